From an optimization exercise on the open Yosys and OpenROAD flow, aimed at small area, a short achievable clock period and few clock cycles per item; shortcuts taken in it are not production practice. Where RTL was checked, it was by simulation tests only, not by an equivalence proof against the original. Order is by start time. A run may have started before the one above it ended, and the first run may already hold edits. The series may have gaps, and a smaller design here may also do less where the tests do not look. The RTL of runs 6, 7, 9, 12 and 23 was laid out without a check of its function. The flow treats the clock pin as an ideal source, which a real chip does not have. Power and IR drop assume default switching activity.

==> design.v <==
package tsph_pkg;
  localparam int unsigned PACKET_BYTES = 188;
  localparam int unsigned REC_DEPTH    = 4;
  localparam logic [7:0] SYNC_CODE = 8'h47;
  localparam logic [3:0] KIND_HEADER  = 4'd0;
  localparam logic [3:0] KIND_PCR     = 4'd1;
  localparam logic [3:0] KIND_OPCR    = 4'd2;
  localparam logic [3:0] KIND_SPLICE  = 4'd3;
  localparam logic [3:0] KIND_PRIVLEN = 4'd4;
  localparam logic [3:0] KIND_LTW     = 4'd5;
  localparam logic [3:0] KIND_RATE    = 4'd6;
  localparam logic [3:0] KIND_SEAM    = 4'd7;
  localparam logic [3:0] KIND_PAYLOAD = 4'd8;
  localparam logic [1:0] ST_OK       = 2'd0;
  localparam logic [1:0] ST_BAD_SYNC = 2'd1;
  localparam logic [1:0] ST_TRUNC    = 2'd2;
  typedef enum logic [3:0] {
    PH_IDLE     = 4'd0,
    PH_HDR      = 4'd1,
    PH_ALEN     = 4'd2,
    PH_AFLAGS   = 4'd3,
    PH_PCR      = 4'd4,
    PH_OPCR     = 4'd5,
    PH_SPLICE   = 4'd6,
    PH_PRIVLEN  = 4'd7,
    PH_PRIVSKIP = 4'd8,
    PH_EXT      = 4'd9,
    PH_LTW      = 4'd10,
    PH_RATE     = 4'd11,
    PH_SEAM     = 4'd12,
    PH_STUFF    = 4'd13,
    PH_PAYLOAD  = 4'd15
  } phase_t;
  typedef struct packed {
    logic [7:0] data_byte;
    logic       packet_first;
  } in_item_t;
  typedef struct packed {
    logic [3:0]  record_kind;
    logic [12:0] packet_id;
    logic        error_flag;
    logic        unit_start;
    logic        priority_flag;
    logic [1:0]  scrambling;
    logic [1:0]  field_control;
    logic [3:0]  continuity;
    logic [32:0] value_main;
    logic [8:0]  value_aux;
    logic [1:0]  status;
    logic        last_of_packet;
  } out_rec_t;
  typedef struct packed {
    logic [1:0] count;
    out_rec_t   rec0;
    out_rec_t   rec1;
  } push_t;
endpackage
module tsph_fifo (
  input  logic     clk,
  input  logic     rst,
  input  logic [1:0]  push_count,
  input  logic [72:0] push_rec0,
  input  logic [72:0] push_rec1,
  input  logic     stall,
  output logic     valid,
  output logic [72:0] data,
  output logic     room
);
  localparam int unsigned PTR_W = $clog2(tsph_pkg::REC_DEPTH);
  localparam int unsigned CNT_W = $clog2(tsph_pkg::REC_DEPTH + 1);
  logic [72:0]      mem [0:tsph_pkg::REC_DEPTH-1];
  logic [PTR_W-1:0] wr_ptr, rd_ptr;
  logic [CNT_W-1:0] cnt, cnt_next;
  logic             pop;
  assign valid    = (cnt != '0);
  assign data     = mem[rd_ptr];
  assign pop      = valid && !stall;
  assign room     = (cnt - CNT_W'(pop)) <= CNT_W'(tsph_pkg::REC_DEPTH - 2);
  assign cnt_next = cnt + CNT_W'(push_count) - CNT_W'(pop);
  always_ff @(posedge clk) begin
    if (rst) begin
      wr_ptr <= '0;
      rd_ptr <= '0;
      cnt    <= '0;
    end else begin
      wr_ptr <= wr_ptr + PTR_W'(push_count);
      rd_ptr <= rd_ptr + PTR_W'(pop);
      cnt    <= cnt_next;
    end
  end
  always_ff @(posedge clk) begin
    if (push_count != 2'd0) begin
      mem[wr_ptr] <= push_rec0;
    end
    if (push_count == 2'd2) begin
      mem[wr_ptr + PTR_W'(1)] <= push_rec1;
    end
  end
endmodule
module tsph_parse (
  input  logic     clk,
  input  logic     rst,
  input  logic     step,
  input  logic [8:0]  item,        
  output logic [1:0]  push_count,  
  output logic [72:0] push_rec0,
  output logic [72:0] push_rec1
);
  typedef enum logic [1:0] {ACT_NONE, ACT_TRUNC, ACT_PAY, ACT_ADV} act_t;
  localparam logic [8:0] PKT_LEN  = 9'(tsph_pkg::PACKET_BYTES);
  localparam logic [7:0] ALEN_MAX = 8'(tsph_pkg::PACKET_BYTES - 5);
  tsph_pkg::phase_t      phase, phase_next;
  logic [7:0]  bpos, bpos_next;
  logic [47:0] shift, shift_next;
  logic [7:0]  fbl, fbl_next;
  logic [7:0]  abl, abl_next;
  logic [4:0]  aflags, aflags_next;
  logic [2:0]  eflags, eflags_next;
  logic [23:0] hl, hl_next;
  logic [7:0]  pos;
  logic [8:0]  pos_inc;
  logic [7:0]  b;
  act_t        act;
  logic [8:0]  pay_off;
  logic [8:0]  pay_len;
  tsph_pkg::phase_t      nph;
  logic [7:0]  need;
  logic        adv_go;
  logic [1:0]  p_count;
  logic [72:0] p_rec0, p_rec1, r_tmp;
  function automatic logic [72:0] mk_rec(logic [3:0] kind, logic [23:0] h, logic [32:0] vm,
                                         logic [8:0] va, logic [1:0] st, logic last);
    mk_rec = {kind, h[20:8], h[23], h[22], h[21], h[7:6], h[5:4], h[3:0], vm, va, st, last};
  endfunction
  function automatic logic [7:0] dec_sat(logic [7:0] x);
    dec_sat = (x != 8'd0) ? x - 8'd1 : x;
  endfunction
  always_comb begin
    pos         = item[0] ? 8'd0 : bpos;
    pos_inc     = {1'b0, pos} + 9'd1;
    b           = item[8:1];
    phase_next  = phase;
    shift_next  = shift;
    fbl_next    = fbl;
    abl_next    = abl;
    aflags_next = aflags;
    eflags_next = eflags;
    hl_next     = hl;
    act         = ACT_NONE;
    pay_off     = pos_inc;
    pay_len     = 9'd0;
    nph         = tsph_pkg::PH_IDLE;
    need        = 8'd0;
    adv_go      = 1'b0;
    p_count     = 2'd0;
    p_rec0      = 73'd0;
    p_rec1      = 73'd0;
    r_tmp       = 73'd0;
    if (pos == 8'd0) begin
      if (phase != tsph_pkg::PH_IDLE && phase != tsph_pkg::PH_PAYLOAD) begin
        begin
          r_tmp = mk_rec(tsph_pkg::KIND_PAYLOAD, hl, 33'd0, 9'd0, tsph_pkg::ST_TRUNC, 1'b1);
          if (p_count == 2'd0) p_rec0 = r_tmp; else p_rec1 = r_tmp;
          p_count = p_count + 2'd1;
        end
      end
      hl_next     = 24'd0;
      shift_next  = 48'd0;
      fbl_next    = 8'd0;
      abl_next    = 8'd0;
      aflags_next = 5'd0;
      eflags_next = 3'd0;
      if (b != tsph_pkg::SYNC_CODE) begin
        phase_next = tsph_pkg::PH_IDLE;
        begin
          r_tmp = mk_rec(tsph_pkg::KIND_HEADER, 24'd0, 33'd0, 9'd0, tsph_pkg::ST_BAD_SYNC, 1'b1);
          if (p_count == 2'd0) p_rec0 = r_tmp; else p_rec1 = r_tmp;
          p_count = p_count + 2'd1;
        end
      end else begin
        phase_next = tsph_pkg::PH_HDR;
      end
    end else begin
      case (phase)
        tsph_pkg::PH_HDR: begin
          hl_next = {hl[15:0], b};
          if (pos >= 8'd3) begin
            begin
              r_tmp = mk_rec(tsph_pkg::KIND_HEADER, hl_next, 33'd0, 9'd0, tsph_pkg::ST_OK, 1'b0);
              if (p_count == 2'd0) p_rec0 = r_tmp; else p_rec1 = r_tmp;
              p_count = p_count + 2'd1;
            end
            if (hl_next[5]) begin
              phase_next = tsph_pkg::PH_ALEN;
            end else begin
              act     = ACT_PAY;
              pay_off = 9'd4;
            end
          end
        end
        tsph_pkg::PH_ALEN: begin
          if (b > ALEN_MAX) begin
            act = ACT_TRUNC;
          end else begin
            abl_next = b;
            if (b == 8'd0) begin
              act = ACT_PAY;
            end else begin
              phase_next = tsph_pkg::PH_AFLAGS;
            end
          end
        end
        tsph_pkg::PH_AFLAGS: begin
          abl_next    = dec_sat(abl);
          aflags_next = b[4:0];
          act         = ACT_ADV;
        end
        tsph_pkg::PH_PRIVSKIP: begin
          abl_next = dec_sat(abl);
          fbl_next = dec_sat(fbl);
          if (fbl_next == 8'd0) begin
            act = ACT_ADV;
          end
        end
        tsph_pkg::PH_STUFF: begin
          abl_next = dec_sat(abl);
          if (abl_next == 8'd0) begin
            act = ACT_PAY;
          end
        end
        tsph_pkg::PH_PCR, tsph_pkg::PH_OPCR, tsph_pkg::PH_SPLICE, tsph_pkg::PH_PRIVLEN, tsph_pkg::PH_EXT, tsph_pkg::PH_LTW, tsph_pkg::PH_RATE, tsph_pkg::PH_SEAM: begin
          shift_next = {shift[39:0], b};
          abl_next   = dec_sat(abl);
          fbl_next   = dec_sat(fbl);
          if (fbl_next == 8'd0) begin
            act = ACT_ADV;
            case (phase)
              tsph_pkg::PH_PCR: begin
                r_tmp = mk_rec(tsph_pkg::KIND_PCR, hl_next, shift_next[47:15],
                               shift_next[8:0], tsph_pkg::ST_OK, 1'b0);
                if (p_count == 2'd0) p_rec0 = r_tmp; else p_rec1 = r_tmp;
                p_count = p_count + 2'd1;
              end
              tsph_pkg::PH_OPCR: begin
                r_tmp = mk_rec(tsph_pkg::KIND_OPCR, hl_next, shift_next[47:15],
                               shift_next[8:0], tsph_pkg::ST_OK, 1'b0);
                if (p_count == 2'd0) p_rec0 = r_tmp; else p_rec1 = r_tmp;
                p_count = p_count + 2'd1;
              end
              tsph_pkg::PH_SPLICE: begin
                r_tmp = mk_rec(tsph_pkg::KIND_SPLICE, hl_next,
                               {25'd0, shift_next[7:0]}, 9'd0, tsph_pkg::ST_OK, 1'b0);
                if (p_count == 2'd0) p_rec0 = r_tmp; else p_rec1 = r_tmp;
                p_count = p_count + 2'd1;
              end
              tsph_pkg::PH_PRIVLEN: begin
                begin
                  r_tmp = mk_rec(tsph_pkg::KIND_PRIVLEN, hl_next, {25'd0, shift_next[7:0]},
                                 9'd0, tsph_pkg::ST_OK, 1'b0);
                  if (p_count == 2'd0) p_rec0 = r_tmp; else p_rec1 = r_tmp;
                  p_count = p_count + 2'd1;
                end
                if (shift_next[7:0] != 8'd0) begin
                  if (shift_next[7:0] > abl_next) begin
                    act = ACT_TRUNC;
                  end else begin
                    phase_next = tsph_pkg::PH_PRIVSKIP;
                    fbl_next   = shift_next[7:0];
                    act        = ACT_NONE;
                  end
                end
              end
              tsph_pkg::PH_EXT: eflags_next = shift_next[7:5];
              tsph_pkg::PH_LTW: begin
                r_tmp = mk_rec(tsph_pkg::KIND_LTW, hl_next, {18'd0, shift_next[14:0]},
                               {8'd0, shift_next[15]}, tsph_pkg::ST_OK, 1'b0);
                if (p_count == 2'd0) p_rec0 = r_tmp; else p_rec1 = r_tmp;
                p_count = p_count + 2'd1;
              end
              tsph_pkg::PH_RATE: begin
                r_tmp = mk_rec(tsph_pkg::KIND_RATE, hl_next, {11'd0, shift_next[21:0]},
                               9'd0, tsph_pkg::ST_OK, 1'b0);
                if (p_count == 2'd0) p_rec0 = r_tmp; else p_rec1 = r_tmp;
                p_count = p_count + 2'd1;
              end
              default: begin
                r_tmp = mk_rec(tsph_pkg::KIND_SEAM, hl_next,
                               {shift_next[35:33], shift_next[31:17],
                               shift_next[15:1]},
                               {5'd0, shift_next[39:36]}, tsph_pkg::ST_OK, 1'b0);
                if (p_count == 2'd0) p_rec0 = r_tmp; else p_rec1 = r_tmp;
                p_count = p_count + 2'd1;
              end
            endcase
          end
        end
        default: ;
      endcase
    end
    if (act == ACT_ADV) begin
      adv_go = 1'b1;
      if (aflags_next[4]) begin
        aflags_next[4] = 1'b0; nph = tsph_pkg::PH_PCR; need = 8'd6;
      end else if (aflags_next[3]) begin
        aflags_next[3] = 1'b0; nph = tsph_pkg::PH_OPCR; need = 8'd6;
      end else if (aflags_next[2]) begin
        aflags_next[2] = 1'b0; nph = tsph_pkg::PH_SPLICE; need = 8'd1;
      end else if (aflags_next[1]) begin
        aflags_next[1] = 1'b0; nph = tsph_pkg::PH_PRIVLEN; need = 8'd1;
      end else if (aflags_next[0]) begin
        aflags_next[0] = 1'b0; nph = tsph_pkg::PH_EXT; need = 8'd2;
      end else if (eflags_next[2]) begin
        eflags_next[2] = 1'b0; nph = tsph_pkg::PH_LTW; need = 8'd2;
      end else if (eflags_next[1]) begin
        eflags_next[1] = 1'b0; nph = tsph_pkg::PH_RATE; need = 8'd3;
      end else if (eflags_next[0]) begin
        eflags_next[0] = 1'b0; nph = tsph_pkg::PH_SEAM; need = 8'd5;
      end else begin
        adv_go = 1'b0;
      end
      if (adv_go) begin
        if (need > abl_next) begin
          act = ACT_TRUNC;
        end else begin
          phase_next = nph;
          fbl_next   = need;
          shift_next = 48'd0;
          act        = ACT_NONE;
        end
      end else if (abl_next == 8'd0) begin
        act = ACT_PAY;
      end else begin
        phase_next = tsph_pkg::PH_STUFF;
        act        = ACT_NONE;
      end
    end
    if (act == ACT_TRUNC) begin
      phase_next = tsph_pkg::PH_IDLE;
      begin
        r_tmp = mk_rec(tsph_pkg::KIND_PAYLOAD, hl_next, 33'd0, 9'd0, tsph_pkg::ST_TRUNC, 1'b1);
        if (p_count == 2'd0) p_rec0 = r_tmp; else p_rec1 = r_tmp;
        p_count = p_count + 2'd1;
      end
    end else if (act == ACT_PAY) begin
      if (hl_next[4] && pay_off <= PKT_LEN) begin
        pay_len = PKT_LEN - pay_off;
      end
      phase_next = tsph_pkg::PH_PAYLOAD;
      begin
        r_tmp = mk_rec(tsph_pkg::KIND_PAYLOAD, hl_next, {24'd0, pay_off}, pay_len, tsph_pkg::ST_OK, 1'b1);
        if (p_count == 2'd0) p_rec0 = r_tmp; else p_rec1 = r_tmp;
        p_count = p_count + 2'd1;
      end
    end
    bpos_next = (pos_inc >= PKT_LEN) ? 8'd0 : pos_inc[7:0];
    push_count = step ? p_count : 2'd0;
    push_rec0  = p_rec0;
    push_rec1  = p_rec1;
  end
  always_ff @(posedge clk) begin
    if (rst) begin
      phase <= tsph_pkg::PH_IDLE;
      bpos  <= 8'd0;
    end else if (step) begin
      phase <= phase_next;
      bpos  <= bpos_next;
    end
  end
  always_ff @(posedge clk) begin
    if (step) begin
      shift  <= shift_next;
      fbl    <= fbl_next;
      abl    <= abl_next;
      aflags <= aflags_next;
      eflags <= eflags_next;
      hl     <= hl_next;
    end
  end
endmodule
module ts_packet_header_parser (
  input  logic     clk,
  input  logic     rst,
  input  logic     byte_valid,
  output logic     byte_stall,
  input  logic [8:0]  byte_data,   
  output logic     rec_valid,
  input  logic     rec_stall,
  output logic [72:0] rec_data     
);
  logic     in_vld;
  logic [8:0] in_q;
  logic     room;
  logic     step;
  logic [1:0]  push_count;
  logic [72:0] push_rec0, push_rec1;
  assign step       = in_vld && room;
  assign byte_stall = in_vld && !room;
  always_ff @(posedge clk) begin
    if (rst) begin
      in_vld <= 1'b0;
    end else if (byte_valid && !byte_stall) begin
      in_vld <= 1'b1;
    end else if (step) begin
      in_vld <= 1'b0;
    end
  end
  always_ff @(posedge clk) begin
    if (byte_valid && !byte_stall) begin
      in_q <= byte_data;
    end
  end
  tsph_parse u_parse (
    .clk  (clk),
    .rst  (rst),
    .step (step),
    .item (in_q),
    .push_count (push_count),
    .push_rec0  (push_rec0),
    .push_rec1  (push_rec1)
  );
  tsph_fifo u_fifo (
    .clk   (clk),
    .rst   (rst),
    .push_count (push_count),
    .push_rec0  (push_rec0),
    .push_rec1  (push_rec1),
    .stall (rec_stall),
    .valid (rec_valid),
    .data  (rec_data),
    .room  (room)
  );
endmodule
==> run.sh <==
#!/bin/bash
# synth_recipe.tcl (not shown) runs the flow's synth.tcl, then flattens the netlist and writes it again
# the make line also repeats each setting of config.mk as NAME=value (left out here)
make -C /OpenROAD-flow-scripts/flow DESIGN_CONFIG=/design/flow/config.mk WORK_HOME=/design/flow/orfs CLKGATE_MAP_FILE= SYNTH_SCRIPT=/design/flow/synth_recipe.tcl finish
==> config.mk <==
export PLATFORM = sky130hd
export DESIGN_NAME = ts_packet_header_parser
export DESIGN_NICKNAME = ts_packet_header_parser
export VERILOG_FILES = /design/flow/design.v
export SDC_FILE = /design/flow/constraint.sdc
export NUM_CORES = 4
export LEC_CHECK = 0
export CAP_MARGIN = 20
export CORE_MARGIN = 2
export CORE_UTILIZATION = 40
export SLEW_MARGIN = 20
==> constraint.sdc <==
create_clock -name core_clock -period 8.0 [get_ports {clk}]
set_input_delay 1.6000 -clock core_clock [delete_from_list [all_inputs] [get_ports {clk}]]
set_output_delay 1.6000 -clock core_clock [all_outputs]
set_load 0.01 [all_outputs]
==> metrics.csv, run 1 <==
metric,value,unit
p_per_area,258,nW/µm²
grt_overflow_total,0,
synth_area_per_cell,10.6,µm²
tns,0,ns
hold_viol_final,0,
wl_per_cell,23.0,µm
die-height,238,µm
outcome,finished clean,
pwr-share-clk,31.2,%
clockBufferDepth,3,
ys_seq_area_share,50.2,%
end_kind,flip-flop,
regArea,11000,µm²
pwr-share-comb,25.5,%
max-vdd-ir-drop,130,µV
design_area,24800,µm²
drc,0,
synth_area_leaders,"edfxtp_1, dfxtp_1, mux4_2",
diodes,0,
htreeDepth,2,
gp_congestion,0.905,
hpwl,40600,µm
startpoint_type,flip-flop,
synth_flop_cell,edfxtp_1,
drive_gt1_share,11.0,%
hold_class,reg -> reg,
switching_share,31.5,%
ys_types,90,
rsz0062_at_grt,no,
grt_util_all_layers,22.6,%
syn_inst,2068,
syn2layout_area_growth,12.9,%
fin_crit,7.01,ns
use_met1,32.3,%
root_buffer,clkbuf_16,
grt_use_met3,3.62,%
final_common_cell,nand2_1,
busiest_layer,met2,
timing.final.crit_share,87.6,%
num-nets-final,2116,
clock-sinks,409,
p_switching,0.00202,W
die_area,56700,µm²
drt-initial-drc-count,1802,
hold_slack,0.459,ns
avgViaCountPerCell,6.21,
crit_type,reg -> reg,
max_freq,143,MHz
internal_power,0.00438,W
worstSetupStartpoint,u_parse.fbl[0],
cts_buffers,43,
crit_fanout,39,
multi_input_area,10100,µm²
r2r_slack,0.99,ns
synth_top_area_share,38.5,%
cts_resized,0,
power.leakage,8.77,nW
worstPathArrival,7.21,ns
use_met2,35.6,%
synth_nets,2111,
cap_violations,0,
slew_headroom,29.1,%
setup_viol_count_final,0,
grt_pass1_wl,101000,µm
cts_tree,done,
place_area,23400,µm²
slew_violations,0,
pin_count,88,
postCtsSetupBuffers,0,
antenna_found_initial,1,
synth_edf_count,281,
clk_latency,0.57,ns
synthArstFlopShare,0,%
skew,0.0177,ns
die_w,238,µm
seq_power_share,43.2,%
syn-cell-area,21900,µm²
final_cell_mix,"nand2_1, edfxtp_1, o22ai_1",
hp-start,u_fifo.mem[1][30],
io_buffer_count,87,
core,54000,µm²
cp.required,8.20,ns
clkTransAtPathRegs,0.06,ns
synth_top_area_cell,edfxtp_1,
ys.warnings.count,3,
grt_start_max_net_pins,70,
initial_utilization,40.6,%
fillers,4923,
grt_pass1_vias,17000,
routed_wl,64400,µm
dr.pass1.iters,9,
via_count,17400,
rows,85,
ant_nets,0,
ys_ff_latch,409,
rr_startpoint,u_parse.fbl[0],
worst_slew_pin_slew,1.06,ns
holdBufCountCts,0,
==> stage by stage <==
| step | worst slack (ns) | instances | total power (W) | util (%) |
|---|---|---|---|---|
| final | 0.994 | 2802 | 0.00640 | 45.8 |
| after detailed placement | 1.12 | 2724 | 0.00444 | 43.2 |
| after global routing | 0.401 | 2802 | 0.00668 | 45.8 |
| after floorplan | 1.26 | 2068 | 0.00378 | - |
| after global placement | 1.33 | 2724 | 0.00442 | 43.2 |
| after CTS | 1.07 | 2802 | 0.00643 | 45.8 |
==> path summary, 6_finish.rpt <==
path                                           to  cells after the start
worst min register to register  u_fifo.mem[1][30]                      2
worst max register to register  u_fifo.mem[0][18]                     18
worst min-delay path            u_fifo.mem[1][30]                      2
worst max-delay path            u_fifo.mem[0][18]                     18
==> state kept, by name, summed over array words and instances (netlist names) <==
name            count
u_parse.phase       4
in_vld              1
u_parse.aflags      5
u_fifo.rd_ptr       2
u_parse.shift      40
u_fifo.mem        292
u_parse.hl         24
u_parse.eflags      3
u_fifo.wr_ptr       2
u_parse.fbl         8
u_fifo.cnt          3
in_q                9
u_parse.bpos        8
u_parse.abl         8
==> power groups by stage <==
| stage | Combinational [W] | Clock, W | Sequential, W |
|---|---|---|---|
| 2_1_floorplan | 0.00113 | 0 | 0.00265 |
| 3_3_place_gp | 0.00162 | 0 | 0.00280 |
| 3_5_place_dp | 0.00164 | 0 | 0.00281 |
| 4_1_cts | 0.00164 | 0.00203 | 0.00276 |
| 5_1_grt | 0.00177 | 0.00211 | 0.00280 |
| 6_report | 0.00163 | 0.00200 | 0.00277 |
==> logic make-up (layout without fill, tap and decap cells) <==
logic type               Yosys count  count (layout)  synth area share, %
XOR/XNOR                          23              23                0.919
flip-flops                       409             409                 50.2
buffers and inverters            226             264                 4.22
multiplexers                     190             190                 12.9
AND/OR/NAND/NOR                  653             653                 13.5
AO/OA/AOI/OAI                    537             537                 16.6
adder cells (fa/ha/maj)           30              30                 1.75
==> critical path, stage by stage, from the launching register on <==
cell and delay, ns:
edfxtp_1 0.50, inv_1 0.15, ha_1 0.26, nor3b_2 0.38, nand2_1 0.16, o22ai_1 0.36
nand4_1 0.29, mux2i_1 0.30, o21ai_0 0.21, or4_1 0.49, o21ai_0 0.25, ha_1 0.29
a31oi_1 0.23, o221a_2 0.30, o211a_1 0.44, mux2i_4 0.49, nand2_4 0.40, nand2_2 0.58
buf_4 0.51
==> layout make-up <==
cell class	instances	share of cell area, %
clock inverter	19	0.616
inverter	61	0.930
sequential	409	44.5
multi-input combinational	1433	40.8
clock buffer	59	5.01
tap	696	3.52
timing repair buffer	125	4.68
==> cells in the mapped netlist, drive strengths merged (6+ instances only) <==
cell type	count
nand2	397
edfxtp	281
o22ai	163
dfxtp	128
mux2i	115
clkbuf	103
a21oi	88
nor2	84
mux4	73
o21ai	69
buf	62
inv	61
a22oi	40
ha	29
o2bb2ai	27
nand2b	25
nor3	25
a22o	22
nand3	22
and2	18
a222oi	16
nor2b	14
o211ai	13
xnor2	13
a221oi	10
nand4	10
or3	10
xor2	10
a31oi	9
and3	9
o21a	9
or4b	7
a211oi	6
a21boi	6
a32oi	6
o31a	6
o31ai	6
or2	6
==> routing by layer <==
layer	wire length [µm]	share of wire, %
met1	28100	44
met2	29600	46
met3	4970	7.7
met4	1690	2.6
met5	0	0
Testbench counts, summed over its fixed seeds: cycles 36,152, bytes 36,128.
==> run 2, diff against run 1 <==
==> design.v (replaced) <==
package tsph_pkg;
  localparam int unsigned PACKET_BYTES = 188;
  localparam logic [7:0] SYNC_CODE = 8'h47;
  localparam logic [3:0] KIND_HEADER  = 4'd0;
  localparam logic [3:0] KIND_PAYLOAD = 4'd8;
  localparam logic [1:0] ST_OK       = 2'd0;
  localparam logic [1:0] ST_BAD_SYNC = 2'd1;
  localparam logic [1:0] ST_TRUNC    = 2'd2;
  localparam int P_IDLE  = 0;    
  localparam int P_PAY   = 1;    
  localparam int P_HDR   = 2;    
  localparam int P_ALEN  = 3;    
  localparam int P_AFL   = 4;    
  localparam int P_STUFF = 5;    
  localparam int P_PSKIP = 6;    
  localparam int P_PEND  = 7;    
  localparam int P_PCR   = 8;    
  localparam int P_OPCR  = 9;
  localparam int P_SPL   = 10;
  localparam int P_PRIV  = 11;
  localparam int P_EXT   = 12;   
  localparam int P_LTW   = 13;
  localparam int P_RATE  = 14;
  localparam int P_SEAM  = 15;
endpackage
module ts_packet_header_parser (
  input  logic        clk,
  input  logic        rst,
  input  logic        byte_valid,
  output logic        byte_stall,
  input  logic [8:0]  byte_data,   
  output logic        rec_valid,
  input  logic        rec_stall,
  output logic [72:0] rec_data
);
  localparam logic [7:0] ALEN_MAX = 8'(tsph_pkg::PACKET_BYTES - 5);
  localparam logic [7:0] POS_WRAP = 8'(tsph_pkg::PACKET_BYTES);
  localparam int P_IDLE  = tsph_pkg::P_IDLE;
  localparam int P_PAY   = tsph_pkg::P_PAY;
  localparam int P_HDR   = tsph_pkg::P_HDR;
  localparam int P_ALEN  = tsph_pkg::P_ALEN;
  localparam int P_AFL   = tsph_pkg::P_AFL;
  localparam int P_STUFF = tsph_pkg::P_STUFF;
  localparam int P_PSKIP = tsph_pkg::P_PSKIP;
  localparam int P_PEND  = tsph_pkg::P_PEND;
  localparam int P_PCR   = tsph_pkg::P_PCR;
  localparam int P_OPCR  = tsph_pkg::P_OPCR;
  localparam int P_SPL   = tsph_pkg::P_SPL;
  localparam int P_PRIV  = tsph_pkg::P_PRIV;
  localparam int P_EXT   = tsph_pkg::P_EXT;
  localparam int P_LTW   = tsph_pkg::P_LTW;
  localparam int P_RATE  = tsph_pkg::P_RATE;
  localparam int P_SEAM  = tsph_pkg::P_SEAM;
  logic        in_vld, in_vld_n;
  logic [8:0]  in_q, in_q_n;
  logic        bs_q, bs_n;
  logic        ov, ov_n;
  logic [3:0]  okind, ekind;
  logic [1:0]  ost, est;
  logic        olast, elast;
  logic        emit;
  logic [15:0] ph, ph_n;        
  logic        pt, pt_n;        
  logic [5:0]  fcnt, fcnt_n;    
  logic [7:0]  bpos, bpos_n;    
  logic        wrap, wrap_n;    
  logic [7:0]  abl, abl_n;      
  logic [7:0]  fl, fl_n;        
  logic [23:0] hl;              
  logic [41:0] val;             
  logic [7:0]  b;
  logic        pos0, quiet, calm, fld, last;
  logic        do_pend, do_t0, consume, cq, cn;
  logic        sync;
  logic        t_hdr, t_alen, t_afl, t_pskip, t_stuff, t_fld, t_priv;
  logic        adv;
  logic [7:0]  fs;
  logic [15:0] adv_ph;
  logic        adv_pt;
  logic [5:0]  adv_cnt;
  logic [7:0]  adv_fl;
  logic [41:0] vd, ve;
  logic        v_clr, v_pay, v_dec, v_all;
  logic [5:0]  s_pcr;
  logic [4:0]  s_seam;
  logic [2:0]  s_rate;
  logic [1:0]  s_ltw;
  logic        s_one;
  logic [7:0]  pay_len;
  logic        pos0_n, quiet_n, calm_n, free_n;
  assign b     = in_q[8:1];
  assign pos0  = in_q[0] || wrap;
  assign quiet = ph[P_IDLE] || ph[P_PAY];
  assign calm  = quiet || ph[P_ALEN] || ph[P_AFL] || ph[P_STUFF] || ph[P_EXT];
  assign fld   = ph[P_PCR] || ph[P_OPCR] || ph[P_SPL] || ph[P_PRIV] || ph[P_EXT] ||
                 ph[P_LTW] || ph[P_RATE] || ph[P_SEAM];
  assign last  = fcnt[0];
  assign sync  = (b == tsph_pkg::SYNC_CODE);
  assign do_pend = !ov && ph[P_PEND];
  assign do_t0   = !ov && in_vld && pos0 && !quiet && !ph[P_PEND];
  assign consume = in_vld && (ph[P_PEND] ? (!ov && !pos0)
                                         : (!(pos0 && !quiet) && (!ov || (calm && !pos0))));
  assign cq      = consume && pos0;     
  assign cn      = consume && !pos0 && !ph[P_PEND];
  assign t_hdr   = cn && ph[P_HDR] && last;
  assign t_alen  = cn && ph[P_ALEN];
  assign t_afl   = cn && ph[P_AFL];
  assign t_pskip = cn && ph[P_PSKIP] && (val[16:9] == 8'd1);
  assign t_stuff = cn && ph[P_STUFF] && (abl == 8'd1);
  assign t_fld   = cn && fld && last;
  assign t_priv  = t_fld && ph[P_PRIV] && (b != 8'd0);
  assign adv     = t_afl || t_pskip || (t_fld && !t_priv);
  always_comb begin
    if (ph[P_AFL])      fs = {b[4:0], 3'd0};
    else if (ph[P_EXT]) fs = {5'd0, b[7:5]};
    else                fs = fl;
    adv_ph  = '0;
    adv_pt  = 1'b0;
    adv_cnt = '0;
    adv_fl  = fs;
    if (fs[7]) begin
      adv_fl[7] = 1'b0;
      if (abl <= 8'd6) adv_pt = 1'b1; else adv_ph[P_PCR] = 1'b1;
      adv_cnt[5] = 1'b1;
    end else if (fs[6]) begin
      adv_fl[6] = 1'b0;
      if (abl <= 8'd6) adv_pt = 1'b1; else adv_ph[P_OPCR] = 1'b1;
      adv_cnt[5] = 1'b1;
    end else if (fs[5]) begin
      adv_fl[5] = 1'b0;
      if (abl <= 8'd1) adv_pt = 1'b1; else adv_ph[P_SPL] = 1'b1;
      adv_cnt[0] = 1'b1;
    end else if (fs[4]) begin
      adv_fl[4] = 1'b0;
      if (abl <= 8'd1) adv_pt = 1'b1; else adv_ph[P_PRIV] = 1'b1;
      adv_cnt[0] = 1'b1;
    end else if (fs[3]) begin
      adv_fl[3] = 1'b0;
      if (abl <= 8'd2) adv_pt = 1'b1; else adv_ph[P_EXT] = 1'b1;
      adv_cnt[1] = 1'b1;
    end else if (fs[2]) begin
      adv_fl[2] = 1'b0;
      if (abl <= 8'd2) adv_pt = 1'b1; else adv_ph[P_LTW] = 1'b1;
      adv_cnt[1] = 1'b1;
    end else if (fs[1]) begin
      adv_fl[1] = 1'b0;
      if (abl <= 8'd3) adv_pt = 1'b1; else adv_ph[P_RATE] = 1'b1;
      adv_cnt[2] = 1'b1;
    end else if (fs[0]) begin
      adv_fl[0] = 1'b0;
      if (abl <= 8'd5) adv_pt = 1'b1; else adv_ph[P_SEAM] = 1'b1;
      adv_cnt[4] = 1'b1;
    end else if (abl != 8'd1) begin
      adv_ph[P_STUFF] = 1'b1;
    end
    if (adv_ph == '0) adv_ph[P_PEND] = 1'b1;
  end
  always_comb begin
    ph_n   = ph;
    pt_n   = pt;
    fcnt_n = fcnt;
    abl_n  = abl;
    fl_n   = fl;
    emit   = 1'b0;
    ekind  = tsph_pkg::KIND_HEADER;
    est    = tsph_pkg::ST_OK;
    elast  = 1'b0;
    v_clr  = 1'b0;
    v_pay  = 1'b0;
    if (cn && (fld || ph[P_HDR])) fcnt_n = fcnt >> 1;
    if (cn && (fld || ph[P_AFL] || ph[P_PSKIP] || ph[P_STUFF])) abl_n = abl - 8'd1;
    if (do_pend) begin
      emit  = 1'b1;
      ekind = tsph_pkg::KIND_PAYLOAD;
      elast = 1'b1;
      ph_n  = '0;
      if (pt) begin
        est   = tsph_pkg::ST_TRUNC;
        v_clr = 1'b1;
        ph_n[P_IDLE] = 1'b1;
      end else begin
        v_pay = 1'b1;
        ph_n[P_PAY] = 1'b1;
      end
    end
    if (do_t0) begin
      emit  = 1'b1;
      ekind = tsph_pkg::KIND_PAYLOAD;
      est   = tsph_pkg::ST_TRUNC;
      elast = 1'b1;
      v_clr = 1'b1;
      ph_n  = '0;
      ph_n[P_IDLE] = 1'b1;
    end
    if (cq) begin
      ph_n = '0;
      if (!sync) begin
        emit  = 1'b1;
        est   = tsph_pkg::ST_BAD_SYNC;
        elast = 1'b1;
        v_clr = 1'b1;
        ph_n[P_IDLE] = 1'b1;
      end else begin
        ph_n[P_HDR] = 1'b1;
        fcnt_n      = 6'b000100;
      end
    end
    if (t_hdr) begin
      emit  = 1'b1;
      v_clr = 1'b1;
      ph_n  = '0;
      if (b[5]) begin
        ph_n[P_ALEN] = 1'b1;
      end else begin
        ph_n[P_PEND] = 1'b1;
        pt_n         = 1'b0;
      end
    end
    if (t_alen) begin
      abl_n = b;
      ph_n  = '0;
      if (b > ALEN_MAX) begin
        ph_n[P_PEND] = 1'b1;
        pt_n         = 1'b1;
      end else if (b == 8'd0) begin
        ph_n[P_PEND] = 1'b1;
        pt_n         = 1'b0;
      end else begin
        ph_n[P_AFL] = 1'b1;
      end
    end
    if (t_stuff) begin
      ph_n = '0;
      ph_n[P_PEND] = 1'b1;
      pt_n         = 1'b0;
    end
    if (t_fld && !ph[P_EXT]) begin
      emit  = 1'b1;
      ekind = {1'b0,
               ph[P_PRIV] || ph[P_LTW] || ph[P_RATE] || ph[P_SEAM],
               ph[P_OPCR] || ph[P_SPL] || ph[P_RATE] || ph[P_SEAM],
               ph[P_PCR] || ph[P_SPL] || ph[P_LTW] || ph[P_SEAM]};
    end
    if (t_priv) begin
      ph_n = '0;
      if (b >= abl) begin
        ph_n[P_PEND] = 1'b1;
        pt_n         = 1'b1;
      end else begin
        ph_n[P_PSKIP] = 1'b1;
      end
    end
    if (adv) begin
      ph_n = adv_ph;
      pt_n = adv_pt;
      fl_n = adv_fl;
      if (adv_ph[P_PEND] == 1'b0) fcnt_n = adv_cnt;
    end
  end
  assign v_dec   = cn && ph[P_PSKIP];
  assign pay_len = hl[4] ? (POS_WRAP - bpos) : 8'd0;
  always_comb begin
    s_pcr  = {6{cn && (ph[P_PCR] || ph[P_OPCR])}} & {fcnt[0], fcnt[1], fcnt[2], fcnt[3], fcnt[4], fcnt[5]};
    s_seam = {5{cn && ph[P_SEAM]}} & {fcnt[0], fcnt[1], fcnt[2], fcnt[3], fcnt[4]};
    s_rate = {3{cn && ph[P_RATE]}} & {fcnt[0], fcnt[1], fcnt[2]};
    s_ltw  = {2{cn && ph[P_LTW]}} & {fcnt[0], fcnt[1]};
    s_one  = cn && (ph[P_SPL] || ph[P_PRIV]);
  end
  assign v_all = v_clr || v_pay || s_one || s_ltw[0] || s_rate[0] || s_seam[0];
  always_comb begin
    vd = '0;
    ve = {42{v_all}};
    vd[41:34] = vd[41:34] | ({8{s_pcr[0]}} & b);           ve[41:34] = ve[41:34] | {8{s_pcr[0]}};
    vd[33:26] = vd[33:26] | ({8{s_pcr[1]}} & b);           ve[33:26] = ve[33:26] | {8{s_pcr[1]}};
    vd[25:18] = vd[25:18] | ({8{s_pcr[2]}} & b);           ve[25:18] = ve[25:18] | {8{s_pcr[2]}};
    vd[17:10] = vd[17:10] | ({8{s_pcr[3]}} & b);           ve[17:10] = ve[17:10] | {8{s_pcr[3]}};
    vd[9:8]   = vd[9:8]   | ({2{s_pcr[4]}} & {b[7], b[0]}); ve[9:8]   = ve[9:8]   | {2{s_pcr[4]}};
    vd[7:0]   = vd[7:0]   | ({8{s_pcr[5]}} & b);           ve[7:0]   = ve[7:0]   | {8{s_pcr[5]}};
    vd[41:39] = vd[41:39] | ({3{s_seam[0]}} & b[3:1]);
    vd[3:0]   = vd[3:0]   | ({4{s_seam[0]}} & b[7:4]);
    vd[38:31] = vd[38:31] | ({8{s_seam[1]}} & b);           ve[38:31] = ve[38:31] | {8{s_seam[1]}};
    vd[30:24] = vd[30:24] | ({7{s_seam[2]}} & b[7:1]);      ve[30:24] = ve[30:24] | {7{s_seam[2]}};
    vd[23:16] = vd[23:16] | ({8{s_seam[3]}} & b);           ve[23:16] = ve[23:16] | {8{s_seam[3]}};
    vd[15:9]  = vd[15:9]  | ({7{s_seam[4]}} & b[7:1]);      ve[15:9]  = ve[15:9]  | {7{s_seam[4]}};
    vd[30:25] = vd[30:25] | ({6{s_rate[0]}} & b[5:0]);
    vd[24:17] = vd[24:17] | ({8{s_rate[1]}} & b);           ve[24:17] = ve[24:17] | {8{s_rate[1]}};
    vd[16:9]  = vd[16:9]  | ({8{s_rate[2]}} & b);           ve[16:9]  = ve[16:9]  | {8{s_rate[2]}};
    vd[23:17] = vd[23:17] | ({7{s_ltw[0]}} & b[6:0]);
    vd[0]     = vd[0]     | (s_ltw[0] & b[7]);
    vd[16:9]  = vd[16:9]  | ({8{s_ltw[1]}} & b);            ve[16:9]  = ve[16:9]  | {8{s_ltw[1]}};
    vd[16:9]  = vd[16:9]  | ({8{s_one}} & b);
    vd[16:9]  = vd[16:9]  | ({8{v_pay}} & bpos);
    vd[7:0]   = vd[7:0]   | ({8{v_pay}} & pay_len);
    vd[16:9]  = vd[16:9]  | ({8{v_dec}} & (val[16:9] - 8'd1));
    ve[16:9]  = ve[16:9]  | {8{v_dec}};
  end
  always_comb begin
    bpos_n = bpos;
    wrap_n = wrap;
    if (consume) begin
      bpos_n = pos0 ? 8'd1 : bpos + 8'd1;
      wrap_n = !pos0 && (bpos == POS_WRAP - 8'd1);
    end
  end
  assign ov_n     = ov ? rec_stall : emit;
  assign in_vld_n = (in_vld && !consume) || (byte_valid && !bs_q);
  assign in_q_n   = bs_q ? in_q : byte_data;
  assign pos0_n   = in_q_n[0] || wrap_n;
  assign quiet_n  = ph_n[P_IDLE] || ph_n[P_PAY];
  assign calm_n   = quiet_n || ph_n[P_ALEN] || ph_n[P_AFL] || ph_n[P_STUFF] || ph_n[P_EXT];
  assign free_n   = !ov_n;
  assign bs_n     = in_vld_n && (free_n ? (pos0_n && !quiet_n)
                                        : (ph_n[P_PEND] || !calm_n || pos0_n));
  always_ff @(posedge clk) begin
    if (rst) begin
      in_vld <= 1'b0;
      bs_q   <= 1'b0;
      ov     <= 1'b0;
      ph     <= 16'(1) << P_IDLE;
      wrap   <= 1'b1;
    end else begin
      in_vld <= in_vld_n;
      bs_q   <= bs_n;
      ov     <= ov_n;
      ph     <= ph_n;
      wrap   <= wrap_n;
    end
  end
  always_ff @(posedge clk) begin
    in_q <= in_q_n;
    bpos <= bpos_n;
    pt   <= pt_n;
    fcnt <= fcnt_n;
    abl  <= abl_n;
    fl   <= fl_n;
    if (cq) begin
      hl <= 24'd0;
    end else if (cn && ph[P_HDR]) begin
      hl <= {hl[15:0], b};
    end
    for (int i = 0; i < 42; i++) begin
      if (ve[i]) val[i] <= vd[i];
    end
    if (emit) begin
      okind <= ekind;
      ost   <= est;
      olast <= elast;
    end
  end
  assign byte_stall = bs_q;
  assign rec_valid  = ov;
  assign rec_data   = {okind, hl[20:8], hl[23], hl[22], hl[21], hl[7:6], hl[5:4], hl[3:0],
                       val, ost, olast};
endmodule
==> flow/run.sh (new file) <==
#!/bin/bash
# Standard layout, except that the port buffers are buf_2 cells rather than the
# delay cells buffer_ports picks by default: every port still gets its own buffer.
set -euo pipefail
export BUFFER_PORTS_ARGS="-buffer_cell sky130_fd_sc_hd__buf_2"
bash standard.sh finish > standard_flow.log 2>&1
==> standard.sh (new file) <==
#!/bin/bash
# synth_recipe.tcl (not shown) runs the flow's synth.tcl, then flattens the netlist and writes it again
# the make line also repeats each setting of config.mk as NAME=value (left out here)
make -C /OpenROAD-flow-scripts/flow DESIGN_CONFIG=/design/flow/config.mk WORK_HOME=/design/flow/orfs CLKGATE_MAP_FILE= SYNTH_SCRIPT=/design/flow/synth_recipe.tcl "${@:-finish}"
--- a/config.mk
+++ b/config.mk
@@ -5,7 +5,12 @@
 export SDC_FILE = /design/flow/constraint.sdc
 export NUM_CORES = 4
 export LEC_CHECK = 0
+export ABC_AREA = 1
 export CAP_MARGIN = 20
 export CORE_MARGIN = 2
-export CORE_UTILIZATION = 40
+export CORE_UTILIZATION = 50
+export CTS_BUF_LIST = sky130_fd_sc_hd__clkbuf_8
+export CTS_CLUSTER_DIAMETER = 100
+export CTS_CLUSTER_SIZE = 40
+export SETUP_SLACK_MARGIN = 5
 export SLEW_MARGIN = 20
removed: run.sh
==> metrics.csv, run 2 <==
metric,value,unit,change
initial_utilization,51.4,%,+11 points
clk_latency,0.47,ns,-0.10 ns
grt_pass1_vias,6056,,-64%
final_common_cell,nand2_1,,
worst_slew_pin_slew,0.984,ns,-0.0716 ns
ys_types,44,,-51%
drc,0,,unchanged
holdBufCountCts,0,,unchanged
drt-initial-drc-count,685,,-62%
synth_area_leaders,"edfxtp_1, dfxtp_1, nand2_1",,
synth_flop_cell,edfxtp_1,,
die-height,121,µm,-49%
crit_fanout,6,,-85%
syn_inst,816,,-61%
synth_top_area_cell,edfxtp_1,,
final_cells,1109,,-60%
synth_area_per_cell,8.38,µm²,-21%
clockBufferDepth,2,,-1
gp_congestion,0.992,,+9.5%
reg.largest.list,"val: 42 flops, hl: 24 flops, ph: 16 flops",,
rsz0062_at_grt,no,,
end_kind,output pin,,
routed_wl,21600,µm,-67%
io_buffer_count,87,,unchanged
root_buffer,clkbuf_8,,
skew,0.0172,ns,-0.000447 ns
placed_cells,1056,,-61%
startpoint_type,flip-flop,,
cts_buffers,17,,-60%
rows,42,,-51%
grt_pass1_wl,33200,µm,-67%
path_buf_inv,1,,-1
critPathSlowestCell,dfxtp_1,,
p_per_area,179,nW/µm²,-31%
slew_violations,0,,unchanged
max_freq,350,MHz,+150%
synth_commonest_cells,"nand2_1, nor2_1, inv_1, edfxtp_1, o21ai_0",,
diodes,0,,unchanged
synthArstFlopShare,0,%,unchanged
antenna_found_initial,1,,unchanged
wl_per_cell,19.4,µm,-15%
synth_nets,844,,-60%
hold_class,reg -> reg,,
max-vdd-ir-drop,109,µV,-16%
top_register,val,,
worstPathArrival,1.26,ns,-5.95 ns
crit_type,reg -> out,,
ys_ff_latch,132,,-68%
grt_overflow_total,0,,unchanged
htreeDepth,4,,+2
cts_tree,done,,
total_power,0.00144,W,-78%
cp_top_family,flip-flops,,
ant_nets,0,,unchanged
clock-sinks,132,,-68%
num-nets-final,948,,-55%
hpwl,16000,µm,-61%
core,13300,µm²,-75%
yosys.cell_count.top_type,nand2_1,,
timing.final.crit_share,35.7,%,-52 points
setup_viol_count_final,0,,unchanged
ys.warnings.count,1,,-2
finalWorstSetupSlack,5.14,ns,+4.15 ns
slew_headroom,33.8,%,+4.7 points
place_ws,4.61,ns,+3.50 ns
synth_top_area_share,35.1,%,-3.4 points
die_w,121,µm,-49%
fillers,1250,,-75%
crit_path_max_incr_delay,0.57,ns,about the same
cap_violations,0,,unchanged
hold_viol_final,0,,unchanged
drive_gt1_share,19.8,%,+8.9 points
syn-cell-area,6840,µm²,-69%
cp.required,6.40,ns,-1.80 ns
post-route-util,60.4,%,+15 points
dr.pass1.iters,5,,-4
tns,0,ns,unchanged
clkTransAtPathRegs,0.09,ns,+0.03 ns
crit_chain,buf_2,,
pin_count,88,,unchanged
die_area,14600,µm²,-74%
power.leakage,3.55,nW,-60%
ys_seq_area_share,50.3,%,+0.18 points
fin_crit,2.86,ns,-4.15 ns
final_cell_mix,"nand2_1, nor2_1, inv_1",,
synth_edf_count,80,,-72%
largest_reg_flops,42,,-86%
via_count,6450,,-63%
grt_start_max_net_pins,30,,-57%
outcome,finished clean,,
grt_util_all_layers,30.2,%,+7.6 points
syn2layout_area_growth,17.3,%,
avgViaCountPerCell,5.82,,-6.4%
run 2: changes by cell type after synthesis, sizes merged, moves of 27 or more:
| cell | before | now |
|---|---|---|
| dfxtp | 128 | 52 |
| clkbuf | 103 | 17 |
| mux2i | 115 | 0 |
| edfxtp | 281 | 80 |
| o22ai | 163 | 24 |
| o2bb2ai | 27 | 0 |
| inv | 61 | 104 |
| a21oi | 88 | 47 |
| nand2 | 397 | 151 |
| a22oi | 40 | 0 |
| mux4 | 73 | 0 |
| buf | 62 | 7 |
| nor2 | 84 | 114 |
run 2: stage by stage:
stage,hold WS [ns],cell area [µm²]
2_1_floorplan,0.439,6840
3_3_place_gp,0.452,7400
3_5_place_dp,0.456,7400
4_1_cts,0.484,7930
5_1_grt,0.510,8030
6_report,0.477,8030
run 2: report_power, final:
group / total (W) / switching [W] / internal [W] / leakage (nW)
logic: 0.000133 / 0.0000929 / 0.0000398 / 2.17
registers: 0.000766 / 0.0000209 / 0.000745 / 1.18
clock network: 0.000539 / 0.000310 / 0.000229 / 0.191
total: 0.00144 / 0.000424 / 0.00101 / 3.55
run 2: repair_timing:
action	4_1_cts	5_1_grt
setup endpoints to repair	58	43
pin swaps	1	1
gates cloned	1	0
setup buffers	13	7
resized for setup	13	11
run 2: area by class of cell:
class	count	area, µm²	share of cell area, %
Clock buffer	17	234	2.92
Clock inverter	15	135	1.68
Inverter	107	428	5.33
Multi-Input combinational cell	554	2970	37.0
Sequential cell	132	3440	42.9
Tap cell	176	220	2.74
Timing Repair Buffer	108	593	7.39
run 2: path summary, 6_finish.rpt:
check / start / endpoint / slack [ns] / depth (start not counted)
max reg2reg: in_q[8] / fcnt[2] / 5.19 / 12
min: ph[11] / ph[11] / 0.48 / 2
min reg2reg: ph[11] / ph[11] / 0.48 / 2
max: hl[4] / rec_data[49] / 5.14 / 1
run 2: cell families (layout without fill, tap and decap cells):
group | Yosys count | after routing | share of synthesized area, %
AND/OR/NAND/NOR | 347 | 348 | 22.2
buffers and inverters | 131 | 247 | 7.35
flip-flops | 132 | 132 | 50.3
XOR/XNOR | 16 | 16 | 2.05
AO/OA/AOI/OAI | 175 | 175 | 15.3
adder cells (fa/ha/maj) | 15 | 15 | 2.74
run 2: routing by layer:
layer / up-vias / track usage [%] / part of all wire [%] / wire (µm)
li1: 3022 / - / - / -
met1: 3051 / 37.0 / 40 / 8520
met2: 314 / 50.2 / 49 / 10500
met3: 61 / 6.30 / 7.7 / 1660
met4: 2 / 15.7 / 4.2 / 906
met5: - / 0 / 0.060 / 13
Testbench counts for the RTL of run 2, summed over its fixed seeds: cycles 36,328, bytes 36,128.
==> run 3, diff against run 2 <==
==> flow/run.sh (replaced) <==
#!/bin/bash
# The standard layout (standard.sh: the standard flow's synthesis and ORFS flow) with three
# changes to how it is made:
#  - port buffers are buf_2 cells rather than the delay cells buffer_ports picks by
#    default; every port still gets its own buffer;
#  - the clock tree uses clkbuf_8 cells under a clkbuf_16 root and no dummy loads;
set -euo pipefail
export BUFFER_PORTS_ARGS="-buffer_cell sky130_fd_sc_hd__buf_2"
export CTS_ARGS="-sink_clustering_enable -repair_clock_nets -buf_list sky130_fd_sc_hd__clkbuf_8 -root_buf sky130_fd_sc_hd__clkbuf_16 -dont_use_dummy_load"
bash standard.sh SETUP_SLACK_5.0=MARGIN finish > standard_flow.log 2>&1
--- a/config.mk
+++ b/config.mk
@@ -9,8 +9,5 @@
 export CAP_MARGIN = 20
 export CORE_MARGIN = 2
 export CORE_UTILIZATION = 50
-export CTS_BUF_LIST = sky130_fd_sc_hd__clkbuf_8
-export CTS_CLUSTER_DIAMETER = 100
-export CTS_CLUSTER_SIZE = 40
 export SETUP_SLACK_MARGIN = 5
 export SLEW_MARGIN = 20
==> metrics.csv, run 3 <==
metric,value,unit,change
outcome,finished clean,,
avgViaCountPerCell,5.90,,+1.4%
grt_util_all_layers,29.8,%,-0.39 points
setup_viol_count_final,0,,unchanged
wl_per_cell,19.7,µm,+1.1%
end_kind,flip-flop,,
grt_start_max_net_pins,30,,unchanged
gp_congestion,0.992,,unchanged
final_cell_mix,"nand2_1, nor2_1, inv_1",,
synth_area_per_cell,8.38,µm²,unchanged
clk_latency,0.39,ns,-0.08 ns
clock-sinks,132,,unchanged
clockBufferDepth,2,,unchanged
fin_crit,2.87,ns,+0.00831 ns
hpwl,16000,µm,unchanged
slew_violations,0,,unchanged
htreeDepth,4,,unchanged
top_register,val,,
skew,0.0351,ns,+0.0179 ns
rsz0062_at_grt,no,,
via_count,6447,,-0.047%
synth_flop_cell,edfxtp_1,,
multi_input_area,2980,µm²,+0.17%
root_buffer,clkbuf_16,,
diodes,0,,unchanged
synth_top_area_cell,edfxtp_1,,
final_common_cell,nand2_1,,
cap_violations,0,,unchanged
hold_viol_final,0,,unchanged
synth_top_area_share,35.1,%,unchanged
hold_slack,0.460,ns,-0.0173 ns
syn2layout_area_growth,15.5,%,
tns,0,ns,unchanged
crit_chain,clkinvlp_4 > buf_4 > nand4_1 > nor4_2 > nor2_1 > o21ai_1 > buf_4 > nand2_2 > nor2_1 > nand2_1 > o21ai_0,,
core,13300,µm²,unchanged
fillers,1265,,+1.2%
largest_reg_flops,42,,unchanged
grt_pass1_wl,32800,µm,-1.4%
path_buf_inv,3,,+2
cp.required,8.27,ns,+1.87 ns
syn-cell-area,6840,µm²,unchanged
total_power,0.00132,W,-7.9%
synth_area_leaders,"edfxtp_1, dfxtp_1, nand2_1",,
p_per_area,168,nW/µm²,-6.5%
timing.final.crit_share,35.8,%,+0.10 points
hold_class,reg -> reg,,
finalWorstSetupSlack,5.13,ns,-0.00831 ns
crit_type,reg -> reg,,
initial_utilization,51.4,%,unchanged
worstPathArrival,3.14,ns,+1.88 ns
max-vdd-ir-drop,102,µV,-6.4%
antenna_found_initial,1,,unchanged
yosys.cell_count.top_type,nand2_1,,
drive_gt1_share,18.4,%,-1.4 points
synth_commonest_cells,"nand2_1, nor2_1, inv_1, edfxtp_1, o21ai_0",,
grt_pass1_vias,6016,,-0.66%
dr.pass1.iters,5,,unchanged
drc,0,,unchanged
ys_ff_latch,132,,unchanged
place_ws,4.61,ns,unchanged
cp_top_family,simple AND/OR/NAND/NOR gates,,
die-height,121,µm,unchanged
synth_nets,844,,unchanged
clkTransAtPathRegs,0.06,ns,-0.03 ns
max_freq,349,MHz,-0.29%
ys_seq_area_share,50.3,%,unchanged
critPathSlowestCell,edfxtp_1,,
drt-initial-drc-count,628,,-8.3%
num-nets-final,947,,-0.11%
grt_overflow_total,0,,unchanged
syn_inst,816,,unchanged
cts_tree,done,,
crit_path_max_incr_delay,0.61,ns,+0.04 ns
die_w,121,µm,unchanged
startpoint_type,flip-flop,,
ys.warnings.count,1,,unchanged
io_buffer_count,87,,unchanged
reg.largest.list,"val: 42 flops, hl: 24 flops, ph: 16 flops",,
routed_wl,21500,µm,-0.33%
slew_headroom,34.1,%,+0.30 points
die_area,14600,µm²,unchanged
power.leakage,3.48,nW,-2.0%
ant_nets,0,,unchanged
pin_count,88,,unchanged
rows,42,,unchanged
regArea,3440,µm²,unchanged
ys_types,44,,unchanged
worst_slew_pin_slew,0.980,ns,-0.00441 ns
crit_fanout,18,,+12
cts_buffers,17,,unchanged
synthArstFlopShare,0,%,unchanged
synth_edf_count,80,,unchanged
[run 3: changes by cell type in the layout (fill, tap and decap cells not counted), sizes merged]
cell / before / now
inv: 109 / 97
clkinv: 5 / 3
buf: 108 / 107
clkinvlp: 8 / 7
[run 3: worst min-delay path, cell delays in order (launching register included)]
cell and delay [ns]:
dfxtp_1 0.31, nand2_1 0.06, a21oi_1 0.05
[run 3: path summary, 6_finish.rpt]
kind,from,slack (ns),cells past startpoint,endpoint
worst max-delay path,in_q[3],5.13,11,fcnt[0]
worst min-delay path,ph[11],0.46,2,ph[11]
worst max register to register,in_q[3],5.13,11,fcnt[0]
worst min register to register,ph[11],0.46,2,ph[11]
[run 3: cell type report]
class / count / share of cell area [%]
repair buffers: 107 / 7.41
multi-input cells: 554 / 37.7
clock buffers: 17 / 3.10
inverters: 107 / 5.42
flip-flops and latches: 132 / 43.6
well taps: 176 / 2.79
[run 3: repair_timing]
action                     in CTS  in global routing
hold buffers                    0                  0
gates cloned                    1                  0
pin swaps                       1                  1
setup buffers                   9                 10
resized for setup              11                 14
setup endpoints to repair      58                 61
[run 3: report_power, final]
| part | internal [W] | total [W] | switching, W | leakage (nW) |
|---|---|---|---|---|
| Combinational | 0.0000391 | 0.000131 | 0.0000919 | 2.17 |
| Sequential | 0.000746 | 0.000768 | 0.0000222 | 1.18 |
| Clock | 0.000200 | 0.000424 | 0.000224 | 0.127 |
| Total | 0.000985 | 0.00132 | 0.000338 | 3.48 |
[run 3: per-stage QoR]
stage               area [µm²]  instances  utilization, %
finish                    7900       1093            59.4
global route              7900       1093            59.4
CTS                       7770       1083            58.5
detailed placement        7400       1056            55.7
global placement          7400       1056            55.7
floorplan                 6840        816               -
[run 3: metal layers]
layer  vias to the layer above  wire [µm]  GRT usage [%]
met4                         2       1140           17.1
met5                         -         13              0
met3                        78       1570           6.67
li1                       3004          -              -
met1                      3063       8610           36.3
met2                       300      10200           48.7
[run 3: kinds of logic after synthesis]
logic type	after synthesis	synth area share, %
simple gates	347	22.2
compound gates	175	15.3
xor+xnor	16	2.05
buf+inv	131	7.35
fa+ha+maj	15	2.74
flops	132	50.3
==> run 4, diff against run 3 <==
--- a/flow/run.sh
+++ b/flow/run.sh
@@ -7,4 +7,4 @@
 set -euo pipefail
 export BUFFER_PORTS_ARGS="-buffer_cell sky130_fd_sc_hd__buf_2"
 export CTS_ARGS="-sink_clustering_enable -repair_clock_nets -buf_list sky130_fd_sc_hd__clkbuf_8 -root_buf sky130_fd_sc_hd__clkbuf_16 -dont_use_dummy_load"
-bash standard.sh SETUP_SLACK_5.0=MARGIN finish > standard_flow.log 2>&1
+bash standard.sh SETUP_SLACK_5.4=MARGIN finish > standard_flow.log 2>&1
==> metrics.csv, run 4 <==
metric,value,unit,change
outcome,finished clean,,
cts_tree,done,,
skew,0.0351,ns,unchanged
synth_nets,844,,unchanged
core,13300,µm²,unchanged
slew_violations,0,,unchanged
wl_per_cell,19.7,µm,unchanged
setup_viol_count_final,0,,unchanged
drt-initial-drc-count,628,,unchanged
pin_count,88,,unchanged
synth_edf_count,80,,unchanged
synthArstFlopShare,0,%,unchanged
grt_pass1_wl,32800,µm,unchanged
cap_violations,0,,unchanged
pwr-share-clk,32.0,%,about the same
design_area,7900,µm²,unchanged
clkTransAtPathRegs,0.06,ns,about the same
antenna_found_initial,1,,unchanged
power.leakage,3.48,nW,unchanged
syn2layout_area_growth,15.5,%,unchanged
synth_commonest_cells,"nand2_1, nor2_1, inv_1, edfxtp_1, o21ai_0",,
via_count,6447,,unchanged
initial_utilization,51.4,%,unchanged
grt_pass1_vias,6016,,unchanged
routed_wl,21500,µm,unchanged
yosys.cell_count.top_type,nand2_1,,
avgViaCountPerCell,5.90,,unchanged
hold_class,reg -> reg,,
crit_path_max_incr_delay,0.61,ns,about the same
internal_power,0.000985,W,unchanged
final_common_cell,nand2_1,,
clockBufferDepth,2,,unchanged
clk_latency,0.39,ns,about the same
max-vdd-ir-drop,102,µV,unchanged
hold_viol_final,0,,unchanged
ys_ff_latch,132,,unchanged
timing.final.crit_share,35.8,%,unchanged
ys_types,44,,unchanged
p_switching,0.000338,W,unchanged
hpwl,16000,µm,unchanged
place_area,7400,µm²,unchanged
p_per_area,168,nW/µm²,unchanged
synth_top_area_cell,edfxtp_1,,
htreeDepth,4,,unchanged
cts_buffers,17,,unchanged
drive_gt1_share,18.4,%,unchanged
switching_share,25.6,%,unchanged
synth_top_area_share,35.1,%,unchanged
reg.largest.list,"val: 42 flops, hl: 24 flops, ph: 16 flops",,
crit_type,reg -> reg,,
drc,0,,unchanged
holdBufCountCts,0,,unchanged
top_register,val,,
path_buf_inv,3,,unchanged
crit_fanout,18,,unchanged
dr.pass1.iters,5,,unchanged
cp.required,8.27,ns,about the same
grt_util_all_layers,29.8,%,unchanged
crit_chain,clkinvlp_4 > buf_4 > nand4_1 > nor4_2 > nor2_1 > o21ai_1 > buf_4 > nand2_2 > nor2_1 > nand2_1 > o21ai_0,,
end_kind,flip-flop,,
die-height,121,µm,unchanged
rsz0062_at_grt,no,,
die_area,14600,µm²,unchanged
synth_flop_cell,edfxtp_1,,
grt_overflow_total,0,,unchanged
grt_start_max_net_pins,30,,unchanged
ant_nets,0,,unchanged
gp_congestion,0.992,,unchanged
tns,0,ns,unchanged
hold_slack,0.460,ns,unchanged
ys_seq_area_share,50.3,%,unchanged
synth_area_leaders,"edfxtp_1, dfxtp_1, nand2_1",,
io_buffer_count,87,,unchanged
cp_top_family,simple AND/OR/NAND/NOR gates,,
multi_input_area,2980,µm²,unchanged
final_cell_mix,"nand2_1, nor2_1, inv_1",,
slew_headroom,34.1,%,unchanged
regArea,3440,µm²,unchanged
synth_area_per_cell,8.38,µm²,unchanged
worst_slew_pin_slew,0.980,ns,unchanged
num-nets-final,947,,unchanged
max_freq,349,MHz,unchanged
pwr-share-comb,9.9,%,about the same
seq_power_share,58.1,%,about the same
startpoint_type,flip-flop,,
die_w,121,µm,unchanged
root_buffer,clkbuf_16,,
worstPathArrival,3.14,ns,about the same
diodes,0,,unchanged
fin_crit,2.87,ns,unchanged
syn_inst,816,,unchanged
largest_reg_flops,42,,unchanged
critPathSlowestCell,edfxtp_1,,
fillers,1265,,unchanged
rows,42,,unchanged
ys.warnings.count,1,,unchanged
clock-sinks,132,,unchanged
syn-cell-area,6840,µm²,unchanged
run 4: cell counts in the layout (fill, tap and decap cells not counted):
Identical to the previous run, type by type.
run 4: per-layer routing:
metal,GRT usage (%),up-vias,part of all wire (%)
li1,-,3004,-
met1,36.3,3063,40
met2,48.7,300,47
met3,6.67,78,7.3
met4,17.1,2,5.3
met5,0,-,0.060
run 4: final cells by class:
cell class / instances / share of cell area (%)
tap: 176 / 2.79
sequential: 132 / 43.6
timing repair buffer: 107 / 7.41
multi-input combinational: 554 / 37.7
inverter: 107 / 5.42
clock buffer: 17 / 3.10
run 4: worst paths after layout:
path / endpoint / start / cells past startpoint / slack [ns]
max reg2reg: fcnt[0] / in_q[3] / 11 / 5.13
min: ph[11] / ph[11] / 2 / 0.46
max: fcnt[0] / in_q[3] / 11 / 5.13
min reg2reg: ph[11] / ph[11] / 2 / 0.46
run 4: stage by stage:
step	instances	power (W)	util [%]	setup WS, ns
floorplan	816	0.000846	-	5.69
global placement	1056	0.000893	55.7	4.67
detailed placement	1056	0.000896	55.7	4.61
CTS	1083	0.00132	58.5	4.97
global route	1093	0.00136	59.4	5.01
finish	1093	0.00132	59.4	5.13
run 4: repair_timing:
| action | CTS | global route |
|---|---|---|
| endpoints found under the hold margin | 0 | 0 |
| cloned | 1 | 0 |
| resized for setup | 11 | 14 |
| endpoints found under the setup margin | 58 | 61 |
| setup buffers | 9 | 10 |
| pin swaps | 1 | 1 |
run 4: power by group through the flow:
stage	logic (W)	registers, W	clock network [W]
3_5_place_dp	0.000109	0.000787	0
3_3_place_gp	0.000107	0.000786	0
4_1_cts	0.000121	0.000770	0.000424
5_1_grt	0.000141	0.000770	0.000452
6_report	0.000131	0.000768	0.000424
2_1_floorplan	0.0000635	0.000783	0
run 4: logic make-up after synthesis:
group,after synthesis,share of synthesized area [%]
XOR/XNOR,16,2.05
buffers and inverters,131,7.35
flip-flops,132,50.3
AND/OR/NAND/NOR,347,22.2
adder cells (fa/ha/maj),15,2.74
AO/OA/AOI/OAI,175,15.3
run 4: worst reg2reg max path: cells and delay by family (launching register included):
kind,cells,cell delay [ns]
buf+inv,3,0.70
compound gates,2,0.29
flops,1,0.61
simple gates,6,1.18
==> run 5, diff against run 4 <==
--- a/design.v
+++ b/design.v
@@ -54,6 +54,8 @@
   logic        in_vld, in_vld_n;
   logic [8:0]  in_q, in_q_n;
   logic        bs_q, bs_n;
+  logic        in_sync, in_zero, in_long;    
+  logic        in_sync_n, in_zero_n, in_long_n;
   logic        ov, ov_n;
   logic [3:0]  okind, ekind;
   logic [1:0]  ost, est;
@@ -87,6 +89,7 @@
   logic [1:0]  s_ltw;
   logic        s_one;
   logic [7:0]  pay_len;
+  logic        hshift;        
   logic        pos0_n, quiet_n, calm_n, free_n;
   assign b     = in_q[8:1];
   assign pos0  = in_q[0] || wrap;
@@ -95,7 +98,7 @@
   assign fld   = ph[P_PCR] || ph[P_OPCR] || ph[P_SPL] || ph[P_PRIV] || ph[P_EXT] ||
                  ph[P_LTW] || ph[P_RATE] || ph[P_SEAM];
   assign last  = fcnt[0];
-  assign sync  = (b == tsph_pkg::SYNC_CODE);
+  assign sync  = in_sync;
   assign do_pend = !ov && ph[P_PEND];
   assign do_t0   = !ov && in_vld && pos0 && !quiet && !ph[P_PEND];
   assign consume = in_vld && (ph[P_PEND] ? (!ov && !pos0)
@@ -108,7 +111,7 @@
   assign t_pskip = cn && ph[P_PSKIP] && (val[16:9] == 8'd1);
   assign t_stuff = cn && ph[P_STUFF] && (abl == 8'd1);
   assign t_fld   = cn && fld && last;
-  assign t_priv  = t_fld && ph[P_PRIV] && (b != 8'd0);
+  assign t_priv  = t_fld && ph[P_PRIV] && !in_zero;
   assign adv     = t_afl || t_pskip || (t_fld && !t_priv);
   always_comb begin
     if (ph[P_AFL])      fs = {b[4:0], 3'd0};
@@ -219,10 +222,10 @@
     if (t_alen) begin
       abl_n = b;
       ph_n  = '0;
-      if (b > ALEN_MAX) begin
+      if (in_long) begin
         ph_n[P_PEND] = 1'b1;
         pt_n         = 1'b1;
-      end else if (b == 8'd0) begin
+      end else if (in_zero) begin
         ph_n[P_PEND] = 1'b1;
         pt_n         = 1'b0;
       end else begin
@@ -258,6 +261,7 @@
     end
   end
   assign v_dec   = cn && ph[P_PSKIP];
+  assign hshift  = cn && ph[P_HDR];
   assign pay_len = hl[4] ? (POS_WRAP - bpos) : 8'd0;
   always_comb begin
     s_pcr  = {6{cn && (ph[P_PCR] || ph[P_OPCR])}} & {fcnt[0], fcnt[1], fcnt[2], fcnt[3], fcnt[4], fcnt[5]};
@@ -305,6 +309,9 @@
   assign ov_n     = ov ? rec_stall : emit;
   assign in_vld_n = (in_vld && !consume) || (byte_valid && !bs_q);
   assign in_q_n   = bs_q ? in_q : byte_data;
+  assign in_sync_n = bs_q ? in_sync : (byte_data[8:1] == tsph_pkg::SYNC_CODE);
+  assign in_zero_n = bs_q ? in_zero : (byte_data[8:1] == 8'd0);
+  assign in_long_n = bs_q ? in_long : (byte_data[8:1] > ALEN_MAX);
   assign pos0_n   = in_q_n[0] || wrap_n;
   assign quiet_n  = ph_n[P_IDLE] || ph_n[P_PAY];
   assign calm_n   = quiet_n || ph_n[P_ALEN] || ph_n[P_AFL] || ph_n[P_STUFF] || ph_n[P_EXT];
@@ -327,20 +334,17 @@
     end
   end
   always_ff @(posedge clk) begin
-    in_q <= in_q_n;
+    in_q    <= in_q_n;
+    in_sync <= in_sync_n;
+    in_zero <= in_zero_n;
+    in_long <= in_long_n;
     bpos <= bpos_n;
     pt   <= pt_n;
     fcnt <= fcnt_n;
     abl  <= abl_n;
     fl   <= fl_n;
-    if (cq) begin
-      hl <= 24'd0;
-    end else if (cn && ph[P_HDR]) begin
-      hl <= {hl[15:0], b};
-    end
-    for (int i = 0; i < 42; i++) begin
-      if (ve[i]) val[i] <= vd[i];
-    end
+    hl  <= (hl & {24{!(cq || hshift)}}) | ({hl[15:0], b} & {24{hshift}});
+    val <= (val & ~ve) | (vd & ve);
     if (emit) begin
       okind <= ekind;
       ost   <= est;
==> flow/run.sh (replaced) <==
#!/bin/bash
# The standard layout (standard.sh: the standard flow's synthesis and ORFS flow) with two
# changes to how it is made:
#  - port buffers are buf_2 cells rather than the delay cells buffer_ports picks by
#    default; every port still gets its own buffer;
#  - the clock tree uses clkbuf_8 cells under a clkbuf_16 root and no dummy loads.
set -euo pipefail
export BUFFER_PORTS_ARGS="-buffer_cell sky130_fd_sc_hd__buf_2"
export CTS_ARGS="-sink_clustering_enable -repair_clock_nets -buf_list sky130_fd_sc_hd__clkbuf_8 -root_buf sky130_fd_sc_hd__clkbuf_16 -dont_use_dummy_load"
bash standard.sh finish > standard_flow.log 2>&1
==> metrics.csv, run 5 <==
metric,value,unit,change
grt_pass1_wl,30300,µm,-7.5%
cts_buffers,17,,unchanged
worstHoldPathCells,2,,unchanged
synth_flop_cell,edfxtp_1,,
ys.warnings.count,1,,unchanged
grt_pass1_vias,5787,,-3.8%
avgViaCountPerCell,5.78,,-2.1%
cp_top_family,simple AND/OR/NAND/NOR gates,,
synth_area_per_cell,8.70,µm²,+3.7%
die-height,121,µm,+0.40%
cts_tree,done,,
drive_gt1_share,17.3,%,-1.1 points
clk_latency,0.38,ns,about the same
yosys.cell_count.top_type,nand2_1,,
rows,42,,unchanged
crit_fanout,10,,-8
synth_edf_count,83,,+3.8%
design_area,7780,µm²,-1.6%
startpoint_type,flip-flop,,
synthArstFlopShare,0,%,unchanged
power.leakage,3.29,nW,-5.5%
drt-initial-drc-count,570,,-9.2%
core,13300,µm²,+0.39%
routed_wl,19800,µm,-7.8%
drc,0,,unchanged
clockBufferDepth,2,,unchanged
crit_chain,nor2_4 > inv_2 > nand2_2 > inv_2 > a21oi_2 > nand4_4 > inv_2 > nand3_1 > nand3_1 > nor4_4 > buf_4 > buf_4 > nand2_1 > nor2_1 > nand3_1,,
htreeDepth,4,,unchanged
setup_viol_count_final,0,,unchanged
synth_area_leaders,"edfxtp_1, dfxtp_1, nand2_1",,
initial_utilization,51.7,%,+0.22 points
skew,0.0192,ns,-0.0160 ns
grt_util_all_layers,27.3,%,-2.5 points
crit_path_max_incr_delay,0.33,ns,-0.28 ns
worstPathArrival,2.85,ns,-0.29 ns
final_cell_mix,"nand2_1, inv_1, buf_2",,
path_buf_inv,5,,+2
die_area,14700,µm²,+0.80%
pin_count,88,,unchanged
critPathSlowestCell,dfxtp_1,,
synth_top_area_share,36.1,%,+1.0 points
die_w,121,µm,+0.40%
final_cells,1060,,-3.0%
root_buffer,clkbuf_16,,
wl_per_cell,18.7,µm,-4.9%
synth_top_area_cell,edfxtp_1,,
io_buffer_count,87,,unchanged
ys_types,49,,+11%
worst_slew_pin_slew,0.974,ns,-0.00523 ns
tns,0,ns,unchanged
synth_commonest_cells,"nand2_1, inv_1, edfxtp_1, nor2_1, dfxtp_1",,
syn-cell-area,6900,µm²,+0.82%
hold_slack,0.485,ns,+0.0250 ns
cp.required,8.08,ns,-0.19 ns
hold_class,reg -> reg,,
r2r_slack,5.23,ns,+0.09 ns
cap_violations,0,,unchanged
diodes,0,,unchanged
dr.pass1.iters,5,,unchanged
worstSetupStartpoint,wrap,,
syn_inst,793,,-2.8%
crit_type,reg -> reg,,
rr_startpoint,wrap,,
via_count,6124,,-5.0%
antenna_found_initial,0,,-1
place_area,7470,µm²,+0.86%
ys_ff_latch,135,,+2.3%
syn2layout_area_growth,12.8,%,
ys_seq_area_share,51.2,%,+0.90 points
outcome,finished clean,,
num-nets-final,914,,-3.5%
timing.final.crit_share,34.7,%,-1.1 points
clkTransAtPathRegs,0.08,ns,+0.02 ns
slew_violations,0,,unchanged
hp-start,hl[3],,
max_freq,360,MHz,+3.3%
rsz0062_at_grt,yes,,
grt_overflow_total,0,,unchanged
end_kind,flip-flop,,
holdBufCountCts,0,,unchanged
max-vdd-ir-drop,105,µV,+2.4%
hpwl,14600,µm,-8.7%
grt_start_max_net_pins,34,,+13%
rr_worst_depth,15,,+4
p_per_area,181,nW/µm²,+8.0%
ant_nets,0,,unchanged
slew_headroom,34.2,%,+0.095 points
gp_congestion,0.920,,-7.2%
synth_nets,821,,-2.7%
placed_cells,1037,,-1.8%
hold_viol_final,0,,unchanged
fin_crit,2.77,ns,-0.0919 ns
holdPathEnd,hl[11],,
clock-sinks,135,,+2.3%
final_common_cell,nand2_1,,
==> run 5: what timing repair did <==
action / 4_1_cts / 5_1_grt
pin swaps: 1 / 1
setup buffers: 3 / 3
endpoints found under the setup margin: 28 / 43
resized for setup: 1 / 4
==> run 5: final cells by class <==
class / instances / area (µm²)
fillers: 1262 / 5570
flip-flops and latches: 135 / 3530
multi-input cells: 524 / 2870
repair buffers: 93 / 480
inverters: 115 / 432
clock buffers: 17 / 245
well taps: 176 / 220
==> run 5: cell families (layout without fill, tap and decap cells) <==
group | after synthesis | count (layout) | synth area share, %
and+or+nand+nor | 323 | 323 | 21.2
buffers and inverters | 134 | 225 | 7.51
AOI/OAI and AO/OA | 172 | 172 | 15.5
xor gates and xnor gates | 14 | 14 | 1.78
DFF | 135 | 135 | 51.2
adders and majority gates | 15 | 15 | 2.72
==> run 5: how the worst max path moves through the flow <==
stage | to | slack [ns] | cells past startpoint
2_1_floorplan | in_zero | 5.58 | 2
3_3_place_gp | flip-flop | 5.04 | 10
3_5_place_dp | hl[13] | 4.97 | 10
4_1_cts | fcnt[4] | 5.02 | 13
5_1_grt | fcnt[4] | 4.96 | 13
6_report | flip-flop | 5.23 | 15
==> run 5: worst register-to-register path, cell delays in order (launching register included) <==
cell,delay (ns)
dfxtp_1,0.33
nor2_4,0.26
inv_2,0.14
nand2_2,0.12
inv_2,0.04
a21oi_2,0.14
nand4_4,0.23
inv_2,0.24
nand3_1,0.20
nand3_1,0.19
nor4_4,0.06
buf_4,0.19
buf_4,0.14
nand2_1,0.06
nor2_1,0.05
nand3_1,0.09
==> run 5: stage by stage <==
stage | total power, W | setup WS, ns | utilization (%)
2_1_floorplan | 0.000917 | 5.58 | -
3_3_place_gp | 0.000981 | 5.04 | 55.9
3_5_place_dp | 0.000984 | 4.97 | 55.9
4_1_cts | 0.00141 | 5.02 | 58.0
5_1_grt | 0.00145 | 4.96 | 58.3
6_report | 0.00141 | 5.23 | 58.3
==> run 5: power by group <==
group          leakage [nW]  switching (W)  internal [W]
Combinational          1.94       0.000108     0.0000460
Clock                 0.127       0.000232      0.000200
Sequential             1.22      0.0000428      0.000779
==> run 5: layer usage <==
layer / vias to the layer above / track usage, % / wire length (µm)
met1: 2885 / 35.8 / 8670
met2: 259 / 43.5 / 9110
met5: - / 0 / 0
met4: 0 / 13.9 / 740
li1: 2925 / - / -
met3: 55 / 4.79 / 1290
Testbench counts for the RTL of run 5, summed over its fixed seeds: cycles 36,328, bytes 36,128.
==> run 6, diff against run 5 <==
--- a/design.v
+++ b/design.v
@@ -67,12 +67,16 @@
   logic [7:0]  bpos, bpos_n;    
   logic        wrap, wrap_n;    
   logic [7:0]  abl, abl_n;      
+  logic [6:1]  le, le_n;        
+  logic        abl_dec;         
   logic [7:0]  fl, fl_n;        
   logic [23:0] hl;              
   logic [41:0] val;             
   logic [7:0]  b;
   logic        pos0, quiet, calm, fld, last;
   logic        do_pend, do_t0, consume, cq, cn;
+  logic        pos0_q, take_q, cq_q, cn_q, t0_q;
+  logic        take_n, cq_n, cn_n, t0_n, pend_n;
   logic        sync;
   logic        t_hdr, t_alen, t_afl, t_pskip, t_stuff, t_fld, t_priv;
   logic        adv;
@@ -92,7 +96,7 @@
   logic        hshift;        
   logic        pos0_n, quiet_n, calm_n, free_n;
   assign b     = in_q[8:1];
-  assign pos0  = in_q[0] || wrap;
+  assign pos0  = pos0_q;         
   assign quiet = ph[P_IDLE] || ph[P_PAY];
   assign calm  = quiet || ph[P_ALEN] || ph[P_AFL] || ph[P_STUFF] || ph[P_EXT];
   assign fld   = ph[P_PCR] || ph[P_OPCR] || ph[P_SPL] || ph[P_PRIV] || ph[P_EXT] ||
@@ -100,16 +104,15 @@
   assign last  = fcnt[0];
   assign sync  = in_sync;
   assign do_pend = !ov && ph[P_PEND];
-  assign do_t0   = !ov && in_vld && pos0 && !quiet && !ph[P_PEND];
-  assign consume = in_vld && (ph[P_PEND] ? (!ov && !pos0)
-                                         : (!(pos0 && !quiet) && (!ov || (calm && !pos0))));
-  assign cq      = consume && pos0;     
-  assign cn      = consume && !pos0 && !ph[P_PEND];
+  assign do_t0   = t0_q;        
+  assign consume = take_q;
+  assign cq      = cq_q;        
+  assign cn      = cn_q;        
   assign t_hdr   = cn && ph[P_HDR] && last;
   assign t_alen  = cn && ph[P_ALEN];
   assign t_afl   = cn && ph[P_AFL];
   assign t_pskip = cn && ph[P_PSKIP] && (val[16:9] == 8'd1);
-  assign t_stuff = cn && ph[P_STUFF] && (abl == 8'd1);
+  assign t_stuff = cn && ph[P_STUFF] && le[1];
   assign t_fld   = cn && fld && last;
   assign t_priv  = t_fld && ph[P_PRIV] && !in_zero;
   assign adv     = t_afl || t_pskip || (t_fld && !t_priv);
@@ -123,41 +126,49 @@
     adv_fl  = fs;
     if (fs[7]) begin
       adv_fl[7] = 1'b0;
-      if (abl <= 8'd6) adv_pt = 1'b1; else adv_ph[P_PCR] = 1'b1;
+      if (le[6]) adv_pt = 1'b1; else adv_ph[P_PCR] = 1'b1;
       adv_cnt[5] = 1'b1;
     end else if (fs[6]) begin
       adv_fl[6] = 1'b0;
-      if (abl <= 8'd6) adv_pt = 1'b1; else adv_ph[P_OPCR] = 1'b1;
+      if (le[6]) adv_pt = 1'b1; else adv_ph[P_OPCR] = 1'b1;
       adv_cnt[5] = 1'b1;
     end else if (fs[5]) begin
       adv_fl[5] = 1'b0;
-      if (abl <= 8'd1) adv_pt = 1'b1; else adv_ph[P_SPL] = 1'b1;
+      if (le[1]) adv_pt = 1'b1; else adv_ph[P_SPL] = 1'b1;
       adv_cnt[0] = 1'b1;
     end else if (fs[4]) begin
       adv_fl[4] = 1'b0;
-      if (abl <= 8'd1) adv_pt = 1'b1; else adv_ph[P_PRIV] = 1'b1;
+      if (le[1]) adv_pt = 1'b1; else adv_ph[P_PRIV] = 1'b1;
       adv_cnt[0] = 1'b1;
     end else if (fs[3]) begin
       adv_fl[3] = 1'b0;
-      if (abl <= 8'd2) adv_pt = 1'b1; else adv_ph[P_EXT] = 1'b1;
+      if (le[2]) adv_pt = 1'b1; else adv_ph[P_EXT] = 1'b1;
       adv_cnt[1] = 1'b1;
     end else if (fs[2]) begin
       adv_fl[2] = 1'b0;
-      if (abl <= 8'd2) adv_pt = 1'b1; else adv_ph[P_LTW] = 1'b1;
+      if (le[2]) adv_pt = 1'b1; else adv_ph[P_LTW] = 1'b1;
       adv_cnt[1] = 1'b1;
     end else if (fs[1]) begin
       adv_fl[1] = 1'b0;
-      if (abl <= 8'd3) adv_pt = 1'b1; else adv_ph[P_RATE] = 1'b1;
+      if (le[3]) adv_pt = 1'b1; else adv_ph[P_RATE] = 1'b1;
       adv_cnt[2] = 1'b1;
     end else if (fs[0]) begin
       adv_fl[0] = 1'b0;
-      if (abl <= 8'd5) adv_pt = 1'b1; else adv_ph[P_SEAM] = 1'b1;
+      if (le[5]) adv_pt = 1'b1; else adv_ph[P_SEAM] = 1'b1;
       adv_cnt[4] = 1'b1;
-    end else if (abl != 8'd1) begin
+    end else if (!le[1]) begin
       adv_ph[P_STUFF] = 1'b1;
     end
     if (adv_ph == '0) adv_ph[P_PEND] = 1'b1;
   end
+  assign abl_dec = cn && (fld || ph[P_AFL] || ph[P_PSKIP] || ph[P_STUFF]);
+  always_comb begin
+    le_n = le;
+    for (int k = 1; k <= 6; k++) begin
+      if (t_alen)       le_n[k] = (b <= 8'(k));
+      else if (abl_dec) le_n[k] = (abl <= 8'(k + 1));
+    end
+  end
   always_comb begin
     ph_n   = ph;
     pt_n   = pt;
@@ -171,7 +182,7 @@
     v_clr  = 1'b0;
     v_pay  = 1'b0;
     if (cn && (fld || ph[P_HDR])) fcnt_n = fcnt >> 1;
-    if (cn && (fld || ph[P_AFL] || ph[P_PSKIP] || ph[P_STUFF])) abl_n = abl - 8'd1;
+    if (abl_dec) abl_n = abl - 8'd1;
     if (do_pend) begin
       emit  = 1'b1;
       ekind = tsph_pkg::KIND_PAYLOAD;
@@ -316,18 +327,33 @@
   assign quiet_n  = ph_n[P_IDLE] || ph_n[P_PAY];
   assign calm_n   = quiet_n || ph_n[P_ALEN] || ph_n[P_AFL] || ph_n[P_STUFF] || ph_n[P_EXT];
   assign free_n   = !ov_n;
-  assign bs_n     = in_vld_n && (free_n ? (pos0_n && !quiet_n)
-                                        : (ph_n[P_PEND] || !calm_n || pos0_n));
+  assign pend_n   = ph_n[P_PEND];
+  assign take_n   = in_vld_n && (pend_n ? (free_n && !pos0_n)
+                                        : (!(pos0_n && !quiet_n) && (free_n || (calm_n && !pos0_n))));
+  assign cq_n     = take_n && pos0_n;
+  assign cn_n     = take_n && !pos0_n && !pend_n;
+  assign t0_n     = free_n && in_vld_n && pos0_n && !quiet_n && !pend_n;
+  assign bs_n     = in_vld_n && !take_n;
   always_ff @(posedge clk) begin
     if (rst) begin
       in_vld <= 1'b0;
       bs_q   <= 1'b0;
+      take_q <= 1'b0;
+      cq_q   <= 1'b0;
+      cn_q   <= 1'b0;
+      t0_q   <= 1'b0;
+      pos0_q <= 1'b1;
       ov     <= 1'b0;
       ph     <= 16'(1) << P_IDLE;
       wrap   <= 1'b1;
     end else begin
       in_vld <= in_vld_n;
       bs_q   <= bs_n;
+      take_q <= take_n;
+      cq_q   <= cq_n;
+      cn_q   <= cn_n;
+      t0_q   <= t0_n;
+      pos0_q <= pos0_n;
       ov     <= ov_n;
       ph     <= ph_n;
       wrap   <= wrap_n;
@@ -342,6 +368,7 @@
     pt   <= pt_n;
     fcnt <= fcnt_n;
     abl  <= abl_n;
+    le   <= le_n;
     fl   <= fl_n;
     hl  <= (hl & {24{!(cq || hshift)}}) | ({hl[15:0], b} & {24{hshift}});
     val <= (val & ~ve) | (vd & ve);
==> flow/run.sh (replaced) <==
#!/bin/bash
# The standard layout (standard.sh: the standard flow's synthesis and ORFS flow) with three
# changes to how it is made:
#  - port buffers are buf_2 cells rather than the delay cells buffer_ports picks by
#    default; every port still gets its own buffer;
#  - the clock tree uses clkbuf_8 cells under a clkbuf_16 root and no dummy loads;
set -euo pipefail
export BUFFER_PORTS_ARGS="-buffer_cell sky130_fd_sc_hd__buf_2"
export CTS_ARGS="-sink_clustering_enable -repair_clock_nets -buf_list sky130_fd_sc_hd__clkbuf_8 -root_buf sky130_fd_sc_hd__clkbuf_16 -dont_use_dummy_load"
export SETUP_SLACK_MARGIN=5.4
bash standard.sh finish > standard_flow.log 2>&1
--- a/config.mk
+++ b/config.mk
@@ -9,5 +9,4 @@
 export CAP_MARGIN = 20
 export CORE_MARGIN = 2
 export CORE_UTILIZATION = 50
-export SETUP_SLACK_MARGIN = 5
 export SLEW_MARGIN = 20
==> metrics.csv, run 6 <==
metric,value,unit,change
synth_top_area_share,36.0,%,-0.11 points
rsz0062_at_grt,yes,,
synth_commonest_cells,"nand2_1, inv_1, edfxtp_1, nor2_1, dfxtp_1",,
slew_violations,0,,unchanged
final_cell_mix,"nand2_1, inv_1, edfxtp_1",,
final_cells,1122,,+5.8%
grt_pass1_vias,5974,,+3.2%
synth_edf_count,88,,+6.0%
crit_fanout,2,,-8
place_ws,5.38,ns,+0.412 ns
pwr-share-clk,27.5,%,-3.2 points
rows,44,,+4.8%
cp.required,6.40,ns,-1.68 ns
internal_power,0.00114,W,+11%
busiest_layer,met2,,
hold_viol_final,0,,unchanged
tns,0,ns,unchanged
root_buffer,clkbuf_16,,
dr.pass1.iters,5,,unchanged
grt_pass1_wl,32600,µm,+7.6%
gp_congestion,0.981,,+6.6%
grt_start_max_net_pins,37,,+8.8%
crit_chain,buf_2,,
pin_count,88,,unchanged
routed_wl,20800,µm,+5.1%
switching_share,29.0,%,+1.9 points
max_freq,393,MHz,+8.9%
cp_top_family,flip-flops,,
die_area,15700,µm²,+6.1%
syn2layout_area_growth,12.9,%,
crit_type,reg -> out,,
ys_seq_area_share,51.6,%,+0.35 points
wl_per_cell,18.5,µm,-0.74%
synthArstFlopShare,0,%,unchanged
ys_ff_latch,145,,+7.4%
hpwl,15200,µm,+4.4%
worst_slew_pin_slew,0.825,ns,-0.149 ns
ant_nets,0,,unchanged
clockBufferDepth,2,,unchanged
clk_latency,0.38,ns,about the same
hold_slack,0.468,ns,-0.0173 ns
syn_inst,845,,+6.6%
via_count,6442,,+5.2%
timing.final.crit_share,31.8,%,-2.8 points
drt-initial-drc-count,666,,+17%
htreeDepth,4,,unchanged
synth_flop_cell,edfxtp_1,,
use_met1,37.4,%,+1.6 points
yosys.cell_count.top_type,nand2_1,,
p_per_area,194,nW/µm²,+7.2%
clock-sinks,145,,+7.4%
drc,0,,unchanged
p_switching,0.000466,W,+22%
startpoint_type,flip-flop,,
grt_overflow_total,0,,unchanged
outcome,finished clean,,
cts_tree,done,,
synth_area_leaders,"edfxtp_1, dfxtp_1, nand2_1",,
end_kind,output pin,,
syn-cell-area,7330,µm²,+6.3%
worstPathArrival,0.95,ns,-1.90 ns
cap_violations,0,,unchanged
die_w,125,µm,+3.0%
antenna_found_initial,0,,unchanged
synth_top_area_cell,edfxtp_1,,
cts_buffers,17,,unchanged
power.leakage,3.58,nW,+8.9%
ys.warnings.count,1,,unchanged
finalWorstSetupSlack,5.45,ns,+0.227 ns
die-height,125,µm,+3.0%
placed_cells,1093,,+5.4%
seq_power_share,56.9,%,-1.5 points
clkTransAtPathRegs,0.06,ns,-0.02 ns
ys_types,50,,+2.0%
fin_crit,2.55,ns,-0.227 ns
hold_class,reg -> reg,,
max-vdd-ir-drop,102,µV,-3.0%
skew,0.0214,ns,+0.00221 ns
setup_viol_count_final,0,,unchanged
final_common_cell,nand2_1,,
num-nets-final,967,,+5.8%
use_met2,40.9,%,-2.7 points
post-route-util,57.4,%,-0.86 points
drive_gt1_share,17.7,%,+0.39 points
fillers,1337,,+5.9%
initial_utilization,50.9,%,-0.82 points
grt_util_all_layers,26.5,%,-0.82 points
core,14400,µm²,+8.1%
path_buf_inv,1,,-4
diodes,0,,unchanged
synth_area_per_cell,8.68,µm²,-0.19%
grt_use_met3,6.29,%,+1.5 points
avgViaCountPerCell,5.74,,-0.62%
crit_path_max_incr_delay,0.42,ns,+0.09 ns
synth_nets,872,,+6.2%
io_buffer_count,87,,unchanged
slew_headroom,44.8,%,+11 points
r2r_slack,5.54,ns,+0.31 ns
critPathSlowestCell,edfxtp_1,,
pwr-share-comb,15.6,%,+4.7 points
[run 6: cell type report]
cell class              instances  area, µm²  area share (%)
well taps                     184        230            2.78
flip-flops and latches        145       3780            45.7
clock buffers                  17        245            2.96
multi-input cells             543       2970            35.9
repair buffers                 99        526            6.35
inverters                     134        524            6.33
[run 6: cells by family (layout without fill, tap and decap cells)]
| logic type | Yosys count | count (layout) | share of synthesized area [%] |
|---|---|---|---|
| flip-flops | 145 | 145 | 51.6 |
| adder cells (fa/ha/maj) | 14 | 14 | 2.39 |
| buffers and inverters | 157 | 250 | 8.24 |
| AND/OR/NAND/NOR | 332 | 332 | 20.9 |
| AO/OA/AOI/OAI | 187 | 187 | 15.7 |
| XOR/XNOR | 10 | 10 | 1.19 |
[run 6: timing repair]
item,CTS,global route
hold buffers,0,0
cloned,0,0
pin swaps,0,0
endpoints found under the setup margin,5,57
resized for setup,0,13
setup buffers,5,7
[run 6: routing by layer]
metal  wire length (µm)  vias to the layer above
met2               9330                      287
met5                  0                        -
li1                   -                     3082
met4                383                        0
met1               9520                     3038
met3               1580                       35
[run 6: path summary, 6_finish.rpt]
kind	depth (start not counted)	from	to
max	1	flip-flop	rec_data[18]
min	2	ph[11]	ph[11]
max reg2reg	16	in_q[3]	cq_q
min reg2reg	2	ph[11]	ph[11]
[run 6: power by group through the flow]
stage	clock (W)	combinational [W]	sequential, W
3_3_place_gp	0	0.000227	0.000932
4_1_cts	0.000448	0.000237	0.000915
6_report	0.000441	0.000251	0.000914
2_1_floorplan	0	0.000136	0.000928
3_5_place_dp	0	0.000228	0.000934
5_1_grt	0.000477	0.000276	0.000921
[run 6: through the flow]
stage                     power [W]  cell area [µm²]
after floorplan             0.00106             7330
after global placement      0.00116             7900
after detailed placement    0.00116             7900
after CTS                   0.00160             8180
after global routing        0.00167             8280
final                       0.00161             8280
==> run 7, diff against run 6 <==
--- a/flow/run.sh
+++ b/flow/run.sh
@@ -7,5 +7,5 @@
 set -euo pipefail
 export BUFFER_PORTS_ARGS="-buffer_cell sky130_fd_sc_hd__buf_2"
 export CTS_ARGS="-sink_clustering_enable -repair_clock_nets -buf_list sky130_fd_sc_hd__clkbuf_8 -root_buf sky130_fd_sc_hd__clkbuf_16 -dont_use_dummy_load"
-export SETUP_SLACK_MARGIN=5.4
+export SETUP_SLACK_MARGIN=5.7
 bash standard.sh finish > standard_flow.log 2>&1
==> metrics.csv, run 7 <==
metric,value,unit,change
outcome,finished clean,,
end_kind,output pin,,
crit_chain,buf_2,,
slew_violations,0,,unchanged
synth_area_per_cell,8.68,µm²,unchanged
hold_slack,0.465,ns,-0.00314 ns
synth_area_leaders,"edfxtp_1, dfxtp_1, nand2_1",,
hp-start,ph[8],,
setup_viol_count_final,0,,unchanged
clock-sinks,145,,unchanged
synth-xor-area-share,1.19,%,unchanged
initial_utilization,50.9,%,unchanged
wl_met3,1560,µm,-1.3%
rr_worst_depth,16,,unchanged
clockBufferDepth,2,,unchanged
cp.depth,1,,unchanged
r2r_slack,5.89,ns,+0.35 ns
grt_util_all_layers,27.7,%,+1.2 points
synthAdderAreaFrac,2.39,%,unchanged
worstPathArrival,0.95,ns,about the same
tns,0,ns,unchanged
diodes,0,,unchanged
die-height,125,µm,unchanged
topRoutingLayerUsed,met4,,
drc,0,,unchanged
holdBufCountCts,0,,unchanged
cp_top_family,flip-flops,,
routed_wl,21400,µm,+2.7%
max_freq,392,MHz,about the same
htreeDepth,4,,unchanged
hold_class,reg -> reg,,
m1WireLength,9510,µm,-0.16%
max-vdd-ir-drop,114,µV,+12%
drive_gt1_share,24.1,%,+6.4 points
synth_comb_area_leader,simple AND/OR/NAND/NOR gates,,
synth-simple-area-share,20.9,%,unchanged
final_cell_mix,"nand2_1, inv_1, edfxtp_1",,
cp.required,6.40,ns,about the same
grt_pass1_wl,34100,µm,+4.6%
antenna_found_initial,0,,unchanged
yosys.cell_count.top_type,nand2_1,,
slew_headroom,48.3,%,+3.5 points
die_w,125,µm,unchanged
hpwl,15400,µm,+0.93%
cts_buffers,17,,unchanged
synthMuxAreaShare,0,%,unchanged
grt_overflow_total,0,,unchanged
syn2layout_area_growth,19.2,%,
ys_seq_area_share,51.6,%,unchanged
synth_flop_cell,edfxtp_1,,
pin_count,88,,unchanged
synthArstFlopShare,0,%,unchanged
drt-initial-drc-count,613,,-8.0%
ys_types,50,,unchanged
num-nets-final,993,,+2.7%
synth_top_area_share,36.0,%,unchanged
clkTransAtPathRegs,0.06,ns,about the same
clk_latency,0.38,ns,about the same
wl_per_cell,18.6,µm,+0.40%
place_ws,5.36,ns,-0.0236 ns
grt_pass1_vias,6360,,+6.5%
io_buffer_count,87,,unchanged
core,14400,µm²,unchanged
crit_type,reg -> out,,
p_per_area,187,nW/µm²,-3.8%
avgViaCountPerCell,5.79,,+0.92%
startpoint_type,flip-flop,,
worstHoldPathCells,2,,unchanged
worst_slew_pin_slew,0.773,ns,-0.0524 ns
root_buffer,clkbuf_16,,
timing.final.crit_share,31.9,%,about the same
finalWorstSetupSlack,5.45,ns,-0.00159 ns
ys_ff_latch,145,,unchanged
critPathSlowestCell,edfxtp_1,,
crit_fanout,2,,unchanged
hold_viol_final,0,,unchanged
die_area,15700,µm²,unchanged
synth_commonest_cells,"nand2_1, inv_1, edfxtp_1, nor2_1, dfxtp_1",,
syn_inst,845,,unchanged
synth_nets,872,,unchanged
syn-cell-area,7330,µm²,unchanged
ys.warnings.count,1,,unchanged
rsz0062_at_grt,yes,,
dr_wl_met2,9880,µm,+5.8%
crit_path_max_incr_delay,0.42,ns,about the same
rows,44,,unchanged
via_count,6652,,+3.3%
synth_edf_count,88,,unchanged
gp_congestion,0.984,,+0.30%
power.leakage,3.75,nW,+4.8%
path_buf_inv,1,,unchanged
final_common_cell,nand2_1,,
synth_top_area_cell,edfxtp_1,,
ant_nets,0,,unchanged
cap_violations,0,,unchanged
reg2reg_to,cn_q,,
cts_tree,done,,
synth-compound-area-share,15.7,%,unchanged
dr.pass1.iters,6,,+1
holdPathEnd,ph[8],,
skew,0.0244,ns,+0.00307 ns
grt_start_max_net_pins,37,,unchanged
fin_crit,2.55,ns,+0.00159 ns
[run 7: area by class of cell]
type	instances	area, µm²
inverter	134	524
timing repair buffer	124	895
multi-input combinational	544	3020
clock buffer	17	245
fill	1298	5680
tap	184	230
sequential	145	3820
[run 7: routing by layer]
metal	track usage (%)	vias up
met5	0	-
met4	9.67	0
met3	5.35	41
met2	43.7	320
met1	38.4	3159
li1	-	3132
[run 7: cell families (layout without fill, tap and decap cells)]
kind of cell / Yosys count / in the layout
AO/OA/AOI/OAI: 187 / 187
XOR/XNOR: 10 / 10
adder cells (fa/ha/maj): 14 / 14
buffers and inverters: 157 / 275
flip-flops: 145 / 145
AND/OR/NAND/NOR: 332 / 333
[run 7: worst max path at each step]
stage | to | start
floorplan | in_zero | byte_data[3]
CTS | rec_data[12] | flip-flop
global placement | in_zero | byte_data[3]
detailed placement | in_zero | byte_data[3]
finish | rec_data[13] | flip-flop
global route | rec_data[19] | flip-flop
[run 7: report_power, final]
part	switching [W]	internal (W)	total (W)	leakage (nW)
sequential	0.0000432	0.000864	0.000907	1.33
clock	0.000238	0.000200	0.000438	0.127
combinational	0.000189	0.0000977	0.000287	2.30
[run 7: repair_timing]
action / CTS / global route
resized for setup: 63 / 21
setup buffers: 18 / 19
pin swaps: 2 / 1
gates cloned: 1 / 0
setup endpoints to repair: 135 / 133
[run 7: through the flow]
stage / std cells / power [W] / utilization [%] / area [µm²]
floorplan: 845 / 0.00106 / - / 7340
global placement: 1093 / 0.00116 / 54.8 / 7900
detailed placement: 1093 / 0.00116 / 54.8 / 7900
CTS: 1129 / 0.00162 / 59.2 / 8530
global route: 1148 / 0.00170 / 60.6 / 8740
finish: 1148 / 0.00163 / 60.6 / 8740
==> run 8, diff against run 7 <==
==> design.v: back to that of run 5 <==
--- a/flow/run.sh
+++ b/flow/run.sh
@@ -7,5 +7,5 @@
 set -euo pipefail
 export BUFFER_PORTS_ARGS="-buffer_cell sky130_fd_sc_hd__buf_2"
 export CTS_ARGS="-sink_clustering_enable -repair_clock_nets -buf_list sky130_fd_sc_hd__clkbuf_8 -root_buf sky130_fd_sc_hd__clkbuf_16 -dont_use_dummy_load"
-export SETUP_SLACK_MARGIN=5.7
+export SETUP_SLACK_MARGIN=5.4
 bash standard.sh finish > standard_flow.log 2>&1
==> metrics.csv, run 8 <==
metric,value,unit,change
outcome,finished clean,,
clockBufferDepth,2,,unchanged
dr.pass1.iters,8,,+2
hold_class,reg -> reg,,
p_switching,0.000391,W,-17%
core,13300,µm²,-7.5%
hpwl,14600,µm,-5.1%
synth_area_leaders,"edfxtp_1, dfxtp_1, nand2_1",,
setup_viol_count_final,0,,unchanged
pwr-share-clk,30.3,%,+3.5 points
routed_wl,20300,µm,-4.9%
max-vdd-ir-drop,93.2,µV,-18%
pin_count,88,,unchanged
startpoint_type,flip-flop,,
antenna_found_initial,0,,unchanged
tns,0,ns,unchanged
ys.warnings.count,1,,unchanged
synth_top_area_cell,edfxtp_1,,
design_area,8190,µm²,-6.3%
gp_congestion,0.920,,-6.5%
holdPathEnd,hl[11],,
htreeDepth,4,,unchanged
synth_commonest_cells,"nand2_1, inv_1, edfxtp_1, nor2_1, dfxtp_1",,
syn2layout_area_growth,18.8,%,
diodes,0,,unchanged
synthArstFlopShare,0,%,unchanged
synth_top_area_share,36.1,%,+0.11 points
crit_chain,buf_2,,
critPathSlowestCell,edfxtp_1,,
hp-start,hl[3],,
num-nets-final,950,,-4.3%
worstHoldPathCells,2,,unchanged
drc,0,,unchanged
cp_top_family,flip-flops,,
synth_edf_count,83,,-5.7%
rows,42,,-4.5%
die_w,121,µm,-2.9%
root_buffer,clkbuf_16,,
ys_ff_latch,135,,-6.9%
slew_headroom,34.0,%,-14 points
grt_pass1_vias,5883,,-7.5%
grt_start_max_net_pins,34,,-8.1%
max_freq,389,MHz,-0.95%
via_count,6277,,-5.6%
yosys.cell_count.top_type,nand2_1,,
timing.final.crit_share,32.2,%,+0.30 points
syn-cell-area,6900,µm²,-6.0%
fin_crit,2.57,ns,+0.0244 ns
ys_types,49,,-2.0%
die-height,121,µm,-2.9%
switching_share,27.4,%,-1.4 points
cts_tree,done,,
slew_violations,0,,unchanged
ys_seq_area_share,51.2,%,-0.35 points
grt_pass1_wl,30900,µm,-9.4%
hold_viol_final,0,,unchanged
power.leakage,3.47,nW,-7.6%
avgViaCountPerCell,5.73,,-1.2%
rsz0062_at_grt,yes,,
p_per_area,174,nW/µm²,-6.6%
end_kind,output pin,,
synth_flop_cell,edfxtp_1,,
crit_fanout,3,,+1
placed_cells,1037,,-5.1%
skew,0.0221,ns,-0.00235 ns
clkTransAtPathRegs,0.08,ns,+0.02 ns
place_area,7470,µm²,-5.5%
io_buffer_count,87,,unchanged
rr_worst_depth,11,,-5
seq_power_share,57.3,%,+1.7 points
grt_util_all_layers,27.8,%,+0.15 points
crit_path_max_incr_delay,0.44,ns,+0.02 ns
drive_gt1_share,22.9,%,-1.1 points
worstPathArrival,0.97,ns,+0.02 ns
cp.required,6.40,ns,about the same
pwr-share-comb,12.3,%,-5.3 points
rr_startpoint,in_q[0],,
clock-sinks,135,,-6.9%
internal_power,0.00104,W,-11%
final_common_cell,nand2_1,,
cap_violations,0,,unchanged
synth_area_per_cell,8.70,µm²,+0.20%
syn_inst,793,,-6.2%
final_cells,1096,,-4.5%
initial_utilization,51.7,%,+0.82 points
r2r_slack,5.52,ns,-0.37 ns
drt-initial-drc-count,637,,+3.9%
grt_overflow_total,0,,unchanged
worst_slew_pin_slew,0.977,ns,+0.204 ns
path_buf_inv,1,,unchanged
die_area,14700,µm²,-5.8%
crit_type,reg -> out,,
synth_nets,821,,-5.8%
cts_buffers,17,,unchanged
holdBufCountCts,0,,unchanged
wl_per_cell,18.6,µm,-0.38%
fillers,1214,,-6.5%
cp.depth,1,,unchanged
clk_latency,0.38,ns,about the same
final_cell_mix,"nand2_1, inv_1, buf_2",,
ant_nets,0,,unchanged
[run 8: cell types whose count changed in the layout (fill, tap and decap cells not counted), sizes merged, moves of 4 or more]
cell	change
nand4	-4
a21oi	+4
o21ai	-6
buf	+5
edfxtp	-5
o211ai	-5
inv	-19
a31oi	-5
a22oi	-4
nor2	-13
dfxtp	-5
o221ai	+10
o22ai	-8
[run 8: per-stage QoR]
stage / hold slack (ns) / util [%] / total power (W) / worst slack, ns
detailed placement: 0.469 / 55.9 / 0.000984 / 4.97
finish: 0.485 / 61.4 / 0.00143 / 5.43
global placement: 0.463 / 55.9 / 0.000981 / 5.04
global route: 0.498 / 61.4 / 0.00147 / 5.37
CTS: 0.485 / 59.0 / 0.00141 / 5.41
floorplan: 0.452 / - / 0.000917 / 5.58
[run 8: logic make-up after synthesis]
logic type,after synthesis,share of synthesized area [%]
AOI/OAI and AO/OA,172,15.5
adders and majority gates,15,2.72
DFF,135,51.2
xor gates and xnor gates,14,1.78
and+or+nand+nor,323,21.2
buffers and inverters,134,7.51
[run 8: worst max-delay path by stage]
stage / start / endpoint / slack, ns
2_1_floorplan: byte_data[2] / in_zero / 5.58
3_3_place_gp: ph[12] / flip-flop / 5.04
3_5_place_dp: wrap / hl[13] / 4.97
4_1_cts: flip-flop / rec_data[18] / 5.41
5_1_grt: in_q[0] / flip-flop / 5.37
6_report: flip-flop / rec_data[13] / 5.43
[run 8: worst min-delay path: stages (launching register included)]
cell	delay [ns]
dfxtp_1	0.31
inv_1	0.07
o22ai_1	0.08
[run 8: area by class of cell]
cell class                 count  area, µm²  area share (%)
multi-input combinational    524       2950            36.1
inverter                     115        452            5.51
clock buffer                  17        245            2.99
timing repair buffer         129        783            9.56
sequential                   135       3540            43.2
tap                          176        220            2.69
[run 8: power groups by stage]
stage | Combinational, W | Sequential [W] | Clock [W]
finish | 0.000176 | 0.000819 | 0.000433
global route | 0.000193 | 0.000822 | 0.000457
CTS | 0.000161 | 0.000819 | 0.000433
detailed placement | 0.000149 | 0.000835 | 0
global placement | 0.000148 | 0.000833 | 0
floorplan | 0.0000903 | 0.000827 | 0
[run 8: metal layers]
| metal | GRT usage, % | wire (µm) |
|---|---|---|
| met2 | 44.8 | 9550 |
| met1 | 36.2 | 8630 |
| met3 | 4.56 | 1400 |
| met5 | 0 | 0 |
| met4 | 14.6 | 746 |
[run 8: repair_timing]
| item | in CTS | in global routing |
|---|---|---|
| setup endpoints to repair | 87 | 28 |
| setup buffers | 16 | 26 |
| gates cloned | 0 | 0 |
| gates resized for setup | 15 | 23 |
| pin swaps | 4 | 5 |
Testbench counts for the RTL of run 8, summed over its fixed seeds: cycles 36,328, bytes 36,128.
==> run 9, diff against run 8 <==
--- a/design.v
+++ b/design.v
@@ -67,6 +67,8 @@
   logic [7:0]  bpos, bpos_n;    
   logic        wrap, wrap_n;    
   logic [7:0]  abl, abl_n;      
+  logic [6:1]  le, le_n;        
+  logic        abl_dec;         
   logic [7:0]  fl, fl_n;        
   logic [23:0] hl;              
   logic [41:0] val;             
@@ -109,7 +111,7 @@
   assign t_alen  = cn && ph[P_ALEN];
   assign t_afl   = cn && ph[P_AFL];
   assign t_pskip = cn && ph[P_PSKIP] && (val[16:9] == 8'd1);
-  assign t_stuff = cn && ph[P_STUFF] && (abl == 8'd1);
+  assign t_stuff = cn && ph[P_STUFF] && le[1];
   assign t_fld   = cn && fld && last;
   assign t_priv  = t_fld && ph[P_PRIV] && !in_zero;
   assign adv     = t_afl || t_pskip || (t_fld && !t_priv);
@@ -123,41 +125,49 @@
     adv_fl  = fs;
     if (fs[7]) begin
       adv_fl[7] = 1'b0;
-      if (abl <= 8'd6) adv_pt = 1'b1; else adv_ph[P_PCR] = 1'b1;
+      if (le[6]) adv_pt = 1'b1; else adv_ph[P_PCR] = 1'b1;
       adv_cnt[5] = 1'b1;
     end else if (fs[6]) begin
       adv_fl[6] = 1'b0;
-      if (abl <= 8'd6) adv_pt = 1'b1; else adv_ph[P_OPCR] = 1'b1;
+      if (le[6]) adv_pt = 1'b1; else adv_ph[P_OPCR] = 1'b1;
       adv_cnt[5] = 1'b1;
     end else if (fs[5]) begin
       adv_fl[5] = 1'b0;
-      if (abl <= 8'd1) adv_pt = 1'b1; else adv_ph[P_SPL] = 1'b1;
+      if (le[1]) adv_pt = 1'b1; else adv_ph[P_SPL] = 1'b1;
       adv_cnt[0] = 1'b1;
     end else if (fs[4]) begin
       adv_fl[4] = 1'b0;
-      if (abl <= 8'd1) adv_pt = 1'b1; else adv_ph[P_PRIV] = 1'b1;
+      if (le[1]) adv_pt = 1'b1; else adv_ph[P_PRIV] = 1'b1;
       adv_cnt[0] = 1'b1;
     end else if (fs[3]) begin
       adv_fl[3] = 1'b0;
-      if (abl <= 8'd2) adv_pt = 1'b1; else adv_ph[P_EXT] = 1'b1;
+      if (le[2]) adv_pt = 1'b1; else adv_ph[P_EXT] = 1'b1;
       adv_cnt[1] = 1'b1;
     end else if (fs[2]) begin
       adv_fl[2] = 1'b0;
-      if (abl <= 8'd2) adv_pt = 1'b1; else adv_ph[P_LTW] = 1'b1;
+      if (le[2]) adv_pt = 1'b1; else adv_ph[P_LTW] = 1'b1;
       adv_cnt[1] = 1'b1;
     end else if (fs[1]) begin
       adv_fl[1] = 1'b0;
-      if (abl <= 8'd3) adv_pt = 1'b1; else adv_ph[P_RATE] = 1'b1;
+      if (le[3]) adv_pt = 1'b1; else adv_ph[P_RATE] = 1'b1;
       adv_cnt[2] = 1'b1;
     end else if (fs[0]) begin
       adv_fl[0] = 1'b0;
-      if (abl <= 8'd5) adv_pt = 1'b1; else adv_ph[P_SEAM] = 1'b1;
+      if (le[5]) adv_pt = 1'b1; else adv_ph[P_SEAM] = 1'b1;
       adv_cnt[4] = 1'b1;
-    end else if (abl != 8'd1) begin
+    end else if (!le[1]) begin
       adv_ph[P_STUFF] = 1'b1;
     end
     if (adv_ph == '0) adv_ph[P_PEND] = 1'b1;
   end
+  assign abl_dec = cn && (fld || ph[P_AFL] || ph[P_PSKIP] || ph[P_STUFF]);
+  always_comb begin
+    le_n = le;
+    for (int k = 1; k <= 6; k++) begin
+      if (t_alen)       le_n[k] = (b <= 8'(k));
+      else if (abl_dec) le_n[k] = (abl <= 8'(k + 1));
+    end
+  end
   always_comb begin
     ph_n   = ph;
     pt_n   = pt;
@@ -171,7 +181,7 @@
     v_clr  = 1'b0;
     v_pay  = 1'b0;
     if (cn && (fld || ph[P_HDR])) fcnt_n = fcnt >> 1;
-    if (cn && (fld || ph[P_AFL] || ph[P_PSKIP] || ph[P_STUFF])) abl_n = abl - 8'd1;
+    if (abl_dec) abl_n = abl - 8'd1;
     if (do_pend) begin
       emit  = 1'b1;
       ekind = tsph_pkg::KIND_PAYLOAD;
@@ -342,6 +352,7 @@
     pt   <= pt_n;
     fcnt <= fcnt_n;
     abl  <= abl_n;
+    le   <= le_n;
     fl   <= fl_n;
     hl  <= (hl & {24{!(cq || hshift)}}) | ({hl[15:0], b} & {24{hshift}});
     val <= (val & ~ve) | (vd & ve);
==> metrics.csv, run 9 <==
metric,value,unit,change
cts_tree,done,,
die_area,15400,µm²,+4.3%
rows,43,,+2.4%
skew,0.0313,ns,+0.00925 ns
grt_overflow_total,0,,unchanged
rr_startpoint,in_q[1],,
ys.warnings.count,1,,unchanged
critPathSlowestCell,edfxtp_1,,
power.leakage,3.63,nW,+4.8%
synth_commonest_cells,"nand2_1, inv_1, edfxtp_1, nor2_1, dfxtp_1",,
holdPathEnd,ph[10],,
syn2layout_area_growth,15.8,%,
r2r_slack,5.52,ns,about the same
placed_cells,1069,,+3.1%
via_count,6416,,+2.2%
crit_fanout,3,,unchanged
holdBufCountCts,0,,unchanged
synth_top_area_cell,edfxtp_1,,
routed_wl,20900,µm,+2.9%
final_common_cell,nand2_1,,
end_kind,output pin,,
synth_area_leaders,"edfxtp_1, dfxtp_1, nand2_1",,
syn_inst,823,,+3.8%
hold_class,reg -> reg,,
outcome,finished clean,,
ys_seq_area_share,51.1,%,-0.096 points
path_buf_inv,1,,unchanged
slew_headroom,43.1,%,+9.1 points
hold_slack,0.468,ns,-0.0179 ns
rsz0062_at_grt,yes,,
synth_top_area_share,36.7,%,+0.55 points
max-vdd-ir-drop,102,µV,+9.2%
clockBufferDepth,2,,unchanged
num-nets-final,964,,+1.5%
crit_chain,buf_2,,
avgViaCountPerCell,5.75,,+0.47%
worst_slew_pin_slew,0.853,ns,-0.123 ns
worstPathArrival,0.97,ns,about the same
total_power,0.00145,W,+1.3%
crit_path_max_incr_delay,0.43,ns,about the same
core,14000,µm²,+4.8%
clk_latency,0.39,ns,about the same
fillers,1267,,+4.4%
hp-start,ph[10],,
tns,0,ns,unchanged
initial_utilization,51.5,%,-0.17 points
ys_types,48,,-2.0%
antenna_found_initial,0,,unchanged
setup_viol_count_final,0,,unchanged
grt_start_max_net_pins,34,,unchanged
grt_pass1_vias,5978,,+1.6%
rr_worst_depth,12,,+1
max_freq,389,MHz,about the same
fin_crit,2.57,ns,-0.00187 ns
cp.required,6.40,ns,about the same
root_buffer,clkbuf_16,,
yosys.cell_count.top_type,nand2_1,,
synthArstFlopShare,0,%,unchanged
hpwl,15400,µm,+5.4%
synth_area_per_cell,8.75,µm²,+0.64%
cp_top_family,flip-flops,,
drc,0,,unchanged
synth_edf_count,88,,+6.0%
gp_congestion,0.955,,+3.8%
htreeDepth,4,,unchanged
pin_count,88,,unchanged
reg2reg_to,bs_q,,
final_cell_mix,"nand2_1, inv_1, edfxtp_1",,
grt_util_all_layers,27.6,%,-0.28 points
syn-cell-area,7200,µm²,+4.4%
synth_flop_cell,edfxtp_1,,
hold_viol_final,0,,unchanged
crit_type,reg -> out,,
p_per_area,174,nW/µm²,-0.43%
clock-sinks,140,,+3.7%
drt-initial-drc-count,408,,-36%
synth_nets,850,,+3.5%
timing.final.crit_share,32.1,%,about the same
io_buffer_count,87,,unchanged
ant_nets,0,,unchanged
worstHoldPathCells,2,,unchanged
wl_per_cell,18.8,µm,+1.1%
diodes,0,,unchanged
dr.pass1.iters,5,,-3
slew_violations,0,,unchanged
die-height,124,µm,+2.1%
grt_pass1_wl,31500,µm,+2.0%
clkTransAtPathRegs,0.07,ns,about the same
ys_ff_latch,140,,+3.7%
drive_gt1_share,20.7,%,-2.2 points
final_cells,1115,,+1.7%
cts_buffers,17,,unchanged
startpoint_type,flip-flop,,
die_w,124,µm,+2.1%
cap_violations,0,,unchanged
==> run 9: cell count changes after synthesis, moves of 3 or more <==
cell      change
a21oi_1       -4
clkinv_1      -3
edfxtp_1      +5
inv_1        +13
nand4_1       +3
nor2_2        -3
nor2_8        +3
nor3_1        +6
o211ai_1      +4
o21ai_0       +9
o21ai_1       +3
o31ai_1       -3
==> run 9: where the power goes <==
| group | total [W] | internal [W] | switching (W) |
|---|---|---|---|
| combinational | 0.000172 | 0.0000550 | 0.000117 |
| sequential | 0.000842 | 0.000805 | 0.0000364 |
| clock | 0.000433 | 0.000200 | 0.000233 |
| total | 0.00145 | 0.00106 | 0.000387 |
==> run 9: final cells by class <==
class	instances	area (µm²)	share of cell area, %
multi-input combinational	535	3020	36.2
clock buffer	17	245	2.94
timing repair buffer	116	666	7.98
tap	180	225	2.70
sequential	140	3690	44.3
inverter	127	492	5.90
==> run 9: per-stage QoR <==
| step | setup WS (ns) | util, % | area (µm²) |
|---|---|---|---|
| CTS | 5.40 | 58.3 | 8150 |
| global placement | 4.92 | 55.4 | 7750 |
| finish | 5.43 | 59.6 | 8340 |
| detailed placement | 4.79 | 55.4 | 7750 |
| floorplan | 5.58 | - | 7200 |
| global route | 5.37 | 59.6 | 8340 |
==> run 9: worst max-delay path by stage <==
stage,endpoint,slack (ns),startpoint,cells after the start
global route,bs_q,5.37,in_q[1],12
CTS,rec_data[16],5.40,flip-flop,1
global placement,hl[14],4.92,ph[12],9
detailed placement,hl[14],4.79,ph[12],9
floorplan,in_zero,5.58,byte_data[2],2
finish,rec_data[13],5.43,flip-flop,1
==> run 9: layer usage <==
layer / track usage, % / wire, µm / up-vias
met5: 0 / 0 / -
met4: 11.2 / 548 / 0
met3: 4.95 / 1210 / 42
met2: 46.2 / 10100 / 283
met1: 35.4 / 9090 / 3030
li1: - / - / 3061
==> run 9: what timing repair did <==
action | CTS | global route
setup buffers | 15 | 14
pin swaps | 1 | 2
setup endpoints to repair | 141 | 71
resized for setup | 10 | 16
==> run 9: cell families after synthesis <==
group | after synthesis | share of synthesized area (%)
flops | 140 | 51.1
compound gates | 176 | 15.2
buf+inv | 148 | 8.23
xor+xnor | 12 | 1.46
simple gates | 333 | 21.6
fa+ha+maj | 14 | 2.43
==> run 10, diff against run 9 <==
==> design.v: back to that of run 5 <==
==> flow/run.sh (replaced) <==
#!/bin/bash
# The standard layout (standard.sh: the standard flow's synthesis and ORFS flow) with three
# changes to how it is made:
#  - port buffers are buf_2 cells rather than the delay cells buffer_ports picks by
#    default; every port still gets its own buffer;
#  - the clock tree uses clkbuf_4 cells under a clkbuf_16 root and no dummy loads;
set -euo pipefail
export BUFFER_PORTS_ARGS="-buffer_cell sky130_fd_sc_hd__buf_2"
export CTS_ARGS="-sink_clustering_enable -repair_clock_nets -buf_list sky130_fd_sc_hd__clkbuf_4 -root_buf sky130_fd_sc_hd__clkbuf_16 -dont_use_dummy_load"
export SETUP_SLACK_MARGIN=5.4
bash standard.sh finish > standard_flow.log 2>&1
==> metrics.csv, run 10 <==
metric,value,unit,change
fin_crit,2.58,ns,+0.00375 ns
root_buffer,clkbuf_16,,
dr_wl_met2,9570,µm,-4.9%
cp.required,6.40,ns,about the same
clkTransAtPathRegs,0.12,ns,+0.05 ns
routed_wl,20300,µm,-3.0%
grt_overflow_total,0,,unchanged
worstPathArrival,0.98,ns,about the same
total_power,0.00133,W,-8.1%
synthArstFlopShare,0,%,unchanged
hold_class,reg -> reg,,
critPathSlowestCell,edfxtp_1,,
outcome,finished clean,,
end_kind,output pin,,
ys.warnings.count,1,,unchanged
setup_viol_count_final,0,,unchanged
grt_start_max_net_pins,34,,unchanged
tns,0,ns,unchanged
cts_buffers,17,,unchanged
die-height,121,µm,-2.1%
skew,0.0323,ns,+0.000956 ns
final_common_cell,nand2_1,,
syn-cell-area,6900,µm²,-4.3%
ys_ff_latch,135,,-3.6%
crit_path_max_incr_delay,0.44,ns,about the same
grt_pass1_vias,5897,,-1.4%
initial_utilization,51.7,%,+0.17 points
grt_util_all_layers,27.8,%,+0.27 points
drt-initial-drc-count,615,,+51%
num-nets-final,951,,-1.3%
antenna_found_initial,0,,unchanged
power.leakage,3.43,nW,-5.7%
wl_met3,1440,µm,+19%
rows,42,,-2.3%
clk_latency,0.39,ns,about the same
grt_pass1_wl,30800,µm,-2.1%
cp_top_family,flip-flops,,
hold_viol_final,0,,unchanged
syn_inst,793,,-3.6%
clock-sinks,135,,-3.6%
clockBufferDepth,2,,unchanged
p_per_area,165,nW/µm²,-5.1%
synth_top_area_cell,edfxtp_1,,
core,13300,µm²,-4.6%
slew_violations,0,,unchanged
topRoutingLayerUsed,met4,,
cts_tree,done,,
hpwl,14600,µm,-5.1%
ys_types,49,,+2.1%
slew_headroom,46.7,%,+3.6 points
crit_chain,buf_2,,
design_area,8080,µm²,-3.1%
hold_slack,0.480,ns,+0.0128 ns
ys_seq_area_share,51.2,%,+0.096 points
diodes,0,,unchanged
synth_nets,821,,-3.4%
gp_congestion,0.920,,-3.6%
path_buf_inv,1,,unchanged
synth_area_per_cell,8.70,µm²,-0.63%
yosys.cell_count.top_type,nand2_1,,
synth_edf_count,83,,-5.7%
synth_area_leaders,"edfxtp_1, dfxtp_1, nand2_1",,
die_area,14700,µm²,-4.1%
dr.pass1.iters,6,,+1
timing.final.crit_share,32.2,%,+0.047 points
ant_nets,0,,unchanged
crit_type,reg -> out,,
htreeDepth,4,,unchanged
synth_flop_cell,edfxtp_1,,
startpoint_type,flip-flop,,
rsz0062_at_grt,yes,,
final_cell_mix,"nand2_1, inv_1, buf_2",,
syn2layout_area_growth,17.1,%,
crit_fanout,3,,unchanged
synth_commonest_cells,"nand2_1, inv_1, edfxtp_1, nor2_1, dfxtp_1",,
avgViaCountPerCell,5.73,,-0.48%
cap_violations,0,,unchanged
synth_top_area_share,36.1,%,-0.55 points
die_w,121,µm,-2.1%
io_buffer_count,87,,unchanged
place_area,7470,µm²,-3.7%
holdBufCountCts,0,,unchanged
max_freq,388,MHz,-0.15%
pin_count,88,,unchanged
worst_slew_pin_slew,0.793,ns,-0.0603 ns
drc,0,,unchanged
via_count,6282,,-2.1%
max-vdd-ir-drop,87.7,µV,-14%
drive_gt1_share,22.8,%,+2.1 points
wl_per_cell,18.5,µm,-1.4%
m1WireLength,8500,µm,-6.6%
run 10: cell count changes after synthesis, moves of 4 or more:
cell	before	now
a21oi_1	43	47
edfxtp_1	88	83
inv_1	114	101
nor3_1	21	15
o211ai_1	4	0
o21ai_0	48	39
run 10: worst paths after layout:
| check | start | endpoint | slack [ns] | cells past startpoint |
|---|---|---|---|---|
| worst min-delay path | hl[3] | hl[11] | 0.48 | 2 |
| worst min register to register | hl[3] | hl[11] | 0.48 | 2 |
| worst max register to register | in_q[0] | flip-flop | 5.53 | 11 |
| worst max-delay path | flip-flop | rec_data[13] | 5.42 | 1 |
run 10: cell type report:
| type | instances | area, µm² |
|---|---|---|
| multi-input combinational | 524 | 2950 |
| tap | 176 | 220 |
| fill | 1232 | 5270 |
| clock buffer | 17 | 145 |
| sequential | 135 | 3540 |
| timing repair buffer | 130 | 774 |
| inverter | 115 | 449 |
run 10: metrics by stage:
stage                     util [%]  setup WS [ns]  cells
after floorplan                  -           5.58    793
after global placement        55.9           5.04   1037
after detailed placement      55.9           4.97   1037
after CTS                     58.2           5.40   1070
after global routing          60.5           5.33   1097
final                         60.5           5.42   1097
run 10: timing repair:
action                                  CTS  global route
resized for setup                        13            21
endpoints found under the setup margin   86            49
pin swaps                                 4             5
setup buffers                            16            27
run 10: cell families (layout without fill, tap and decap cells):
| family | Yosys count | after routing | synth area share (%) |
|---|---|---|---|
| simple gates | 323 | 323 | 21.2 |
| buf+inv | 134 | 262 | 7.51 |
| compound gates | 172 | 172 | 15.5 |
| flops | 135 | 135 | 51.2 |
| fa+ha+maj | 15 | 15 | 2.72 |
| xor+xnor | 14 | 14 | 1.78 |
run 10: tightest hold or removal path, stage by stage, from the launching register on:
cell and delay, ns:
dfxtp_1 0.32, inv_1 0.07, o22ai_1 0.08
run 10: power by group:
| group | switching [W] | internal [W] | total [W] |
|---|---|---|---|
| logic | 0.000121 | 0.0000614 | 0.000183 |
| clock network | 0.000217 | 0.000116 | 0.000333 |
| registers | 0.0000370 | 0.000777 | 0.000814 |
run 10: routing by layer:
layer,track usage (%),vias up
met5,0,-
met4,13.6,0
met3,5.92,54
met2,44.5,278
met1,35.9,2955
li1,-,2995
Testbench counts for the RTL of run 10, summed over its fixed seeds: cycles 36,328, bytes 36,128.
==> run 11, diff against run 10 <==
==> flow/run.sh (replaced) <==
#!/bin/bash
# The standard layout (standard.sh: the standard flow's synthesis and ORFS flow) with three
# changes to how it is made:
#  - port buffers are buf_2 cells rather than the delay cells buffer_ports picks by
#    default; every port still gets its own buffer;
#  - the clock tree uses clkbuf_8 cells under a clkbuf_16 root and no dummy loads;
set -euo pipefail
export BUFFER_PORTS_ARGS="-buffer_cell sky130_fd_sc_hd__buf_2"
export CTS_ARGS="-sink_clustering_enable -repair_clock_nets -buf_list sky130_fd_sc_hd__clkbuf_8 -root_buf sky130_fd_sc_hd__clkbuf_16 -dont_use_dummy_load"
export SETUP_SLACK_MARGIN=5.4
bash standard.sh finish > standard_flow.log 2>&1
--- a/config.mk
+++ b/config.mk
@@ -8,5 +8,5 @@
 export ABC_AREA = 1
 export CAP_MARGIN = 20
 export CORE_MARGIN = 2
-export CORE_UTILIZATION = 50
+export CORE_UTILIZATION = 65
 export SLEW_MARGIN = 20
==> metrics.csv, run 11 <==
metric,value,unit,change
outcome,finished clean,,
slew_violations,0,,unchanged
place_area,7420,µm²,-0.67%
die_area,11500,µm²,-22%
synth_area_per_cell,8.70,µm²,unchanged
htreeDepth,4,,unchanged
synth_top_area_cell,edfxtp_1,,
crit_path_max_incr_delay,0.45,ns,about the same
crit_type,reg -> out,,
worstPathArrival,0.99,ns,about the same
fillers,720,,-42%
ys_ff_latch,135,,unchanged
clkTransAtPathRegs,0.06,ns,-0.06 ns
end_kind,output pin,,
gp_congestion,0.986,,+7.1%
slew_headroom,32.2,%,-15 points
initial_utilization,66.8,%,+15 points
synth_edf_count,83,,unchanged
cp.required,6.40,ns,about the same
hpwl,14600,µm,about the same
drc,0,,unchanged
m1WireLength,7700,µm,-9.4%
crit_chain,buf_2,,
max-vdd-ir-drop,132,µV,+51%
ant_nets,0,,unchanged
clockBufferDepth,2,,unchanged
synthArstFlopShare,0,%,unchanged
pin_count,88,,unchanged
timing.final.crit_share,32.4,%,+0.17 points
die-height,107,µm,-12%
ys.warnings.count,1,,unchanged
dr_wl_met2,9620,µm,+0.50%
hold_slack,0.484,ns,+0.00392 ns
topRoutingLayerUsed,met4,,
drive_gt1_share,20.8,%,-2.1 points
cp_top_family,flip-flops,,
root_buffer,clkbuf_16,,
synth_commonest_cells,"nand2_1, inv_1, edfxtp_1, nor2_1, dfxtp_1",,
tns,0,ns,unchanged
p_per_area,178,nW/µm²,+7.9%
via_count,6537,,+4.1%
critPathSlowestCell,edfxtp_1,,
diodes,0,,unchanged
synth_top_area_share,36.1,%,unchanged
ys_types,49,,unchanged
grt_start_max_net_pins,34,,unchanged
post-route-util,77.4,%,+17 points
routed_wl,20300,µm,+0.12%
regArea,3540,µm²,-0.14%
hold_class,reg -> reg,,
clk_latency,0.39,ns,about the same
skew,0.0204,ns,-0.0119 ns
syn2layout_area_growth,15.8,%,
rows,37,,-12%
clock-sinks,135,,unchanged
wl_met3,2020,µm,+41%
power.leakage,3.42,nW,-0.29%
cts_buffers,17,,unchanged
grt_pass1_wl,31100,µm,+0.87%
synth_flop_cell,edfxtp_1,,
setup_viol_count_final,0,,unchanged
dr.pass1.iters,8,,+2
io_buffer_count,87,,unchanged
final_cell_mix,"nand2_1, inv_1, buf_2",,
grt_pass1_vias,6143,,+4.2%
rsz0062_at_grt,yes,,
hold_viol_final,0,,unchanged
multi_input_area,2950,µm²,about the same
antenna_found_initial,0,,unchanged
ys_seq_area_share,51.2,%,unchanged
wl_per_cell,19.5,µm,+5.4%
path_buf_inv,1,,unchanged
synth_nets,821,,unchanged
drt-initial-drc-count,848,,+38%
fin_crit,2.59,ns,+0.0138 ns
cap_violations,0,,unchanged
crit_fanout,4,,+1
grt_overflow_total,0,,unchanged
avgViaCountPerCell,6.27,,+9.6%
cts_tree,done,,
synth_area_leaders,"edfxtp_1, dfxtp_1, nand2_1",,
num-nets-final,936,,-1.6%
die_w,107,µm,-12%
yosys.cell_count.top_type,nand2_1,,
grt_util_all_layers,36.4,%,+8.5 points
core,10300,µm²,-23%
max_freq,386,MHz,-0.53%
syn_inst,793,,unchanged
final_common_cell,nand2_1,,
startpoint_type,flip-flop,,
design_area,7990,µm²,-1.1%
worst_slew_pin_slew,1.00,ns,+0.211 ns
syn-cell-area,6900,µm²,unchanged
[run 11: layout make-up]
cell class	instances	area share [%]
repair buffers	114	8.03
well taps	136	2.13
flip-flops and latches	135	44.3
clock buffers	17	3.07
multi-input cells	525	36.9
inverters	115	5.58
[run 11: cell families after synthesis]
| group | synth area share [%] |
|---|---|
| AOI/OAI and AO/OA | 15.5 |
| adders and majority gates | 2.72 |
| xor gates and xnor gates | 1.78 |
| DFF | 51.2 |
| buffers and inverters | 7.51 |
| and+or+nand+nor | 21.2 |
[run 11: worst paths after layout]
kind / cells past startpoint / slack [ns] / end / startpoint
min reg2reg: 2 / 0.48 / ph[11] / ph[11]
max reg2reg: 13 / 5.50 / flip-flop / in_q[0]
max: 1 / 5.41 / rec_data[14] / flip-flop
min: 2 / 0.48 / ph[11] / ph[11]
[run 11: layer usage]
| metal | vias to the layer above | global-route usage [%] |
|---|---|---|
| li1 | 2975 | - |
| met1 | 2998 | 44.8 |
| met2 | 476 | 59.6 |
| met3 | 88 | 7.78 |
| met4 | 0 | 20.4 |
| met5 | - | 0 |
[run 11: worst register-to-register path, stage by stage, from the launching register on]
cell and delay, ns:
dfxtp_1 0.34, nor2_4 0.18, inv_2 0.11, nand2_2 0.11, inv_2 0.04, a21oi_2 0.21, nand4_4 0.21, inv_4 0.17
nand3_1 0.17, nand3_1 0.18, nor4_4 0.06, buf_4 0.16, buf_4 0.13, nand3_1 0.13
[run 11: metrics by stage]
stage	power, W	setup WS [ns]	cells
3_3_place_gp	0.000974	5.12	997
6_report	0.00142	5.41	1042
3_5_place_dp	0.000980	4.96	997
5_1_grt	0.00146	5.33	1042
4_1_cts	0.00140	5.41	1028
2_1_floorplan	0.000917	5.58	793
[run 11: power breakdown]
group / internal (W) / switching [W]
combinational: 0.0000586 / 0.000121
clock: 0.000199 / 0.000225
sequential: 0.000779 / 0.0000364
[run 11: timing repair]
action / 4_1_cts / 5_1_grt
setup buffers: 13 / 14
hold buffers: 0 / 0
gates resized for setup: 14 / 15
pin swaps: 5 / 2
setup endpoints to repair: 74 / 90
gates cloned: 1 / 0
==> run 12, diff against run 11 <==
--- a/design.v
+++ b/design.v
@@ -54,8 +54,6 @@
   logic        in_vld, in_vld_n;
   logic [8:0]  in_q, in_q_n;
   logic        bs_q, bs_n;
-  logic        in_sync, in_zero, in_long;    
-  logic        in_sync_n, in_zero_n, in_long_n;
   logic        ov, ov_n;
   logic [3:0]  okind, ekind;
   logic [1:0]  ost, est;
@@ -98,7 +96,7 @@
   assign fld   = ph[P_PCR] || ph[P_OPCR] || ph[P_SPL] || ph[P_PRIV] || ph[P_EXT] ||
                  ph[P_LTW] || ph[P_RATE] || ph[P_SEAM];
   assign last  = fcnt[0];
-  assign sync  = in_sync;
+  assign sync  = (b == tsph_pkg::SYNC_CODE);
   assign do_pend = !ov && ph[P_PEND];
   assign do_t0   = !ov && in_vld && pos0 && !quiet && !ph[P_PEND];
   assign consume = in_vld && (ph[P_PEND] ? (!ov && !pos0)
@@ -111,7 +109,7 @@
   assign t_pskip = cn && ph[P_PSKIP] && (val[16:9] == 8'd1);
   assign t_stuff = cn && ph[P_STUFF] && (abl == 8'd1);
   assign t_fld   = cn && fld && last;
-  assign t_priv  = t_fld && ph[P_PRIV] && !in_zero;
+  assign t_priv  = t_fld && ph[P_PRIV] && (b != 8'd0);
   assign adv     = t_afl || t_pskip || (t_fld && !t_priv);
   always_comb begin
     if (ph[P_AFL])      fs = {b[4:0], 3'd0};
@@ -222,10 +220,10 @@
     if (t_alen) begin
       abl_n = b;
       ph_n  = '0;
-      if (in_long) begin
+      if (b > ALEN_MAX) begin
         ph_n[P_PEND] = 1'b1;
         pt_n         = 1'b1;
-      end else if (in_zero) begin
+      end else if (b == 8'd0) begin
         ph_n[P_PEND] = 1'b1;
         pt_n         = 1'b0;
       end else begin
@@ -309,9 +307,6 @@
   assign ov_n     = ov ? rec_stall : emit;
   assign in_vld_n = (in_vld && !consume) || (byte_valid && !bs_q);
   assign in_q_n   = bs_q ? in_q : byte_data;
-  assign in_sync_n = bs_q ? in_sync : (byte_data[8:1] == tsph_pkg::SYNC_CODE);
-  assign in_zero_n = bs_q ? in_zero : (byte_data[8:1] == 8'd0);
-  assign in_long_n = bs_q ? in_long : (byte_data[8:1] > ALEN_MAX);
   assign pos0_n   = in_q_n[0] || wrap_n;
   assign quiet_n  = ph_n[P_IDLE] || ph_n[P_PAY];
   assign calm_n   = quiet_n || ph_n[P_ALEN] || ph_n[P_AFL] || ph_n[P_STUFF] || ph_n[P_EXT];
@@ -334,10 +329,7 @@
     end
   end
   always_ff @(posedge clk) begin
-    in_q    <= in_q_n;
-    in_sync <= in_sync_n;
-    in_zero <= in_zero_n;
-    in_long <= in_long_n;
+    in_q <= in_q_n;
     bpos <= bpos_n;
     pt   <= pt_n;
     fcnt <= fcnt_n;
--- a/config.mk
+++ b/config.mk
@@ -8,5 +8,5 @@
 export ABC_AREA = 1
 export CAP_MARGIN = 20
 export CORE_MARGIN = 2
-export CORE_UTILIZATION = 65
+export CORE_UTILIZATION = 50
 export SLEW_MARGIN = 20
==> metrics.csv, run 12 <==
metric,value,unit,change
outcome,finished clean,,
final_common_cell,nand2_1,,
synth_top_area_share,35.4,%,-0.76 points
wl_per_cell,18.8,µm,-3.5%
hold_viol_final,0,,unchanged
ys_types,52,,+6.1%
slew_violations,0,,unchanged
crit_fanout,4,,unchanged
clkTransAtPathRegs,0.06,ns,about the same
hold_class,reg -> reg,,
io_buffer_count,87,,unchanged
synth_edf_count,80,,-3.6%
rows,42,,+14%
synth_nets,811,,-1.2%
crit_path_max_incr_delay,0.44,ns,about the same
total_power,0.00134,W,-5.5%
synth_area_per_cell,8.67,µm²,-0.28%
synth_area_leaders,"edfxtp_1, dfxtp_1, nand2_1",,
grt_pass1_wl,31200,µm,+0.27%
diodes,0,,unchanged
ys_seq_area_share,50.7,%,-0.52 points
path_buf_inv,1,,unchanged
num-nets-final,942,,+0.64%
synth_flop_cell,edfxtp_1,,
syn-cell-area,6790,µm²,-1.5%
fillers,1191,,+65%
design_area,8190,µm²,+2.5%
fin_crit,2.57,ns,-0.0185 ns
startpoint_type,flip-flop,,
hold_slack,0.468,ns,-0.0164 ns
clk_latency,0.38,ns,about the same
via_count,6328,,-3.2%
timing.final.crit_share,32.1,%,-0.23 points
core,13200,µm²,+28%
final_cell_mix,"nand2_1, inv_1, buf_2",,
pin_count,88,,unchanged
synth_top_area_cell,edfxtp_1,,
routed_wl,20500,µm,+0.73%
clockBufferDepth,2,,unchanged
dr.pass1.iters,5,,-3
grt_pass1_vias,5807,,-5.5%
ant_nets,0,,unchanged
drc,0,,unchanged
clock-sinks,132,,-2.2%
antenna_found_initial,0,,unchanged
worst_slew_pin_slew,0.666,ns,-0.339 ns
root_buffer,clkbuf_16,,
grt_overflow_total,0,,unchanged
crit_type,reg -> out,,
ys_ff_latch,132,,-2.2%
finalWorstSetupSlack,5.43,ns,+0.0185 ns
holdBufCountCts,0,,unchanged
crit_chain,buf_2,,
yosys.cell_count.top_type,nand2_1,,
skew,0.0227,ns,+0.00233 ns
drt-initial-drc-count,553,,-35%
grt_start_max_net_pins,34,,unchanged
slew_headroom,55.6,%,+23 points
hpwl,14900,µm,+1.8%
die-height,121,µm,+13%
synthArstFlopShare,0,%,unchanged
cap_violations,0,,unchanged
place_ws,4.44,ns,-0.522 ns
syn2layout_area_growth,20.6,%,
die_w,121,µm,+13%
critPathSlowestCell,edfxtp_1,,
avgViaCountPerCell,5.82,,-7.3%
cts_tree,done,,
end_kind,output pin,,
cp.required,6.40,ns,about the same
syn_inst,783,,-1.3%
max-vdd-ir-drop,103,µV,-22%
htreeDepth,4,,unchanged
initial_utilization,51.3,%,-16 points
p_per_area,164,nW/µm²,-7.8%
drive_gt1_share,23.6,%,+2.8 points
place_area,7340,µm²,-1.0%
cp_top_family,flip-flops,,
gp_congestion,0.946,,-4.1%
cts_buffers,17,,unchanged
grt_util_all_layers,28.2,%,-8.2 points
rsz0062_at_grt,yes,,
tns,0,ns,unchanged
worstPathArrival,0.97,ns,-0.02 ns
setup_viol_count_final,0,,unchanged
die_area,14500,µm²,+27%
ys.warnings.count,1,,unchanged
synth_commonest_cells,"nand2_1, inv_1, edfxtp_1, nor2_1, dfxtp_1",,
power.leakage,3.40,nW,-0.40%
max_freq,389,MHz,+0.72%
-- run 12: power breakdown --
part           total (W)  switching (W)  internal, W
sequential      0.000766      0.0000196     0.000746
clock           0.000422       0.000222     0.000200
combinational   0.000154      0.0000991    0.0000548
-- run 12: area by class of cell --
class | instances | area, µm² | area share [%]
flip-flops and latches | 132 | 3450 | 42.1
multi-input cells | 512 | 2980 | 36.4
repair buffers | 137 | 840 | 10.2
inverters | 114 | 458 | 5.59
clock buffers | 17 | 245 | 2.99
well taps | 176 | 220 | 2.69
-- run 12: kinds of logic (layout without fill, tap and decap cells) --
logic type / after synthesis / in the layout / share of synthesized area (%)
buf+inv: 139 / 268 / 8.02
flops: 132 / 132 / 50.7
fa+ha+maj: 15 / 15 / 2.76
xor+xnor: 14 / 14 / 1.81
compound gates: 174 / 174 / 16.1
simple gates: 309 / 309 / 20.6
-- run 12: per-stage QoR --
stage	util [%]	std cells
final	61.9	1088
after global routing	61.9	1088
after CTS	58.6	1049
after detailed placement	55.4	1022
after global placement	55.4	1022
after floorplan	-	783
-- run 12: path summary, 6_finish.rpt --
kind / startpoint / cells after the start / endpoint / slack, ns
worst max-delay path: flip-flop / 1 / rec_data[17] / 5.43
worst min-delay path: ph[6] / 2 / ph[6] / 0.47
worst max register to register: in_q[0] / 14 / flip-flop / 5.52
worst min register to register: ph[6] / 2 / ph[6] / 0.47
-- run 12: repair_timing --
item | 4_1_cts | 5_1_grt
setup buffers | 10 | 39
pin swaps | 1 | 3
cloned | 0 | 0
setup endpoints to repair | 117 | 82
gates resized for setup | 24 | 26
-- run 12: per-layer routing --
| layer | share of wire, % | track usage, % | wire, µm |
|---|---|---|---|
| met2 | 49 | 46.8 | 9960 |
| met3 | 6.9 | 5.24 | 1420 |
| met5 | 0 | 0 | 0 |
| met1 | 41 | 36.4 | 8470 |
| met4 | 3.1 | 11.6 | 628 |
-- run 12: worst min-delay path: stages (launching register included) --
cell and delay, ns:
dfxtp_1 0.31, nand2_1 0.06, a21oi_1 0.05
==> run 13, diff against run 12 <==
--- a/design.v
+++ b/design.v
@@ -54,6 +54,8 @@
   logic        in_vld, in_vld_n;
   logic [8:0]  in_q, in_q_n;
   logic        bs_q, bs_n;
+  logic        in_sync, in_zero, in_long;    
+  logic        in_sync_n, in_zero_n, in_long_n;
   logic        ov, ov_n;
   logic [3:0]  okind, ekind;
   logic [1:0]  ost, est;
@@ -96,7 +98,7 @@
   assign fld   = ph[P_PCR] || ph[P_OPCR] || ph[P_SPL] || ph[P_PRIV] || ph[P_EXT] ||
                  ph[P_LTW] || ph[P_RATE] || ph[P_SEAM];
   assign last  = fcnt[0];
-  assign sync  = (b == tsph_pkg::SYNC_CODE);
+  assign sync  = in_sync;
   assign do_pend = !ov && ph[P_PEND];
   assign do_t0   = !ov && in_vld && pos0 && !quiet && !ph[P_PEND];
   assign consume = in_vld && (ph[P_PEND] ? (!ov && !pos0)
@@ -109,7 +111,7 @@
   assign t_pskip = cn && ph[P_PSKIP] && (val[16:9] == 8'd1);
   assign t_stuff = cn && ph[P_STUFF] && (abl == 8'd1);
   assign t_fld   = cn && fld && last;
-  assign t_priv  = t_fld && ph[P_PRIV] && (b != 8'd0);
+  assign t_priv  = t_fld && ph[P_PRIV] && !in_zero;
   assign adv     = t_afl || t_pskip || (t_fld && !t_priv);
   always_comb begin
     if (ph[P_AFL])      fs = {b[4:0], 3'd0};
@@ -220,10 +222,10 @@
     if (t_alen) begin
       abl_n = b;
       ph_n  = '0;
-      if (b > ALEN_MAX) begin
+      if (in_long) begin
         ph_n[P_PEND] = 1'b1;
         pt_n         = 1'b1;
-      end else if (b == 8'd0) begin
+      end else if (in_zero) begin
         ph_n[P_PEND] = 1'b1;
         pt_n         = 1'b0;
       end else begin
@@ -307,6 +309,9 @@
   assign ov_n     = ov ? rec_stall : emit;
   assign in_vld_n = (in_vld && !consume) || (byte_valid && !bs_q);
   assign in_q_n   = bs_q ? in_q : byte_data;
+  assign in_sync_n = bs_q ? in_sync : (byte_data[8:1] == tsph_pkg::SYNC_CODE);
+  assign in_zero_n = bs_q ? in_zero : (byte_data[8:1] == 8'd0);
+  assign in_long_n = bs_q ? in_long : (byte_data[8:1] > ALEN_MAX);
   assign pos0_n   = in_q_n[0] || wrap_n;
   assign quiet_n  = ph_n[P_IDLE] || ph_n[P_PAY];
   assign calm_n   = quiet_n || ph_n[P_ALEN] || ph_n[P_AFL] || ph_n[P_STUFF] || ph_n[P_EXT];
@@ -329,7 +334,10 @@
     end
   end
   always_ff @(posedge clk) begin
-    in_q <= in_q_n;
+    in_q    <= in_q_n;
+    in_sync <= in_sync_n;
+    in_zero <= in_zero_n;
+    in_long <= in_long_n;
     bpos <= bpos_n;
     pt   <= pt_n;
     fcnt <= fcnt_n;
--- a/config.mk
+++ b/config.mk
@@ -10,3 +10,4 @@
 export CORE_MARGIN = 2
 export CORE_UTILIZATION = 50
 export SLEW_MARGIN = 20
+export TNS_END_PERCENT = 10
==> metrics.csv, run 13 <==
metric,value,unit,change
outcome,finished clean,,
max-vdd-ir-drop,105,µV,+1.3%
ys_seq_area_share,51.2,%,+0.52 points
grt_overflow_total,0,,unchanged
ant_nets,0,,unchanged
place_ws,4.97,ns,+0.527 ns
syn-cell-area,6900,µm²,+1.6%
avgViaCountPerCell,5.76,,-0.90%
timing.final.crit_share,32.8,%,+0.65 points
critPathSlowestCell,edfxtp_1,,
rsz0062_at_grt,yes,,
cp_top_family,flip-flops,,
crit_chain,buf_2,,
hold_class,reg -> reg,,
die_area,14700,µm²,+1.5%
synth_commonest_cells,"nand2_1, inv_1, edfxtp_1, nor2_1, dfxtp_1",,
gp_congestion,0.920,,-2.7%
synth_edf_count,83,,+3.8%
num-nets-final,938,,-0.42%
antenna_found_initial,0,,unchanged
dr.pass1.iters,5,,unchanged
drc,0,,unchanged
die-height,121,µm,+0.75%
path_buf_inv,1,,unchanged
io_buffer_count,87,,unchanged
worstPathArrival,1.02,ns,+0.05 ns
syn_inst,793,,+1.3%
tns,0,ns,unchanged
clk_latency,0.38,ns,about the same
grt_start_max_net_pins,34,,unchanged
startpoint_type,flip-flop,,
cp.required,6.40,ns,about the same
synth_top_area_share,36.1,%,+0.76 points
cts_tree,done,,
cts_buffers,17,,unchanged
syn2layout_area_growth,17.1,%,
clock-sinks,135,,+2.3%
synth_top_area_cell,edfxtp_1,,
ys_ff_latch,135,,+2.3%
htreeDepth,4,,unchanged
synth_flop_cell,edfxtp_1,,
p_per_area,176,nW/µm²,+7.4%
max_freq,381,MHz,-2.0%
final_cell_mix,"nand2_1, inv_1, buf_2",,
die_w,121,µm,+0.75%
setup_viol_count_final,0,,unchanged
via_count,6248,,-1.3%
slew_violations,0,,unchanged
synth_area_leaders,"edfxtp_1, dfxtp_1, nand2_1",,
hpwl,14600,µm,-1.9%
skew,0.0227,ns,+0.000000800 ns
diodes,0,,unchanged
initial_utilization,51.7,%,+0.39 points
post-route-util,60.5,%,-1.4 points
crit_path_max_incr_delay,0.47,ns,+0.03 ns
synth_nets,821,,+1.2%
clockBufferDepth,2,,unchanged
worst_slew_pin_slew,0.975,ns,+0.309 ns
finalWorstSetupSlack,5.38,ns,-0.0523 ns
crit_fanout,4,,unchanged
core,13300,µm²,+0.79%
slew_headroom,34.2,%,-21 points
crit_type,reg -> out,,
end_kind,output pin,,
routed_wl,20200,µm,-1.3%
drive_gt1_share,21.5,%,-2.1 points
synthArstFlopShare,0,%,unchanged
synth_area_per_cell,8.70,µm²,+0.29%
wl_per_cell,18.6,µm,-0.97%
hold_viol_final,0,,unchanged
final_common_cell,nand2_1,,
drt-initial-drc-count,780,,+41%
grt_pass1_wl,30700,µm,-1.6%
grt_util_all_layers,27.7,%,-0.54 points
place_area,7470,µm²,+1.7%
cap_violations,0,,unchanged
power.leakage,3.41,nW,about the same
ys.warnings.count,1,,unchanged
clkTransAtPathRegs,0.08,ns,+0.02 ns
pin_count,88,,unchanged
yosys.cell_count.top_type,nand2_1,,
design_area,8070,µm²,-1.5%
ys_types,49,,-5.8%
fin_crit,2.62,ns,+0.0523 ns
grt_pass1_vias,5838,,+0.53%
root_buffer,clkbuf_16,,
rows,42,,unchanged
[run 13: cell count changes in the layout (fill, tap and decap cells not counted), moves of 5 or more]
cell / delta
buf_4: -20
nand3_1: +12
nand2_1: +10
nand4_1: -8
a31oi_1: -5
inv_2: +5
nor2_2: +5
o211ai_1: -5
o22ai_1: -5
[run 13: cell families after synthesis]
kind of cell / synth area share, %
buffers and inverters: 7.51
adder cells (fa/ha/maj): 2.72
XOR/XNOR: 1.78
AO/OA/AOI/OAI: 15.5
AND/OR/NAND/NOR: 21.2
flip-flops: 51.2
[run 13: area by class of cell]
cell class,instances,area (µm²)
repair buffers,117,689
clock buffers,17,245
well taps,176,220
inverters,115,449
fillers,1225,5280
multi-input cells,524,2930
flip-flops and latches,135,3540
[run 13: power breakdown]
group          internal, W  switching [W]
combinational    0.0000536       0.000112
sequential        0.000778      0.0000428
clock             0.000200       0.000233
total              0.00103       0.000388
[run 13: through the flow]
| stage | hold WS [ns] | cells | total power, W |
|---|---|---|---|
| global placement | 0.463 | 1037 | 0.000981 |
| detailed placement | 0.469 | 1037 | 0.000984 |
| floorplan | 0.452 | 793 | 0.000917 |
| finish | 0.484 | 1084 | 0.00142 |
| CTS | 0.485 | 1064 | 0.00141 |
| global route | 0.508 | 1084 | 0.00146 |
[run 13: final timing paths]
| path | from | cells past startpoint | slack [ns] | end |
|---|---|---|---|---|
| setup / recovery | flip-flop | 1 | 5.38 | rec_data[12] |
| setup reg to reg | ph[4] | 14 | 5.46 | flip-flop |
| hold reg to reg | hl[3] | 2 | 0.48 | hl[11] |
| hold / removal | hl[3] | 2 | 0.48 | hl[11] |
[run 13: timing repair]
action	in CTS	in global routing
gates resized for setup	9	22
hold buffers	0	0
pin swaps	4	3
endpoints found under the setup margin	87	76
gates cloned	0	0
setup buffers	10	20
[run 13: metal layers]
metal / up-vias / GRT usage (%) / wire (µm)
met5: - / 0 / 0
met4: 0 / 13.9 / 656
met2: 290 / 44.6 / 9470
met3: 51 / 4.70 / 1400
met1: 2940 / 36.0 / 8680
li1: 2967 / - / -
Testbench counts for the RTL of run 13, summed over its fixed seeds: cycles 36,328, bytes 36,128.
==> run 14, diff against run 13 <==
--- a/config.mk
+++ b/config.mk
@@ -10,4 +10,4 @@
 export CORE_MARGIN = 2
 export CORE_UTILIZATION = 50
 export SLEW_MARGIN = 20
-export TNS_END_PERCENT = 10
+export TNS_END_PERCENT = 0
==> metrics.csv, run 14 <==
metric,value,unit,change
final_common_cell,nand2_1,,
core,13300,µm²,unchanged
crit_chain,buf_2,,
crit_fanout,4,,unchanged
ys_seq_area_share,51.2,%,unchanged
crit_type,reg -> out,,
fin_crit,2.62,ns,-0.00460 ns
root_buffer,clkbuf_16,,
cp.depth,1,,unchanged
num-nets-final,942,,+0.43%
rsz0062_at_grt,yes,,
seq_power_share,57.4,%,-0.4 points
worstPathArrival,1.02,ns,about the same
internal_power,0.00103,W,+0.27%
startpoint_type,flip-flop,,
crit_path_max_incr_delay,0.47,ns,about the same
pwr-share-comb,12.4,%,+0.7 points
power.leakage,3.41,nW,+0.21%
synth_flop_cell,edfxtp_1,,
syn2layout_area_growth,17.0,%,about the same
antenna_found_initial,0,,unchanged
grt_util_all_layers,27.4,%,-0.27 points
cts_tree,done,,
worst_slew_pin_slew,0.992,ns,+0.0172 ns
critPathSlowestCell,edfxtp_1,,
pin_count,88,,unchanged
end_kind,output pin,,
diodes,0,,unchanged
drt-initial-drc-count,658,,-16%
hold_viol_final,0,,unchanged
skew,0.0211,ns,-0.00159 ns
setup_viol_count_final,0,,unchanged
die_area,14700,µm²,unchanged
p_per_area,176,nW/µm²,+0.23%
slew_violations,0,,unchanged
final_cell_mix,"nand2_1, inv_1, buf_2",,
yosys.cell_count.top_type,nand2_1,,
avgViaCountPerCell,5.79,,+0.46%
slew_headroom,33.0,%,-1.2 points
grt_overflow_total,0,,unchanged
grt_start_max_net_pins,34,,unchanged
cp.required,6.40,ns,about the same
worstHoldPathCells,2,,unchanged
via_count,6300,,+0.83%
synth_top_area_cell,edfxtp_1,,
synthArstFlopShare,0,%,unchanged
tns,0,ns,unchanged
hold_slack,0.486,ns,+0.00155 ns
cap_violations,0,,unchanged
hpwl,14600,µm,unchanged
wl_met3,1520,µm,+9.2%
synth_commonest_cells,"nand2_1, inv_1, edfxtp_1, nor2_1, dfxtp_1",,
synth_edf_count,83,,unchanged
synth_nets,821,,unchanged
routed_wl,20300,µm,+0.52%
grt_pass1_vias,5800,,-0.65%
max-vdd-ir-drop,102,µV,-2.5%
hold_class,reg -> reg,,
ys_types,49,,unchanged
drive_gt1_share,21.4,%,-0.094 points
p_switching,0.000388,W,about the same
synth_top_area_share,36.1,%,unchanged
die-height,121,µm,unchanged
clock-sinks,135,,unchanged
io_buffer_count,87,,unchanged
m1WireLength,8660,µm,-0.22%
timing.final.crit_share,32.7,%,-0.057 points
clockBufferDepth,2,,unchanged
clk_latency,0.38,ns,about the same
rows,42,,unchanged
synth_area_leaders,"edfxtp_1, dfxtp_1, nand2_1",,
cp_top_family,flip-flops,,
gp_congestion,0.920,,unchanged
dr_wl_met2,9480,µm,about the same
pwr-share-clk,30.2,%,-0.3 points
topRoutingLayerUsed,met4,,
syn-cell-area,6900,µm²,unchanged
path_buf_inv,1,,unchanged
die_w,121,µm,unchanged
initial_utilization,51.7,%,unchanged
cts_buffers,17,,unchanged
htreeDepth,4,,unchanged
ys_ff_latch,135,,unchanged
max_freq,382,MHz,+0.18%
outcome,finished clean,,
clkTransAtPathRegs,0.07,ns,about the same
ant_nets,0,,unchanged
ys.warnings.count,1,,unchanged
synth_area_per_cell,8.70,µm²,unchanged
drc,0,,unchanged
wl_per_cell,18.7,µm,+0.15%
rr_worst_depth,10,,-4
grt_pass1_wl,30400,µm,-1.0%
switching_share,27.3,%,-0.035 points
syn_inst,793,,unchanged
dr.pass1.iters,5,,unchanged
-- run 14: power by group through the flow --
stage               Sequential (W)  Clock (W)  Combinational, W
detailed placement        0.000835          0          0.000149
floorplan                 0.000827          0         0.0000903
global placement          0.000833          0          0.000148
CTS                       0.000820   0.000433          0.000152
global route              0.000819   0.000457          0.000192
finish                    0.000816   0.000430          0.000176
-- run 14: logic make-up after synthesis --
kind of cell / after synthesis / synth area share (%)
buffers and inverters: 134 / 7.51
and+or+nand+nor: 323 / 21.2
xor gates and xnor gates: 14 / 1.78
AOI/OAI and AO/OA: 172 / 15.5
DFF: 135 / 51.2
adders and majority gates: 15 / 2.72
-- run 14: layout make-up --
type | instances | area, µm²
multi-input cells | 525 | 2920
fillers | 1235 | 5280
clock buffers | 17 | 245
repair buffers | 120 | 699
inverters | 115 | 449
well taps | 176 | 220
flip-flops and latches | 135 | 3540
-- run 14: worst paths after layout --
kind / endpoint / slack, ns / startpoint
setup / recovery: rec_data[15] / 5.38 / flip-flop
hold / removal: ph[11] / 0.49 / ph[11]
setup reg to reg: flip-flop / 5.40 / in_q[0]
hold reg to reg: ph[11] / 0.49 / ph[11]
-- run 14: timing repair --
action / in CTS / in global routing
setup buffers: 3 / 30
gates cloned: 0 / 1
pin swaps: 1 / 6
endpoints found under the setup margin: 87 / 131
gates resized for setup: 3 / 22
hold buffers: 0 / 0
-- run 14: metrics by stage --
step,setup slack [ns],total power [W],util [%],area (µm²),std cells
finish,5.38,0.00142,60.5,8070,1088
global placement,5.04,0.000981,55.9,7470,1037
floorplan,5.58,0.000917,-,6900,793
global route,5.29,0.00147,60.5,8070,1088
CTS,5.16,0.00141,58.0,7750,1057
detailed placement,4.97,0.000984,55.9,7470,1037
-- run 14: metal layers --
layer | GRT usage (%) | up-vias
li1 | - | 2981
met1 | 35.9 | 2942
met2 | 43.7 | 328
met3 | 4.79 | 49
met4 | 13.9 | 0
met5 | 0 | -
==> run 15, diff against run 14 <==
==> flow/run.sh (replaced) <==
#!/bin/bash
# The standard layout (standard.sh: the standard flow's synthesis and ORFS flow) with three
# changes to how it is made:
#  - port buffers are buf_2 cells rather than the delay cells buffer_ports picks by
#    default; every port still gets its own buffer;
#  - the clock tree uses clkbuf_4 cells under a clkbuf_16 root and no dummy loads;
set -euo pipefail
export BUFFER_PORTS_ARGS="-buffer_cell sky130_fd_sc_hd__buf_2"
export CTS_ARGS="-sink_clustering_enable -repair_clock_nets -buf_list sky130_fd_sc_hd__clkbuf_4 -root_buf sky130_fd_sc_hd__clkbuf_16 -dont_use_dummy_load"
export SETUP_SLACK_MARGIN=5.4
bash standard.sh finish > standard_flow.log 2>&1
--- a/config.mk
+++ b/config.mk
@@ -8,6 +8,5 @@
 export ABC_AREA = 1
 export CAP_MARGIN = 20
 export CORE_MARGIN = 2
-export CORE_UTILIZATION = 50
+export CORE_UTILIZATION = 65
 export SLEW_MARGIN = 20
-export TNS_END_PERCENT = 0
==> metrics.csv, run 15 <==
metric,value,unit,change
outcome,finished clean,,
rsz0062_at_grt,yes,,
grt_start_max_net_pins,34,,unchanged
final_common_cell,nand2_1,,
power.leakage,3.40,nW,-0.51%
grt_pass1_vias,6122,,+5.6%
total_power,0.00133,W,-6.8%
synth_top_area_cell,edfxtp_1,,
timing.final.crit_share,32.4,%,-0.31 points
pin_count,88,,unchanged
avgViaCountPerCell,6.26,,+8.2%
clk_latency,0.39,ns,about the same
crit_path_max_incr_delay,0.45,ns,-0.02 ns
max-vdd-ir-drop,113,µV,+11%
clockBufferDepth,2,,unchanged
dr.pass1.iters,7,,+2
ys_types,49,,unchanged
yosys.cell_count.top_type,nand2_1,,
synth_flop_cell,edfxtp_1,,
diodes,0,,unchanged
setup_viol_count_final,0,,unchanged
core,10300,µm²,-23%
finalWorstSetupSlack,5.41,ns,+0.0249 ns
grt_overflow_total,0,,unchanged
synth_area_leaders,"edfxtp_1, dfxtp_1, nand2_1",,
grt_pass1_wl,31000,µm,+2.2%
drc,0,,unchanged
syn_inst,793,,unchanged
synth_edf_count,83,,unchanged
drt-initial-drc-count,787,,+20%
io_buffer_count,87,,unchanged
ys_seq_area_share,51.2,%,unchanged
tns,0,ns,unchanged
cp_top_family,flip-flops,,
skew,0.0330,ns,+0.0118 ns
grt_util_all_layers,36.1,%,+8.7 points
clock-sinks,135,,unchanged
clkTransAtPathRegs,0.09,ns,+0.02 ns
synth_top_area_share,36.1,%,unchanged
gp_congestion,0.986,,+7.1%
routed_wl,20400,µm,+0.28%
place_ws,4.96,ns,-0.00501 ns
ys_ff_latch,135,,unchanged
path_buf_inv,1,,unchanged
synthArstFlopShare,0,%,unchanged
cts_buffers,17,,unchanged
critPathSlowestCell,dfxtp_1,,
root_buffer,clkbuf_16,,
synth_commonest_cells,"nand2_1, inv_1, edfxtp_1, nor2_1, dfxtp_1",,
synth_nets,821,,unchanged
die-height,107,µm,-12%
slew_violations,0,,unchanged
hold_viol_final,0,,unchanged
num-nets-final,939,,-0.32%
design_area,7910,µm²,-2.0%
crit_type,reg -> out,,
syn-cell-area,6900,µm²,unchanged
final_cell_mix,"nand2_1, inv_1, buf_2",,
syn2layout_area_growth,14.7,%,
cap_violations,0,,unchanged
worstPathArrival,0.99,ns,-0.03 ns
via_count,6546,,+3.9%
die_w,107,µm,-12%
max_freq,386,MHz,+0.96%
startpoint_type,flip-flop,,
htreeDepth,4,,unchanged
cp.required,6.40,ns,about the same
hpwl,14600,µm,about the same
drive_gt1_share,21.1,%,-0.26 points
cts_tree,done,,
crit_fanout,3,,-1
r2r_slack,5.51,ns,+0.11 ns
place_area,7420,µm²,-0.67%
die_area,11500,µm²,-22%
initial_utilization,66.8,%,+15 points
crit_chain,buf_2,,
antenna_found_initial,0,,unchanged
end_kind,output pin,,
hold_class,reg -> reg,,
ant_nets,0,,unchanged
rows,37,,-12%
hold_slack,0.487,ns,+0.00178 ns
ys.warnings.count,1,,unchanged
p_per_area,168,nW/µm²,-4.9%
synth_area_per_cell,8.70,µm²,unchanged
slew_headroom,32.4,%,-0.62 points
wl_per_cell,19.5,µm,+4.4%
worst_slew_pin_slew,1.00,ns,+0.00914 ns
fin_crit,2.59,ns,-0.0249 ns
==> run 15: layout make-up <==
cell class	instances	area (µm²)
flip-flops and latches	135	3540
well taps	136	170
repair buffers	117	664
fillers	744	2410
clock buffers	17	145
multi-input cells	525	2950
inverters	115	445
==> run 15: per-layer routing <==
layer	global-route usage [%]	share of wire [%]	vias to the layer above
li1	-	-	2984
met1	44.9	38	3001
met2	60.2	47	463
met3	6.69	9.6	98
met4	18.5	5.0	0
met5	0	0	-
==> run 15: stage by stage <==
| step | util, % | instances |
|---|---|---|
| floorplan | - | 793 |
| global placement | 71.8 | 997 |
| detailed placement | 71.8 | 997 |
| CTS | 74.7 | 1028 |
| global route | 76.6 | 1045 |
| finish | 76.6 | 1045 |
==> run 15: repair_timing <==
action	in CTS	in global routing
pin swaps	6	2
hold buffers	0	0
gates resized for setup	13	16
gates cloned	1	0
endpoints found under the setup margin	77	80
setup buffers	13	17
==> run 15: power by group <==
group	internal, W	switching, W
registers	0.000778	0.0000365
logic	0.0000602	0.000122
clock network	0.000116	0.000214
total	0.000954	0.000372
==> run 15: path summary, 6_finish.rpt <==
path / cells after the start / start / end
setup / recovery: 1 / bs_q / byte_stall
hold / removal: 2 / ph[9] / ph[9]
setup reg to reg: 13 / in_q[0] / flip-flop
hold reg to reg: 2 / ph[9] / ph[9]
==> run 15: cell families after synthesis <==
kind of cell	after synthesis	share of synthesized area [%]
XOR/XNOR	14	1.78
AND/OR/NAND/NOR	323	21.2
AO/OA/AOI/OAI	172	15.5
buffers and inverters	134	7.51
flip-flops	135	51.2
adder cells (fa/ha/maj)	15	2.72
==> run 16, diff against run 15 <==
==> flow/run.sh (replaced) <==
#!/bin/bash
# The standard layout (standard.sh: the standard flow's synthesis and ORFS flow) with three
# changes to how it is made:
#  - port buffers are buf_2 cells rather than the delay cells buffer_ports picks by
#    default; every port still gets its own buffer;
#  - the clock tree uses clkbuf_8 cells under a clkbuf_16 root and no dummy loads;
set -euo pipefail
export BUFFER_PORTS_ARGS="-buffer_cell sky130_fd_sc_hd__buf_2"
export CTS_ARGS="-sink_clustering_enable -repair_clock_nets -buf_list sky130_fd_sc_hd__clkbuf_8 -root_buf sky130_fd_sc_hd__clkbuf_16 -dont_use_dummy_load"
export SETUP_SLACK_MARGIN=5.4
bash standard.sh finish > standard_flow.log 2>&1
--- a/config.mk
+++ b/config.mk
@@ -8,5 +8,5 @@
 export ABC_AREA = 1
 export CAP_MARGIN = 20
 export CORE_MARGIN = 2
-export CORE_UTILIZATION = 65
+export CORE_UTILIZATION = 72
 export SLEW_MARGIN = 20
==> metrics.csv, run 16 <==
metric,value,unit,change
holdPathEnd,ph[10],,
synth_edf_count,83,,unchanged
rows,35,,-5.4%
synthArstFlopShare,0,%,unchanged
r2r_slack,5.43,ns,-0.08 ns
die_w,102,µm,-4.8%
grt_overflow_total,0,,unchanged
tns,0,ns,unchanged
syn_inst,793,,unchanged
ys_seq_area_share,51.2,%,unchanged
gp_congestion,0.990,,+0.37%
hold_class,reg -> reg,,
switching_share,27.6,%,-0.47 points
synth_comb_area_leader,simple AND/OR/NAND/NOR gates,,
end_kind,output pin,,
synth-compound-area-share,15.5,%,unchanged
cts_tree,done,,
timing.final.crit_share,32.3,%,-0.10 points
outcome,finished clean,,
dr.pass1.iters,9,,+2
crit_fanout,3,,unchanged
busiest_layer,met2,,
antenna_found_initial,0,,unchanged
grt_pass1_wl,30600,µm,-1.3%
synth_area_per_cell,8.70,µm²,unchanged
synth-simple-area-share,21.2,%,unchanged
clkTransAtPathRegs,0.05,ns,-0.04 ns
seq_power_share,57.0,%,-4.4 points
routed_wl,21300,µm,+4.8%
final_cell_mix,"nand2_1, inv_1, buf_2",,
cp.required,6.40,ns,about the same
drive_gt1_share,21.3,%,+0.18 points
finalWorstSetupSlack,5.41,ns,+0.00831 ns
core,9280,µm²,-10%
synth_area_leaders,"edfxtp_1, dfxtp_1, nand2_1",,
final_common_cell,nand2_1,,
syn2layout_area_growth,15.8,%,
slew_violations,0,,unchanged
cp_top_family,flip-flops,,
hp-start,ph[10],,
startpoint_type,flip-flop,,
syn-cell-area,6900,µm²,unchanged
cap_violations,0,,unchanged
final_cells,1035,,-0.96%
initial_utilization,74.3,%,+7.5 points
use_met1,46.7,%,+1.8 points
wl_per_cell,20.6,µm,+5.8%
worst_slew_pin_slew,0.674,ns,-0.327 ns
die-height,102,µm,-4.8%
cp.depth,1,,unchanged
pin_count,88,,unchanged
placed_cells,990,,-0.70%
p_per_area,179,nW/µm²,+6.9%
cts_buffers,17,,unchanged
num-nets-final,936,,-0.32%
pwr-share-clk,30.0,%,+5.1 points
pwr-share-comb,12.9,%,-0.8 points
clockBufferDepth,2,,unchanged
drt-initial-drc-count,959,,+22%
synth_flop_cell,edfxtp_1,,
holdBufCountCts,0,,unchanged
io_buffer_count,87,,unchanged
p_switching,0.000394,W,+6.1%
synth_commonest_cells,"nand2_1, inv_1, edfxtp_1, nor2_1, dfxtp_1",,
critPathSlowestCell,edfxtp_1,,
yosys.cell_count.top_type,nand2_1,,
place_ws,5.00,ns,+0.0342 ns
htreeDepth,4,,unchanged
via_count,6841,,+4.5%
worstPathArrival,0.99,ns,about the same
ys_ff_latch,135,,unchanged
total_power,0.00143,W,+7.9%
use_met2,62.7,%,+2.5 points
hold_viol_final,0,,unchanged
rr_startpoint,wrap,,
crit_type,reg -> out,,
synthAdderAreaFrac,2.72,%,unchanged
setup_viol_count_final,0,,unchanged
synth_nets,821,,unchanged
synth-xor-area-share,1.78,%,unchanged
fin_crit,2.59,ns,-0.00831 ns
path_buf_inv,1,,unchanged
clk_latency,0.38,ns,about the same
die_area,10400,µm²,-9.4%
grt_pass1_vias,6184,,+1.0%
rsz0062_at_grt,yes,,
synth_top_area_share,36.1,%,unchanged
root_buffer,clkbuf_16,,
hpwl,13800,µm,-5.1%
max-vdd-ir-drop,136,µV,+21%
max_freq,387,MHz,+0.32%
slew_headroom,54.7,%,+22 points
synth_top_area_cell,edfxtp_1,,
skew,0.0351,ns,+0.00212 ns
rr_worst_depth,13,,unchanged
crit_path_max_incr_delay,0.45,ns,about the same
ant_nets,0,,unchanged
grt_start_max_net_pins,34,,unchanged
synthMuxAreaShare,0,%,unchanged
worstHoldPathCells,2,,unchanged
ys_types,49,,unchanged
crit_chain,buf_2,,
grt_util_all_layers,39.2,%,+3.2 points
clock-sinks,135,,unchanged
internal_power,0.00104,W,+8.6%
power.leakage,3.40,nW,+0.16%
drc,0,,unchanged
ys.warnings.count,1,,unchanged
grt_use_met3,9.78,%,+3.1 points
diodes,0,,unchanged
avgViaCountPerCell,6.61,,+5.5%
-- run 16: layer usage --
layer | wire [µm] | vias up
li1 | - | 2982
met1 | 7270 | 3070
met2 | 9930 | 630
met3 | 2650 | 159
met4 | 1490 | 0
met5 | 0 | -
-- run 16: final cells by class --
class / count / area [µm²]
clock buffers: 17 / 245
fillers: 531 / 1300
inverters: 115 / 449
multi-input cells: 525 / 2940
flip-flops and latches: 135 / 3540
well taps: 129 / 161
repair buffers: 114 / 651
-- run 16: worst max-delay path by stage --
| stage | to | from | slack [ns] |
|---|---|---|---|
| 5_1_grt | fcnt[4] | ph[4] | 5.38 |
| 6_report | rec_data[19] | flip-flop | 5.41 |
| 4_1_cts | rec_data[14] | flip-flop | 5.41 |
| 3_3_place_gp | fcnt[4] | wrap | 5.19 |
| 3_5_place_dp | hl[11] | wrap | 5.00 |
| 2_1_floorplan | in_zero | byte_data[2] | 5.58 |
-- run 16: what timing repair did --
item / in CTS / in global routing
endpoints found under the hold margin: 0 / 0
setup buffers: 7 / 20
pin swaps: 3 / 3
cloned: 0 / 1
endpoints found under the setup margin: 68 / 106
gates resized for setup: 6 / 21
-- run 16: kinds of logic (layout without fill, tap and decap cells) --
| family | count (synthesis) | count (layout) |
|---|---|---|
| fa+ha+maj | 15 | 15 |
| simple gates | 323 | 324 |
| xor+xnor | 14 | 14 |
| compound gates | 172 | 172 |
| buf+inv | 134 | 246 |
| flops | 135 | 135 |
-- run 16: power groups by stage --
stage,sequential (W),combinational (W),clock [W]
2_1_floorplan,0.000827,0.0000903,0
3_3_place_gp,0.000830,0.000141,0
3_5_place_dp,0.000832,0.000146,0
4_1_cts,0.000818,0.000154,0.000418
5_1_grt,0.000818,0.000196,0.000453
6_report,0.000816,0.000185,0.000430
-- run 16: metrics by stage --
stage / area [µm²] / hold WS [ns] / utilization, %
6_report: 7990 / 0.483 / 86.0
4_1_cts: 7740 / 0.484 / 83.4
3_3_place_gp: 7410 / 0.461 / 79.8
5_1_grt: 7990 / 0.508 / 86.0
2_1_floorplan: 6900 / 0.452 / -
3_5_place_dp: 7410 / 0.471 / 79.8
==> run 17, diff against run 16 <==
--- a/config.mk
+++ b/config.mk
@@ -5,8 +5,9 @@
 export SDC_FILE = /design/flow/constraint.sdc
 export NUM_CORES = 4
 export LEC_CHECK = 0
-export ABC_AREA = 1
+export ABC_AREA = 0
+export ABC_CLOCK_PERIOD_IN_PS = 2500
 export CAP_MARGIN = 20
 export CORE_MARGIN = 2
-export CORE_UTILIZATION = 72
+export CORE_UTILIZATION = 50
 export SLEW_MARGIN = 20
==> metrics.csv, run 17 <==
metric,value,unit,change
cp_top_family,flip-flops,,
rsz0062_at_grt,yes,,
place_area,7610,µm²,+2.8%
ys.warnings.count,1,,unchanged
crit_path_max_incr_delay,0.48,ns,+0.03 ns
drive_gt1_share,22.4,%,+1.1 points
cp.required,6.40,ns,about the same
synth_top_area_cell,edfxtp_1,,
synth_commonest_cells,"nand2_1, edfxtp_1, nor2_1, dfxtp_1, clkbuf_1",,
synth_comb_area_leader,simple AND/OR/NAND/NOR gates,,
die_area,15200,µm²,+47%
diodes,0,,unchanged
root_buffer,clkbuf_16,,
clockBufferDepth,2,,unchanged
synth_area_per_cell,9.19,µm²,+5.7%
num-nets-final,896,,-4.3%
synth_top_area_share,35.0,%,-1.2 points
synth_flop_cell,edfxtp_1,,
die_w,123,µm,+21%
io_buffer_count,87,,unchanged
power.leakage,3.40,nW,about the same
p_per_area,163,nW/µm²,-9.3%
holdBufCountCts,0,,unchanged
cts_tree,done,,
drt-initial-drc-count,692,,-28%
slew_violations,0,,unchanged
max-vdd-ir-drop,99.7,µV,-27%
design_area,8340,µm²,+4.4%
final_cells,1046,,+1.1%
clk_latency,0.39,ns,about the same
fillers,1216,,+130%
yosys.cell_count.top_type,nand2_1,,
final_common_cell,nand2_1,,
core,13900,µm²,+50%
slew_headroom,38.9,%,-16 points
synth-compound-area-share,16.6,%,+1.0 points
startpoint_type,flip-flop,,
gp_congestion,0.918,,-7.2%
timing.final.crit_share,33.0,%,+0.64 points
hold_viol_final,0,,unchanged
pin_count,88,,unchanged
ant_nets,0,,unchanged
multi_input_area,3480,µm²,+18%
ys_types,69,,+41%
post-route-util,60.1,%,-26 points
syn2layout_area_growth,17.0,%,
clock-sinks,135,,unchanged
end_kind,output pin,,
synthArstFlopShare,0,%,unchanged
via_count,6391,,-6.6%
crit_fanout,4,,+1
syn_inst,775,,-2.3%
avgViaCountPerCell,6.11,,-7.6%
grt_util_all_layers,27.0,%,-12 points
grt_overflow_total,0,,unchanged
ys_ff_latch,135,,unchanged
crit_type,reg -> out,,
outcome,finished clean,,
antenna_found_initial,0,,unchanged
cap_violations,0,,unchanged
synth_area_leaders,"edfxtp_1, dfxtp_1, nand2_1",,
ys_seq_area_share,49.6,%,-1.6 points
critPathSlowestCell,edfxtp_1,,
synthAdderAreaFrac,2.63,%,-0.087 points
dr.pass1.iters,6,,-3
fin_crit,2.64,ns,+0.0514 ns
tns,0,ns,unchanged
skew,0.0300,ns,-0.00507 ns
wl_per_cell,19.7,µm,-4.3%
grt_pass1_wl,30600,µm,-0.14%
max_freq,379,MHz,-2.0%
synth_edf_count,83,,unchanged
worstPathArrival,1.04,ns,+0.05 ns
synth-simple-area-share,22.5,%,+1.3 points
placed_cells,994,,+0.40%
hold_class,reg -> reg,,
hpwl,13900,µm,+0.65%
rows,43,,+23%
synth-xor-area-share,2.83,%,+1.0 points
grt_pass1_vias,5739,,-7.2%
setup_viol_count_final,0,,unchanged
synth_nets,803,,-2.2%
synthMuxAreaShare,1.30,%,+1.3 points
path_buf_inv,1,,unchanged
initial_utilization,51.3,%,-23 points
routed_wl,20600,µm,-3.3%
drc,0,,unchanged
final_cell_mix,"nand2_1, buf_2, edfxtp_1",,
cts_buffers,17,,unchanged
grt_start_max_net_pins,27,,-21%
worst_slew_pin_slew,0.917,ns,+0.243 ns
clkTransAtPathRegs,0.08,ns,+0.03 ns
regArea,3540,µm²,+0.18%
die-height,123,µm,+21%
crit_chain,buf_2,,
syn-cell-area,7120,µm²,+3.3%
htreeDepth,4,,unchanged
==> run 17: cell count changes after synthesis, moves of 25 or more <==
cell / before / now
inv_1: 101 / 26
o22ai_1: 33 / 2
a21oi_1: 47 / 22
o221ai_1: 26 / 1
a22oi_1: 3 / 30
clkbuf_1: 12 / 47
==> run 17: kinds of logic (layout without fill, tap and decap cells) <==
kind of cell	after synthesis	after routing
adders and majority gates	15	15
DFF	135	135
AOI/OAI and AO/OA	172	173
xor gates and xnor gates	23	23
buffers and inverters	81	171
muxes	9	9
and+or+nand+nor	340	340
==> run 17: path summary, 6_finish.rpt <==
path / end / from / slack [ns] / depth (start not counted)
hold / removal: hl[19] / hl[19] / 0.45 / 2
setup / recovery: rec_data[14] / flip-flop / 5.36 / 1
hold reg to reg: hl[19] / hl[19] / 0.45 / 2
setup reg to reg: flip-flop / ph[12] / 5.45 / 6
==> run 17: report_power, final <==
| group | internal (W) | switching (W) |
|---|---|---|
| Combinational | 0.0000497 | 0.0000892 |
| Sequential | 0.000765 | 0.0000259 |
| Clock | 0.000200 | 0.000226 |
==> run 17: timing repair <==
item | 4_1_cts | 5_1_grt
setup buffers | 22 | 12
cloned | 0 | 1
pin swaps | 4 | 7
endpoints found under the setup margin | 106 | 58
resized for setup | 26 | 26
==> run 17: area by class of cell <==
class                           instances  share of cell area (%)
Inverter                               27                    1.28
Clock buffer                           17                    2.94
Multi-Input combinational cell        560                    41.7
Sequential cell                       135                    42.5
Tap cell                              180                    2.70
Timing Repair Buffer                  127                    8.90
==> run 17: metal layers <==
metal | wire (µm) | track usage (%) | up-vias
met3 | 1300 | 4.52 | 73
met2 | 9500 | 41.5 | 279
met4 | 864 | 14.8 | 0
met1 | 8980 | 36.3 | 3073
met5 | 0 | 0 | -
li1 | - | - | 2966
==> run 17: stage by stage <==
stage,hold slack (ns),power (W),worst slack (ns)
after floorplan,0.453,0.000873,5.37
after global placement,0.440,0.000921,4.38
after detailed placement,0.445,0.000923,4.35
after CTS,0.451,0.00135,5.36
after global routing,0.478,0.00140,5.33
final,0.451,0.00136,5.36
==> run 17: worst min-delay path, stage by stage, from the launching register on <==
cell and delay [ns]:
dfxtp_1 0.31, nand3_1 0.06, nand2_1 0.04
==> run 18, diff against run 17 <==
--- a/config.mk
+++ b/config.mk
@@ -5,9 +5,9 @@
 export SDC_FILE = /design/flow/constraint.sdc
 export NUM_CORES = 4
 export LEC_CHECK = 0
-export ABC_AREA = 0
-export ABC_CLOCK_PERIOD_IN_PS = 2500
+export ABC_AREA = 1
 export CAP_MARGIN = 20
 export CORE_MARGIN = 2
 export CORE_UTILIZATION = 50
+export PLACE_DENSITY = 0.8
 export SLEW_MARGIN = 20
==> metrics.csv, run 18 <==
metric,value,unit,change
outcome,finished clean,,
initial_utilization,51.7,%,+0.34 points
cp.required,6.40,ns,about the same
die_area,14700,µm²,-3.1%
synth-simple-area-share,21.2,%,-1.3 points
max_freq,390,MHz,+2.9%
clock-sinks,135,,unchanged
htreeDepth,4,,unchanged
slew_headroom,59.1,%,+20 points
worstPathArrival,0.96,ns,-0.08 ns
wl_per_cell,17.3,µm,-12%
cts_buffers,17,,unchanged
worst_slew_pin_slew,0.613,ns,-0.304 ns
drt-initial-drc-count,740,,+6.9%
timing.final.crit_share,32.0,%,-0.92 points
holdBufCountCts,0,,unchanged
hpwl,13800,µm,-0.88%
syn_inst,793,,+2.3%
synth_top_area_cell,edfxtp_1,,
cp_top_family,flip-flops,,
synthAdderAreaFrac,2.72,%,+0.087 points
cap_violations,0,,unchanged
max-vdd-ir-drop,107,µV,+7.6%
rows,42,,-2.3%
grt_overflow_total,0,,unchanged
final_cell_mix,"nand2_1, inv_1, buf_2",,
synth-xor-area-share,1.78,%,-1.0 points
synth_area_leaders,"edfxtp_1, dfxtp_1, nand2_1",,
pin_count,88,,unchanged
core,13300,µm²,-3.8%
grt_pass1_vias,5662,,-1.3%
synth_nets,821,,+2.2%
rr_worst_depth,9,,+3
synth-compound-area-share,15.5,%,-1.0 points
crit_type,reg -> out,,
crit_path_max_incr_delay,0.42,ns,-0.06 ns
avgViaCountPerCell,5.74,,-6.1%
via_count,6198,,-3.0%
critPathSlowestCell,edfxtp_1,,
path_buf_inv,1,,unchanged
io_buffer_count,87,,unchanged
syn-cell-area,6900,µm²,-3.2%
final_common_cell,nand2_1,,
antenna_found_initial,0,,unchanged
routed_wl,18700,µm,-9.2%
grt_pass1_wl,28800,µm,-5.9%
clk_latency,0.39,ns,about the same
worstHoldPathCells,2,,unchanged
synth_edf_count,83,,unchanged
power.leakage,3.38,nW,-0.67%
synthMuxAreaShare,0,%,-1.3 points
hold_viol_final,0,,unchanged
startpoint_type,flip-flop,,
diodes,0,,unchanged
yosys.cell_count.top_type,nand2_1,,
grt_util_all_layers,25.7,%,-1.3 points
dr.pass1.iters,5,,-1
clkTransAtPathRegs,0.07,ns,about the same
cts_tree,done,,
hold_class,reg -> reg,,
ys_seq_area_share,51.2,%,+1.6 points
drive_gt1_share,20.8,%,-1.6 points
place_area,7470,µm²,-1.9%
die-height,121,µm,-1.6%
clockBufferDepth,2,,unchanged
grt_start_max_net_pins,34,,+26%
num-nets-final,934,,+4.2%
synth_comb_area_leader,simple AND/OR/NAND/NOR gates,,
ys_ff_latch,135,,unchanged
end_kind,output pin,,
ys.warnings.count,1,,unchanged
fin_crit,2.56,ns,-0.0740 ns
skew,0.0289,ns,-0.00113 ns
slew_violations,0,,unchanged
synth_commonest_cells,"nand2_1, inv_1, edfxtp_1, nor2_1, dfxtp_1",,
rsz0062_at_grt,yes,,
ys_types,49,,-29%
syn2layout_area_growth,16.3,%,
crit_fanout,3,,-1
root_buffer,clkbuf_16,,
setup_viol_count_final,0,,unchanged
gp_congestion,1.00,,+9.4%
synth_top_area_share,36.1,%,+1.2 points
synth_flop_cell,edfxtp_1,,
synth_area_per_cell,8.70,µm²,-5.4%
crit_chain,buf_2,,
synthArstFlopShare,0,%,unchanged
cp.depth,1,,unchanged
p_per_area,175,nW/µm²,+7.4%
die_w,121,µm,-1.6%
tns,0,ns,unchanged
ant_nets,0,,unchanged
design_area,8020,µm²,-3.8%
drc,0,,unchanged
==> run 18: cell count changes after synthesis, moves of 8 or more <==
cell and delta:
xnor2_1 -12, nand2b_1 -10, inv_2 +8, o221ai_1 +25
nor2_2 +8, and2_1 -15, a22oi_1 -27, inv_1 +75
nand2_1 +15, a21oi_1 +25, o22ai_1 +31, clkbuf_1 -35
and3_1 -8, a22o_1 -11
==> run 18: layout make-up <==
cell class | count | area (µm²)
Timing Repair Buffer | 113 | 643
Clock buffer | 17 | 245
Tap cell | 176 | 220
Fill cell | 1202 | 5330
Sequential cell | 135 | 3540
Multi-Input combinational cell | 524 | 2930
Inverter | 115 | 449
==> run 18: final timing paths <==
kind / startpoint / endpoint / slack (ns)
hold / removal: ph[10] / ph[10] / 0.48
setup reg to reg: in_q[3] / fcnt[4] / 5.50
setup / recovery: flip-flop / rec_data[19] / 5.44
hold reg to reg: ph[10] / ph[10] / 0.48
==> run 18: what timing repair did <==
| item | in CTS | in global routing |
|---|---|---|
| setup buffers | 16 | 10 |
| gates cloned | 0 | 0 |
| setup endpoints to repair | 73 | 33 |
| pin swaps | 5 | 1 |
| resized for setup | 9 | 15 |
==> run 18: cell families after synthesis <==
| group | after synthesis |
|---|---|
| buf+inv | 134 |
| simple gates | 323 |
| flops | 135 |
| fa+ha+maj | 15 |
| compound gates | 172 |
| xor+xnor | 14 |
==> run 18: metal layers <==
layer / share of wire [%] / global-route usage (%) / vias to the layer above
met4: 1.9 / 8.76 / 0
met3: 8.4 / 5.31 / 32
met1: 43 / 34.2 / 2865
met2: 47 / 41.9 / 330
met5: 0 / 0 / -
li1: - / - / 2971
==> run 18: stage by stage <==
stage	setup slack (ns)	std cells	hold WS (ns)	utilization, %	power, W
after floorplan	5.58	793	0.452	-	0.000917
after global placement	5.19	1037	0.463	55.9	0.000976
after detailed placement	5.06	1037	0.469	55.9	0.000978
after CTS	5.40	1070	0.478	59.0	0.00140
after global routing	5.35	1080	0.501	60.1	0.00145
final	5.44	1080	0.479	60.1	0.00140
==> run 18: power breakdown <==
| part | internal [W] | total, W | switching, W | leakage (nW) |
|---|---|---|---|---|
| registers | 0.000779 | 0.000820 | 0.0000409 | 1.22 |
| clock network | 0.000199 | 0.000419 | 0.000219 | 0.127 |
| logic | 0.0000536 | 0.000161 | 0.000108 | 2.03 |
| total | 0.00103 | 0.00140 | 0.000368 | 3.38 |
==> run 19, diff against run 18 <==
--- a/config.mk
+++ b/config.mk
@@ -9,5 +9,5 @@
 export CAP_MARGIN = 20
 export CORE_MARGIN = 2
 export CORE_UTILIZATION = 50
-export PLACE_DENSITY = 0.8
+export PLACE_DENSITY = 0.9
 export SLEW_MARGIN = 20
==> metrics.csv, run 19 <==
metric,value,unit,change
outcome,finished clean,,
crit_type,reg -> out,,
clk_latency,0.39,ns,about the same
grt_pass1_vias,5773,,+2.0%
synth_top_area_share,36.1,%,unchanged
worst_slew_pin_slew,0.612,ns,-0.00129 ns
drc,0,,unchanged
crit_fanout,4,,+1
antenna_found_initial,0,,unchanged
via_count,6387,,+3.0%
cp.required,6.40,ns,about the same
synth_edf_count,83,,unchanged
num-nets-final,940,,+0.64%
max_freq,388,MHz,-0.48%
root_buffer,clkbuf_16,,
slew_violations,0,,unchanged
clock-sinks,135,,unchanged
fillers,1113,,-7.4%
cts_tree,done,,
core,13300,µm²,unchanged
startpoint_type,flip-flop,,
gp_congestion,1.04,,+3.4%
crit_path_max_incr_delay,0.43,ns,about the same
synth_nets,821,,unchanged
endpoint,rec_data[15],,
rows,42,,unchanged
ys_ff_latch,135,,unchanged
wl_per_cell,17.7,µm,+2.2%
clockBufferDepth,2,,unchanged
final_cell_mix,"nand2_1, inv_1, buf_2",,
power.leakage,3.40,nW,+0.72%
regArea,3540,µm²,about the same
timing.final.crit_share,32.2,%,+0.15 points
grt_util_all_layers,26.0,%,+0.32 points
tns,0,ns,unchanged
initial_utilization,51.7,%,unchanged
ys.warnings.count,1,,unchanged
dr.pass1.iters,9,,+4
hold_viol_final,0,,unchanged
hpwl,13900,µm,+0.43%
synth_area_per_cell,8.70,µm²,unchanged
ys_seq_area_share,51.2,%,unchanged
io_buffer_count,87,,unchanged
multi_input_area,2950,µm²,+0.68%
worstHoldPathCells,2,,unchanged
ys_types,49,,unchanged
rr_worst_depth,13,,+4
die_area,14700,µm²,unchanged
pin_count,88,,unchanged
drive_gt1_share,21.1,%,+0.30 points
r2r_slack,5.49,ns,about the same
yosys.cell_count.top_type,nand2_1,,
ant_nets,0,,unchanged
clkTransAtPathRegs,0.07,ns,about the same
cts_buffers,17,,unchanged
syn_inst,793,,unchanged
place_area,7470,µm²,unchanged
routed_wl,19300,µm,+2.8%
hp-start,ph[10],,
avgViaCountPerCell,5.88,,+2.5%
rr_startpoint,in_q[0],,
fin_crit,2.57,ns,+0.0124 ns
drt-initial-drc-count,835,,+13%
p_per_area,176,nW/µm²,+0.69%
max-vdd-ir-drop,129,µV,+20%
holdBufCountCts,0,,unchanged
path_buf_inv,1,,unchanged
die-height,121,µm,unchanged
cp_top_family,flip-flops,,
cap_violations,0,,unchanged
cp.depth,1,,unchanged
synth_flop_cell,edfxtp_1,,
total_power,0.00142,W,+1.3%
synth_area_leaders,"edfxtp_1, dfxtp_1, nand2_1",,
skew,0.0312,ns,+0.00234 ns
end_kind,output pin,,
grt_overflow_total,0,,unchanged
grt_start_max_net_pins,34,,unchanged
syn2layout_area_growth,16.9,%,
syn-cell-area,6900,µm²,unchanged
slew_headroom,59.2,%,+0.086 points
design_area,8070,µm²,+0.58%
grt_pass1_wl,29000,µm,+0.74%
setup_viol_count_final,0,,unchanged
htreeDepth,4,,unchanged
synth_top_area_cell,edfxtp_1,,
critPathSlowestCell,edfxtp_1,,
synth_commonest_cells,"nand2_1, inv_1, edfxtp_1, nor2_1, dfxtp_1",,
worstPathArrival,0.97,ns,about the same
hold_class,reg -> reg,,
die_w,121,µm,unchanged
synthArstFlopShare,0,%,unchanged
rsz0062_at_grt,yes,,
final_common_cell,nand2_1,,
diodes,0,,unchanged
crit_chain,buf_2,,
## run 19: per-stage QoR
stage,hold WS [ns],utilization [%],worst slack [ns],std cells
2_1_floorplan,0.452,-,5.58,793
3_3_place_gp,0.464,55.9,5.19,1037
3_5_place_dp,0.470,55.9,5.05,1037
4_1_cts,0.479,58.7,5.41,1066
5_1_grt,0.491,60.4,5.32,1086
6_report,0.477,60.4,5.43,1086
## run 19: area by class of cell
| class | count | share of cell area [%] |
|---|---|---|
| clock buffers | 17 | 3.04 |
| flip-flops and latches | 135 | 43.9 |
| multi-input cells | 525 | 36.5 |
| inverters | 115 | 5.57 |
| well taps | 176 | 2.73 |
| repair buffers | 118 | 8.28 |
## run 19: layer usage
metal,routed length (µm),vias to the layer above,global-route usage (%)
met2,8840,452,40.6
met3,2130,60,6.63
li1,-,2985,-
met5,0,-,0
met1,7640,2890,34.1
met4,651,0,12.1
## run 19: kinds of logic (layout without fill, tap and decap cells)
logic type	after synthesis	count (layout)	synth area share, %
XOR/XNOR	14	14	1.78
flip-flops	135	135	51.2
AND/OR/NAND/NOR	323	324	21.2
adder cells (fa/ha/maj)	15	15	2.72
buffers and inverters	134	250	7.51
AO/OA/AOI/OAI	172	172	15.5
## run 19: worst min-delay path by stage
stage,end,slack (ns)
3_3_place_gp,ph[10],0.46
5_1_grt,ph[9],0.49
4_1_cts,ph[10],0.48
2_1_floorplan,ph[10],0.45
3_5_place_dp,ph[10],0.47
6_report,ph[10],0.48
## run 19: report_power, final
group / internal, W / switching [W]
sequential: 0.000779 / 0.0000380
clock: 0.000199 / 0.000226
combinational: 0.0000568 / 0.000118
total: 0.00104 / 0.000383
## run 19: worst register-to-register path, cell delays in order (launching register included)
cell     delay [ns]
dfxtp_1        0.34
nor2_4         0.16
inv_2          0.11
nand2_2        0.12
inv_2          0.05
a21oi_4        0.19
nand4_4        0.18
a21oi_1        0.42
nor4_4         0.10
buf_4          0.20
buf_4          0.16
nand2_1        0.05
nor2_1         0.05
nand3_1        0.10
## run 19: timing repair
action                                  4_1_cts  5_1_grt
resized for setup                             8       17
setup buffers                                12       19
endpoints found under the setup margin       77       70
cloned                                        0        1
pin swaps                                     3        3
==> run 20, diff against run 19 <==
==> flow/run.sh (replaced) <==
#!/bin/bash
# The standard layout (standard.sh: the standard flow's synthesis and ORFS flow) with these
# changes to how it is made:
#  - port buffers are buf_2 cells rather than the delay cells buffer_ports picks by
#    default; every port still gets its own buffer;
#  - the clock tree is built from clkbuf_4 cells under a clkbuf_16 root, with no
#    dummy loads; flow/post_cts.tcl then upsizes to clkbuf_8 any of them whose
#    flip-flop clock pins would see a high slew;
set -euo pipefail
export BUFFER_PORTS_ARGS="-buffer_cell sky130_fd_sc_hd__buf_2"
export CTS_ARGS="-sink_clustering_enable -repair_clock_nets -buf_list sky130_fd_sc_hd__clkbuf_4 -root_buf sky130_fd_sc_hd__clkbuf_16 -dont_use_dummy_load"
export POST_CTS_TCL="$(pwd)/flow/post_cts.tcl"
export SETUP_SLACK_MARGIN=5.4
bash standard.sh finish > standard_flow.log 2>&1
==> flow/post_cts.tcl (new file) <==
set_propagated_clock [all_clocks]
estimate_parasitics -placement
set upsized 0
foreach inst [get_cells *] {
  if {[get_property $inst ref_name] ne "sky130_fd_sc_hd__clkbuf_4"} { continue }
  set worst 0.0
  foreach opin [get_pins -of_objects $inst -filter "direction==output"] {
    foreach p [get_pins -of_objects [get_nets -of_objects $opin] -filter "direction==input"] {
      set s [get_property $p slew_max]
      if {$s > $worst} { set worst $s }
    }
  }
  if {$worst > 0.090} {
    replace_cell [get_property $inst full_name] sky130_fd_sc_hd__clkbuf_8
    incr upsized
  }
}
puts "post_cts: upsized $upsized clock buffers to clkbuf_8"
if {$upsized > 0} {
  detailed_placement
  check_placement -verbose
  estimate_parasitics -placement
}
--- a/config.mk
+++ b/config.mk
@@ -8,6 +8,5 @@
 export ABC_AREA = 1
 export CAP_MARGIN = 20
 export CORE_MARGIN = 2
-export CORE_UTILIZATION = 50
-export PLACE_DENSITY = 0.9
+export CORE_UTILIZATION = 65
 export SLEW_MARGIN = 20
==> metrics.csv, run 20 <==
metric,value,unit,change
outcome,finished clean,,
seq_power_share,59.6,%,+2.0 points
cp.depth,1,,unchanged
dr_wl_met2,9720,µm,+10%
cp_top_family,flip-flops,,
synth_nets,821,,unchanged
post-route-util,77.2,%,+17 points
total_power,0.00136,W,-3.8%
crit_type,reg -> out,,
grt_overflow_total,0,,unchanged
max_freq,385,MHz,-0.99%
grt_util_all_layers,36.1,%,+10 points
hp-start,hl[19],,
wl_met3,2010,µm,-5.4%
skew,0.0326,ns,+0.00134 ns
m1WireLength,7740,µm,+1.4%
rr_worst_depth,13,,unchanged
tns,0,ns,unchanged
pwr-share-clk,26.8,%,-3.2 points
final_common_cell,nand2_1,,
clk_latency,0.38,ns,about the same
pwr-share-comb,13.6,%,+1.2 points
wl_per_cell,19.6,µm,+11%
worstHoldPathCells,2,,unchanged
hold_class,reg -> reg,,
clkTransAtPathRegs,0.08,ns,about the same
gp_congestion,0.986,,-5.1%
die_w,107,µm,-12%
cap_violations,0,,unchanged
grt_pass1_wl,31000,µm,+7.1%
syn_inst,793,,unchanged
core,10300,µm²,-23%
initial_utilization,66.8,%,+15 points
num-nets-final,942,,+0.21%
ys_seq_area_share,51.2,%,unchanged
rows,37,,-12%
critPathSlowestCell,edfxtp_1,,
synth_commonest_cells,"nand2_1, inv_1, edfxtp_1, nor2_1, dfxtp_1",,
drt-initial-drc-count,880,,+5.4%
grt_start_max_net_pins,34,,unchanged
timing.final.crit_share,32.5,%,+0.32 points
rsz0062_at_grt,yes,,
worst_slew_pin_slew,1.01,ns,+0.399 ns
fin_crit,2.60,ns,+0.0257 ns
final_cell_mix,"nand2_1, inv_1, buf_2",,
syn-cell-area,6900,µm²,unchanged
grt_pass1_vias,6104,,+5.7%
die-height,107,µm,-12%
via_count,6563,,+2.8%
dr.pass1.iters,7,,-2
synthArstFlopShare,0,%,unchanged
worstPathArrival,1.00,ns,+0.03 ns
cts_tree,done,,
ant_nets,0,,unchanged
yosys.cell_count.top_type,nand2_1,,
clock-sinks,135,,unchanged
synth_top_area_share,36.1,%,unchanged
drive_gt1_share,21.3,%,+0.17 points
avgViaCountPerCell,6.26,,+6.5%
topRoutingLayerUsed,met4,,
synth_flop_cell,edfxtp_1,,
hold_viol_final,0,,unchanged
routed_wl,20500,µm,+6.7%
ys.warnings.count,1,,unchanged
pin_count,88,,unchanged
drc,0,,unchanged
setup_viol_count_final,0,,unchanged
synth_edf_count,83,,unchanged
ys_ff_latch,135,,unchanged
slew_violations,0,,unchanged
diodes,0,,unchanged
syn2layout_area_growth,15.5,%,
path_buf_inv,1,,unchanged
cp.required,6.40,ns,about the same
crit_chain,buf_2,,
hold_slack,0.486,ns,+0.00841 ns
rr_startpoint,wrap,,
io_buffer_count,87,,unchanged
switching_share,27.6,%,+0.65 points
synth_area_leaders,"edfxtp_1, dfxtp_1, nand2_1",,
crit_fanout,4,,unchanged
crit_path_max_incr_delay,0.46,ns,+0.03 ns
synth_top_area_cell,edfxtp_1,,
die_area,11500,µm²,-22%
p_switching,0.000377,W,-1.4%
antenna_found_initial,0,,unchanged
internal_power,0.000987,W,-4.6%
ys_types,49,,unchanged
p_per_area,171,nW/µm²,-2.5%
synth_area_per_cell,8.70,µm²,unchanged
hpwl,14600,µm,+5.1%
end_kind,output pin,,
startpoint_type,flip-flop,,
power.leakage,3.42,nW,+0.58%
max-vdd-ir-drop,114,µV,-12%
slew_headroom,31.7,%,-28 points
## run 20: area by class of cell
type,instances,area [µm²]
Sequential cell,135,3540
Multi-Input combinational cell,525,2950
Fill cell,726,2360
Timing Repair Buffer,120,683
Inverter,115,445
Clock buffer,17,183
Tap cell,136,170
## run 20: path summary, 6_finish.rpt
path	end	slack, ns
max	rec_data[14]	5.40
min reg2reg	hl[19]	0.49
min	hl[19]	0.49
max reg2reg	flip-flop	5.51
## run 20: cell families (layout without fill, tap and decap cells)
group | count (synthesis) | in the layout | synth area share [%]
XOR/XNOR | 14 | 14 | 1.78
buffers and inverters | 134 | 252 | 7.51
AND/OR/NAND/NOR | 323 | 324 | 21.2
flip-flops | 135 | 135 | 51.2
adder cells (fa/ha/maj) | 15 | 15 | 2.72
AO/OA/AOI/OAI | 172 | 172 | 15.5
## run 20: stage by stage
step / setup slack (ns) / std cells / area [µm²]
global placement: 5.12 / 997 / 7420
global route: 5.35 / 1048 / 7970
finish: 5.40 / 1048 / 7970
detailed placement: 4.96 / 997 / 7420
floorplan: 5.58 / 793 / 6900
## run 20: metal layers
layer / track usage (%) / vias to the layer above
met4: 18.5 / 0
li1: - / 2980
met5: 0 / -
met2: 60.1 / 476
met1: 45.0 / 3016
met3: 6.87 / 91
## run 20: worst register-to-register path, stage by stage, from the launching register on
cell	delay, ns
dfxtp_1	0.35
nor2_4	0.16
inv_2	0.11
nand2_2	0.11
inv_2	0.05
a21oi_4	0.17
nand4_4	0.21
inv_4	0.17
nand3_1	0.17
nand3_1	0.18
nor4_4	0.05
buf_4	0.16
buf_4	0.14
nand3_1	0.13
## run 20: power groups by stage
| stage | Sequential (W) | Combinational, W | Clock [W] |
|---|---|---|---|
| after floorplan | 0.000827 | 0.0000903 | 0 |
| after global placement | 0.000830 | 0.000143 | 0 |
| after detailed placement | 0.000833 | 0.000148 | 0 |
| after global routing | 0.000816 | 0.000200 | 0.000385 |
| final | 0.000813 | 0.000186 | 0.000365 |
==> run 21, diff against run 20 <==
--- a/config.mk
+++ b/config.mk
@@ -8,5 +8,6 @@
 export ABC_AREA = 1
 export CAP_MARGIN = 20
 export CORE_MARGIN = 2
-export CORE_UTILIZATION = 65
+export CORE_UTILIZATION = 50
+export PLACE_DENSITY = 0.8
 export SLEW_MARGIN = 20
==> metrics.csv, run 21 <==
metric,value,unit,change
startpoint_type,flip-flop,,
ys.warnings.count,1,,unchanged
skew,0.0305,ns,-0.00213 ns
crit_chain,buf_2,,
cp.required,6.40,ns,about the same
slew_violations,0,,unchanged
grt_start_max_net_pins,34,,unchanged
path_buf_inv,1,,unchanged
synth_top_area_cell,edfxtp_1,,
ys_seq_area_share,51.2,%,unchanged
synth_nets,821,,unchanged
grt_pass1_vias,5719,,-6.3%
worstPathArrival,0.98,ns,-0.02 ns
syn_inst,793,,unchanged
wl_per_cell,17.3,µm,-12%
crit_type,reg -> out,,
max_freq,388,MHz,+0.90%
num-nets-final,937,,-0.53%
hpwl,13800,µm,-5.3%
synth_area_leaders,"edfxtp_1, dfxtp_1, nand2_1",,
die_w,121,µm,+13%
end_kind,output pin,,
cap_violations,0,,unchanged
clk_latency,0.37,ns,about the same
grt_pass1_wl,29000,µm,-6.4%
crit_fanout,2,,-2
final_cell_mix,"nand2_1, inv_1, buf_2",,
syn-cell-area,6900,µm²,unchanged
synthArstFlopShare,0,%,unchanged
crit_path_max_incr_delay,0.44,ns,-0.02 ns
design_area,7960,µm²,about the same
placed_cells,1037,,+4.0%
synth_edf_count,83,,unchanged
fillers,1219,,+68%
grt_util_all_layers,25.9,%,-10 points
hold_slack,0.475,ns,-0.0105 ns
ant_nets,0,,unchanged
synth_commonest_cells,"nand2_1, inv_1, edfxtp_1, nor2_1, dfxtp_1",,
hold_viol_final,0,,unchanged
tns,0,ns,unchanged
die_area,14700,µm²,+29%
outcome,finished clean,,
place_area,7470,µm²,+0.67%
max-vdd-ir-drop,86.3,µV,-24%
die-height,121,µm,+13%
final_cells,1083,,+3.3%
clock-sinks,135,,unchanged
routed_wl,18800,µm,-8.7%
core,13300,µm²,+29%
synth_top_area_share,36.1,%,unchanged
yosys.cell_count.top_type,nand2_1,,
finalWorstSetupSlack,5.42,ns,+0.0233 ns
hold_class,reg -> reg,,
ys_ff_latch,135,,unchanged
syn2layout_area_growth,15.4,%,about the same
clkTransAtPathRegs,0.08,ns,about the same
drc,0,,unchanged
drive_gt1_share,20.8,%,-0.43 points
setup_viol_count_final,0,,unchanged
pin_count,88,,unchanged
gp_congestion,1.00,,+1.9%
io_buffer_count,87,,unchanged
dr.pass1.iters,6,,-1
drt-initial-drc-count,824,,-6.4%
cts_tree,done,,
final_common_cell,nand2_1,,
via_count,6266,,-4.5%
worst_slew_pin_slew,0.623,ns,-0.388 ns
avgViaCountPerCell,5.79,,-7.6%
place_ws,5.06,ns,+0.0941 ns
diodes,0,,unchanged
p_per_area,168,nW/µm²,-1.7%
antenna_found_initial,0,,unchanged
power.leakage,3.37,nW,-1.5%
rows,42,,+14%
timing.final.crit_share,32.2,%,-0.29 points
rsz0062_at_grt,yes,,
synth_area_per_cell,8.70,µm²,unchanged
ys_types,49,,unchanged
critPathSlowestCell,edfxtp_1,,
cp_top_family,flip-flops,,
slew_headroom,58.5,%,+27 points
grt_overflow_total,0,,unchanged
fin_crit,2.58,ns,-0.0233 ns
initial_utilization,51.7,%,-15 points
synth_flop_cell,edfxtp_1,,
==> run 21: metrics by stage <==
stage	total power, W	utilization, %
floorplan	0.000917	-
detailed placement	0.000978	55.9
global placement	0.000976	55.9
finish	0.00134	59.6
global route	0.00139	59.6
==> run 21: kinds of logic after synthesis <==
kind of cell	share of synthesized area, %
flops	51.2
xor+xnor	1.78
simple gates	21.2
fa+ha+maj	2.72
buf+inv	7.51
compound gates	15.5
==> run 21: area by class of cell <==
type / count / area [µm²] / area share, %
flip-flops and latches: 135 / 3540 / 44.4
multi-input cells: 524 / 2910 / 36.5
repair buffers: 116 / 666 / 8.36
inverters: 115 / 445 / 5.60
well taps: 176 / 220 / 2.77
clock buffers: 17 / 183 / 2.29
==> run 21: path summary, 6_finish.rpt <==
kind / startpoint / end / slack [ns] / cells after the start
hold / removal: ph[10] / ph[10] / 0.48 / 2
hold reg to reg: ph[10] / ph[10] / 0.48 / 2
setup / recovery: flip-flop / rec_data[12] / 5.42 / 1
setup reg to reg: in_q[0] / flip-flop / 5.52 / 15
==> run 21: where the power goes <==
part	total, W	internal [W]	switching, W
logic	0.000167	0.0000551	0.000112
registers	0.000815	0.000778	0.0000365
clock network	0.000358	0.000148	0.000210
==> run 21: metal layers <==
metal / vias up / global-route usage, % / share of wire, %
met5: - / 0 / 0
met4: 0 / 10.1 / 2.7
met3: 45 / 5.55 / 8.5
met2: 347 / 42.0 / 46
met1: 2891 / 34.1 / 43
li1: 2983 / - / -
==> run 22, diff against run 21 <==
--- a/config.mk
+++ b/config.mk
@@ -6,8 +6,8 @@
 export NUM_CORES = 4
 export LEC_CHECK = 0
 export ABC_AREA = 1
-export CAP_MARGIN = 20
+export CAP_MARGIN = 0
 export CORE_MARGIN = 2
 export CORE_UTILIZATION = 50
 export PLACE_DENSITY = 0.8
-export SLEW_MARGIN = 20
+export SLEW_MARGIN = 0
==> metrics.csv, run 22 <==
metric,value,unit,change
outcome,finished clean,,
cp.depth,1,,unchanged
synth_flop_cell,edfxtp_1,,
path_buf_inv,1,,unchanged
synth_edf_count,83,,unchanged
synth_top_area_cell,edfxtp_1,,
grt_overflow_total,0,,unchanged
cts_tree,done,,
drt-initial-drc-count,790,,-4.1%
cp.required,6.40,ns,about the same
fin_crit,2.58,ns,-0.00145 ns
cap_violations,0,,unchanged
endpoint,rec_data[12],,
syn_inst,793,,unchanged
clk_latency,0.37,ns,about the same
p_per_area,169,nW/µm²,+0.28%
power.leakage,3.37,nW,about the same
grt_pass1_vias,5719,,unchanged
clock-sinks,135,,unchanged
die-height,121,µm,unchanged
final_common_cell,nand2_1,,
synth_top_area_share,36.1,%,unchanged
grt_util_all_layers,25.9,%,unchanged
cp_top_family,flip-flops,,
final_cell_mix,"nand2_1, inv_1, buf_2",,
wl_per_cell,17.3,µm,-0.17%
slew_violations,0,,unchanged
rr_startpoint,in_q[0],,
drive_gt1_share,20.6,%,-0.22 points
ys.warnings.count,1,,unchanged
timing.final.crit_share,32.2,%,about the same
yosys.cell_count.top_type,nand2_1,,
diodes,0,,unchanged
max_freq,388,MHz,about the same
rsz0062_at_grt,yes,,
synth_commonest_cells,"nand2_1, inv_1, edfxtp_1, nor2_1, dfxtp_1",,
hold_viol_final,0,,unchanged
ys_seq_area_share,51.2,%,unchanged
synth_area_per_cell,8.70,µm²,unchanged
io_buffer_count,87,,unchanged
r2r_slack,5.51,ns,about the same
critPathSlowestCell,edfxtp_1,,
crit_fanout,2,,unchanged
crit_chain,buf_2,,
rr_worst_depth,15,,unchanged
via_count,6265,,-0.016%
ys_ff_latch,135,,unchanged
synth_nets,821,,unchanged
hpwl,13800,µm,unchanged
core,13300,µm²,unchanged
initial_utilization,51.7,%,unchanged
pin_count,88,,unchanged
ys_types,49,,unchanged
grt_start_max_net_pins,34,,unchanged
synthArstFlopShare,0,%,unchanged
avgViaCountPerCell,5.78,,about the same
drc,0,,unchanged
die_area,14700,µm²,unchanged
crit_type,reg -> out,,
hold_class,reg -> reg,,
antenna_found_initial,0,,unchanged
setup_viol_count_final,0,,unchanged
gp_congestion,1.00,,unchanged
crit_path_max_incr_delay,0.44,ns,about the same
max-vdd-ir-drop,86.9,µV,+0.65%
num-nets-final,937,,unchanged
clkTransAtPathRegs,0.09,ns,about the same
ant_nets,0,,unchanged
synth_area_leaders,"edfxtp_1, dfxtp_1, nand2_1",,
rows,42,,unchanged
syn2layout_area_growth,15.3,%,
worst_slew_pin_slew,1.09,ns,+0.470 ns
skew,0.0298,ns,-0.000638 ns
dr.pass1.iters,6,,unchanged
slew_headroom,26.2,%,-32 points
worstPathArrival,0.98,ns,about the same
startpoint_type,flip-flop,,
syn-cell-area,6900,µm²,unchanged
total_power,0.00134,W,+0.16%
grt_pass1_wl,29000,µm,unchanged
tns,0,ns,unchanged
end_kind,output pin,,
die_w,121,µm,unchanged
routed_wl,18700,µm,-0.17%
## run 22: cell count changes in the layout (fill, tap and decap cells not counted)
cell and change:
nor2_1 +1, a41oi_2 -1, a41oi_1 +1, nor2_2 -1
## run 22: kinds of logic after synthesis
group	Yosys count	synth area share [%]
simple gates	323	21.2
compound gates	172	15.5
flops	135	51.2
buf+inv	134	7.51
fa+ha+maj	15	2.72
xor+xnor	14	1.78
## run 22: report_power, final
group | switching [W] | internal, W | leakage [nW]
clock network | 0.000212 | 0.000148 | 0.101
registers | 0.0000362 | 0.000778 | 1.22
logic | 0.000112 | 0.0000551 | 2.05
total | 0.000361 | 0.000981 | 3.37
## run 22: final cells by class
| type | instances | area (µm²) |
|---|---|---|
| flip-flops and latches | 135 | 3540 |
| fillers | 1223 | 5400 |
| well taps | 176 | 220 |
| multi-input cells | 524 | 2900 |
| clock buffers | 17 | 183 |
| inverters | 115 | 445 |
| repair buffers | 116 | 666 |
## run 22: how the worst min path moves through the flow
stage | startpoint | to | slack (ns) | cells after the start
2_1_floorplan | ph[10] | ph[10] | 0.45 | 2
3_3_place_gp | ph[10] | ph[10] | 0.46 | 2
3_5_place_dp | ph[10] | ph[10] | 0.47 | 2
5_1_grt | ph[10] | ph[10] | 0.50 | 2
6_report | ph[10] | ph[10] | 0.48 | 2
## run 22: metrics by stage
step                area (µm²)  std cells  hold WS (ns)  utilization, %  worst slack (ns)
finish                    7950       1083         0.478            59.6              5.42
global placement          7470       1037         0.463            55.9              5.19
floorplan                 6900        793         0.452               -              5.58
global route              7950       1083         0.501            59.6              5.36
detailed placement        7470       1037         0.469            55.9              5.06
## run 22: per-layer routing
layer	global-route usage (%)	share of wire, %	routed length (µm)	vias up
li1	-	-	-	2978
met3	5.55	7.7	1450	42
met5	0	0	0	-
met2	42.0	46	8660	349
met1	34.1	44	8180	2896
met4	10.1	2.3	429	0
==> run 23, diff against run 22 <==
--- a/design.v
+++ b/design.v
@@ -54,8 +54,6 @@
   logic        in_vld, in_vld_n;
   logic [8:0]  in_q, in_q_n;
   logic        bs_q, bs_n;
-  logic        in_sync, in_zero, in_long;    
-  logic        in_sync_n, in_zero_n, in_long_n;
   logic        ov, ov_n;
   logic [3:0]  okind, ekind;
   logic [1:0]  ost, est;
@@ -98,7 +96,7 @@
   assign fld   = ph[P_PCR] || ph[P_OPCR] || ph[P_SPL] || ph[P_PRIV] || ph[P_EXT] ||
                  ph[P_LTW] || ph[P_RATE] || ph[P_SEAM];
   assign last  = fcnt[0];
-  assign sync  = in_sync;
+  assign sync  = (b == tsph_pkg::SYNC_CODE);
   assign do_pend = !ov && ph[P_PEND];
   assign do_t0   = !ov && in_vld && pos0 && !quiet && !ph[P_PEND];
   assign consume = in_vld && (ph[P_PEND] ? (!ov && !pos0)
@@ -111,7 +109,7 @@
   assign t_pskip = cn && ph[P_PSKIP] && (val[16:9] == 8'd1);
   assign t_stuff = cn && ph[P_STUFF] && (abl == 8'd1);
   assign t_fld   = cn && fld && last;
-  assign t_priv  = t_fld && ph[P_PRIV] && !in_zero;
+  assign t_priv  = t_fld && ph[P_PRIV] && (b != 8'd0);
   assign adv     = t_afl || t_pskip || (t_fld && !t_priv);
   always_comb begin
     if (ph[P_AFL])      fs = {b[4:0], 3'd0};
@@ -222,10 +220,10 @@
     if (t_alen) begin
       abl_n = b;
       ph_n  = '0;
-      if (in_long) begin
+      if (b > ALEN_MAX) begin
         ph_n[P_PEND] = 1'b1;
         pt_n         = 1'b1;
-      end else if (in_zero) begin
+      end else if (b == 8'd0) begin
         ph_n[P_PEND] = 1'b1;
         pt_n         = 1'b0;
       end else begin
@@ -309,9 +307,6 @@
   assign ov_n     = ov ? rec_stall : emit;
   assign in_vld_n = (in_vld && !consume) || (byte_valid && !bs_q);
   assign in_q_n   = bs_q ? in_q : byte_data;
-  assign in_sync_n = bs_q ? in_sync : (byte_data[8:1] == tsph_pkg::SYNC_CODE);
-  assign in_zero_n = bs_q ? in_zero : (byte_data[8:1] == 8'd0);
-  assign in_long_n = bs_q ? in_long : (byte_data[8:1] > ALEN_MAX);
   assign pos0_n   = in_q_n[0] || wrap_n;
   assign quiet_n  = ph_n[P_IDLE] || ph_n[P_PAY];
   assign calm_n   = quiet_n || ph_n[P_ALEN] || ph_n[P_AFL] || ph_n[P_STUFF] || ph_n[P_EXT];
@@ -334,10 +329,7 @@
     end
   end
   always_ff @(posedge clk) begin
-    in_q    <= in_q_n;
-    in_sync <= in_sync_n;
-    in_zero <= in_zero_n;
-    in_long <= in_long_n;
+    in_q <= in_q_n;
     bpos <= bpos_n;
     pt   <= pt_n;
     fcnt <= fcnt_n;
--- a/config.mk
+++ b/config.mk
@@ -6,8 +6,8 @@
 export NUM_CORES = 4
 export LEC_CHECK = 0
 export ABC_AREA = 1
-export CAP_MARGIN = 0
+export CAP_MARGIN = 20
 export CORE_MARGIN = 2
 export CORE_UTILIZATION = 50
 export PLACE_DENSITY = 0.8
-export SLEW_MARGIN = 0
+export SLEW_MARGIN = 20
==> metrics.csv, run 23 <==
metric,value,unit,change
ys_ff_latch,132,,-2.2%
synth_commonest_cells,"nand2_1, inv_1, edfxtp_1, nor2_1, dfxtp_1",,
via_count,6328,,+1.0%
tns,0,ns,unchanged
grt_start_max_net_pins,34,,unchanged
hold_class,reg -> reg,,
slew_headroom,59.5,%,+33 points
syn-cell-area,6790,µm²,-1.5%
dr.pass1.iters,8,,+2
regArea,3450,µm²,-2.5%
slew_violations,0,,unchanged
synth_flop_cell,edfxtp_1,,
pin_count,88,,unchanged
initial_utilization,51.3,%,-0.39 points
synth_top_area_cell,edfxtp_1,,
yosys.cell_count.top_type,nand2_1,,
max_freq,384,MHz,-1.0%
drive_gt1_share,22.2,%,+1.6 points
cp.required,6.40,ns,about the same
final_cell_mix,"nand2_1, inv_1, buf_2",,
routed_wl,19200,µm,+2.3%
grt_util_all_layers,26.2,%,+0.25 points
rsz0062_at_grt,yes,,
drc,0,,unchanged
cap_violations,0,,unchanged
clk_latency,0.37,ns,about the same
path_buf_inv,1,,unchanged
critPathSlowestCell,edfxtp_1,,
grt_pass1_vias,5871,,+2.7%
switching_share,26.1,%,-0.84 points
synth_nets,811,,-1.2%
clock-sinks,132,,-2.2%
p_switching,0.000330,W,-8.5%
startpoint_type,flip-flop,,
ant_nets,0,,unchanged
p_per_area,158,nW/µm²,-6.2%
worstPathArrival,1.00,ns,+0.02 ns
final_cells,1075,,-0.74%
drt-initial-drc-count,768,,-2.8%
crit_fanout,4,,+2
synth_area_per_cell,8.67,µm²,-0.28%
rows,42,,unchanged
internal_power,0.000938,W,-4.4%
die_w,121,µm,-0.75%
syn2layout_area_growth,17.9,%,
cp_top_family,flip-flops,,
seq_power_share,60.4,%,-0.3 points
place_ws,4.81,ns,-0.248 ns
die_area,14500,µm²,-1.5%
syn_inst,783,,-1.3%
clkTransAtPathRegs,0.08,ns,about the same
fin_crit,2.60,ns,+0.0268 ns
hold_viol_final,0,,unchanged
die-height,121,µm,-0.75%
core,13200,µm²,-0.79%
antenna_found_initial,0,,unchanged
crit_type,reg -> out,,
crit_chain,buf_2,,
io_buffer_count,87,,unchanged
r2r_slack,5.46,ns,-0.05 ns
ys.warnings.count,1,,unchanged
synth_edf_count,80,,-3.6%
avgViaCountPerCell,5.89,,+1.8%
grt_pass1_wl,29500,µm,+1.5%
gp_congestion,0.976,,-2.9%
wl_per_cell,17.8,µm,+3.1%
worst_slew_pin_slew,0.606,ns,-0.487 ns
timing.final.crit_share,32.5,%,+0.33 points
diodes,0,,unchanged
outcome,finished clean,,
ys_seq_area_share,50.7,%,-0.52 points
num-nets-final,929,,-0.85%
grt_overflow_total,0,,unchanged
crit_path_max_incr_delay,0.46,ns,+0.02 ns
fillers,1147,,-6.2%
ys_types,52,,+6.1%
power.leakage,3.30,nW,-2.2%
finalWorstSetupSlack,5.40,ns,-0.0268 ns
pwr-share-clk,28.2,%,+1.4 points
synthArstFlopShare,0,%,unchanged
end_kind,output pin,,
pwr-share-comb,11.4,%,-1.1 points
skew,0.0209,ns,-0.00897 ns
synth_area_leaders,"edfxtp_1, dfxtp_1, nand2_1",,
placed_cells,1022,,-1.4%
cts_tree,done,,
setup_viol_count_final,0,,unchanged
hpwl,13300,µm,-4.1%
final_common_cell,nand2_1,,
max-vdd-ir-drop,104,µV,+20%
multi_input_area,2970,µm²,+2.4%
synth_top_area_share,35.4,%,-0.76 points
-- run 23: cell count changes after synthesis, moves of 6 or more --
cell and delta:
clkbuf_1 +6, inv_1 +6, inv_2 -7, nand2_1 -10, nand3_1 -10, nand4_1 +8
-- run 23: cells by family (layout without fill, tap and decap cells) --
group                    count (synthesis)  after routing  synth area share (%)
AO/OA/AOI/OAI                          174            174                  16.1
XOR/XNOR                                14             14                  1.81
adder cells (fa/ha/maj)                 15             15                  2.76
buffers and inverters                  139            255                  8.02
flip-flops                             132            132                  50.7
AND/OR/NAND/NOR                        309            309                  20.6
-- run 23: worst paths after layout --
path                  start            to  depth (start not counted)
setup / recovery  flip-flop  rec_data[17]                          1
hold / removal       hl[22]        hl[22]                          2
setup reg to reg    in_q[4]          bs_q                         14
hold reg to reg      hl[22]        hl[22]                          2
-- run 23: power groups by stage --
stage | Clock, W | Sequential (W) | Combinational [W]
detailed placement | 0 | 0.000786 | 0.000108
finish | 0.000358 | 0.000766 | 0.000144
global route | 0.000383 | 0.000768 | 0.000155
floorplan | 0 | 0.000781 | 0.0000679
global placement | 0 | 0.000785 | 0.000106
-- run 23: cell type report --
type	instances	share of cell area (%)
multi-input combinational	512	37.1
tap	176	2.75
inverter	114	5.67
sequential	132	43.0
clock buffer	17	2.20
timing repair buffer	124	9.26
-- run 23: routing by layer --
layer / vias up / wire, µm / global-route usage [%]
li1: 2961 / - / -
met5: - / 0 / 0
met3: 81 / 1920 / 6.46
met1: 2872 / 7900 / 34.9
met2: 414 / 8680 / 41.4
met4: 0 / 657 / 9.74
-- run 23: through the flow --
stage	utilization, %	hold slack, ns	total power [W]	cell area (µm²)
after floorplan	-	0.439	0.000849	6790
after global placement	55.4	0.457	0.000892	7340
after detailed placement	55.4	0.467	0.000894	7340
after global routing	60.5	0.507	0.00131	8010
final	60.5	0.480	0.00127	8010
==> run 24, diff against run 23 <==
--- a/design.v
+++ b/design.v
@@ -54,6 +54,8 @@
   logic        in_vld, in_vld_n;
   logic [8:0]  in_q, in_q_n;
   logic        bs_q, bs_n;
+  logic        in_sync, in_zero, in_long;    
+  logic        in_sync_n, in_zero_n, in_long_n;
   logic        ov, ov_n;
   logic [3:0]  okind, ekind;
   logic [1:0]  ost, est;
@@ -96,7 +98,7 @@
   assign fld   = ph[P_PCR] || ph[P_OPCR] || ph[P_SPL] || ph[P_PRIV] || ph[P_EXT] ||
                  ph[P_LTW] || ph[P_RATE] || ph[P_SEAM];
   assign last  = fcnt[0];
-  assign sync  = (b == tsph_pkg::SYNC_CODE);
+  assign sync  = in_sync;
   assign do_pend = !ov && ph[P_PEND];
   assign do_t0   = !ov && in_vld && pos0 && !quiet && !ph[P_PEND];
   assign consume = in_vld && (ph[P_PEND] ? (!ov && !pos0)
@@ -109,7 +111,7 @@
   assign t_pskip = cn && ph[P_PSKIP] && (val[16:9] == 8'd1);
   assign t_stuff = cn && ph[P_STUFF] && (abl == 8'd1);
   assign t_fld   = cn && fld && last;
-  assign t_priv  = t_fld && ph[P_PRIV] && (b != 8'd0);
+  assign t_priv  = t_fld && ph[P_PRIV] && !in_zero;
   assign adv     = t_afl || t_pskip || (t_fld && !t_priv);
   always_comb begin
     if (ph[P_AFL])      fs = {b[4:0], 3'd0};
@@ -220,10 +222,10 @@
     if (t_alen) begin
       abl_n = b;
       ph_n  = '0;
-      if (b > ALEN_MAX) begin
+      if (in_long) begin
         ph_n[P_PEND] = 1'b1;
         pt_n         = 1'b1;
-      end else if (b == 8'd0) begin
+      end else if (in_zero) begin
         ph_n[P_PEND] = 1'b1;
         pt_n         = 1'b0;
       end else begin
@@ -307,6 +309,9 @@
   assign ov_n     = ov ? rec_stall : emit;
   assign in_vld_n = (in_vld && !consume) || (byte_valid && !bs_q);
   assign in_q_n   = bs_q ? in_q : byte_data;
+  assign in_sync_n = bs_q ? in_sync : (byte_data[8:1] == tsph_pkg::SYNC_CODE);
+  assign in_zero_n = bs_q ? in_zero : (byte_data[8:1] == 8'd0);
+  assign in_long_n = bs_q ? in_long : (byte_data[8:1] > ALEN_MAX);
   assign pos0_n   = in_q_n[0] || wrap_n;
   assign quiet_n  = ph_n[P_IDLE] || ph_n[P_PAY];
   assign calm_n   = quiet_n || ph_n[P_ALEN] || ph_n[P_AFL] || ph_n[P_STUFF] || ph_n[P_EXT];
@@ -329,7 +334,10 @@
     end
   end
   always_ff @(posedge clk) begin
-    in_q <= in_q_n;
+    in_q    <= in_q_n;
+    in_sync <= in_sync_n;
+    in_zero <= in_zero_n;
+    in_long <= in_long_n;
     bpos <= bpos_n;
     pt   <= pt_n;
     fcnt <= fcnt_n;
--- a/flow/run.sh
+++ b/flow/run.sh
@@ -10,5 +10,5 @@
 export BUFFER_PORTS_ARGS="-buffer_cell sky130_fd_sc_hd__buf_2"
 export CTS_ARGS="-sink_clustering_enable -repair_clock_nets -buf_list sky130_fd_sc_hd__clkbuf_4 -root_buf sky130_fd_sc_hd__clkbuf_16 -dont_use_dummy_load"
 export POST_CTS_TCL="$(pwd)/flow/post_cts.tcl"
-export SETUP_SLACK_MARGIN=5.4
+export SETUP_SLACK_MARGIN=5.45
 bash standard.sh finish > standard_flow.log 2>&1
==> metrics.csv, run 24 <==
metric,value,unit,change
io_buffer_count,87,,unchanged
antenna_found_initial,0,,unchanged
synth_top_area_cell,edfxtp_1,,
grt_overflow_total,0,,unchanged
max_freq,389,MHz,+1.2%
worstPathArrival,0.97,ns,-0.03 ns
ys_types,49,,-5.8%
clk_latency,0.37,ns,about the same
crit_chain,buf_2,,
ys_seq_area_share,51.2,%,+0.52 points
initial_utilization,51.7,%,+0.39 points
ys.warnings.count,1,,unchanged
syn-cell-area,6900,µm²,+1.6%
die_area,14700,µm²,+1.5%
synth_area_leaders,"edfxtp_1, dfxtp_1, nand2_1",,
die_w,121,µm,+0.75%
hold_slack,0.474,ns,-0.00682 ns
end_kind,output pin,,
cts_tree,done,,
clock-sinks,135,,+2.3%
avgViaCountPerCell,5.84,,-0.72%
synth_flop_cell,edfxtp_1,,
hpwl,13800,µm,+4.2%
diodes,0,,unchanged
drt-initial-drc-count,789,,+2.7%
skew,0.0293,ns,+0.00847 ns
final_common_cell,nand2_1,,
rsz0062_at_grt,yes,,
synth_commonest_cells,"nand2_1, inv_1, edfxtp_1, nor2_1, dfxtp_1",,
path_buf_inv,1,,unchanged
tns,0,ns,unchanged
place_ws,5.06,ns,+0.248 ns
crit_type,reg -> out,,
regArea,3540,µm²,+2.8%
cp_top_family,flip-flops,,
routed_wl,19100,µm,-0.12%
die-height,121,µm,+0.75%
crit_path_max_incr_delay,0.43,ns,-0.03 ns
crit_fanout,2,,-2
worst_slew_pin_slew,0.631,ns,+0.0251 ns
via_count,6382,,+0.85%
timing.final.crit_share,32.1,%,-0.38 points
dr.pass1.iters,6,,-2
grt_util_all_layers,25.9,%,-0.27 points
core,13300,µm²,+0.79%
fin_crit,2.57,ns,-0.0306 ns
pin_count,88,,unchanged
hold_class,reg -> reg,,
gp_congestion,1.00,,+2.9%
p_per_area,167,nW/µm²,+5.6%
grt_pass1_vias,5718,,-2.6%
final_cell_mix,"nand2_1, inv_1, buf_2",,
setup_viol_count_final,0,,unchanged
multi_input_area,2940,µm²,-0.89%
cap_violations,0,,unchanged
drive_gt1_share,21.9,%,-0.30 points
critPathSlowestCell,edfxtp_1,,
ant_nets,0,,unchanged
max-vdd-ir-drop,87.8,µV,-16%
slew_violations,0,,unchanged
wl_per_cell,17.5,µm,-1.7%
hold_viol_final,0,,unchanged
synth_area_per_cell,8.70,µm²,+0.29%
fillers,1204,,+5.0%
synth_top_area_share,36.1,%,+0.76 points
synth_nets,821,,+1.2%
syn2layout_area_growth,17.0,%,
ys_ff_latch,135,,+2.3%
clkTransAtPathRegs,0.09,ns,about the same
yosys.cell_count.top_type,nand2_1,,
grt_pass1_wl,29000,µm,-1.4%
rows,42,,unchanged
power.leakage,3.43,nW,+4.0%
total_power,0.00135,W,+6.4%
finalWorstSetupSlack,5.43,ns,+0.0306 ns
drc,0,,unchanged
num-nets-final,946,,+1.8%
grt_start_max_net_pins,34,,unchanged
outcome,finished clean,,
slew_headroom,57.9,%,-1.6 points
startpoint_type,flip-flop,,
cp.required,6.40,ns,about the same
synthArstFlopShare,0,%,unchanged
synth_edf_count,83,,+3.8%
syn_inst,793,,+1.3%
## run 24: cell types whose count changed after synthesis, sizes merged, moves of 3 or more
cell    change
o21ai       +3
nand4       -8
nand3      +10
a21oi       +4
a31oi       -5
o211ai      -5
edfxtp      +3
o22ai       -5
clkbuf      -6
nand2      +13
## run 24: per-layer routing
metal	track usage, %	vias up	routed length [µm]
met3	5.50	52	1530
met2	42.1	337	9020
met1	34.1	2994	8110
li1	-	2999	-
met5	0	-	0
met4	9.70	0	469
## run 24: layout make-up
type | count | area share, %
Tap cell | 176 | 2.73
Inverter | 115 | 5.52
Sequential cell | 135 | 43.9
Clock buffer | 17 | 2.26
Timing Repair Buffer | 125 | 9.13
Multi-Input combinational cell | 524 | 36.5
## run 24: through the flow
step	instances	util, %	cell area [µm²]
after detailed placement	1037	55.9	7470
after global routing	1092	60.5	8070
after floorplan	793	-	6900
after global placement	1037	55.9	7470
final	1092	60.5	8070
## run 24: cells by family after synthesis
kind of cell | after synthesis | synth area share (%)
AO/OA/AOI/OAI | 172 | 15.5
XOR/XNOR | 14 | 1.78
adder cells (fa/ha/maj) | 15 | 2.72
buffers and inverters | 134 | 7.51
flip-flops | 135 | 51.2
AND/OR/NAND/NOR | 323 | 21.2
## run 24: power by group
group	switching, W	internal [W]
Combinational	0.000118	0.0000608
Sequential	0.0000339	0.000778
Clock	0.000212	0.000148
## run 24: final timing paths
check	to	cells past startpoint	from	slack (ns)
setup reg to reg	okind[0]	10	in_q[0]	5.53
setup / recovery	rec_data[12]	1	flip-flop	5.43
hold reg to reg	ph[10]	2	ph[10]	0.47
hold / removal	ph[10]	2	ph[10]	0.47
Testbench counts for the RTL of run 24, summed over its fixed seeds: cycles 36,328, bytes 36,128.
==> run 25, diff against run 24 <==
--- a/flow/run.sh
+++ b/flow/run.sh
@@ -10,5 +10,5 @@
 export BUFFER_PORTS_ARGS="-buffer_cell sky130_fd_sc_hd__buf_2"
 export CTS_ARGS="-sink_clustering_enable -repair_clock_nets -buf_list sky130_fd_sc_hd__clkbuf_4 -root_buf sky130_fd_sc_hd__clkbuf_16 -dont_use_dummy_load"
 export POST_CTS_TCL="$(pwd)/flow/post_cts.tcl"
-export SETUP_SLACK_MARGIN=5.45
+export SETUP_SLACK_MARGIN=5.4
 bash standard.sh finish > standard_flow.log 2>&1
--- a/config.mk
+++ b/config.mk
@@ -9,5 +9,5 @@
 export CAP_MARGIN = 20
 export CORE_MARGIN = 2
 export CORE_UTILIZATION = 50
-export PLACE_DENSITY = 0.8
+export PLACE_DENSITY = 0.7
 export SLEW_MARGIN = 20
==> metrics.csv, run 25 <==
metric,value,unit,change
drive_gt1_share,22.2,%,+0.23 points
setup_viol_count_final,0,,unchanged
die_area,14700,µm²,unchanged
dr.pass1.iters,9,,+3
fin_crit,2.60,ns,+0.0253 ns
grt_pass1_wl,31500,µm,+8.5%
tns,0,ns,unchanged
rows,42,,unchanged
crit_path_max_incr_delay,0.46,ns,+0.03 ns
grt_pass1_vias,6066,,+6.1%
timing.final.crit_share,32.5,%,+0.32 points
pin_count,88,,unchanged
synth_commonest_cells,"nand2_1, inv_1, edfxtp_1, nor2_1, dfxtp_1",,
final_cells,1096,,+0.37%
crit_type,reg -> out,,
clock-sinks,135,,unchanged
p_switching,0.000370,W,+2.0%
pwr-share-clk,27.2,%,+0.6 points
slew_headroom,30.3,%,-28 points
max-vdd-ir-drop,123,µV,+40%
wl_per_cell,18.4,µm,+5.2%
grt_util_all_layers,27.9,%,+2.1 points
via_count,6488,,+1.7%
gp_congestion,0.952,,-5.2%
critPathSlowestCell,edfxtp_1,,
startpoint_type,flip-flop,,
cp.required,6.40,ns,about the same
synth_edf_count,83,,unchanged
worst_slew_pin_slew,1.03,ns,+0.400 ns
crit_fanout,4,,+2
seq_power_share,59.6,%,-0.5 points
ys_seq_area_share,51.2,%,unchanged
clkTransAtPathRegs,0.07,ns,-0.02 ns
hp-start,hl[16],,
post-route-util,60.7,%,+0.23 points
die_w,121,µm,unchanged
final_cell_mix,"nand2_1, inv_1, buf_2",,
diodes,0,,unchanged
syn2layout_area_growth,17.5,%,
syn-cell-area,6900,µm²,unchanged
synth_area_leaders,"edfxtp_1, dfxtp_1, nand2_1",,
ant_nets,0,,unchanged
synth_area_per_cell,8.70,µm²,unchanged
worstPathArrival,1.00,ns,+0.03 ns
outcome,finished clean,,
p_per_area,169,nW/µm²,+0.95%
cap_violations,0,,unchanged
rr_startpoint,ph[4],,
ys_ff_latch,135,,unchanged
end_kind,output pin,,
drt-initial-drc-count,803,,+1.8%
hold_viol_final,0,,unchanged
core,13300,µm²,unchanged
hpwl,14800,µm,+7.3%
synth_nets,821,,unchanged
final_common_cell,nand2_1,,
skew,0.0280,ns,-0.00131 ns
synth_top_area_share,36.1,%,unchanged
initial_utilization,51.7,%,unchanged
ys.warnings.count,1,,unchanged
crit_chain,buf_2,,
grt_overflow_total,0,,unchanged
routed_wl,20200,µm,+5.5%
hold_class,reg -> reg,,
synthArstFlopShare,0,%,unchanged
synth_top_area_cell,edfxtp_1,,
path_buf_inv,1,,unchanged
ys_types,49,,unchanged
io_buffer_count,87,,unchanged
placed_cells,1037,,unchanged
slew_violations,0,,unchanged
antenna_found_initial,0,,unchanged
pwr-share-comb,13.2,%,about the same
num-nets-final,950,,+0.42%
power.leakage,3.46,nW,+0.88%
cp_top_family,flip-flops,,
switching_share,27.1,%,+0.18 points
drc,0,,unchanged
clk_latency,0.37,ns,about the same
internal_power,0.000997,W,+1.1%
max_freq,385,MHz,-0.98%
syn_inst,793,,unchanged
cts_tree,done,,
grt_start_max_net_pins,34,,unchanged
die-height,121,µm,unchanged
yosys.cell_count.top_type,nand2_1,,
rsz0062_at_grt,yes,,
synth_flop_cell,edfxtp_1,,
avgViaCountPerCell,5.92,,+1.3%
## run 25: routing by layer
| layer | global-route usage [%] | vias up | routed length [µm] |
|---|---|---|---|
| li1 | - | 2999 | - |
| met1 | 36.3 | 3057 | 7940 |
| met2 | 45.0 | 369 | 9720 |
| met3 | 5.50 | 63 | 1770 |
| met4 | 13.1 | 0 | 770 |
| met5 | 0 | - | 0 |
## run 25: layout make-up
| cell class | count | area [µm²] |
|---|---|---|
| Inverter | 115 | 442 |
| Multi-Input combinational cell | 524 | 2950 |
| Sequential cell | 135 | 3540 |
| Fill cell | 1162 | 5250 |
| Timing Repair Buffer | 129 | 758 |
| Tap cell | 176 | 220 |
| Clock buffer | 17 | 195 |
## run 25: worst paths after layout
| check | end | slack (ns) | cells past startpoint |
|---|---|---|---|
| hold / removal | hl[16] | 0.48 | 2 |
| setup reg to reg | flip-flop | 5.50 | 14 |
| setup / recovery | rec_data[12] | 5.40 | 1 |
| hold reg to reg | hl[16] | 0.48 | 2 |
## run 25: power by group through the flow
stage,registers [W],logic (W),clock network [W]
after floorplan,0.000827,0.0000903,0
after global placement,0.000831,0.000146,0
after detailed placement,0.000833,0.000148,0
after global routing,0.000818,0.000196,0.000405
final,0.000815,0.000181,0.000372
## run 25: cell families (layout without fill, tap and decap cells)
| kind of cell | count (synthesis) | count (layout) | synth area share, % |
|---|---|---|---|
| buffers and inverters | 134 | 261 | 7.51 |
| and+or+nand+nor | 323 | 323 | 21.2 |
| adders and majority gates | 15 | 15 | 2.72 |
| AOI/OAI and AO/OA | 172 | 172 | 15.5 |
| xor gates and xnor gates | 14 | 14 | 1.78 |
| DFF | 135 | 135 | 51.2 |
## run 25: stage by stage
step	instance area (µm²)	hold slack, ns	total power [W]	worst slack, ns
global placement	7470	0.466	0.000977	5.11
global route	8100	0.508	0.00142	5.32
finish	8100	0.481	0.00137	5.40
floorplan	6900	0.452	0.000917	5.58
detailed placement	7470	0.468	0.000981	4.97
## run 25: worst register-to-register path: stages, from the launching register on
cell and delay (ns):
dfxtp_2 0.38, nor2_4 0.17, nand3_1 0.09, nand2_1 0.11, a21oi_2 0.09, nand4_4 0.10, buf_4 0.13, inv_4 0.05
nand3_1 0.13, nand3_1 0.15, nor4_4 0.35, buf_6 0.20, nand2_1 0.08, nor2_2 0.11, nand3_1 0.10

[static timing again, ports no longer ideal]
The results above use ideal ports. As a check the final layouts listed here were re-extracted and re-timed, cells and wires unchanged. Step 1 (the two cells are an assumption about what drives the block):
set clk [get_ports {clk}]
set_driving_cell -lib_cell sky130_fd_sc_hd__clkbuf_16 $clk
set_driving_cell -lib_cell sky130_fd_sc_hd__buf_2 [delete_from_list [all_inputs] $clk]
Step 2 also shifts input and output timing later by t, the mid clock arrival at the registers, as if the neighbouring blocks saw the same clock. Slacks: ideal ports / drivers / drivers and shift; pairs: ideal ports / drivers.
run | t (ns) | setup slack, ns | latest minus earliest clock arrival (ns)
run 1 | 0.619 | 0.994 / 0.994 / 0.994 | 0.019 / 0.019
run 2 | 0.491 | 5.142 / 5.109 / 5.193 | 0.018 / 0.017
run 3 | 0.409 | 5.134 / 5.134 / 5.134 | 0.035 / 0.036
run 4 | 0.409 | 5.134 / 5.134 / 5.134 | 0.035 / 0.036
run 5 | 0.411 | 5.226 / 5.226 / 5.226 | 0.023 / 0.022
run 6 | 0.409 | 5.453 / 5.412 / 5.354 | 0.028 / 0.028
run 7 | 0.412 | 5.451 / 5.407 / 5.379 | 0.032 / 0.032
run 8 | 0.408 | 5.427 / 5.387 / 5.366 | 0.025 / 0.024
run 9 | 0.416 | 5.428 / 5.382 / 5.315 | 0.031 / 0.031
run 10 | 0.413 | 5.425 / 5.382 / 5.370 | 0.033 / 0.033
run 11 | 0.418 | 5.411 / 5.370 / 5.381 | 0.021 / 0.020
run 12 | 0.406 | 5.429 / 5.389 / 5.392 | 0.023 / 0.023
run 13 | 0.412 | 5.377 / 5.336 / 5.367 | 0.023 / 0.023
run 14 | 0.411 | 5.382 / 5.341 / 5.364 | 0.024 / 0.024
run 15 | 0.411 | 5.407 / 5.366 / 5.388 | 0.034 / 0.034
run 16 | 0.405 | 5.415 / 5.375 / 5.323 | 0.035 / 0.035
run 17 | 0.409 | 5.364 / 5.323 / 5.429 | 0.036 / 0.036
run 18 | 0.405 | 5.437 / 5.398 / 5.383 | 0.041 / 0.042
run 19 | 0.412 | 5.425 / 5.386 / 5.369 | 0.038 / 0.038
run 20 | 0.407 | 5.399 / 5.359 / 5.397 | 0.033 / 0.033
run 21 | 0.398 | 5.423 / 5.382 / 5.404 | 0.030 / 0.031
run 22 | 0.399 | 5.424 / 5.385 / 5.403 | 0.030 / 0.030
run 23 | 0.396 | 5.397 / 5.360 / 5.402 | 0.021 / 0.022
run 24 | 0.399 | 5.428 / 5.388 / 5.405 | 0.029 / 0.029
run 25 | 0.398 | 5.403 / 5.360 / 5.402 | 0.028 / 0.028
After both steps every run listed still meets setup and hold. For run 9, which loses most, drivers alone change the setup slack by -0.046 ns; drivers and shift together by -0.113 ns.
